From an optimization exercise on the open Yosys and OpenROAD flow, aimed at small area, a short achievable clock period and few clock cycles per item; shortcuts taken in it are not production practice. At most, simulation tests tie the RTL to the original design; equivalence was not proved. Runs are listed by start time; runs that overlapped did not see each other's results, and the first one shown may already differ from the original design. The series may have gaps, and a smaller design here may also do less where the tests do not look. Function not checked in runs 2, 3, 5 and 7: the RTL went through the layout flow alone.

## design/flow/design.v

```verilog
`default_nettype none
package sjfq_pkg;
    localparam int QUEUE_DEPTH = 16;
    localparam int CNT_W       = $clog2(QUEUE_DEPTH + 1);
    localparam int TAG_W       = 5;
    localparam int TIME_W      = 16;
    localparam int SUM_W       = 20;
    localparam int STATUS_W    = 2;
    localparam logic [TAG_W-1:0]    POS_MAX = {TAG_W{1'b1}};
    localparam logic [SUM_W-1:0]    SUM_MAX = {SUM_W{1'b1}};
    localparam logic [STATUS_W-1:0] STATUS_OK    = 2'd0;
    localparam logic [STATUS_W-1:0] STATUS_FULL  = 2'd1;
    localparam logic [STATUS_W-1:0] STATUS_EMPTY = 2'd2;
    localparam logic KIND_ENQ = 1'b0;
    localparam logic KIND_DEQ = 1'b1;
    typedef struct packed {
        logic load1;       
        logic load2;       
        logic exec;        
        logic out_load;    
        logic out_skid;    
        logic skid_load;   
    } sjfq_cmd_t;
    localparam int RES_W = STATUS_W + TAG_W + 1 + SUM_W + TIME_W + TAG_W;
endpackage
`default_nettype wire
`default_nettype none
import sjfq_pkg::*;
module sjfq_ctrl
(
    input  wire       aclk,
    input  wire       aresetn,
    input  wire       s_tvalid,
    output logic      s_tready,
    output logic      m_tvalid,
    input  wire       m_tready,
    output sjfq_pkg::sjfq_cmd_t cmd
);
    logic v1, v2, ov, sv, rdy;
    logic v1_n, v2_n, ov_n, sv_n;
    logic exec, load2, adv1, acc, out_free;
    assign s_tready = rdy;
    assign m_tvalid = ov;
    assign exec     = v2 & ~sv;           
    assign load2    = ~(v2 & sv);         
    assign adv1     = v1 & load2;
    assign acc      = s_tvalid & rdy;
    assign out_free = ~ov | m_tready;
    assign v1_n = acc | (v1 & ~adv1);
    assign v2_n = adv1 | (v2 & ~exec);
    assign ov_n = ~out_free | sv | exec;
    assign sv_n = ~out_free & (sv | exec);
    assign cmd.load1    = rdy;
    assign cmd.load2    = load2;
    assign cmd.exec     = exec;
    assign cmd.out_load = out_free;
    assign cmd.out_skid = sv;
    assign cmd.skid_load = ~sv;
    always_ff @(posedge aclk) begin
        if (!aresetn) begin
            v1  <= 1'b0;
            v2  <= 1'b0;
            ov  <= 1'b0;
            sv  <= 1'b0;
            rdy <= 1'b1;
        end else begin
            v1  <= v1_n;
            v2  <= v2_n;
            ov  <= ov_n;
            sv  <= sv_n;
            rdy <= ~v1_n | ~v2_n | ~sv_n;
        end
    end
endmodule
`default_nettype wire
`default_nettype none
import sjfq_pkg::*;
module sjfq_dp
(
    input  wire                 aclk,
    input  wire                 aresetn,
    input  sjfq_pkg::sjfq_cmd_t cmd,
    input  wire                 in_kind,
    input  wire  [TIME_W-1:0]   in_time,
    output logic [RES_W-1:0]    res
);
    localparam int N      = QUEUE_DEPTH;
    localparam int STAG_W = 4;
    logic              k1;
    logic [TIME_W-1:0] t1;
    logic              k2;
    logic [TIME_W-1:0] t2;
    logic [N-1:0]      c2;        
    logic              ca2;       
    logic              la_ins;    
    logic [N-1:0]      la_keep;   
    logic              la_deq;    
    logic [TIME_W-1:0] st [N];
    logic [STAG_W-1:0] sg [N];
    logic [CNT_W-1:0]  count;
    logic [SUM_W-1:0]  total;
    logic              tsat;
    logic [TAG_W-1:0]  pos;
    logic [RES_W-1:0]  out_r, skid_r, res_n;
    logic [N-1:0]      cmp, kb;
    logic              cmp_a;
    logic              full, empty, ins, deq;
    always_ff @(posedge aclk) begin
        if (cmd.load1) begin
            k1 <= in_kind;
            t1 <= in_time;
        end
    end
    always_comb begin
        for (int i = 0; i < N; i++) begin
            cmp[i] = (CNT_W'(i) < count) && (st[i] <= t1);
        end
    end
    assign cmp_a = (t2 <= t1);
    always_comb begin
        for (int i = 0; i < N; i++) begin
            if (la_ins) begin
                if (la_keep[i])
                    kb[i] = c2[i];
                else if (i == 0 || la_keep[(i == 0) ? 0 : i - 1])
                    kb[i] = ca2;
                else
                    kb[i] = c2[(i == 0) ? 0 : i - 1];
            end else if (la_deq) begin
                kb[i] = (i == N - 1) ? 1'b0 : c2[(i == N - 1) ? i : i + 1];
            end else begin
                kb[i] = c2[i];
            end
        end
    end
    assign full  = (count == CNT_W'(N));
    assign empty = (count == '0);
    assign ins   = cmd.exec && (k2 == KIND_ENQ) && !full;
    assign deq   = cmd.exec && (k2 == KIND_DEQ) && !empty;
    always_ff @(posedge aclk) begin
        if (cmd.load2) begin
            k2      <= k1;
            t2      <= t1;
            c2      <= cmp;
            ca2     <= cmp_a;
            la_ins  <= ins;
            la_keep <= kb;
            la_deq  <= deq;
        end
    end
    always_ff @(posedge aclk) begin
        for (int i = 0; i < N; i++) begin
            if (deq) begin
                if (i < N - 1) begin
                    st[i] <= st[(i < N - 1) ? i + 1 : i];
                    sg[i] <= sg[(i < N - 1) ? i + 1 : i];
                end
            end else if (ins && !kb[i]) begin
                if (i == 0 || kb[(i == 0) ? 0 : i - 1]) begin
                    st[i] <= t2;
                    sg[i] <= count[STAG_W-1:0];
                end else begin
                    st[i] <= st[(i == 0) ? 0 : i - 1];
                    sg[i] <= sg[(i == 0) ? 0 : i - 1];
                end
            end
        end
    end
    logic [SUM_W:0]    sum_w;
    logic [SUM_W-1:0]  sum;
    logic              late;
    logic [TAG_W-1:0]  cnt_inc, cnt_dec, head_tag;
    assign sum_w    = {1'b0, total} + (SUM_W+1)'(st[0]);
    assign sum      = (tsat || sum_w[SUM_W]) ? SUM_MAX : sum_w[SUM_W-1:0];
    assign late     = pos[TAG_W-1] || (sg[0] < pos[STAG_W-1:0]);
    assign cnt_inc  = TAG_W'(count) + TAG_W'(1);
    assign cnt_dec  = TAG_W'(count) - TAG_W'(1);
    assign head_tag = TAG_W'(sg[0]) + TAG_W'(1);
    always_comb begin
        if (k2 == KIND_ENQ) begin
            if (full)
                res_n = {STATUS_FULL, TAG_W'(N), 1'b0, SUM_W'(0), TIME_W'(0), TAG_W'(0)};
            else
                res_n = {STATUS_OK, cnt_inc, 1'b0, SUM_W'(0), TIME_W'(0), cnt_inc};
        end else begin
            if (empty)
                res_n = {STATUS_EMPTY, TAG_W'(0), 1'b0, SUM_W'(0), TIME_W'(0), TAG_W'(0)};
            else
                res_n = {STATUS_OK, cnt_dec, late, sum, st[0], head_tag};
        end
    end
    always_ff @(posedge aclk) begin
        if (cmd.skid_load) skid_r <= res_n;
        if (cmd.out_load)  out_r  <= cmd.out_skid ? skid_r : res_n;
    end
    assign res = out_r;
    always_ff @(posedge aclk) begin
        if (!aresetn) begin
            count <= '0;
            total <= '0;
            tsat  <= 1'b0;
            pos   <= '0;
        end else if (ins) begin
            count <= count + CNT_W'(1);
        end else if (deq) begin
            count <= count - CNT_W'(1);
            if (count == CNT_W'(1)) begin
                total <= '0;
                tsat  <= 1'b0;
                pos   <= '0;
            end else begin
                total <= sum_w[SUM_W-1:0];
                tsat  <= tsat || sum_w[SUM_W];
                pos   <= (pos == POS_MAX) ? pos : pos + TAG_W'(1);
            end
        end
    end
endmodule
`default_nettype wire
`default_nettype none
import sjfq_pkg::*;
module shortest_job_first_queue_top
(
    input  wire         aclk,
    input  wire         aresetn,
    input  wire         s_tvalid,
    output logic        s_tready,
    input  wire  [15:0] s_tdata,    
    input  wire  [0:0]  s_tuser,    
    output logic        m_tvalid,
    input  wire         m_tready,
    output logic [47:0] m_tdata,    
    output logic [1:0]  m_tuser     
);
    sjfq_pkg::sjfq_cmd_t cmd;
    logic [RES_W-1:0]    res;
    sjfq_ctrl u_ctrl (
        .aclk     (aclk),
        .aresetn  (aresetn),
        .s_tvalid (s_tvalid),
        .s_tready (s_tready),
        .m_tvalid (m_tvalid),
        .m_tready (m_tready),
        .cmd      (cmd)
    );
    sjfq_dp u_dp (
        .aclk     (aclk),
        .aresetn  (aresetn),
        .cmd      (cmd),
        .in_kind  (s_tuser[0]),
        .in_time  (s_tdata[TIME_W-1:0]),
        .res      (res)
    );
    assign m_tdata = {1'b0, res[RES_W-3:0]};
    assign m_tuser = res[RES_W-1:RES_W-2];
endmodule
`default_nettype wire
```

## design/flow/run.sh

```bash
#!/bin/bash
# synth_recipe.tcl (not shown) runs the flow's synth.tcl, then flattens the netlist and writes it again
# the make line also repeats each setting of config.mk as NAME=value (left out here)
make -C /OpenROAD-flow-scripts/flow DESIGN_CONFIG=/design/flow/config.mk WORK_HOME=/design/flow/orfs CLKGATE_MAP_FILE= SYNTH_SCRIPT=/design/flow/synth_recipe.tcl finish
```

## design/flow/config.mk

```make
export PLATFORM = sky130hd
export DESIGN_NAME = shortest_job_first_queue_top
export DESIGN_NICKNAME = shortest_job_first_queue_top
export VERILOG_FILES = /design/flow/design.v
export SDC_FILE = /design/flow/constraint.sdc
export NUM_CORES = 4
export LEC_CHECK = 0
export CAP_MARGIN = 20
export CORE_MARGIN = 2
export CORE_UTILIZATION = 40
export SLEW_MARGIN = 20
```

## design/flow/constraint.sdc

```tcl
create_clock -name core_clock -period 4.0 [get_ports {aclk}]
set_input_delay 0.8000 -clock core_clock [delete_from_list [all_inputs] [get_ports {aclk}]]
set_output_delay 0.8000 -clock core_clock [all_outputs]
set_load 0.01 [all_outputs]
```

==> impl_results.md, run 1 <==
- Layout cell share with drive strength beyond 1: 0.0856
- Placed Area: 32700 um2
- Register area share after synthesis: 0.484
- Post-synth EDFFs: 438
- CTS hold repair buffers: 0
- # rows: 101
- Worst reg2reg path depth: 10
- Post-Syn Area: 30700 um2
- Clock sink count: 523
- PostCTS Resize Cnt: 0
- I/O pin total: 73
- Synth Area per Inst: 10.8 um2
- Ordered cell list for the critical path: inv_1 -> ha_1 -> nor4b_4 -> nor2b_1 -> buf_4 -> nand2_2 -> inv_8 -> nand2_1 -> or4_1 -> a21boi_0
- Cell area after layout: 34900 um2
- Tcrit/Tclk final: 0.815
- TritonRoute pass-1 iters: 8
- Vias in the first global route: 23102
- Worst Tran Pin Value: 1.23 ns
- Crit path DAT: 3.81 ns
- Clock skew: 0.0337 ns
- Routed WL: 93.5 mm
- Fin nets: 3214
- #FFs+latches synth: 523
- Post-Synthesis Cells: 2850
- Routed wire length per instance: 23.5 um
- Final hold vios: 0
- CTS tree: built
- H-tree depth: 2
- Worst hold stages: 0
- Min setup slack post-route: 0.739 ns
- Cell variety after synth: 76
- # setup viols final: 0
- Prevailing post-synth register cell: edfxtp_1
- Height of the die: 281 um
- Antenna diodes: 0
- Critical path's slowest cell: inv_8
- Required time worst endpoint: 4.55 ns
- Post-DRT Antenna Nets: 0
- RSZ-0062 raised after global routing: false
- Status: finished clean
- Total stage count of the critical path: 10
- DRC: 0
- Final min period: 3.26 ns
- Critical path type: reg2reg
- Initial Util: 0.404
- GRT Total Usage: 0.234
- HP Class: reg2reg
- Detailed placement HPWL: 67.6 mm
- First-pass GRT wire length: 141 mm
- Root buffer cell: clkbuf_16
- Max_slew headroom: 0.180
- Initial DRC count: 1986
- Worst-Skew Late Latency: 0.63 ns
- Clk buf depth: 3
- Ys async rst share: 0
- Largest net degree at the start of global routing: 123
- Die Footprint: 79000 um2
- Crit path capture type: flip-flop
- Ys Warns: 4
- CP max FO: 114
- Placement Setup Slack: 0.795 ns
- Max Freq: 307 MHz
- Core ar.: 75900 um2
- Worst Setup Start Kind: flip-flop
- Final Slew Violations: 0
- CTS Buf Count: 60
- Hold slack: 0.422 ns
- IO Port Bufs: 71
- Max_cap viols: 0
- Critical path's largest stage delay: 0.64 ns
- Global placement routability congestion: 0.915
- Vias/cell: 5.88
- Die X: 281 um
- GRT overflow: 0
- Filler cells: 6940
- Reg clk slew, reported paths: 0.06 ns
- Cell family with most CP delay: simple AND/OR/NAND/NOR gates
- Syn Nets: 3169
- Area grow syn2layout: 13.6%
- Initial antenna violation count: 1
- Post-CTS setup buffers: 0
- WP buf/inv: 3
- DR vias: 23369
==> registers in the layout (all words and copies together) (netlist names), 5 cells and up <==
| name | count |
|---|---|
| u_dp.st | 256 |
| u_dp.sg | 64 |
| u_dp.out_r | 49 |
| u_dp.skid_r | 49 |
| u_dp.total | 20 |
| u_dp.c2 | 16 |
| u_dp.la_keep | 16 |
| u_dp.t1 | 16 |
| u_dp.t2 | 16 |
| u_dp.count | 5 |
| u_dp.pos | 5 |
==> synth_stat cells (51+ instances only) <==
master    count  area (um2)
a21oi_1     107         536
buf_2        59         295
clkbuf_1     90         338
dfxtp_1      85        1700
edfxtp_1    438       13200
ha_1        297        3720
inv_1        59         221
mux2i_1     297        2970
nand2_1     431        1620
nand4_1      63         394
nor2_1       51         191
o21ai_0     385        1930
==> worst paths after layout <==
path / slack (ns) / to / startpoint
worst max-delay path: 0.74 / u_dp.total[18] / u_dp.count[0]
worst min-delay path: 0.42 / u_dp.k2 / u_dp.k1
worst max register to register: 0.74 / u_dp.total[18] / u_dp.count[0]
worst min register to register: 0.42 / u_dp.k2 / u_dp.k1
==> area by class of cell <==
type | count | area, um2 | share of cell area
Clock buffer | 74 | 1680 | 0.0481
Clock inverter | 38 | 367 | 0.0105
Inverter | 61 | 236 | 0.00678
Multi-Input combinational cell | 2103 | 15100 | 0.432
Sequential cell | 523 | 14900 | 0.426
Tap cell | 1030 | 1290 | 0.0370
Timing Repair Buffer | 146 | 1360 | 0.0390
==> metrics by stage <==
stage           util  TNS (ns)  instances
6_report       0.459         0       3975
5_1_grt        0.459         0       3975
3_3_place_gp   0.430         0       3860
4_1_cts        0.458         0       3973
3_5_place_dp   0.431         0       3861
2_1_floorplan      -    -26.78       2850
==> routing by layer <==
layer,track usage,share of wire,wire (um),vias up
met5,0,0.00014,13,-
met3,0.0451,0.072,6760,198
met2,0.372,0.45,42000,862
met4,0.0975,0.042,3930,2
li1,-,-,-,10815
met1,0.313,0.44,40800,11492
==> layout by cell type (no fill, tap or decap), drive strengths merged, types with 6 or more instances in the layout <==
master | Yosys | layout
bufinv | 0 | 6
a2111oi | 26 | 26
buf | 72 | 75
clkinv | 0 | 25
mux2i | 297 | 297
a211oi | 19 | 19
ha | 297 | 297
nor2b | 49 | 49
clkbuf | 91 | 74
nand3 | 30 | 30
xnor2 | 11 | 11
o211ai | 20 | 20
nand2b | 12 | 12
mux2 | 24 | 24
nor3 | 29 | 29
nand4 | 63 | 63
edfxtp | 438 | 438
a21o | 47 | 47
o21a | 27 | 27
o22ai | 6 | 6
o21ai | 395 | 395
a221oi | 8 | 8
clkdlybuf4s50 | 0 | 71
o21bai | 6 | 6
nor4 | 6 | 6
or2 | 6 | 6
a21oi | 109 | 109
xor2 | 10 | 10
dfxtp | 85 | 85
nand2 | 432 | 432
a22o | 15 | 15
a22oi | 13 | 13
inv | 61 | 63
nor2 | 52 | 52
a21boi | 9 | 9
or3 | 13 | 13
and2 | 6 | 6
==> kinds of logic after synthesis <==
family,Yosys count,synth area share
xor gates and xnor gates,21,0.00599
buffers and inverters,224,0.0307
AOI/OAI and AO/OA,747,0.146
and+or+nand+nor,715,0.105
DFF,523,0.484
adders and majority gates,298,0.122
muxes,321,0.106
other,1,0.000122
Testbench counts, summed over its fixed seeds: cycles 12,024, items 12,000.
Power of run 1 is not shown: the default activity estimate is doubtful for this run.
==> run 2, diff against run 1 <==
--- a/design/flow/design.v
+++ b/design/flow/design.v
@@ -17,6 +17,7 @@
         logic load1;       
         logic load2;       
         logic exec;        
+        logic exec_n;      
         logic out_load;    
         logic out_skid;    
         logic skid_load;   
@@ -53,6 +54,7 @@
     assign cmd.load1    = rdy;
     assign cmd.load2    = load2;
     assign cmd.exec     = exec;
+    assign cmd.exec_n   = v2_n & ~sv_n;
     assign cmd.out_load = out_free;
     assign cmd.out_skid = sv;
     assign cmd.skid_load = ~sv;
@@ -98,13 +100,37 @@
     logic [TIME_W-1:0] st [N];
     logic [STAG_W-1:0] sg [N];
     logic [CNT_W-1:0]  count;
-    logic [SUM_W-1:0]  total;
+    logic [SUM_W-1:0]  total;     
     logic              tsat;
     logic [TAG_W-1:0]  pos;
     logic [RES_W-1:0]  out_r, skid_r, res_n;
     logic [N-1:0]      cmp, kb;
     logic              cmp_a;
     logic              full, empty, ins, deq;
+    function automatic logic le16(input logic [TIME_W-1:0] a, input logic [TIME_W-1:0] b);
+        logic [TIME_W-1:0] g, l;
+        g = a & ~b;
+        l = ~a & b;
+        for (int w = 1; w < TIME_W; w = w * 2) begin
+            for (int j = 0; j + w < TIME_W; j = j + 2 * w) begin
+                g[j] = g[j + w] | (~l[j + w] & g[j]);
+                l[j] = l[j + w] | (~g[j + w] & l[j]);
+            end
+        end
+        le16 = ~g[0];
+    endfunction
+    function automatic logic [SUM_W:0] add20(input logic [SUM_W-1:0] a, input logic [SUM_W-1:0] b);
+        logic [SUM_W-1:0] g, p;
+        g = a & b;
+        p = a | b;
+        for (int d = 1; d < SUM_W; d = d * 2) begin
+            for (int i = SUM_W - 1; i >= d; i--) begin
+                g[i] = g[i] | (p[i] & g[i - d]);
+                p[i] = p[i] & p[i - d];
+            end
+        end
+        add20 = {g[SUM_W-1], (a ^ b) ^ {g[SUM_W-2:0], 1'b0}};
+    endfunction
     always_ff @(posedge aclk) begin
         if (cmd.load1) begin
             k1 <= in_kind;
@@ -113,10 +139,10 @@
     end
     always_comb begin
         for (int i = 0; i < N; i++) begin
-            cmp[i] = (CNT_W'(i) < count) && (st[i] <= t1);
-        end
-    end
-    assign cmp_a = (t2 <= t1);
+            cmp[i] = (CNT_W'(i) < count) && le16(st[i], t1);
+        end
+    end
+    assign cmp_a = le16(t2, t1);
     always_comb begin
         for (int i = 0; i < N; i++) begin
             if (la_ins) begin
@@ -135,8 +161,20 @@
     end
     assign full  = (count == CNT_W'(N));
     assign empty = (count == '0);
-    assign ins   = cmd.exec && (k2 == KIND_ENQ) && !full;
-    assign deq   = cmd.exec && (k2 == KIND_DEQ) && !empty;
+    logic              do_ins, do_deq, k2_n;
+    logic [CNT_W-1:0]  count_n;
+    assign ins  = do_ins;
+    assign deq  = do_deq;
+    assign k2_n = cmd.load2 ? k1 : k2;
+    always_ff @(posedge aclk) begin
+        if (!aresetn) begin
+            do_ins <= 1'b0;
+            do_deq <= 1'b0;
+        end else begin
+            do_ins <= cmd.exec_n && (k2_n == KIND_ENQ) && (count_n != CNT_W'(N));
+            do_deq <= cmd.exec_n && (k2_n == KIND_DEQ) && (count_n != '0);
+        end
+    end
     always_ff @(posedge aclk) begin
         if (cmd.load2) begin
             k2      <= k1;
@@ -148,30 +186,46 @@
             la_deq  <= deq;
         end
     end
-    always_ff @(posedge aclk) begin
-        for (int i = 0; i < N; i++) begin
-            if (deq) begin
-                if (i < N - 1) begin
-                    st[i] <= st[(i < N - 1) ? i + 1 : i];
-                    sg[i] <= sg[(i < N - 1) ? i + 1 : i];
-                end
-            end else if (ins && !kb[i]) begin
-                if (i == 0 || kb[(i == 0) ? 0 : i - 1]) begin
-                    st[i] <= t2;
-                    sg[i] <= count[STAG_W-1:0];
-                end else begin
-                    st[i] <= st[(i == 0) ? 0 : i - 1];
-                    sg[i] <= sg[(i == 0) ? 0 : i - 1];
-                end
-            end
-        end
-    end
-    logic [SUM_W:0]    sum_w;
+    localparam int SLOT_W = STAG_W + TIME_W;
+    logic [SLOT_W-1:0] sl [N];
+    logic [SLOT_W-1:0] sl_n [N];
+    logic [SLOT_W-1:0] sl_new;
+    logic [N-1:0]      s_hold, s_prev, s_next, s_new;
+    assign sl_new = {count[STAG_W-1:0], t2};
+    always_comb begin
+        for (int i = 0; i < N; i++) begin
+            s_next[i] = deq && (i < N - 1);
+            s_new[i]  = ins && !kb[i] && (i == 0 || kb[(i == 0) ? 0 : i - 1]);
+            s_prev[i] = ins && (i > 0) && !kb[(i == 0) ? 0 : i - 1];
+            s_hold[i] = !s_next[i] && !(ins && !kb[i]);
+        end
+        for (int i = 0; i < N; i++) begin
+            sl_n[i] = ({SLOT_W{s_hold[i]}} & sl[i])
+                    | ({SLOT_W{s_new[i]}}  & sl_new)
+                    | ({SLOT_W{s_prev[i]}} & sl[(i == 0) ? 0 : i - 1])
+                    | ({SLOT_W{s_next[i]}} & sl[(i == N - 1) ? i : i + 1]);
+        end
+    end
+    always_ff @(posedge aclk) begin
+        for (int i = 0; i < N; i++) begin
+            sl[i] <= sl_n[i];
+        end
+    end
+    always_comb begin
+        for (int i = 0; i < N; i++) begin
+            st[i] = sl[i][TIME_W-1:0];
+            sg[i] = sl[i][SLOT_W-1:TIME_W];
+        end
+    end
+    logic [SUM_W-1:0]  ut;        
+    logic              usat;
+    logic [SUM_W:0]    u_deq, u_ins;
     logic [SUM_W-1:0]  sum;
     logic              late;
     logic [TAG_W-1:0]  cnt_inc, cnt_dec, head_tag;
-    assign sum_w    = {1'b0, total} + (SUM_W+1)'(st[0]);
-    assign sum      = (tsat || sum_w[SUM_W]) ? SUM_MAX : sum_w[SUM_W-1:0];
+    assign u_deq    = add20(ut, SUM_W'(st[1]));
+    assign u_ins    = add20(total, SUM_W'(t2));
+    assign sum      = usat ? SUM_MAX : ut;
     assign late     = pos[TAG_W-1] || (sg[0] < pos[STAG_W-1:0]);
     assign cnt_inc  = TAG_W'(count) + TAG_W'(1);
     assign cnt_dec  = TAG_W'(count) - TAG_W'(1);
@@ -194,24 +248,38 @@
         if (cmd.out_load)  out_r  <= cmd.out_skid ? skid_r : res_n;
     end
     assign res = out_r;
+    always_comb begin
+        count_n = count;
+        if (ins) count_n = count + CNT_W'(1);
+        if (deq) count_n = count - CNT_W'(1);
+    end
     always_ff @(posedge aclk) begin
         if (!aresetn) begin
             count <= '0;
             total <= '0;
             tsat  <= 1'b0;
+            ut    <= '0;
+            usat  <= 1'b0;
             pos   <= '0;
-        end else if (ins) begin
-            count <= count + CNT_W'(1);
-        end else if (deq) begin
-            count <= count - CNT_W'(1);
-            if (count == CNT_W'(1)) begin
-                total <= '0;
-                tsat  <= 1'b0;
-                pos   <= '0;
-            end else begin
-                total <= sum_w[SUM_W-1:0];
-                tsat  <= tsat || sum_w[SUM_W];
-                pos   <= (pos == POS_MAX) ? pos : pos + TAG_W'(1);
+        end else begin
+            count <= count_n;
+            if (deq) begin
+                if (count == CNT_W'(1)) begin
+                    total <= '0;
+                    tsat  <= 1'b0;
+                    ut    <= '0;
+                    usat  <= 1'b0;
+                    pos   <= '0;
+                end else begin
+                    total <= ut;
+                    tsat  <= usat;
+                    ut    <= u_deq[SUM_W-1:0];
+                    usat  <= usat || u_deq[SUM_W];
+                    pos   <= (pos == POS_MAX) ? pos : pos + TAG_W'(1);
+                end
+            end else if (s_new[0]) begin
+                ut   <= u_ins[SUM_W-1:0];
+                usat <= tsat || u_ins[SUM_W];
             end
         end
     end
--- a/design/flow/config.mk
+++ b/design/flow/config.mk
@@ -5,7 +5,9 @@
 export SDC_FILE = /design/flow/constraint.sdc
 export NUM_CORES = 4
 export LEC_CHECK = 0
+export ABC_AREA = 1
 export CAP_MARGIN = 20
 export CORE_MARGIN = 2
 export CORE_UTILIZATION = 40
+export SETUP_SLACK_MARGIN = 2.0
 export SLEW_MARGIN = 20
==> run 2 against run 1 <==
Effect of this change: synthesized cell count grew 51%; largest cell class unchanged; fmax grew 48%; sequential share of layout area shrank 10 points; area after synthesis grew 1.4%; routed wire length grew 21%; flip-flop and latch count grew 23; still clean on timing, DRC and antenna; cell area grew 7.1%; critical path depth is the same; critical endpoint is now u_dp.sl[2][17].
==> impl_results.md, run 2 <==
- Reg clk slew, reported paths: 0.06 ns (about the same)
- # setup viols final: 0 (unchanged)
- Max Freq: 453 MHz (was 307 MHz)
- Ys async rst share: 0 (unchanged)
- Synth area leaders: dfxtp_1 28%, nand2_1 15%, edfxtp_1 11%, nand3_1 6.4%, a22oi_1 5.6% (was edfxtp_1 43%, ha_1 12%, mux2i_1 9.7%, o21ai_0 6.3%, dfxtp_1 5.5%)
- RSZ-0062 raised after global routing: true (was false)
- Max_cap viols: 0 (unchanged)
- XOR/XNOR share of the synthesized area: 0.00281 (was 0.00599)
- Worst reg2reg path depth: 10 (unchanged)
- First-pass GRT wire length: 163 mm (was 141 mm)
- Core ar.: 77200 um2 (was 75900 um2)
- Critical path type: reg2reg (unchanged)
- Largest register FFs: 320 (was 256)
- Crit path capture type: flip-flop (unchanged)
- Reg with most FFs: u_dp.sl (was u_dp.st)
- Final Slew Violations: 0 (unchanged)
- Synthesized-area fraction occupied by adder cells: 0.0306 (was 0.122)
- Clk buf depth: 3 (unchanged)
- Count leader, synth: nand2_1 (was edfxtp_1)
- Ordered cell list for the critical path: buf_4 -> buf_4 -> o211ai_1 -> nand2_2 -> inv_2 -> nand2_2 -> nand2_4 -> clkinv_4 -> nand2_1 -> nand3_1 (was inv_1 -> ha_1 -> nor4b_4 -> nor2b_1 -> buf_4 -> nand2_2 -> inv_8 -> nand2_1 -> or4_1 -> a21boi_0)
- CTS hold repair buffers: 0 (unchanged)
- Post-synthesis compound-gate area fraction: 0.195 (was 0.146)
- Top flop regs: u_dp.sl (320), u_dp.out_r (49), u_dp.skid_r (49) (was u_dp.st (256), u_dp.sg (64))
- #FFs+latches synth: 546 (was 523)
- Worst Tran Pin Value: 0.854 ns (was 1.23 ns)
- Routed wire length per instance: 20.6 um (was 23.5 um)
- Max_slew headroom: 0.430 (was 0.180)
- Final hold vios: 0 (unchanged)
- IO Port Bufs: 71 (unchanged)
- Initial Util: 0.403 (was 0.404)
- Detailed placement HPWL: 71.6 mm (was 67.6 mm)
- Most frequent cells in the layout: 1211 x nand2_1, 408 x dfxtp_1, 387 x nand3_1, 384 x inv_1, 273 x nor2_1 (was 438 x edfxtp_1, 430 x nand2_1, 370 x o21ai_0, 297 x mux2i_1, 297 x ha_1)
- CTS tree: built (unchanged)
- Global placement routability congestion: 0.913 (was 0.915)
- GRT overflow: 0 (unchanged)
- Initial antenna violation count: 1 (unchanged)
- Setup_tns: 0 ns (unchanged)
- GRT Total Usage: 0.253 (was 0.234)
- Root buffer cell: clkbuf_16 (unchanged)
- Die Footprint: 80000 um2 (was 79000 um2)
- Largest family of logic cells by synthesized area: simple AND/OR/NAND/NOR gates (was compound AO/OA/AOI/OAI gates)
- TritonRoute pass-1 iters: 6 (was 8)
- Status: finished clean (unchanged)
- Area grow syn2layout: 20.0% (was 13.6%)
- Synth area leader: dfxtp_1 (was edfxtp_1)
- Commonest non-fill, non-tap cell in the layout: nand2_1 (was edfxtp_1)
- Required time worst endpoint: 4.51 ns (was 4.55 ns)
- Largest net degree at the start of global routing: 156 (was 123)
- Die X: 283 um (was 281 um)
- H-tree depth: 2 (unchanged)
- Cell variety after synth: 63 (was 76)
- Worst hold stages: 2 (was 0)
- Vias in the first global route: 28016 (was 23102)
- HP Class: reg2reg (unchanged)
- Register area share after synthesis: 0.389 (was 0.484)
- Critical path's slowest cell: edfxtp_1 (was inv_8)
- Prevailing post-synth register cell: dfxtp_1 (was edfxtp_1)
- Routed WL: 114 mm (was 93.5 mm)
- Vias/cell: 5.65 (was 5.88)
- Synth top area share: 0.276 (was 0.429)
- Critical path's largest stage delay: 0.40 ns (was 0.64 ns)
- Clock sink count: 546 (was 523)
- Height of the die: 283 um (was 281 um)
- Initial DRC count: 4168 (was 1986)
- Worst-Skew Late Latency: 0.66 ns (was 0.63 ns)
- Post-synth EDFFs: 117 (was 438)
- Antenna diodes: 0 (unchanged)
- Post-DRT Antenna Nets: 0 (unchanged)
- DRC: 0 (unchanged)
- Post-Syn Area: 31100 um2 (was 30700 um2)
- Synth Area per Inst: 7.24 um2 (was 10.8 um2)
- Clock skew: 0.0408 ns (was 0.0337 ns)
- Crit path DAT: 2.72 ns (was 3.81 ns)
- Worst Setup Start Kind: flip-flop (unchanged)
- Layout cell share with drive strength beyond 1: 0.171 (was 0.0856)
- DR vias: 31209 (was 23369)
- Mux contribution to synthesized area: 0 (was 0.106)
- I/O pin total: 73 (unchanged)
- # rows: 102 (was 101)
- Syn Nets: 4393 (was 3169)
- Final min period: 2.21 ns (was 3.26 ns)
- Fin nets: 4526 (was 3214)
- Tcrit/Tclk final: 0.551 (was 0.815)
- CTS Buf Count: 61 (was 60)
- Ys Warns: 6 (was 4)
- CP max FO: 12 (was 114)
- Simple-gate area share of the yosys netlist: 0.277 (was 0.105)
- Post-Synthesis Cells: 4297 (was 2850)
- Most common library cells after synthesis: 1243 x nand2_1, 429 x dfxtp_1, 415 x inv_1 (was 438 x edfxtp_1, 431 x nand2_1, 385 x o21ai_0)
-- run 2: changes by cell type in the layout (fill, tap and decap cells not counted), moves of 201 or more --
cell / previous run / this run
a22oi_1: 13 / 214
edfxtp_1: 438 / 117
o21ai_0: 370 / 131
nand3_1: 30 / 387
inv_1: 59 / 384
nor2_1: 49 / 273
ha_1: 297 / 69
dfxtp_1: 84 / 408
mux2i_1: 297 / 0
nand2_1: 430 / 1211
-- run 2: kinds of logic after synthesis --
family,after synthesis
other,1
adders and majority gates,75
buffers and inverters,711
DFF,546
xor gates and xnor gates,10
and+or+nand+nor,2068
AOI/OAI and AO/OA,886
-- run 2: final timing paths --
path / end / slack, ns / from
worst max-delay path: u_dp.sl[2][17] / 1.79 / u_dp.la_deq
worst min-delay path: u_dp.skid_r[21] / 0.44 / u_dp.skid_r[21]
worst max register to register: u_dp.sl[2][17] / 1.79 / u_dp.la_deq
worst min register to register: u_dp.skid_r[21] / 0.44 / u_dp.skid_r[21]
-- run 2: repair_timing --
item,in CTS,in global routing
pin swaps,11,44
endpoints found under the hold margin,0,0
setup buffers,87,71
setup endpoints to repair,554,461
resized for setup,343,314
cloned,21,30
-- run 2: worst max-delay path, delay by kind of cell, from the launching register on --
kind | cells | cell delay [ns]
DFF | 1 | 0.40
AOI/OAI and AO/OA | 1 | 0.21
buffers and inverters | 4 | 0.71
and+or+nand+nor | 5 | 0.73
-- run 2: routing by layer --
| layer | GRT usage | vias up | routed length, um |
|---|---|---|---|
| li1 | - | 14730 | - |
| met1 | 0.365 | 14899 | 51600 |
| met2 | 0.386 | 1397 | 48600 |
| met3 | 0.0431 | 183 | 10300 |
| met4 | 0.0725 | 0 | 3000 |
| met5 | 0 | - | 0 |
-- run 2: layout make-up --
type / count / area (um2)
Timing Repair inverter: 25 / 181
Sequential cell: 546 / 12100
Clock inverter: 22 / 209
Multi-Input combinational cell: 3056 / 16900
Tap cell: 1040 / 1300
Timing Repair Buffer: 284 / 2810
Inverter: 456 / 1980
Fill cell: 7584 / 39900
Clock buffer: 90 / 1790
-- run 2: through the flow --
stage          hold WS [ns]  cell area, um2   util  setup WS, ns  cells
2_1_floorplan         0.403           31100      -          1.77   4297
3_3_place_gp          0.427           32000  0.414          1.20   5198
3_5_place_dp          0.433           32000  0.414          1.19   5198
4_1_cts               0.449           35100  0.455          1.81   5418
5_1_grt               0.464           37300  0.484          1.68   5519
6_report              0.445           37300  0.484          1.79   5519
Power of run 2 is not shown: the default activity estimate is doubtful for this run.
==> run 3, diff against run 2 <==
--- a/design/flow/config.mk
+++ b/design/flow/config.mk
@@ -9,5 +9,5 @@
 export CAP_MARGIN = 20
 export CORE_MARGIN = 2
 export CORE_UTILIZATION = 40
-export SETUP_SLACK_MARGIN = 2.0
+export SETUP_SLACK_MARGIN = 2.5
 export SLEW_MARGIN = 20
==> run 3 against run 2 <==
Effect of this change: die area is the same; critical path depth grew 6; flip-flop and latch count is the same; largest cell class unchanged; final cell count grew 4.9%; sequential share of layout area shrank 5.6 points; clock skew shrank 0.0055 ns; via count grew 10%; synthesized cell count is the same; routed wire length grew 21%; area after synthesis is the same; register-to-register slack lost 0.04 ns.
==> impl_results.md, run 3 <==
- Status: finished clean (unchanged)
- Clock skew: 0.0353 ns (was 0.0408 ns)
- Max_cap viols: 0 (unchanged)
- GRT overflow: 0 (unchanged)
- Post-synth EDFFs: 117 (unchanged)
- Final Slew Violations: 0 (unchanged)
- Die X: 283 um (unchanged)
- Ordered cell list for the critical path: buf_6 -> clkinvlp_4 -> buf_6 -> nand2_2 -> o21ai_2 -> o21ai_1 -> nand2_1 -> nand2_2 -> inv_2 -> buf_6 -> nor2_4 -> buf_12 -> buf_12 -> buf_16 -> a22oi_1 -> nand3_1 (was buf_4 -> buf_4 -> o211ai_1 -> nand2_2 -> inv_2 -> nand2_2 -> nand2_4 -> clkinv_4 -> nand2_1 -> nand3_1)
- Routed WL: 138 mm (was 114 mm)
- Placement Setup Slack: 1.33 ns (was 1.19 ns)
- Routed wire length per instance: 23.8 um (was 20.6 um)
- Synth area leader: dfxtp_1 (unchanged)
- Post-synthesis compound-gate area fraction: 0.195 (unchanged)
- Largest register FFs: 320 (unchanged)
- Filler cells: 6321 (was 7584)
- Worst Tran Pin Value: 1.03 ns (was 0.854 ns)
- Count leader, synth: nand2_1 (unchanged)
- CP max FO: 5 (was 12)
- Synth area leaders: dfxtp_1 28%, nand2_1 15%, edfxtp_1 11%, nand3_1 6.4%, a22oi_1 5.6% (unchanged)
- Fin nets: 4793 (was 4526)
- WP buf/inv: 8 (was 4)
- H-tree depth: 2 (unchanged)
- Initial DRC count: 5116 (was 4168)
- Critical path's slowest cell: edfxtp_1 (unchanged)
- Ys async rst share: 0 (unchanged)
- RSZ-0062 raised after global routing: true (unchanged)
- Commonest non-fill, non-tap cell in the layout: nand2_1 (unchanged)
- DRC: 0 (unchanged)
- CTS tree: built (unchanged)
- Tcrit/Tclk final: 0.562 (was 0.551)
- Post-route insts no fill: 5789 (was 5519)
- Layout cell share with drive strength beyond 1: 0.350 (was 0.171)
- Simple-gate area share of the yosys netlist: 0.277 (unchanged)
- #FFs+latches synth: 546 (unchanged)
- Vias in the first global route: 31102 (was 28016)
- Reg with most FFs: u_dp.sl (unchanged)
- Initial Util: 0.403 (unchanged)
- Vias/cell: 5.94 (was 5.65)
- Prevailing post-synth register cell: dfxtp_1 (unchanged)
- Max_slew headroom: 0.314 (was 0.430)
- Antenna diodes: 0 (unchanged)
- Post-Syn Area: 31100 um2 (unchanged)
- Crit path capture type: flip-flop (unchanged)
- Die Footprint: 80000 um2 (unchanged)
- I/O pin total: 73 (unchanged)
- Critical path type: reg2reg (unchanged)
- Area grow syn2layout: 45.1% (was 20.0%)
- Top flop regs: u_dp.sl (320), u_dp.out_r (49), u_dp.skid_r (49) (unchanged)
- Max Freq: 445 MHz (was 453 MHz)
- Largest net degree at the start of global routing: 79 (was 156)
- Final hold vios: 0 (unchanged)
- HP Class: reg2reg (unchanged)
- Cell variety after synth: 63 (unchanged)
- Worst-Skew Late Latency: 0.67 ns (was 0.66 ns)
- Post-DRT Antenna Nets: 0 (unchanged)
- First-pass GRT wire length: 193 mm (was 163 mm)
- Core ar.: 77200 um2 (unchanged)
- GRT Total Usage: 0.309 (was 0.253)
- Crit path DAT: 2.83 ns (was 2.72 ns)
- Global placement routability congestion: 0.912 (was 0.913)
- Syn Nets: 4393 (unchanged)
- Worst Setup Start Kind: flip-flop (unchanged)
- Critical path's largest stage delay: 0.35 ns (was 0.40 ns)
- Reg clk slew, reported paths: 0.07 ns (was 0.06 ns)
- Synthesized-area fraction occupied by adder cells: 0.0306 (unchanged)
- CTS hold repair buffers: 0 (unchanged)
- Synth top area share: 0.276 (unchanged)
- Ys Warns: 6 (unchanged)
- Cell family with most CP delay: buffers and inverters (was simple AND/OR/NAND/NOR gates)
- Hold slack: 0.446 ns (was 0.445 ns)
- Root buffer cell: clkbuf_16 (unchanged)
- DR vias: 34365 (was 31209)
- Clock sink count: 546 (unchanged)
- Height of the die: 283 um (unchanged)
- # setup viols final: 0 (unchanged)
- IO Port Bufs: 71 (unchanged)
- XOR/XNOR share of the synthesized area: 0.00281 (unchanged)
- Largest family of logic cells by synthesized area: simple AND/OR/NAND/NOR gates (unchanged)
- # rows: 102 (unchanged)
- CTS Buf Count: 61 (unchanged)
- Post-Synthesis Cells: 4297 (unchanged)
- Final min period: 2.25 ns (was 2.21 ns)
- Min setup slack post-route: 1.75 ns (was 1.79 ns)
- Synth Area per Inst: 7.24 um2 (unchanged)
- Detailed placement HPWL: 71.6 mm (about the same)
- Placed insts: 5200 (was 5198)
- Initial antenna violation count: 1 (unchanged)
- Setup_tns: 0 ns (unchanged)
- TritonRoute pass-1 iters: 9 (was 6)
- Required time worst endpoint: 4.58 ns (was 4.51 ns)
- Top cell by count, worst path: buf_6
- Mux contribution to synthesized area: 0 (unchanged)
- Most common library cells after synthesis: 1243 x nand2_1, 429 x dfxtp_1, 415 x inv_1 (unchanged)
- Clk buf depth: 3 (unchanged)
- Most frequent cells in the layout: 1064 x nand2_1, 399 x dfxtp_1, 339 x inv_1, 333 x nand3_1, 236 x nor2_1 (was 1211 x nand2_1, 408 x dfxtp_1, 387 x nand3_1, 384 x inv_1, 273 x nor2_1)
- Register area share after synthesis: 0.389 (unchanged)
## run 3: cell counts after synthesis
No cell type changed its count.
## run 3: worst paths after layout
kind / start / end / slack [ns] / cells past startpoint
worst max-delay path: u_dp.ca2 / u_dp.sl[11][12] / 1.75 / 16
worst min-delay path: u_dp.skid_r[26] / u_dp.skid_r[26] / 0.45 / 2
worst max register to register: u_dp.ca2 / u_dp.sl[11][12] / 1.75 / 16
worst min register to register: u_dp.skid_r[26] / u_dp.skid_r[26] / 0.45 / 2
## run 3: layer usage
metal / GRT usage / wire length [um] / vias up
li1: - / - / 15350
met1: 0.450 / 57000 / 16541
met2: 0.452 / 58000 / 2097
met3: 0.0670 / 17400 / 375
met4: 0.101 / 5350 / 2
met5: 0 / 13 / -
## run 3: what timing repair did
action / CTS / global route
setup buffers: 297 / 67
resized for setup: 1150 / 455
pin swaps: 217 / 234
cloned: 96 / 14
endpoints found under the setup margin: 667 / 600
## run 3: tightest hold or removal path, cell delays in order, from the launching register on
cell and delay, ns:
dfxtp_1 0.31, nand2_1 0.06, o21ai_2 0.05
## run 3: final cells by class
type,instances,area (um2),share of cell area
Sequential cell,546,12200,0.269
Multi-Input combinational cell,3064,20800,0.461
Timing Repair inverter,51,487,0.0108
Tap cell,1040,1300,0.0288
Clock buffer,90,1810,0.0400
Timing Repair Buffer,517,6180,0.137
Clock inverter,25,243,0.00538
Inverter,456,2140,0.0475
## run 3: cell families (layout without fill, tap and decap cells)
logic type      after synthesis  count (layout)
fa+ha+maj                    75              75
compound gates              886             886
xor+xnor                     10              10
flops                       546             546
other cells                   1               1
simple gates               2068            2092
buf+inv                     711            1139
## run 3: through the flow
stage,cell area [um2],utilization
after floorplan,32400,-
after global placement,32800,0.425
after detailed placement,32800,0.425
after CTS,42400,0.549
after global routing,45200,0.585
final,45200,0.585
Power of run 3 is not shown: the default activity estimate is doubtful for this run.
==> run 4, diff against run 3 <==
--- a/design/flow/design.v
+++ b/design/flow/design.v
@@ -119,18 +119,6 @@
         end
         le16 = ~g[0];
     endfunction
-    function automatic logic [SUM_W:0] add20(input logic [SUM_W-1:0] a, input logic [SUM_W-1:0] b);
-        logic [SUM_W-1:0] g, p;
-        g = a & b;
-        p = a | b;
-        for (int d = 1; d < SUM_W; d = d * 2) begin
-            for (int i = SUM_W - 1; i >= d; i--) begin
-                g[i] = g[i] | (p[i] & g[i - d]);
-                p[i] = p[i] & p[i - d];
-            end
-        end
-        add20 = {g[SUM_W-1], (a ^ b) ^ {g[SUM_W-2:0], 1'b0}};
-    endfunction
     always_ff @(posedge aclk) begin
         if (cmd.load1) begin
             k1 <= in_kind;
@@ -223,8 +211,8 @@
     logic [SUM_W-1:0]  sum;
     logic              late;
     logic [TAG_W-1:0]  cnt_inc, cnt_dec, head_tag;
-    assign u_deq    = add20(ut, SUM_W'(st[1]));
-    assign u_ins    = add20(total, SUM_W'(t2));
+    assign u_deq    = {1'b0, ut} + (SUM_W+1)'(st[1]);
+    assign u_ins    = {1'b0, total} + (SUM_W+1)'(t2);
     assign sum      = usat ? SUM_MAX : ut;
     assign late     = pos[TAG_W-1] || (sg[0] < pos[STAG_W-1:0]);
     assign cnt_inc  = TAG_W'(count) + TAG_W'(1);
--- a/design/flow/config.mk
+++ b/design/flow/config.mk
@@ -9,5 +9,5 @@
 export CAP_MARGIN = 20
 export CORE_MARGIN = 2
 export CORE_UTILIZATION = 40
-export SETUP_SLACK_MARGIN = 2.5
+export SETUP_SLACK_MARGIN = 2.0
 export SLEW_MARGIN = 20
==> run 4 against run 3 <==
Effect of this change: critical path depth fell by 3; final cell count decreased by 0.95%; flip-flop and latch count unchanged; global-route usage fell by 3.8 points; non-clock buffer count down 182; sequential share of layout area is 5.3 points higher; clock skew shrank 0.014 ns; routed wire length fell by 14%; synthesized cell count is 5.4% higher; die area is 2.0% lower; count of clock-buffer cells in the layout grew 4; worst hold slack worse by 0.0036 ns; largest cell class unchanged.
==> impl_results.md, run 4 <==
- # setup viols final: 0 (unchanged)
- Post-Synthesis Cells: 4530 (was 4297)
- Core ar.: 75700 um2 (was 77200 um2)
- Synth area leaders: dfxtp_1 28%, nand2_1 23%, edfxtp_1 12%, nand4_1 5.9%, inv_1 4.3% (was dfxtp_1 28%, nand2_1 15%, edfxtp_1 11%, nand3_1 6.4%, a22oi_1 5.6%)
- Simple-gate area share of the yosys netlist: 0.364 (was 0.277)
- IO Port Bufs: 71 (unchanged)
- Antenna diodes: 0 (unchanged)
- DR vias: 32443 (was 34365)
- Routed WL: 118 mm (was 138 mm)
- Vias in the first global route: 28595 (was 31102)
- Critical path's slowest cell: edfxtp_1 (unchanged)
- Global placement routability congestion: 0.947 (was 0.912)
- Status: finished clean (unchanged)
- Detailed placement HPWL: 73.0 mm (was 71.6 mm)
- Worst-Skew Late Latency: 0.62 ns (was 0.67 ns)
- Setup_tns: 0 ns (unchanged)
- Clock skew: 0.0209 ns (was 0.0353 ns)
- Clk buf depth: 3 (unchanged)
- # rows: 101 (was 102)
- Commonest non-fill, non-tap cell in the layout: nand2_1 (unchanged)
- Worst hold stages: 2 (unchanged)
- Prevailing post-synth register cell: dfxtp_1 (unchanged)
- Die Footprint: 78500 um2 (was 80000 um2)
- Routed met3 length: 13.1 mm (was 17.4 mm)
- Initial Util: 0.403 (about the same)
- Worst R2R Setup Slack: 1.87 ns (was 1.75 ns)
- First-pass GRT wire length: 167 mm (was 193 mm)
- Worst Tran Pin Value: 0.875 ns (was 1.03 ns)
- Final Slew Violations: 0 (unchanged)
- Die X: 280 um (was 283 um)
- Placement Setup Slack: 0.957 ns (was 1.33 ns)
- Mux contribution to synthesized area: 0 (unchanged)
- Worst Hold Endpoint: u_dp.skid_r[18] (was u_dp.skid_r[26])
- CTS tree: built (unchanged)
- Fin nets: 4767 (was 4793)
- Required time worst endpoint: 4.54 ns (was 4.58 ns)
- GRT overflow: 0 (unchanged)
- Synthesized-area fraction occupied by adder cells: 0.0185 (was 0.0306)
- Largest register FFs: 320 (unchanged)
- GRT Total Usage: 0.272 (was 0.309)
- Syn Nets: 4595 (was 4393)
- Cell variety after synth: 54 (was 63)
- WP buf/inv: 5 (was 8)
- Largest net degree at the start of global routing: 148 (was 79)
- CTS Buf Count: 66 (was 61)
- Total stage count of the critical path: 13 (was 16)
- Most common library cells after synthesis: 1864 x nand2_1, 429 x dfxtp_1, 350 x inv_1 (was 1243 x nand2_1, 429 x dfxtp_1, 415 x inv_1)
- HP Class: reg2reg (unchanged)
- I/O pin total: 73 (unchanged)
- Reg clk slew, reported paths: 0.06 ns (was 0.07 ns)
- Area grow syn2layout: 23.8% (was 45.1%)
- Area occupied by multi-input gates: 17000 um2 (was 20800 um2)
- Worst reg2reg path depth: 13 (was 16)
- Critical path's largest stage delay: 0.44 ns (was 0.35 ns)
- Root buffer cell: clkbuf_16 (unchanged)
- CTS hold repair buffers: 0 (unchanged)
- Count leader, synth: nand2_1 (unchanged)
- Tcrit/Tclk final: 0.533 (was 0.562)
- Met2 routed WL: 50.0 mm (was 58.0 mm)
- Register area: 12200 um2 (about the same)
- Post-synthesis compound-gate area fraction: 0.124 (was 0.195)
- Register area share after synthesis: 0.397 (was 0.389)
- Most frequent cells in the layout: 1783 x nand2_1, 396 x dfxtp_1, 332 x inv_1, 286 x nand4_1, 264 x nor2_1 (was 1064 x nand2_1, 399 x dfxtp_1, 339 x inv_1, 333 x nand3_1, 236 x nor2_1)
- Max layer used: met4 (was met5)
- Largest family of logic cells by synthesized area: simple AND/OR/NAND/NOR gates (unchanged)
- Synth area leader: dfxtp_1 (unchanged)
- H-tree depth: 3 (was 2)
- Met1 Wirelength: 50.6 mm (was 57.0 mm)
- Vias/cell: 5.66 (was 5.94)
- Critical path type: reg2reg (unchanged)
- Cell family with most CP delay: buffers and inverters (unchanged)
- CP max FO: 5 (unchanged)
- Initial antenna violation count: 2 (was 1)
- Post-synth EDFFs: 117 (unchanged)
- Max Freq: 469 MHz (was 445 MHz)
- Top flop regs: u_dp.sl (320), u_dp.out_r (49), u_dp.skid_r (49) (unchanged)
- Final hold vios: 0 (unchanged)
- RSZ-0062 raised after global routing: true (unchanged)
- Initial DRC count: 3785 (was 5116)
- Hold path start: u_dp.skid_r[18] (was u_dp.skid_r[26])
- Max_cap viols: 0 (unchanged)
- Crit path capture type: flip-flop (unchanged)
- TritonRoute pass-1 iters: 8 (was 9)
- Clock sink count: 546 (unchanged)
- Height of the die: 280 um (was 283 um)
- Reg with most FFs: u_dp.sl (unchanged)
- Synth top area share: 0.282 (was 0.276)
- XOR/XNOR share of the synthesized area: 0.00201 (was 0.00281)
- Reg2reg start: u_dp.ca2 (unchanged)
- Capturing point of the worst reg2reg path: u_dp.sl[15][10] (was u_dp.sl[11][12])
- Ordered cell list for the critical path: buf_6 -> buf_6 -> nand2_4 -> o21ai_2 -> o21ai_1 -> o31a_1 -> nand2_2 -> buf_12 -> nor2_4 -> buf_12 -> clkbuf_16 -> nand2_2 -> o211ai_1 (was buf_6 -> clkinvlp_4 -> buf_6 -> nand2_2 -> o21ai_2 -> o21ai_1 -> nand2_1 -> nand2_2 -> inv_2 -> buf_6 -> nor2_4 -> buf_12 -> buf_12 -> buf_16 -> a22oi_1 -> nand3_1)
- #FFs+latches synth: 546 (unchanged)
- Crit path DAT: 2.67 ns (was 2.83 ns)
- Synth Area per Inst: 6.73 um2 (was 7.24 um2)
- Post-layout util: 0.499 (was 0.585)
- Final min period: 2.13 ns (was 2.25 ns)
- Routed wire length per instance: 20.6 um (was 23.8 um)
- Ys async rst share: 0 (unchanged)
- Min setup slack post-route: 1.87 ns (was 1.75 ns)
- DRC: 0 (unchanged)
- Post-DRT Antenna Nets: 0 (unchanged)
- Layout cell share with drive strength beyond 1: 0.171 (was 0.350)
- Ys Warns: 6 (unchanged)
- Max_slew headroom: 0.416 (was 0.314)
- Filler cells: 7283 (was 6321)
- Post-Syn Area: 30500 um2 (was 31100 um2)
- Worst Setup Start Kind: flip-flop (unchanged)
[run 4: through the flow]
step | cell area [um2] | hold slack, ns | std cells
2_1_floorplan | 30500 | 0.403 | 4530
3_3_place_gp | 31600 | 0.441 | 5391
3_5_place_dp | 31600 | 0.440 | 5391
4_1_cts | 35000 | 0.457 | 5608
5_1_grt | 37800 | 0.471 | 5734
6_report | 37800 | 0.442 | 5734
[run 4: cell type report]
class	count	area share
Clock buffer	94	0.0498
Clock inverter	28	0.00911
Sequential cell	546	0.322
Timing Repair Buffer	335	0.0904
Tap cell	978	0.0324
Timing Repair inverter	15	0.00282
Inverter	393	0.0440
Multi-Input combinational cell	3345	0.449
[run 4: timing repair]
| action | in CTS | in global routing |
|---|---|---|
| resized for setup | 362 | 430 |
| gates cloned | 13 | 34 |
| endpoints found under the hold margin | 0 | 0 |
| setup endpoints to repair | 572 | 438 |
| setup buffers | 82 | 92 |
| pin swaps | 11 | 97 |
[run 4: cell families (layout without fill, tap and decap cells)]
family / count (synthesis) / count (layout)
other cells: 1 / 1
xor+xnor: 7 / 7
fa+ha+maj: 44 / 44
simple gates: 2656 / 2665
compound gates: 628 / 628
buf+inv: 648 / 865
flops: 546 / 546
[run 4: how the worst max path moves through the flow]
| stage | to | start |
|---|---|---|
| floorplan | u_ctrl.rdy | m_tready |
| CTS | u_dp.sl[11][6] | u_dp.la_deq |
| global route | u_dp.sl[11][2] | u_dp.ca2 |
| finish | u_dp.sl[15][10] | u_dp.ca2 |
| global placement | u_dp.c2[15] | u_dp.t1[11] |
| detailed placement | u_dp.c2[15] | u_dp.t1[11] |
[run 4: worst register-to-register path, cell delays in order, from the launching register on]
cell and delay (ns):
edfxtp_1 0.44, buf_6 0.17, buf_6 0.11, nand2_4 0.05, o21ai_2 0.07, o21ai_1 0.18, o31a_1 0.20, nand2_2 0.09
buf_12 0.14, nor2_4 0.11, buf_12 0.14, clkbuf_16 0.19, nand2_2 0.06, o211ai_1 0.10
[run 4: layer usage]
layer,GRT usage,vias to the layer above
met4,0.0945,0
li1,-,15322
met3,0.0516,286
met5,0,-
met2,0.414,1656
met1,0.384,15179
Testbench counts for the RTL of run 4, summed over its fixed seeds: cycles 12,024, items 12,000.
Power of run 4 is not shown: the default activity estimate is doubtful for this run.
==> run 5, diff against run 4 <==
--- a/design/flow/design.v
+++ b/design/flow/design.v
@@ -92,11 +92,7 @@
     logic [TIME_W-1:0] t1;
     logic              k2;
     logic [TIME_W-1:0] t2;
-    logic [N-1:0]      c2;        
-    logic              ca2;       
-    logic              la_ins;    
-    logic [N-1:0]      la_keep;   
-    logic              la_deq;    
+    logic [N-1:0]      kb;
     logic [TIME_W-1:0] st [N];
     logic [STAG_W-1:0] sg [N];
     logic [CNT_W-1:0]  count;
@@ -104,7 +100,7 @@
     logic              tsat;
     logic [TAG_W-1:0]  pos;
     logic [RES_W-1:0]  out_r, skid_r, res_n;
-    logic [N-1:0]      cmp, kb;
+    logic [N-1:0]      cmp, kb_n;
     logic              cmp_a;
     logic              full, empty, ins, deq;
     function automatic logic le16(input logic [TIME_W-1:0] a, input logic [TIME_W-1:0] b);
@@ -133,17 +129,17 @@
     assign cmp_a = le16(t2, t1);
     always_comb begin
         for (int i = 0; i < N; i++) begin
-            if (la_ins) begin
-                if (la_keep[i])
-                    kb[i] = c2[i];
-                else if (i == 0 || la_keep[(i == 0) ? 0 : i - 1])
-                    kb[i] = ca2;
+            if (ins) begin
+                if (kb[i])
+                    kb_n[i] = cmp[i];
+                else if (i == 0 || kb[(i == 0) ? 0 : i - 1])
+                    kb_n[i] = cmp_a;
                 else
-                    kb[i] = c2[(i == 0) ? 0 : i - 1];
-            end else if (la_deq) begin
-                kb[i] = (i == N - 1) ? 1'b0 : c2[(i == N - 1) ? i : i + 1];
+                    kb_n[i] = cmp[(i == 0) ? 0 : i - 1];
+            end else if (deq) begin
+                kb_n[i] = (i == N - 1) ? 1'b0 : cmp[(i == N - 1) ? i : i + 1];
             end else begin
-                kb[i] = c2[i];
+                kb_n[i] = cmp[i];
             end
         end
     end
@@ -167,11 +163,7 @@
         if (cmd.load2) begin
             k2      <= k1;
             t2      <= t1;
-            c2      <= cmp;
-            ca2     <= cmp_a;
-            la_ins  <= ins;
-            la_keep <= kb;
-            la_deq  <= deq;
+            kb      <= kb_n;
         end
     end
     localparam int SLOT_W = STAG_W + TIME_W;
==> run 5 against run 4 <==
Effect of this change: sequential share of layout area shrank 0.069 points; final cell count down 2.0%; cell area shrank 4.6%; setup slack got worse by 0.048 ns; first-iteration DRC count shrank 8.8%; critical path depth is the same.
==> impl_results.md, run 5 <==
- # rows: 100 (was 101)
- RSZ-0062 raised after global routing: true (unchanged)
- CTS hold repair buffers: 0 (unchanged)
- Area grow syn2layout: 20.0% (was 23.8%)
- Vias/cell: 5.58 (was 5.66)
- Cell variety after synth: 59 (was 54)
- Worst Setup Start Kind: flip-flop (unchanged)
- Global placement routability congestion: 0.932 (was 0.947)
- HP Class: reg2reg (unchanged)
- Syn Nets: 4590 (was 4595)
- # setup viols final: 0 (unchanged)
- Tcrit/Tclk final: 0.545 (was 0.533)
- CP max FO: 6 (was 5)
- Post-synth EDFFs: 98 (was 117)
- Initial antenna violation count: 1 (was 2)
- Largest net degree at the start of global routing: 114 (was 148)
- DR vias: 31361 (was 32443)
- Clock skew: 0.0199 ns (was 0.0209 ns)
- Reg with most FFs: u_dp.sl (unchanged)
- Hold path start: u_dp.skid_r[2] (was u_dp.skid_r[18])
- Final Slew Violations: 0 (unchanged)
- Initial Util: 0.404 (was 0.403)
- First-pass GRT wire length: 168 mm (was 167 mm)
- Top flop regs: u_dp.sl (320), u_dp.out_r (49), u_dp.skid_r (49) (unchanged)
- Worst hold stages: 2 (unchanged)
- Root buffer cell: clkbuf_16 (unchanged)
- Post-Synthesis Cells: 4525 (was 4530)
- Worst R2R Setup Slack: 1.82 ns (was 1.87 ns)
- Commonest non-fill, non-tap cell in the layout: nand2_1 (unchanged)
- Reg clk slew, reported paths: 0.06 ns (about the same)
- Crit path DAT: 2.57 ns (was 2.67 ns)
- Max_slew headroom: 0.239 (was 0.416)
- Prevailing post-synth register cell: dfxtp_1 (unchanged)
- IO Port Bufs: 71 (unchanged)
- Ys async rst share: 0 (unchanged)
- Core ar.: 74300 um2 (was 75700 um2)
- Detailed placement HPWL: 74.3 mm (was 73.0 mm)
- Largest register FFs: 320 (unchanged)
- TritonRoute pass-1 iters: 6 (was 8)
- Status: finished clean (unchanged)
- DRC: 0 (unchanged)
- Vias in the first global route: 28862 (was 28595)
- Height of the die: 278 um (was 280 um)
- Final hold vios: 0 (unchanged)
- Routed wire length per instance: 19.8 um (was 20.6 um)
- Layout cell share with drive strength beyond 1: 0.151 (was 0.171)
- Crit path capture type: flip-flop (unchanged)
- Post-Syn Area: 30000 um2 (was 30500 um2)
- CTS tree: built (unchanged)
- Ys Warns: 6 (unchanged)
- Synth Area per Inst: 6.63 um2 (was 6.73 um2)
- Initial DRC count: 3451 (was 3785)
- Max Freq: 459 MHz (was 469 MHz)
- Clock sink count: 527 (was 546)
- Capturing point of the worst reg2reg path: u_dp.kb[8] (was u_dp.sl[15][10])
- Die Footprint: 77300 um2 (was 78500 um2)
- Synth top area share: 0.286 (was 0.282)
- Antenna diodes: 0 (unchanged)
- Synth area leader: dfxtp_1 (unchanged)
- Register area share after synthesis: 0.384 (was 0.397)
- Most frequent cells in the layout: 1850 x nand2_1, 402 x dfxtp_1, 378 x inv_1, 251 x nor2_1, 206 x nand3_1 (was 1783 x nand2_1, 396 x dfxtp_1, 332 x inv_1, 286 x nand4_1, 264 x nor2_1)
- Critical path type: reg2reg (unchanged)
- Post-DRT Antenna Nets: 0 (unchanged)
- Setup_tns: 0 ns (unchanged)
- Final min period: 2.18 ns (was 2.13 ns)
- Count leader, synth: nand2_1 (unchanged)
- Fin nets: 4666 (was 4767)
- Reg2reg start: u_dp.t1[7] (was u_dp.ca2)
- H-tree depth: 2 (was 3)
- CTS Buf Count: 60 (was 66)
- I/O pin total: 73 (unchanged)
- #FFs+latches synth: 527 (was 546)
- Synth area leaders: dfxtp_1 29%, nand2_1 24%, edfxtp_1 9.8%, o2111ai_1 5.2%, inv_1 4.9% (was dfxtp_1 28%, nand2_1 23%, edfxtp_1 12%, nand4_1 5.9%, inv_1 4.3%)
- GRT overflow: 0 (unchanged)
- Worst Hold Endpoint: u_dp.skid_r[2] (was u_dp.skid_r[18])
- Most common library cells after synthesis: 1936 x nand2_1, 429 x dfxtp_1, 392 x inv_1 (was 1864 x nand2_1, 429 x dfxtp_1, 350 x inv_1)
- Filler cells: 7458 (was 7283)
- Max_cap viols: 0 (unchanged)
- Clk buf depth: 3 (unchanged)
- Worst-Skew Late Latency: 0.65 ns (was 0.62 ns)
- Required time worst endpoint: 4.39 ns (was 4.54 ns)
- Worst reg2reg path depth: 13 (unchanged)
- Die X: 278 um (was 280 um)
- Routed WL: 111 mm (was 118 mm)
- GRT Total Usage: 0.274 (was 0.272)
- Worst Tran Pin Value: 1.14 ns (was 0.875 ns)
run 5: metal layers:
metal / GRT usage / part of all wire
met5: 0 / 0
met4: 0.0840 / 0.030
met3: 0.0479 / 0.084
met2: 0.428 / 0.44
met1: 0.384 / 0.45
run 5: per-stage QoR:
stage / util / instances / setup slack [ns] / hold WS (ns) / area, um2
finish: 0.485 / 5617 / 1.82 / 0.453 / 36000
global route: 0.485 / 5617 / 1.70 / 0.476 / 36000
CTS: 0.468 / 5590 / 1.85 / 0.458 / 34800
detailed placement: 0.422 / 5396 / 1.28 / 0.443 / 31400
global placement: 0.422 / 5396 / 1.28 / 0.440 / 31400
floorplan: - / 4525 / 1.77 / 0.418 / 30000
run 5: area by class of cell:
class | count | area (um2) | area share
clock buffer | 93 | 1790 | 0.0497
tap | 969 | 1210 | 0.0337
timing repair buffer | 265 | 2430 | 0.0674
multi-input combinational | 3332 | 17100 | 0.474
clock inverter | 16 | 219 | 0.00608
inverter | 411 | 1680 | 0.0468
timing repair inverter | 4 | 28.8 | 0.000799
sequential | 527 | 11600 | 0.322
run 5: logic make-up (layout without fill, tap and decap cells):
family                   Yosys count  count (layout)  share of synthesized area
AND/OR/NAND/NOR                 2672            2673                      0.365
buffers and inverters            667             789                     0.0946
AO/OA/AOI/OAI                    606             606                      0.135
flip-flops                       527             527                      0.384
adder cells (fa/ha/maj)           44              44                     0.0188
XOR/XNOR                           8               8                    0.00233
other                              1               1                   0.000125
run 5: critical path: stages (launching register included):
cell      delay, ns
edfxtp_1       0.42
buf_4          0.21
buf_2          0.21
nand2_2        0.13
nand3_1        0.09
nor2_1         0.11
nand2_1        0.07
nand2_2        0.16
nand3_2        0.10
nand2_2        0.11
buf_4          0.13
o22ai_1        0.07
inv_1          0.07
nand2_1        0.05
run 5: worst max-delay path by stage:
stage / from / endpoint / slack, ns
2_1_floorplan: m_tready / u_ctrl.rdy / 1.77
3_3_place_gp: u_dp.t2[1] / u_dp.ut[16] / 1.28
3_5_place_dp: u_dp.t2[1] / u_dp.ut[16] / 1.28
4_1_cts: u_dp.t2[0] / u_dp.ut[16] / 1.85
5_1_grt: u_dp.t1[7] / u_dp.kb[8] / 1.70
6_report: u_dp.t1[7] / u_dp.kb[8] / 1.82
run 5: what timing repair did:
item                                    in CTS  in global routing
gates resized for setup                    440                240
pin swaps                                   48                 95
setup buffers                               76                 24
gates cloned                                 9                  3
hold endpoints to repair                     0                  0
endpoints found under the setup margin     445                228
Power of run 5 is not shown: the default activity estimate is doubtful for this run.
==> run 6, diff against run 5 <==
--- a/design/flow/design.v
+++ b/design/flow/design.v
@@ -17,10 +17,8 @@
         logic load1;       
         logic load2;       
         logic exec;        
-        logic exec_n;      
+        logic v2_n;        
         logic out_load;    
-        logic out_skid;    
-        logic skid_load;   
     } sjfq_cmd_t;
     localparam int RES_W = STATUS_W + TAG_W + 1 + SUM_W + TIME_W + TAG_W;
 endpackage
@@ -37,40 +35,34 @@
     input  wire       m_tready,
     output sjfq_pkg::sjfq_cmd_t cmd
 );
-    logic v1, v2, ov, sv, rdy;
-    logic v1_n, v2_n, ov_n, sv_n;
-    logic exec, load2, adv1, acc, out_free;
-    assign s_tready = rdy;
+    logic v1, v2, ov, any_free;
+    logic v1_n, v2_n;
+    logic out_free, exec, load2, adv1, acc;
     assign m_tvalid = ov;
-    assign exec     = v2 & ~sv;           
-    assign load2    = ~(v2 & sv);         
-    assign adv1     = v1 & load2;
-    assign acc      = s_tvalid & rdy;
     assign out_free = ~ov | m_tready;
+    assign exec     = v2 & out_free;
+    assign load2    = ~v2 | out_free;      
+    assign adv1     = v1 & load2;
+    assign s_tready = any_free | m_tready;   
+    assign acc      = s_tvalid & s_tready;
     assign v1_n = acc | (v1 & ~adv1);
     assign v2_n = adv1 | (v2 & ~exec);
-    assign ov_n = ~out_free | sv | exec;
-    assign sv_n = ~out_free & (sv | exec);
-    assign cmd.load1    = rdy;
+    assign cmd.load1    = s_tready;
     assign cmd.load2    = load2;
     assign cmd.exec     = exec;
-    assign cmd.exec_n   = v2_n & ~sv_n;
+    assign cmd.v2_n     = v2_n;
     assign cmd.out_load = out_free;
-    assign cmd.out_skid = sv;
-    assign cmd.skid_load = ~sv;
     always_ff @(posedge aclk) begin
         if (!aresetn) begin
-            v1  <= 1'b0;
-            v2  <= 1'b0;
-            ov  <= 1'b0;
-            sv  <= 1'b0;
-            rdy <= 1'b1;
+            v1       <= 1'b0;
+            v2       <= 1'b0;
+            ov       <= 1'b0;
+            any_free <= 1'b1;
         end else begin
-            v1  <= v1_n;
-            v2  <= v2_n;
-            ov  <= ov_n;
-            sv  <= sv_n;
-            rdy <= ~v1_n | ~v2_n | ~sv_n;
+            v1       <= v1_n;
+            v2       <= v2_n;
+            ov       <= exec | (ov & ~m_tready);
+            any_free <= ~v1_n | ~v2_n | ~(exec | (ov & ~m_tready));
         end
     end
 endmodule
@@ -99,7 +91,7 @@
     logic [SUM_W-1:0]  total;     
     logic              tsat;
     logic [TAG_W-1:0]  pos;
-    logic [RES_W-1:0]  out_r, skid_r, res_n;
+    logic [RES_W-1:0]  out_r, res_n;
     logic [N-1:0]      cmp, kb_n;
     logic              cmp_a;
     logic              full, empty, ins, deq;
@@ -129,14 +121,14 @@
     assign cmp_a = le16(t2, t1);
     always_comb begin
         for (int i = 0; i < N; i++) begin
-            if (ins) begin
+            if (ins_ok) begin
                 if (kb[i])
                     kb_n[i] = cmp[i];
                 else if (i == 0 || kb[(i == 0) ? 0 : i - 1])
                     kb_n[i] = cmp_a;
                 else
                     kb_n[i] = cmp[(i == 0) ? 0 : i - 1];
-            end else if (deq) begin
+            end else if (deq_ok) begin
                 kb_n[i] = (i == N - 1) ? 1'b0 : cmp[(i == N - 1) ? i : i + 1];
             end else begin
                 kb_n[i] = cmp[i];
@@ -145,18 +137,18 @@
     end
     assign full  = (count == CNT_W'(N));
     assign empty = (count == '0);
-    logic              do_ins, do_deq, k2_n;
+    logic              ins_ok, deq_ok, k2_n;
     logic [CNT_W-1:0]  count_n;
-    assign ins  = do_ins;
-    assign deq  = do_deq;
+    assign ins  = cmd.exec && ins_ok;
+    assign deq  = cmd.exec && deq_ok;
     assign k2_n = cmd.load2 ? k1 : k2;
     always_ff @(posedge aclk) begin
         if (!aresetn) begin
-            do_ins <= 1'b0;
-            do_deq <= 1'b0;
+            ins_ok <= 1'b0;
+            deq_ok <= 1'b0;
         end else begin
-            do_ins <= cmd.exec_n && (k2_n == KIND_ENQ) && (count_n != CNT_W'(N));
-            do_deq <= cmd.exec_n && (k2_n == KIND_DEQ) && (count_n != '0);
+            ins_ok <= cmd.v2_n && (k2_n == KIND_ENQ) && (count_n != CNT_W'(N));
+            deq_ok <= cmd.v2_n && (k2_n == KIND_DEQ) && (count_n != '0);
         end
     end
     always_ff @(posedge aclk) begin
@@ -224,8 +216,7 @@
         end
     end
     always_ff @(posedge aclk) begin
-        if (cmd.skid_load) skid_r <= res_n;
-        if (cmd.out_load)  out_r  <= cmd.out_skid ? skid_r : res_n;
+        if (cmd.out_load) out_r <= res_n;
     end
     assign res = out_r;
     always_comb begin
==> run 6 against run 5 <==
Effect of this change: still clean on timing, DRC and antenna; area after synthesis is 6.2% lower; sequential share of layout area is 2.3 points lower; core utilization is 2.2 points higher; synthesized cell count is 6.1% lower; routed wire length is 3.6% lower; count of clock-buffer cells in the layout is 18 lower; via count is 4.6% lower; critical path type unchanged; largest cell class unchanged; highest routed layer unchanged.
==> impl_results.md, run 6 <==
- Status: finished clean (unchanged)
- Die X: 269 um (was 278 um)
- Cell variety after synth: 51 (was 59)
- Ys Warns: 6 (unchanged)
- Synth area leaders: dfxtp_1 27%, nand2_1 18%, edfxtp_1 10%, o21ai_0 6.6%, inv_1 5.6% (was dfxtp_1 29%, nand2_1 24%, edfxtp_1 9.8%, o2111ai_1 5.2%, inv_1 4.9%)
- GRT overflow: 0 (unchanged)
- Root buffer cell: clkbuf_16 (unchanged)
- Vias/cell: 5.57 (was 5.58)
- CTS tree: built (unchanged)
- # rows: 97 (was 100)
- DR vias: 29915 (was 31361)
- Top flop regs: u_dp.sl (320), u_dp.out_r (49) (was u_dp.sl (320), u_dp.out_r (49), u_dp.skid_r (49))
- Post-Syn Area: 28100 um2 (was 30000 um2)
- Crit path capture type: flip-flop (unchanged)
- Most frequent cells in the layout: 1258 x nand2_1, 391 x inv_1, 354 x dfxtp_1, 276 x o21ai_0, 265 x nor2_1 (was 1850 x nand2_1, 402 x dfxtp_1, 378 x inv_1, 251 x nor2_1, 206 x nand3_1)
- Final Slew Violations: 0 (unchanged)
- Clock skew: 0.0300 ns (was 0.0199 ns)
- Reg with most FFs: u_dp.sl (unchanged)
- Worst-Skew Late Latency: 0.65 ns (about the same)
- Count leader, synth: nand2_1 (unchanged)
- Area occupied by multi-input gates: 17000 um2 (was 17100 um2)
- Clock sink count: 477 (was 527)
- Max Freq: 457 MHz (was 459 MHz)
- Syn Nets: 4312 (was 4590)
- Post-Synthesis Cells: 4247 (was 4525)
- Worst Tran Pin Value: 0.860 ns (was 1.14 ns)
- Fin nets: 4445 (was 4666)
- Ys async rst share: 0 (unchanged)
- Largest net degree at the start of global routing: 77 (was 114)
- Crit path DAT: 2.56 ns (was 2.57 ns)
- Most common library cells after synthesis: 1335 x nand2_1, 420 x inv_1, 379 x dfxtp_1 (was 1936 x nand2_1, 429 x dfxtp_1, 392 x inv_1)
- Core ar.: 69900 um2 (was 74300 um2)
- Synth Area per Inst: 6.63 um2 (about the same)
- Synth top area share: 0.270 (was 0.286)
- IO Port Bufs: 71 (unchanged)
- Final min period: 2.19 ns (was 2.18 ns)
- Detailed placement HPWL: 71.3 mm (was 74.3 mm)
- H-tree depth: 2 (unchanged)
- Min setup slack post-route: 1.81 ns (was 1.82 ns)
- Tcrit/Tclk final: 0.547 (was 0.545)
- GRT Total Usage: 0.269 (was 0.274)
- Routed WL: 107 mm (was 111 mm)
- Prevailing post-synth register cell: dfxtp_1 (unchanged)
- Global placement routability congestion: 0.976 (was 0.932)
- # setup viols final: 0 (unchanged)
- Largest register FFs: 320 (unchanged)
- First-pass GRT wire length: 156 mm (was 168 mm)
- Register area: 10600 um2 (was 11600 um2)
- Register area share after synthesis: 0.374 (was 0.384)
- Height of the die: 269 um (was 278 um)
- Post-synth EDFFs: 98 (unchanged)
- Required time worst endpoint: 4.37 ns (was 4.39 ns)
- #FFs+latches synth: 477 (was 527)
- Die Footprint: 72500 um2 (was 77300 um2)
- Synth area leader: dfxtp_1 (unchanged)
- Final hold vios: 0 (unchanged)
- HP Class: reg2reg (unchanged)
- CP max FO: 6 (unchanged)
- Placement Setup Slack: 0.511 ns (was 1.28 ns)
- CTS hold repair buffers: 0 (unchanged)
- DRC: 0 (unchanged)
- Commonest non-fill, non-tap cell in the layout: nand2_1 (unchanged)
- I/O pin total: 73 (unchanged)
- CTS Buf Count: 57 (was 60)
- Setup_tns: 0 ns (unchanged)
- Filler cells: 6869 (was 7458)
- Reg clk slew, reported paths: 0.06 ns (about the same)
- Max_cap viols: 0 (unchanged)
- Worst Setup Start Kind: flip-flop (unchanged)
- Clk buf depth: 3 (unchanged)
- Initial Util: 0.403 (was 0.404)
- Vias in the first global route: 27290 (was 28862)
- Layout cell share with drive strength beyond 1: 0.184 (was 0.151)
- RSZ-0062 raised after global routing: true (unchanged)
- Critical path type: reg2reg (unchanged)
- Post-DRT Antenna Nets: 0 (unchanged)
- Initial antenna violation count: 0 (was 1)
- Max_slew headroom: 0.426 (was 0.239)
- Routed wire length per instance: 19.9 um (was 19.8 um)
- Initial DRC count: 3071 (was 3451)
- Area grow syn2layout: 25.8% (was 20.0%)
- TritonRoute pass-1 iters: 6 (unchanged)
## run 6: cell types whose count changed after synthesis, moves of 98 or more
cell	change
a21oi_1	+122
o211ai_1	+98
nand2_1	-601
o2111ai_1	-179
a22oi_1	+138
o21ai_0	+238
## run 6: critical path, cell delays in order, from the launching register on
cell and delay [ns]:
edfxtp_1 0.49, buf_6 0.19, inv_2 0.11, nand2_1 0.09, a21boi_2 0.19, nand2_1 0.08, nand2_2 0.09, nor2_4 0.16
nand2_8 0.11, nand2_8 0.14, nand2_4 0.05, nand3_2 0.07, nand2_1 0.05, nand2_1 0.05, nand2_1 0.05
## run 6: layout make-up
cell class                 instances  area share
multi-input combinational       3108       0.480
sequential                       477       0.299
timing repair buffer             281      0.0803
inverter                         449      0.0522
clock buffer                      75      0.0451
tap                              940      0.0332
clock inverter                    33     0.00898
timing repair inverter             6     0.00163
antenna                            1   0.0000707
## run 6: kinds of logic after synthesis
group,count (synthesis),share of synthesized area
xor+xnor,10,0.00311
other cells,1,0.000133
compound gates,993,0.205
fa+ha+maj,44,0.0201
simple gates,2048,0.300
flops,477,0.374
buf+inv,674,0.0981
## run 6: worst paths after layout
| path | from | endpoint | slack (ns) | cells past startpoint |
|---|---|---|---|---|
| min reg2reg | u_dp.sl[15][19] | u_dp.sl[15][19] | 0.47 | 2 |
| max reg2reg | u_dp.t1[11] | u_dp.kb[15] | 1.81 | 14 |
| max | u_dp.t1[11] | u_dp.kb[15] | 1.81 | 14 |
| min | u_dp.sl[15][19] | u_dp.sl[15][19] | 0.47 | 2 |
## run 6: routing by layer
| metal | vias to the layer above | share of wire | GRT usage |
|---|---|---|---|
| li1 | 14452 | - | - |
| met1 | 13959 | 0.42 | 0.353 |
| met2 | 1275 | 0.46 | 0.447 |
| met3 | 229 | 0.073 | 0.0314 |
| met4 | 0 | 0.045 | 0.111 |
| met5 | - | 0 | 0 |
## run 6: metrics by stage
stage	std cells	utilization	hold slack (ns)	instance area [um2]
after floorplan	4247	-	0.421	29000
after global placement	5113	0.432	0.455	30200
after detailed placement	5113	0.432	0.461	30200
after CTS	5292	0.481	0.474	33600
after global routing	5369	0.506	0.489	35400
final	5370	0.506	0.471	35400
## run 6: what timing repair did
item	CTS	global route
pin swaps	44	102
setup endpoints to repair	522	357
cloned	14	18
setup buffers	57	59
gates resized for setup	462	253
Testbench counts for the RTL of run 6, summed over its fixed seeds: cycles 12,024, items 12,000.
Power of run 6 is not shown: the default activity estimate is doubtful for this run.
==> run 7, diff against run 6 <==
--- a/design/flow/design.v
+++ b/design/flow/design.v
@@ -14,7 +14,6 @@
     localparam logic KIND_ENQ = 1'b0;
     localparam logic KIND_DEQ = 1'b1;
     typedef struct packed {
-        logic load1;       
         logic load2;       
         logic exec;        
         logic v2_n;        
@@ -35,34 +34,30 @@
     input  wire       m_tready,
     output sjfq_pkg::sjfq_cmd_t cmd
 );
-    logic v1, v2, ov, any_free;
-    logic v1_n, v2_n;
-    logic out_free, exec, load2, adv1, acc;
+    logic v2, ov, any_free;
+    logic v2_n, ov_n;
+    logic out_free, exec, load2, acc;
     assign m_tvalid = ov;
     assign out_free = ~ov | m_tready;
     assign exec     = v2 & out_free;
-    assign load2    = ~v2 | out_free;      
-    assign adv1     = v1 & load2;
+    assign load2    = ~v2 | out_free;        
     assign s_tready = any_free | m_tready;   
     assign acc      = s_tvalid & s_tready;
-    assign v1_n = acc | (v1 & ~adv1);
-    assign v2_n = adv1 | (v2 & ~exec);
-    assign cmd.load1    = s_tready;
-    assign cmd.load2    = load2;
+    assign v2_n = acc | (v2 & ~exec);
+    assign ov_n = exec | (ov & ~m_tready);
+    assign cmd.load2    = s_tready;
     assign cmd.exec     = exec;
     assign cmd.v2_n     = v2_n;
     assign cmd.out_load = out_free;
     always_ff @(posedge aclk) begin
         if (!aresetn) begin
-            v1       <= 1'b0;
             v2       <= 1'b0;
             ov       <= 1'b0;
             any_free <= 1'b1;
         end else begin
-            v1       <= v1_n;
             v2       <= v2_n;
-            ov       <= exec | (ov & ~m_tready);
-            any_free <= ~v1_n | ~v2_n | ~(exec | (ov & ~m_tready));
+            ov       <= ov_n;
+            any_free <= ~v2_n | ~ov_n;
         end
     end
 endmodule
@@ -107,12 +102,8 @@
         end
         le16 = ~g[0];
     endfunction
-    always_ff @(posedge aclk) begin
-        if (cmd.load1) begin
-            k1 <= in_kind;
-            t1 <= in_time;
-        end
-    end
+    assign k1 = in_kind;
+    assign t1 = in_time;
     always_comb begin
         for (int i = 0; i < N; i++) begin
             cmp[i] = (CNT_W'(i) < count) && le16(st[i], t1);
==> run 7 against run 6 <==
Effect of this change: fmax is 4.3% lower; clock skew fell by 0.010 ns; global-route usage rose by 2.8 points; final cell count up 3.0%; critical endpoint is now s_tready; die area about the same; via count is 2.4% higher; critical path depth fell by 10; sequential share of layout area decreased by 1.4 points; synthesized cell count rose by 4.1%; largest cell class unchanged; count of clock-buffer cells in the layout rose by 12; register-to-register slack better by 0.099 ns; cell area is 0.39% lower.
==> impl_results.md, run 7 <==
- #FFs+latches synth: 459 (was 477)
- Synth top area share: 0.269 (was 0.270)
- Post-Syn Area: 28200 um2 (was 28100 um2)
- # setup viols final: 0 (unchanged)
- I/O pin total: 73 (unchanged)
- First-pass GRT wire length: 169 mm (was 156 mm)
- Syn Nets: 4487 (was 4312)
- IO Port Bufs: 71 (unchanged)
- Initial DRC count: 2890 (was 3071)
- Clock sink count: 459 (was 477)
- GRT overflow: 0 (unchanged)
- Worst-Skew Late Latency: 0.64 ns (was 0.65 ns)
- Vias in the first global route: 28750 (was 27290)
- Clk buf depth: 3 (unchanged)
- Count leader, synth: nand2_1 (unchanged)
- Required time worst endpoint: 3.20 ns (was 4.37 ns)
- Register area share after synthesis: 0.355 (was 0.374)
- Clock skew: 0.0197 ns (was 0.0300 ns)
- Post-synth EDFFs: 81 (was 98)
- Largest register FFs: 320 (unchanged)
- Height of the die: 269 um (about the same)
- Final hold vios: 0 (unchanged)
- Layout cell share with drive strength beyond 1: 0.192 (was 0.184)
- Register area: 10000 um2 (was 10600 um2)
- Area grow syn2layout: 25.3% (was 25.8%)
- Worst Tran Pin Value: 0.809 ns (was 0.860 ns)
- Synth area leaders: dfxtp_1 27%, nand2_1 22%, edfxtp_1 8.6%, inv_1 5.9%, o21ai_0 5.1% (was dfxtp_1 27%, nand2_1 18%, edfxtp_1 10%, o21ai_0 6.6%, inv_1 5.6%)
- Top flop regs: u_dp.sl (320), u_dp.out_r (49) (unchanged)
- Core ar.: 69900 um2 (unchanged)
- Most frequent cells in the layout: 1570 x nand2_1, 402 x inv_1, 353 x dfxtp_1, 290 x nor2_1, 205 x nand3_1 (was 1258 x nand2_1, 391 x inv_1, 354 x dfxtp_1, 276 x o21ai_0, 265 x nor2_1)
- Global placement routability congestion: 0.933 (was 0.976)
- DRC: 0 (unchanged)
- Final Slew Violations: 0 (unchanged)
- Worst Setup Start Kind: input pin (was flip-flop)
- # rows: 97 (unchanged)
- DR vias: 30624 (was 29915)
- Initial Util: 0.403 (about the same)
- Routed WL: 114 mm (was 107 mm)
- Detailed placement HPWL: 78.3 mm (was 71.3 mm)
- Filler cells: 6977 (was 6869)
- Crit path DAT: 1.49 ns (was 2.56 ns)
- Routed wire length per instance: 20.5 um (was 19.9 um)
- Reg2reg start: u_dp.t2[7] (was u_dp.t1[11])
- Commonest non-fill, non-tap cell in the layout: nand2_1 (unchanged)
- CP max FO: 3 (was 6)
- CTS Buf Count: 53 (was 57)
- TritonRoute pass-1 iters: 6 (unchanged)
- CP startpoint: m_tready (was u_dp.t1[11])
- Area occupied by multi-input gates: 17500 um2 (was 17000 um2)
- Ys async rst share: 0 (unchanged)
- Max_cap viols: 0 (unchanged)
- Reg clk slew, reported paths: 0.06 ns (about the same)
- HP Class: reg2reg (unchanged)
- Ys Warns: 6 (unchanged)
- Max_slew headroom: 0.460 (was 0.426)
- Final min period: 2.29 ns (was 2.19 ns)
- Crit path capture type: output pin (was flip-flop)
- Antenna diodes: 0 (was 1)
- H-tree depth: 2 (unchanged)
- GRT Total Usage: 0.296 (was 0.269)
- Synth area leader: dfxtp_1 (unchanged)
- Max Freq: 437 MHz (was 457 MHz)
- Post-DRT Antenna Nets: 0 (unchanged)
- Most common library cells after synthesis: 1666 x nand2_1, 442 x inv_1, 378 x dfxtp_1 (was 1335 x nand2_1, 420 x inv_1, 379 x dfxtp_1)
- Reg with most FFs: u_dp.sl (unchanged)
- Status: finished clean (unchanged)
- Post-Synthesis Cells: 4422 (was 4247)
- Setup_tns: 0 ns (unchanged)
- Die X: 269 um (about the same)
- RSZ-0062 raised after global routing: true (unchanged)
- Prevailing post-synth register cell: dfxtp_1 (unchanged)
- Die Footprint: 72500 um2 (about the same)
- Synth Area per Inst: 6.37 um2 (was 6.63 um2)
- Fin nets: 4615 (was 4445)
- Root buffer cell: clkbuf_16 (unchanged)
- Critical path type: in2out (was reg2reg)
- Initial antenna violation count: 0 (unchanged)
- CTS tree: built (unchanged)
- Largest net degree at the start of global routing: 71 (was 77)
- Tcrit/Tclk final: 0.572 (was 0.547)
- Vias/cell: 5.53 (was 5.57)
- Hold path start: u_dp.sl[15][18] (was u_dp.sl[15][19])
- Cell variety after synth: 51 (unchanged)
## run 7: changes by cell type in the layout (fill, tap and decap cells not counted), moves of 63 or more
cell and change:
o211ai_1 -75, o2111ai_1 +106, nand2_1 +312, a22oi_1 -72
o21ai_0 -119, a21oi_1 -63
## run 7: layout make-up
| class | count | area share |
|---|---|---|
| Tap cell | 940 | 0.0334 |
| Multi-Input combinational cell | 3276 | 0.495 |
| Clock inverter | 11 | 0.00291 |
| Inverter | 470 | 0.0550 |
| Clock buffer | 87 | 0.0455 |
| Sequential cell | 459 | 0.285 |
| Timing Repair Buffer | 290 | 0.0832 |
## run 7: cell families (layout without fill, tap and decap cells)
logic type / count (synthesis) / in the layout / synth area share
buffers and inverters: 694 / 858 / 0.100
other: 1 / 1 / 0.000133
flip-flops: 459 / 459 / 0.355
AND/OR/NAND/NOR: 2418 / 2425 / 0.353
adder cells (fa/ha/maj): 44 / 44 / 0.0201
XOR/XNOR: 9 / 9 / 0.00280
AO/OA/AOI/OAI: 797 / 797 / 0.169
## run 7: timing repair
item                                    CTS  global route
setup buffers                            70            46
cloned                                   12             7
pin swaps                                38           106
resized for setup                       489           302
hold buffers                              0             0
endpoints found under the setup margin  530           208
## run 7: path summary, 6_finish.rpt
kind / end / slack [ns] / depth (start not counted)
max: s_tready / 1.71 / 4
min: u_dp.sl[15][18] / 0.47 / 2
max reg2reg: u_dp.kb[2] / 1.91 / 14
min reg2reg: u_dp.sl[15][18] / 0.47 / 2
## run 7: metal layers
| layer | global-route usage | vias up | share of wire |
|---|---|---|---|
| li1 | - | 14751 | - |
| met4 | 0.172 | 0 | 0.063 |
| met3 | 0.0445 | 309 | 0.075 |
| met1 | 0.374 | 14257 | 0.41 |
| met2 | 0.481 | 1307 | 0.45 |
| met5 | 0 | - | 0 |
## run 7: through the flow
step	setup WS (ns)	hold WS (ns)	area [um2]	util	cells
6_report	1.71	0.474	35300	0.504	5533
5_1_grt	1.65	0.489	35300	0.504	5533
4_1_cts	1.69	0.479	33700	0.483	5480
3_5_place_dp	0.483	0.455	30500	0.437	5300
3_3_place_gp	0.514	0.450	30500	0.437	5300
2_1_floorplan	1.65	0.438	29400	-	4422
## run 7: worst max-delay path: stages
cell	delay [ns]
buf_6	0.12
nor2_4	0.20
clkinvlp_4	0.20
buf_6	0.16
Power of run 7 is not shown: the default activity estimate is doubtful for this run.
==> run 8, diff against run 7 <==
--- a/design/flow/design.v
+++ b/design/flow/design.v
@@ -14,6 +14,7 @@
     localparam logic KIND_ENQ = 1'b0;
     localparam logic KIND_DEQ = 1'b1;
     typedef struct packed {
+        logic load1;       
         logic load2;       
         logic exec;        
         logic v2_n;        
@@ -34,30 +35,34 @@
     input  wire       m_tready,
     output sjfq_pkg::sjfq_cmd_t cmd
 );
-    logic v2, ov, any_free;
-    logic v2_n, ov_n;
-    logic out_free, exec, load2, acc;
+    logic v1, v2, ov, any_free;
+    logic v1_n, v2_n;
+    logic out_free, exec, load2, adv1, acc;
     assign m_tvalid = ov;
     assign out_free = ~ov | m_tready;
     assign exec     = v2 & out_free;
-    assign load2    = ~v2 | out_free;        
+    assign load2    = ~v2 | out_free;      
+    assign adv1     = v1 & load2;
     assign s_tready = any_free | m_tready;   
     assign acc      = s_tvalid & s_tready;
-    assign v2_n = acc | (v2 & ~exec);
-    assign ov_n = exec | (ov & ~m_tready);
-    assign cmd.load2    = s_tready;
+    assign v1_n = acc | (v1 & ~adv1);
+    assign v2_n = adv1 | (v2 & ~exec);
+    assign cmd.load1    = s_tready;
+    assign cmd.load2    = load2;
     assign cmd.exec     = exec;
     assign cmd.v2_n     = v2_n;
     assign cmd.out_load = out_free;
     always_ff @(posedge aclk) begin
         if (!aresetn) begin
+            v1       <= 1'b0;
             v2       <= 1'b0;
             ov       <= 1'b0;
             any_free <= 1'b1;
         end else begin
+            v1       <= v1_n;
             v2       <= v2_n;
-            ov       <= ov_n;
-            any_free <= ~v2_n | ~ov_n;
+            ov       <= exec | (ov & ~m_tready);
+            any_free <= ~v1_n | ~v2_n | ~(exec | (ov & ~m_tready));
         end
     end
 endmodule
@@ -102,8 +107,12 @@
         end
         le16 = ~g[0];
     endfunction
-    assign k1 = in_kind;
-    assign t1 = in_time;
+    always_ff @(posedge aclk) begin
+        if (cmd.load1) begin
+            k1 <= in_kind;
+            t1 <= in_time;
+        end
+    end
     always_comb begin
         for (int i = 0; i < N; i++) begin
             cmp[i] = (CNT_W'(i) < count) && le16(st[i], t1);
--- a/design/flow/config.mk
+++ b/design/flow/config.mk
@@ -9,5 +9,5 @@
 export CAP_MARGIN = 20
 export CORE_MARGIN = 2
 export CORE_UTILIZATION = 40
-export SETUP_SLACK_MARGIN = 2.0
+export SETUP_SLACK_MARGIN = 1.5
 export SLEW_MARGIN = 20
==> run 8 against run 7 <==
Effect of this change: critical endpoint is now m_tvalid; via count fell by 6.6%; register-to-register slack got worse by 0.33 ns; final cell count fell by 4.9%; die area barely moved; first-iteration DRC count fell by 1.2%; worst hold slack got worse by 0.0076 ns; clock skew rose by 0.0070 ns; still clean; cell area fell by 9.1%; flip-flop and latch count rose by 18; core utilization fell by 4.6 points; sequential share of layout area rose by 4.4 points.
==> impl_results.md, run 8 <==
- Min setup slack post-route: 1.56 ns (was 1.71 ns)
- GRT Total Usage: 0.257 (was 0.296)
- Die Footprint: 72500 um2 (about the same)
- Worst Setup Start Kind: flip-flop (was input pin)
- RSZ-0062 raised after global routing: true (unchanged)
- Syn Nets: 4312 (was 4487)
- Register area share after synthesis: 0.374 (was 0.355)
- Initial Util: 0.403 (about the same)
- Global placement routability congestion: 0.973 (was 0.933)
- Reg clk slew, reported paths: 0.06 ns (about the same)
- Fin nets: 4341 (was 4615)
- Synth area leaders: dfxtp_1 27%, nand2_1 18%, edfxtp_1 10%, o21ai_0 6.6%, inv_1 5.6% (was dfxtp_1 27%, nand2_1 22%, edfxtp_1 8.6%, inv_1 5.9%, o21ai_0 5.1%)
- Max Freq: 409 MHz (was 437 MHz)
- Ordered cell list for the critical path: clkdlybuf4s50_1 (was buf_6 -> nor2_4 -> clkinvlp_4 -> buf_6)
- Die X: 269 um (about the same)
- Post-DRT Antenna Nets: 0 (unchanged)
- First-pass GRT wire length: 151 mm (was 169 mm)
- Post-route insts no fill: 5263 (was 5533)
- CTS hold repair buffers: 0 (unchanged)
- Required time worst endpoint: 3.20 ns (about the same)
- Placement Setup Slack: 0.349 ns (was 0.483 ns)
- Reg with most FFs: u_dp.sl (unchanged)
- Clock skew: 0.0268 ns (was 0.0197 ns)
- Area occupied by multi-input gates: 15000 um2 (was 17500 um2)
- Crit path capture type: output pin (unchanged)
- Detailed placement HPWL: 71.8 mm (was 78.3 mm)
- Max_cap viols: 0 (unchanged)
- Tcrit/Tclk final: 0.611 (was 0.572)
- Clock sink count: 477 (was 459)
- #FFs+latches synth: 477 (was 459)
- Filler cells: 7293 (was 6977)
- Prevailing post-synth register cell: dfxtp_1 (unchanged)
- Status: finished clean (unchanged)
- Largest register FFs: 320 (unchanged)
- HP Class: reg2reg (unchanged)
- Layout cell share with drive strength beyond 1: 0.0715 (was 0.192)
- Vias in the first global route: 26543 (was 28750)
- Top flop regs: u_dp.sl (320), u_dp.out_r (49) (unchanged)
- Ys Warns: 6 (unchanged)
- GRT overflow: 0 (unchanged)
- Critical path's slowest cell: clkdlybuf4s50_1 (was nor2_4)
- Ys async rst share: 0 (unchanged)
- Final min period: 2.44 ns (was 2.29 ns)
- IO Port Bufs: 71 (unchanged)
- Final hold vios: 0 (unchanged)
- # rows: 97 (unchanged)
- Setup_tns: 0 ns (unchanged)
- WP buf/inv: 1 (was 3)
- Critical path's largest stage delay: 0.58 ns (was 0.20 ns)
- H-tree depth: 2 (unchanged)
- Commonest non-fill, non-tap cell in the layout: nand2_1 (unchanged)
- Routed met3 length: 5.84 mm (was 8.56 mm)
- CTS Buf Count: 55 (was 53)
- Cell variety after synth: 51 (unchanged)
- Post-synth EDFFs: 98 (was 81)
- # setup viols final: 0 (unchanged)
- Core ar.: 69900 um2 (unchanged)
- TritonRoute pass-1 iters: 6 (unchanged)
- Final Slew Violations: 0 (unchanged)
- Initial DRC count: 2856 (was 2890)
- Worst-Skew Late Latency: 0.63 ns (was 0.64 ns)
- DRC: 0 (unchanged)
- Met1 Wirelength: 42.2 mm (was 46.7 mm)
- Register area: 10500 um2 (was 10000 um2)
- Height of the die: 269 um (about the same)
- Most frequent cells in the layout: 1322 x nand2_1, 411 x inv_1, 379 x dfxtp_1, 367 x o21ai_0, 303 x nor2_1 (was 1570 x nand2_1, 402 x inv_1, 353 x dfxtp_1, 290 x nor2_1, 205 x nand3_1)
- Crit path DAT: 1.64 ns (was 1.49 ns)
- Routed wire length per instance: 18.3 um (was 20.5 um)
- Synth Area per Inst: 6.63 um2 (was 6.37 um2)
- Count leader, synth: nand2_1 (unchanged)
- Cell family with most CP delay: buffers and inverters (unchanged)
- Critical path type: reg2out (was in2out)
- Post-Syn Area: 28100 um2 (was 28200 um2)
- Worst Tran Pin Value: 0.987 ns (was 0.809 ns)
- Max_slew headroom: 0.342 (was 0.460)
- Vias/cell: 5.43 (was 5.53)
- DR vias: 28604 (was 30624)
- Routed WL: 96.2 mm (was 114 mm)
- Post-Synthesis Cells: 4247 (was 4422)
- Synth top area share: 0.270 (was 0.269)
- Clk buf depth: 3 (unchanged)
- Area grow syn2layout: 13.8% (was 25.3%)
- Largest net degree at the start of global routing: 168 (was 71)
- Placed insts: 5122 (was 5300)
- CP max FO: 2 (was 3)
- Hold slack: 0.467 ns (was 0.474 ns)
- Max layer used: met4 (unchanged)
- Most common library cells after synthesis: 1335 x nand2_1, 420 x inv_1, 379 x dfxtp_1 (was 1666 x nand2_1, 442 x inv_1, 378 x dfxtp_1)
- Root buffer cell: clkbuf_16 (unchanged)
- CTS tree: built (unchanged)
- I/O pin total: 73 (unchanged)
- Synth area leader: dfxtp_1 (unchanged)
- Initial antenna violation count: 0 (unchanged)
- Met2 routed WL: 44.2 mm (was 51.1 mm)
## run 8: worst paths after layout
kind	startpoint	end	slack (ns)	cells past startpoint
worst min register to register	u_dp.tsat	u_dp.tsat	0.47	2
worst min-delay path	u_dp.tsat	u_dp.tsat	0.47	2
worst max-delay path	u_ctrl.ov	m_tvalid	1.56	1
worst max register to register	u_dp.deq_ok	u_dp.sl[12][6]	1.58	6
## run 8: what timing repair did
action	CTS	global route
setup endpoints to repair	342	125
pin swaps	4	0
resized for setup	27	37
setup buffers	21	16
cloned	0	0
## run 8: cell families after synthesis
family,synth area share
adders and majority gates,0.0201
xor gates and xnor gates,0.00311
AOI/OAI and AO/OA,0.205
and+or+nand+nor,0.300
buffers and inverters,0.0981
DFF,0.374
other,0.000133
## run 8: layout make-up
type / count / area share
diodes: 1 / 0.0000781
clock inverters: 23 / 0.00879
well taps: 940 / 0.0367
repair buffers: 197 / 0.0551
multi-input cells: 3096 / 0.468
clock buffers: 80 / 0.0487
inverters: 449 / 0.0540
flip-flops and latches: 477 / 0.329
## run 8: per-layer routing
layer,GRT usage,vias to the layer above
met1,0.343,13217
li1,-,14182
met3,0.0274,192
met4,0.104,0
met5,0,-
met2,0.424,1013
## run 8: metrics by stage
step	area (um2)	util
final	32000	0.458
after global routing	32000	0.458
after detailed placement	29700	0.425
after global placement	29700	0.425
after floorplan	28200	-
after CTS	31800	0.455
Testbench counts for the RTL of run 8, summed over its fixed seeds: cycles 12,024, items 12,000.
Power of run 8 is not shown: the default activity estimate is doubtful for this run.
==> run 9, diff against run 8 <==
--- a/design/flow/config.mk
+++ b/design/flow/config.mk
@@ -9,5 +9,6 @@
 export CAP_MARGIN = 20
 export CORE_MARGIN = 2
 export CORE_UTILIZATION = 40
-export SETUP_SLACK_MARGIN = 1.5
+export CTS_BUF_LIST = sky130_fd_sc_hd__clkbuf_4 sky130_fd_sc_hd__clkbuf_8
+export SETUP_SLACK_MARGIN = 1.7
 export SLEW_MARGIN = 20
==> run 9 against run 8 <==
Effect of this change: non-clock buffer count grew 29; sequential share of layout area shrank 0.44 points; worst hold slack gained 0.0072 ns; still clean on timing, DRC and antenna; flip-flop and latch count is the same; highest routed layer unchanged; area after synthesis is the same; routed wire length grew 4.4%.
==> impl_results.md, run 9 <==
- Core ar.: 69900 um2 (unchanged)
- Die Footprint: 72500 um2 (unchanged)
- Largest register FFs: 320 (unchanged)
- Layout cell share with drive strength beyond 1: 0.0993 (was 0.0715)
- Commonest non-fill, non-tap cell in the layout: nand2_1 (unchanged)
- Post-DRT Antenna Nets: 0 (unchanged)
- CTS tree: built (unchanged)
- Clock skew: 0.0159 ns (was 0.0268 ns)
- Prevailing post-synth register cell: dfxtp_1 (unchanged)
- IO Port Bufs: 71 (unchanged)
- Synth area leaders: dfxtp_1 27%, nand2_1 18%, edfxtp_1 10%, o21ai_0 6.6%, inv_1 5.6% (unchanged)
- Die X: 269 um (unchanged)
- Most frequent cells in the layout: 1314 x nand2_1, 409 x inv_1, 376 x dfxtp_1, 351 x o21ai_0, 299 x nor2_1 (was 1322 x nand2_1, 411 x inv_1, 379 x dfxtp_1, 367 x o21ai_0, 303 x nor2_1)
- Worst Tran Pin Value: 0.845 ns (was 0.987 ns)
- Clock sink count: 477 (unchanged)
- Area grow syn2layout: 15.4% (was 13.8%)
- Final Slew Violations: 0 (unchanged)
- Global placement routability congestion: 0.966 (was 0.973)
- Final hold vios: 0 (unchanged)
- GRT overflow: 0 (unchanged)
- HP Class: reg2reg (unchanged)
- Max_cap viols: 0 (unchanged)
- Clk buf depth: 3 (unchanged)
- I/O pin total: 73 (unchanged)
- Synth area leader: dfxtp_1 (unchanged)
- Worst Setup Start Kind: flip-flop (unchanged)
- Ys async rst share: 0 (unchanged)
- #FFs+latches synth: 477 (unchanged)
- Crit path capture type: flip-flop (was output pin)
- # rows: 97 (unchanged)
- H-tree depth: 3 (was 2)
- CTS hold repair buffers: 0 (unchanged)
- CTS Buf Count: 87 (was 55)
- DR vias: 29307 (was 28604)
- Cell variety after synth: 51 (unchanged)
- Post-synth EDFFs: 98 (unchanged)
- First-pass GRT wire length: 155 mm (was 151 mm)
- CP max FO: 4 (was 2)
- Routed wire length per instance: 18.7 um (was 18.3 um)
- Hold slack: 0.474 ns (was 0.467 ns)
- # setup viols final: 0 (unchanged)
- Critical path type: reg2reg (was reg2out)
- Final min period: 2.26 ns (was 2.44 ns)
- Post-layout util: 0.465 (was 0.458)
- Crit path DAT: 2.84 ns (was 1.64 ns)
- Initial antenna violation count: 1 (was 0)
- Reg with most FFs: u_dp.sl (unchanged)
- Max_slew headroom: 0.436 (was 0.342)
- TritonRoute pass-1 iters: 8 (was 6)
- Required time worst endpoint: 4.59 ns (was 3.20 ns)
- Post-Syn Area: 28100 um2 (unchanged)
- Routed WL: 100 mm (was 96.2 mm)
- Setup_tns: 0 ns (unchanged)
- Vias in the first global route: 27556 (was 26543)
- Largest net degree at the start of global routing: 66 (was 168)
- Synth top area share: 0.270 (unchanged)
- Initial Util: 0.403 (unchanged)
- Top flop regs: u_dp.sl (320), u_dp.out_r (49) (unchanged)
- Ys Warns: 6 (unchanged)
- Height of the die: 269 um (unchanged)
- Vias/cell: 5.47 (was 5.43)
- Worst-Skew Late Latency: 0.69 ns (was 0.63 ns)
- Root buffer cell: clkbuf_8 (was clkbuf_16)
- Syn Nets: 4312 (unchanged)
- Synth Area per Inst: 6.63 um2 (unchanged)
- Register area share after synthesis: 0.374 (unchanged)
- GRT Total Usage: 0.266 (was 0.257)
- RSZ-0062 raised after global routing: true (unchanged)
- Fin nets: 4404 (was 4341)
- Post-Synthesis Cells: 4247 (unchanged)
- DRC: 0 (unchanged)
- Detailed placement HPWL: 72.7 mm (was 71.8 mm)
- Status: finished clean (unchanged)
- Reg clk slew, reported paths: 0.06 ns (about the same)
- Max Freq: 443 MHz (was 409 MHz)
- Tcrit/Tclk final: 0.564 (was 0.611)
- Most common library cells after synthesis: 1335 x nand2_1, 420 x inv_1, 379 x dfxtp_1 (unchanged)
- Count leader, synth: nand2_1 (unchanged)
- Initial DRC count: 3036 (was 2856)
-- run 9: what timing repair did --
item,in CTS,in global routing
cloned,2,3
pin swaps,8,10
endpoints found under the hold margin,0,0
resized for setup,89,86
setup buffers,47,14
endpoints found under the setup margin,485,265
-- run 9: cell families after synthesis --
family	synth area share
simple gates	0.300
compound gates	0.205
buf+inv	0.0981
flops	0.374
fa+ha+maj	0.0201
xor+xnor	0.00311
other cells	0.000133
-- run 9: critical path, cell delays in order (launching register included) --
cell,delay (ns)
edfxtp_1,0.40
buf_6,0.15
ha_2,0.18
inv_2,0.05
fa_2,0.38
inv_2,0.07
nand3_1,0.07
nand2_2,0.14
a21oi_4,0.09
inv_2,0.09
nand3_2,0.09
nand2_1,0.07
nand2_1,0.05
nand3_1,0.09
nand3_1,0.13
nand2_1,0.08
inv_1,0.03
-- run 9: path summary, 6_finish.rpt --
path,startpoint,to,slack [ns],cells after the start
setup / recovery,u_dp.t2[0],u_dp.ut[14],1.74,16
hold / removal,u_dp.tsat,u_dp.tsat,0.47,2
setup reg to reg,u_dp.t2[0],u_dp.ut[14],1.74,16
hold reg to reg,u_dp.tsat,u_dp.tsat,0.47,2
-- run 9: metrics by stage --
stage               cells  cell area, um2  setup slack, ns
floorplan            4247           28300             1.67
global placement     5124           29800            0.726
detailed placement   5124           29800            0.701
CTS                  5335           32100             1.55
global route         5353           32500             1.55
finish               5353           32500             1.74
-- run 9: area by class of cell --
type                    instances  area, um2
fillers                      7233      37400
well taps                     940       1180
repair buffers                226       2090
flip-flops and latches        477      10500
clock inverters                32        179
repair inverters                2       12.5
diodes                          1       2.50
inverters                     449       1760
multi-input cells            3096      15100
clock buffers                 130       1600
-- run 9: routing by layer --
layer	GRT usage	wire length, um
met5	0	0
met2	0.442	46100
met1	0.345	43400
met3	0.0354	6350
met4	0.121	4540
Power of run 9 is not shown: the default activity estimate is doubtful for this run.
==> run 10, diff against run 9 <==
--- a/design/flow/config.mk
+++ b/design/flow/config.mk
@@ -8,7 +8,6 @@
 export ABC_AREA = 1
 export CAP_MARGIN = 20
 export CORE_MARGIN = 2
-export CORE_UTILIZATION = 40
-export CTS_BUF_LIST = sky130_fd_sc_hd__clkbuf_4 sky130_fd_sc_hd__clkbuf_8
+export CORE_UTILIZATION = 55
 export SETUP_SLACK_MARGIN = 1.7
 export SLEW_MARGIN = 20
==> run 10 against run 9 <==
Effect of this change: still clean on timing, DRC and antenna; clock skew grew 0.0037 ns; area after synthesis did not move; core utilization increased by 18 points; largest cell class unchanged.
==> impl_results.md, run 10 <==
- Status: finished clean (unchanged)
- Largest net degree at the start of global routing: 105 (was 66)
- Largest register FFs: 320 (unchanged)
- Commonest non-fill, non-tap cell in the layout: nand2_1 (unchanged)
- Max Freq: 442 MHz (was 443 MHz)
- Ys async rst share: 0 (unchanged)
- Top flop regs: u_dp.sl (320), u_dp.out_r (49) (unchanged)
- CTS tree: built (unchanged)
- TritonRoute pass-1 iters: 6 (was 8)
- Max_cap viols: 0 (unchanged)
- Hold path start: u_ctrl.v1 (was u_dp.tsat)
- Critical path type: reg2out (was reg2reg)
- Worst R2R Setup Slack: 1.75 ns (was 1.74 ns)
- Synth area leaders: dfxtp_1 27%, nand2_1 18%, edfxtp_1 10%, o21ai_0 6.6%, inv_1 5.6% (unchanged)
- Height of the die: 230 um (was 269 um)
- Synth top area share: 0.270 (unchanged)
- DR vias: 29259 (was 29307)
- Global placement routability congestion: 0.937 (was 0.966)
- Antenna diodes: 0 (was 1)
- Ordered cell list for the critical path: clkdlybuf4s50_1 (was buf_6 -> ha_2 -> inv_2 -> fa_2 -> inv_2 -> nand3_1 -> nand2_2 -> a21oi_4 -> inv_2 -> nand3_2 -> nand2_1 -> nand2_1 -> nand3_1 -> nand3_1 -> nand2_1 -> inv_1)
- I/O pin total: 73 (unchanged)
- Fin nets: 4384 (was 4404)
- Root buffer cell: clkbuf_16 (was clkbuf_8)
- RSZ-0062 raised after global routing: true (unchanged)
- Count leader, synth: nand2_1 (unchanged)
- First-pass GRT wire length: 147 mm (was 155 mm)
- Post-Syn Area: 28100 um2 (unchanged)
- WP buf/inv: 1 (was 5)
- Critical path's largest stage delay: 0.53 ns (was 0.40 ns)
- GRT overflow: 0 (unchanged)
- IO Port Bufs: 71 (unchanged)
- Clock skew: 0.0196 ns (was 0.0159 ns)
- Area occupied by multi-input gates: 15200 um2 (was 15100 um2)
- Hold slack: 0.479 ns (was 0.474 ns)
- CTS Buf Count: 54 (was 87)
- Synth Area per Inst: 6.63 um2 (unchanged)
- Layout cell share with drive strength beyond 1: 0.0887 (was 0.0993)
- Worst Hold Endpoint: u_ctrl.any_free (was u_dp.tsat)
- Placement Setup Slack: 0.548 ns (was 0.701 ns)
- Worst Tran Pin Value: 0.824 ns (was 0.845 ns)
- Most common library cells after synthesis: 1335 x nand2_1, 420 x inv_1, 379 x dfxtp_1 (unchanged)
- # rows: 82 (was 97)
- Crit path capture type: output pin (was flip-flop)
- Min setup slack post-route: 1.74 ns (about the same)
- H-tree depth: 2 (was 3)
- Filler cells: 4731 (was 7233)
- Post-layout util: 0.643 (was 0.465)
- Syn Nets: 4312 (unchanged)
- Worst hold stages: 1 (was 2)
- Capturing point of the worst reg2reg path: u_dp.kb[6] (was u_dp.ut[14])
- Ys Warns: 6 (unchanged)
- Core ar.: 50400 um2 (was 69900 um2)
- Initial antenna violation count: 0 (was 1)
- Reg clk slew, reported paths: 0.06 ns (about the same)
- DRC: 0 (unchanged)
- Required time worst endpoint: 3.20 ns (was 4.59 ns)
- Critical path's slowest cell: clkdlybuf4s50_1 (was edfxtp_1)
- Area grow syn2layout: 15.0% (was 15.4%)
- Final hold vios: 0 (unchanged)
- Post-synth EDFFs: 98 (unchanged)
- Clock sink count: 477 (unchanged)
- Post-DRT Antenna Nets: 0 (unchanged)
- Post-Synthesis Cells: 4247 (unchanged)
- Register area: 10500 um2 (about the same)
- Final min period: 2.26 ns (about the same)
- GRT Total Usage: 0.347 (was 0.266)
- Register area share after synthesis: 0.374 (unchanged)
- Cell variety after synth: 51 (unchanged)
- Routed wire length per instance: 18.9 um (was 18.7 um)
- Clk buf depth: 3 (unchanged)
- Worst Setup Start Kind: flip-flop (unchanged)
- Reg2reg start: u_dp.t1[9] (was u_dp.t2[0])
- Die X: 230 um (was 269 um)
- Crit path DAT: 1.46 ns (was 2.84 ns)
- HP Class: reg2reg (unchanged)
- Initial Util: 0.559 (was 0.403)
- Prevailing post-synth register cell: dfxtp_1 (unchanged)
- Most frequent cells in the layout: 1318 x nand2_1, 409 x inv_1, 379 x dfxtp_1, 349 x o21ai_0, 295 x nor2_1 (was 1314 x nand2_1, 409 x inv_1, 376 x dfxtp_1, 351 x o21ai_0, 299 x nor2_1)
- Final Slew Violations: 0 (unchanged)
- CP max FO: 1 (was 4)
- Max_slew headroom: 0.450 (was 0.436)
- Detailed placement HPWL: 69.3 mm (was 72.7 mm)
- Vias in the first global route: 26935 (was 27556)
- Cell family with most CP delay: buffers and inverters (was simple AND/OR/NAND/NOR gates)
- Routed WL: 95.3 mm (was 100 mm)
- Reg with most FFs: u_dp.sl (unchanged)
- #FFs+latches synth: 477 (unchanged)
- Setup_tns: 0 ns (unchanged)
- Die Footprint: 53000 um2 (was 72500 um2)
- Vias/cell: 5.81 (was 5.47)
- Tcrit/Tclk final: 0.566 (was 0.564)
- Initial DRC count: 2999 (was 3036)
- Synth area leader: dfxtp_1 (unchanged)
- # setup viols final: 0 (unchanged)
- Worst-Skew Late Latency: 0.62 ns (was 0.69 ns)
- Worst reg2reg path depth: 15 (was 16)
run 10: cell counts after synthesis:
Identical to the previous run, type by type.
run 10: stage by stage:
stage | instance area, um2 | std cells
after detailed placement | 29600 | 4863
final | 32400 | 5035
after global placement | 29600 | 4863
after CTS | 31700 | 5002
after global routing | 32400 | 5035
after floorplan | 28300 | 4247
run 10: kinds of logic after synthesis:
group           after synthesis  synth area share
simple gates               2048             0.300
compound gates              993             0.205
buf+inv                     674            0.0981
flops                       477             0.374
fa+ha+maj                    44            0.0201
xor+xnor                     10           0.00311
other cells                   1          0.000133
run 10: per-layer routing:
metal | wire length [um] | global-route usage
met3 | 6210 | 0.0406
met1 | 39700 | 0.442
met4 | 4430 | 0.156
met5 | 0 | 0
met2 | 44900 | 0.591
run 10: worst max path at each step:
stage,cells after the start,startpoint,slack [ns],to
after floorplan,8,m_tready,1.67,u_dp.ins_ok
after global placement,10,m_tready,0.56,u_dp.sl[6][16]
after detailed placement,10,m_tready,0.55,u_dp.sl[6][18]
after CTS,3,m_tready,1.57,s_tready
after global routing,12,u_dp.sl[1][3],1.65,u_dp.ut[15]
final,1,u_dp.out_r[31],1.74,m_tdata[31]
run 10: final cells by class:
class / instances / share of cell area
clock buffer: 74 / 0.0466
inverter: 449 / 0.0551
tap: 672 / 0.0260
timing repair inverter: 2 / 0.000502
multi-input combinational: 3097 / 0.469
clock inverter: 26 / 0.00703
timing repair buffer: 238 / 0.0709
sequential: 477 / 0.325
run 10: timing repair:
item / CTS / global route
pin swaps: 4 / 13
gates cloned: 0 / 5
endpoints found under the hold margin: 0 / 0
hold buffers: 0 / 0
setup endpoints to repair: 393 / 258
setup buffers: 39 / 28
gates resized for setup: 51 / 128
Power of run 10 is not shown: the default activity estimate is doubtful for this run.
==> run 11, diff against run 10 <==
--- a/design/flow/config.mk
+++ b/design/flow/config.mk
@@ -9,5 +9,6 @@
 export CAP_MARGIN = 20
 export CORE_MARGIN = 2
 export CORE_UTILIZATION = 55
-export SETUP_SLACK_MARGIN = 1.7
+export CTS_BUF_LIST = sky130_fd_sc_hd__clkbuf_4 sky130_fd_sc_hd__clkbuf_8
+export SETUP_SLACK_MARGIN = 1.8
 export SLEW_MARGIN = 20
==> run 11 against run 10 <==
Effect of this change: area after synthesis unchanged; core utilization increased by 2.2 points; highest routed layer unchanged; routed wire length increased by 11%; global-route usage increased by 3.3 points; via count increased by 3.3%; count of clock-buffer cells in the layout increased by 63; sequential share of layout area decreased by 1.1 points.
==> impl_results.md, run 11 <==
- Status: finished clean (unchanged)
- Fin nets: 4429 (was 4384)
- CTS tree: built (unchanged)
- DRC: 0 (unchanged)
- Reg with most FFs: u_dp.sl (unchanged)
- Max Freq: 451 MHz (was 442 MHz)
- Min setup slack post-route: 1.78 ns (was 1.74 ns)
- Cell variety after synth: 51 (unchanged)
- Setup_tns: 0 ns (unchanged)
- Height of the die: 230 um (unchanged)
- Worst-Skew Late Latency: 0.71 ns (was 0.62 ns)
- Top flop regs: u_dp.sl (320), u_dp.out_r (49) (unchanged)
- Hold slack: 0.447 ns (was 0.479 ns)
- Largest net degree at the start of global routing: 84 (was 105)
- First-pass GRT wire length: 158 mm (was 147 mm)
- Root buffer cell: clkbuf_8 (was clkbuf_16)
- GRT overflow: 0 (unchanged)
- Global placement routability congestion: 0.942 (was 0.937)
- Ordered cell list for the critical path: or2_4 -> buf_6 (was clkdlybuf4s50_1)
- Capturing point of the worst reg2reg path: u_dp.ut[6] (was u_dp.kb[6])
- Initial Util: 0.559 (unchanged)
- Post-Syn Area: 28100 um2 (unchanged)
- Die X: 230 um (unchanged)
- Count leader, synth: nand2_1 (unchanged)
- Core ar.: 50400 um2 (unchanged)
- Routed WL: 105 mm (was 95.3 mm)
- Worst Tran Pin Value: 0.954 ns (was 0.824 ns)
- Initial DRC count: 3416 (was 2999)
- Synth Area per Inst: 6.63 um2 (unchanged)
- Ys Warns: 6 (unchanged)
- #FFs+latches synth: 477 (unchanged)
- Area grow syn2layout: 19.0% (was 15.0%)
- Critical path's largest stage delay: 0.30 ns (was 0.53 ns)
- RSZ-0062 raised after global routing: true (unchanged)
- Clk buf depth: 3 (unchanged)
- Area occupied by multi-input gates: 15900 um2 (was 15200 um2)
- Largest register FFs: 320 (unchanged)
- # setup viols final: 0 (unchanged)
- Reg clk slew, reported paths: 0.06 ns (about the same)
- Synth area leaders: dfxtp_1 27%, nand2_1 18%, edfxtp_1 10%, o21ai_0 6.6%, inv_1 5.6% (unchanged)
- CTS Buf Count: 86 (was 54)
- Commonest non-fill, non-tap cell in the layout: nand2_1 (unchanged)
- Worst Hold Endpoint: u_ctrl.any_free (unchanged)
- Synth area leader: dfxtp_1 (unchanged)
- Synth top area share: 0.270 (unchanged)
- Critical path's slowest cell: dfxtp_1 (was clkdlybuf4s50_1)
- Worst Setup Start Kind: flip-flop (unchanged)
- Die Footprint: 53000 um2 (unchanged)
- IO Port Bufs: 71 (unchanged)
- Layout cell share with drive strength beyond 1: 0.137 (was 0.0887)
- Crit path DAT: 1.42 ns (was 1.46 ns)
- Routed wire length per instance: 20.7 um (was 18.9 um)
- DR vias: 30213 (was 29259)
- Final Slew Violations: 0 (unchanged)
- Vias/cell: 5.92 (was 5.81)
- Register area share after synthesis: 0.374 (unchanged)
- Vias in the first global route: 28138 (was 26935)
- Crit path capture type: output pin (unchanged)
- H-tree depth: 3 (was 2)
- HP Class: reg2reg (unchanged)
- Final hold vios: 0 (unchanged)
- Filler cells: 4576 (was 4731)
- Worst R2R Setup Slack: 1.79 ns (was 1.75 ns)
- Antenna diodes: 0 (unchanged)
- GRT Total Usage: 0.380 (was 0.347)
- Critical path type: reg2out (unchanged)
- CP max FO: 2 (was 1)
- Clock skew: 0.0397 ns (was 0.0196 ns)
- Reg2reg start: u_dp.t2[5] (was u_dp.t1[9])
- # rows: 82 (unchanged)
- Most frequent cells in the layout: 1290 x nand2_1, 403 x inv_1, 373 x dfxtp_1, 315 x o21ai_0, 279 x nor2_1 (was 1318 x nand2_1, 409 x inv_1, 379 x dfxtp_1, 349 x o21ai_0, 295 x nor2_1)
- Hold path start: u_ctrl.v1 (unchanged)
- Ys async rst share: 0 (unchanged)
- Clock sink count: 477 (unchanged)
- I/O pin total: 73 (unchanged)
- Max_cap viols: 0 (unchanged)
- Detailed placement HPWL: 71.1 mm (was 69.3 mm)
- Tcrit/Tclk final: 0.555 (was 0.566)
- TritonRoute pass-1 iters: 8 (was 6)
- Final min period: 2.22 ns (was 2.26 ns)
- Initial antenna violation count: 0 (unchanged)
- Prevailing post-synth register cell: dfxtp_1 (unchanged)
- Required time worst endpoint: 3.20 ns (about the same)
- Post-DRT Antenna Nets: 0 (unchanged)
- Worst reg2reg path depth: 11 (was 15)
- Register area: 10500 um2 (about the same)
- Post-Synthesis Cells: 4247 (unchanged)
- Post-layout util: 0.665 (was 0.643)
- Most common library cells after synthesis: 1335 x nand2_1, 420 x inv_1, 379 x dfxtp_1 (unchanged)
- Worst hold stages: 1 (unchanged)
- Post-synth EDFFs: 98 (unchanged)
- Placement Setup Slack: 0.626 ns (was 0.548 ns)
- Max_slew headroom: 0.363 (was 0.450)
- Syn Nets: 4312 (unchanged)
==> run 11: cell counts after synthesis <==
Identical to the previous run, type by type.
==> run 11: worst max-delay path by stage <==
| stage | start | end | slack [ns] | cells past startpoint |
|---|---|---|---|---|
| 2_1_floorplan | m_tready | u_dp.ins_ok | 1.67 | 8 |
| 6_report | u_ctrl.any_free | s_tready | 1.78 | 2 |
| 3_5_place_dp | m_tready | u_dp.sl[6][18] | 0.63 | 10 |
| 5_1_grt | u_dp.t1[6] | u_dp.kb[15] | 1.69 | 16 |
| 4_1_cts | u_ctrl.any_free | s_tready | 1.72 | 2 |
| 3_3_place_gp | m_tready | u_dp.sl[6][16] | 0.65 | 10 |
==> run 11: repair_timing <==
action	CTS	global route
cloned	3	8
setup buffers	42	50
pin swaps	8	34
hold buffers	0	0
setup endpoints to repair	470	126
gates resized for setup	136	185
==> run 11: cell families after synthesis <==
logic type                 count (synthesis)  synth area share
other                                      1          0.000133
xor gates and xnor gates                  10           0.00311
DFF                                      477             0.374
buffers and inverters                    674            0.0981
adders and majority gates                 44            0.0201
and+or+nand+nor                         2048             0.300
AOI/OAI and AO/OA                        993             0.205
==> run 11: metal layers <==
layer	global-route usage	wire, um	vias to the layer above
li1	-	-	14363
met1	0.472	41600	13884
met2	0.618	47100	1587
met3	0.0667	9470	379
met4	0.227	7190	0
met5	0	0	-
==> run 11: area by class of cell <==
| type | instances | area share |
|---|---|---|
| Clock buffer | 137 | 0.0505 |
| Clock inverter | 20 | 0.00370 |
| Inverter | 449 | 0.0540 |
| Multi-Input combinational cell | 3096 | 0.475 |
| Sequential cell | 477 | 0.315 |
| Tap cell | 672 | 0.0251 |
| Timing Repair Buffer | 251 | 0.0767 |
| Timing Repair inverter | 3 | 0.000710 |
==> run 11: stage by stage <==
stage          instance area (um2)  cells
2_1_floorplan                28700   4247
3_3_place_gp                 29700   4845
3_5_place_dp                 29700   4845
4_1_cts                      32100   5047
5_1_grt                      33500   5105
6_report                     33500   5105
==> run 11: critical path: cells and delay by family (launching register included) <==
| family | cells | cell delay (ns) |
|---|---|---|
| buffers and inverters | 1 | 0.14 |
| and+or+nand+nor | 1 | 0.29 |
| DFF | 1 | 0.30 |
Power of run 11 is not shown: the default activity estimate is doubtful for this run.
==> run 12, diff against run 11 <==
--- a/design/flow/config.mk
+++ b/design/flow/config.mk
@@ -10,5 +10,6 @@
 export CORE_MARGIN = 2
 export CORE_UTILIZATION = 55
 export CTS_BUF_LIST = sky130_fd_sc_hd__clkbuf_4 sky130_fd_sc_hd__clkbuf_8
-export SETUP_SLACK_MARGIN = 1.8
+export SETUP_SLACK_MARGIN = 1.7
 export SLEW_MARGIN = 20
+export TNS_END_PERCENT = 10
==> run 12 against run 11 <==
Effect of this change: setup slack worse by 0.27 ns; flip-flop and latch count unchanged; routed wire length down 11%; die area unchanged; largest cell class unchanged; critical path depth up 1; global-route usage down 3.1 points; area after synthesis unchanged; sequential share of layout area up 1.6 points; first-iteration DRC count down 16%; non-clock buffer count down 38; critical path type is now in2out; count of clock-buffer cells in the layout down 16; synthesized cell count unchanged.
==> impl_results.md, run 12 <==
- Initial antenna violation count: 1 (was 0)
- I/O pin total: 73 (unchanged)
- DRC: 0 (unchanged)
- Layout cell share with drive strength beyond 1: 0.0913 (was 0.137)
- Worst Setup Start Kind: input pin (was flip-flop)
- Initial Util: 0.559 (unchanged)
- DR vias: 29150 (was 30213)
- Most common library cells after synthesis: 1335 x nand2_1, 420 x inv_1, 379 x dfxtp_1 (unchanged)
- Required time worst endpoint: 3.20 ns (about the same)
- Initial DRC count: 2859 (was 3416)
- Tcrit/Tclk final: 0.621 (was 0.555)
- Clock skew: 0.0361 ns (was 0.0397 ns)
- Fin nets: 4390 (was 4429)
- Ordered cell list for the critical path: dlygate4sd2_1 -> or2_4 -> dlygate4sd2_1 (was or2_4 -> buf_6)
- Final Slew Violations: 0 (unchanged)
- Post-Syn Area: 28100 um2 (unchanged)
- Post-synth EDFFs: 98 (unchanged)
- Detailed placement HPWL: 68.8 mm (was 71.1 mm)
- Routed wire length per instance: 18.6 um (was 20.7 um)
- Hold path start: u_dp.sl[15][19] (was u_ctrl.v1)
- Post-DRT Antenna Nets: 0 (unchanged)
- Worst Tran Pin Value: 0.830 ns (was 0.954 ns)
- Synth Area per Inst: 6.63 um2 (unchanged)
- Vias in the first global route: 27163 (was 28138)
- RSZ-0062 raised after global routing: true (unchanged)
- Count leader, synth: nand2_1 (unchanged)
- Reg2reg start: u_dp.t2[3] (was u_dp.t2[5])
- GRT overflow: 0 (unchanged)
- CTS hold repair buffers: 0 (unchanged)
- Reg with most FFs: u_dp.sl (unchanged)
- Clk buf depth: 3 (unchanged)
- TritonRoute pass-1 iters: 6 (was 8)
- # rows: 82 (unchanged)
- HP Class: reg2reg (unchanged)
- CP max FO: 2 (unchanged)
- Commonest non-fill, non-tap cell in the layout: nand2_1 (unchanged)
- Critical path's largest stage delay: 0.31 ns (was 0.30 ns)
- Vias/cell: 5.75 (was 5.92)
- CP startpoint: m_tready (was u_ctrl.any_free)
- Synth top area share: 0.270 (unchanged)
- Die Footprint: 53000 um2 (unchanged)
- Height of the die: 230 um (unchanged)
- Prevailing post-synth register cell: dfxtp_1 (unchanged)
- Most frequent cells in the layout: 1319 x nand2_1, 410 x inv_1, 377 x dfxtp_1, 369 x o21ai_0, 302 x nor2_1 (was 1290 x nand2_1, 403 x inv_1, 373 x dfxtp_1, 315 x o21ai_0, 279 x nor2_1)
- Root buffer cell: clkbuf_8 (unchanged)
- Worst-Skew Late Latency: 0.70 ns (was 0.71 ns)
- Post-Synthesis Cells: 4247 (unchanged)
- Crit path capture type: output pin (unchanged)
- H-tree depth: 3 (unchanged)
- Die X: 230 um (unchanged)
- Ys Warns: 6 (unchanged)
- Global placement routability congestion: 0.936 (was 0.942)
- Cell variety after synth: 51 (unchanged)
- Ys async rst share: 0 (unchanged)
- Final hold vios: 0 (unchanged)
- Critical path type: in2out (was reg2out)
- Status: finished clean (unchanged)
- Top flop regs: u_dp.sl (320), u_dp.out_r (49) (unchanged)
- GRT Total Usage: 0.349 (was 0.380)
- Syn Nets: 4312 (unchanged)
- Core ar.: 50400 um2 (unchanged)
- # setup viols final: 0 (unchanged)
- Crit path DAT: 1.68 ns (was 1.42 ns)
- Largest net degree at the start of global routing: 129 (was 84)
- Synth area leader: dfxtp_1 (unchanged)
- Hold slack: 0.475 ns (was 0.447 ns)
- CTS tree: built (unchanged)
- Setup_tns: 0 ns (unchanged)
- Register area share after synthesis: 0.374 (unchanged)
- Area grow syn2layout: 13.4% (was 19.0%)
- CTS Buf Count: 86 (unchanged)
- First-pass GRT wire length: 148 mm (was 158 mm)
- Routed WL: 94.2 mm (was 105 mm)
- Top cell by count, worst path: dlygate4sd2_1
- Synth area leaders: dfxtp_1 27%, nand2_1 18%, edfxtp_1 10%, o21ai_0 6.6%, inv_1 5.6% (unchanged)
- Max_cap viols: 0 (unchanged)
- IO Port Bufs: 71 (unchanged)
- Critical path's slowest cell: dlygate4sd2_1 (was dfxtp_1)
- Final min period: 2.48 ns (was 2.22 ns)
- Reg clk slew, reported paths: 0.06 ns (about the same)
- Post-route insts no fill: 5067 (was 5105)
- Clock sink count: 477 (unchanged)
- Placed insts: 4857 (was 4845)
- Max_slew headroom: 0.446 (was 0.363)
- #FFs+latches synth: 477 (unchanged)
- Largest register FFs: 320 (unchanged)
- Max Freq: 403 MHz (was 451 MHz)
- Filler cells: 4833 (was 4576)
run 12: changes by cell type in the layout (fill, tap and decap cells not counted), sizes merged, moves of 3 or more:
cell           change
clkdlybuf4s50     +49
inv                +3
buf               -31
dlygate4sd2       -44
clkbuf            -23
clkdlybuf4s15      -4
clkinv             +7
bufinv             +3
run 12: cell families (layout without fill, tap and decap cells):
family / Yosys count / count (layout) / synth area share
AND/OR/NAND/NOR: 2048 / 2049 / 0.300
AO/OA/AOI/OAI: 993 / 993 / 0.205
XOR/XNOR: 10 / 10 / 0.00311
buffers and inverters: 674 / 820 / 0.0981
adder cells (fa/ha/maj): 44 / 44 / 0.0201
other: 1 / 2 / 0.000133
flip-flops: 477 / 477 / 0.374
run 12: critical path, delay by kind of cell:
kind / cells / cell delay, ns
and+or+nand+nor: 1 / 0.29
buffers and inverters: 2 / 0.59
run 12: repair_timing:
action / 4_1_cts / 5_1_grt
pin swaps: 1 / 8
gates cloned: 1 / 1
endpoints found under the setup margin: 473 / 386
setup buffers: 32 / 18
endpoints found under the hold margin: 0 / 0
gates resized for setup: 23 / 53
run 12: worst paths after layout:
kind                     end  slack [ns]  depth (start not counted)
max                 s_tready        1.52                          3
min          u_dp.sl[15][19]        0.47                          2
max reg2reg      u_dp.ut[13]        1.65                         12
min reg2reg  u_dp.sl[15][19]        0.47                          2
run 12: layout make-up:
cell class | instances | area [um2] | area share
timing repair buffer | 213 | 1920 | 0.0601
inverter | 449 | 1750 | 0.0547
tap | 672 | 841 | 0.0264
sequential | 477 | 10500 | 0.330
timing repair inverter | 1 | 7.51 | 0.000235
multi-input combinational | 3097 | 15100 | 0.472
antenna | 1 | 2.50 | 0.0000784
clock buffer | 121 | 1520 | 0.0475
clock inverter | 36 | 292 | 0.00914
run 12: through the flow:
| step | setup WS [ns] | area [um2] | utilization |
|---|---|---|---|
| global placement | 0.541 | 29400 | 0.584 |
| global route | 1.51 | 31900 | 0.633 |
| CTS | 1.44 | 31600 | 0.627 |
| finish | 1.52 | 31900 | 0.633 |
| detailed placement | 0.537 | 29400 | 0.584 |
| floorplan | 1.67 | 28300 | - |
run 12: metal layers:
metal,share of wire,wire [um],global-route usage
met1,0.41,38900,0.439
met2,0.47,44100,0.588
met3,0.069,6460,0.0402
met4,0.051,4830,0.186
met5,0,0,0
Power of run 12 is not shown: the default activity estimate is doubtful for this run.
==> run 13, diff against run 12 <==
--- a/design/flow/config.mk
+++ b/design/flow/config.mk
@@ -12,4 +12,3 @@
 export CTS_BUF_LIST = sky130_fd_sc_hd__clkbuf_4 sky130_fd_sc_hd__clkbuf_8
 export SETUP_SLACK_MARGIN = 1.7
 export SLEW_MARGIN = 20
-export TNS_END_PERCENT = 10
==> run 13 against run 12 <==
Effect of this change: routed wire length rose by 1.0%; sequential share of layout area fell by 0.33 points; via count is 0.28% higher; fmax rose by 10%.
==> impl_results.md, run 13 <==
- Prevailing post-synth register cell: dfxtp_1 (unchanged)
- DRC: 0 (unchanged)
- Clock skew: 0.0319 ns (was 0.0361 ns)
- Initial Util: 0.559 (unchanged)
- Clock sink count: 477 (unchanged)
- Routed WL: 95.2 mm (was 94.2 mm)
- Post-Syn Area: 28100 um2 (unchanged)
- Syn Nets: 4312 (unchanged)
- Worst Tran Pin Value: 0.827 ns (was 0.830 ns)
- Reg2reg start: u_dp.t2[0] (was u_dp.t2[3])
- Clk buf depth: 3 (unchanged)
- Global placement routability congestion: 0.937 (was 0.936)
- Post-DRT Antenna Nets: 0 (unchanged)
- Synth Area per Inst: 6.63 um2 (unchanged)
- Area occupied by multi-input gates: 15200 um2 (was 15100 um2)
- First-pass GRT wire length: 148 mm (about the same)
- WP buf/inv: 3 (was 2)
- Capturing point of the worst reg2reg path: u_dp.kb[6] (was u_dp.ut[13])
- RSZ-0062 raised after global routing: true (unchanged)
- Required time worst endpoint: 4.43 ns (was 3.20 ns)
- Crit path capture type: flip-flop (was output pin)
- I/O pin total: 73 (unchanged)
- Initial DRC count: 2821 (was 2859)
- Total stage count of the critical path: 15 (was 3)
- Core ar.: 50400 um2 (unchanged)
- Final hold vios: 0 (unchanged)
- Max_cap viols: 0 (unchanged)
- Worst-Skew Late Latency: 0.68 ns (was 0.70 ns)
- Die X: 230 um (unchanged)
- Crit path DAT: 2.68 ns (was 1.68 ns)
- Synth area leader: dfxtp_1 (unchanged)
- IO Port Bufs: 71 (unchanged)
- Max_slew headroom: 0.448 (was 0.446)
- Ys async rst share: 0 (unchanged)
- Synth area leaders: dfxtp_1 27%, nand2_1 18%, edfxtp_1 10%, o21ai_0 6.6%, inv_1 5.6% (unchanged)
- CTS tree: built (unchanged)
- Vias/cell: 5.76 (was 5.75)
- Fin nets: 4402 (was 4390)
- Layout cell share with drive strength beyond 1: 0.0997 (was 0.0913)
- # setup viols final: 0 (unchanged)
- Post-layout util: 0.640 (was 0.633)
- Top cell by count, worst path: nand2_1 (was dlygate4sd2_1)
- Final Slew Violations: 0 (unchanged)
- Post-Synthesis Cells: 4247 (unchanged)
- Height of the die: 230 um (unchanged)
- Routed wire length per instance: 18.8 um (was 18.6 um)
- CP startpoint: u_dp.t2[0] (was m_tready)
- Worst setup path end: u_dp.kb[6] (was s_tready)
- Final min period: 2.25 ns (was 2.48 ns)
- Status: finished clean (unchanged)
- Ordered cell list for the critical path: buf_4 -> buf_4 -> nand2_1 -> o21ai_0 -> nand3_1 -> nand2_1 -> nand2_1 -> nand2_4 -> nand2_4 -> nand2_8 -> inv_2 -> nand2_1 -> nand3_1 -> nand2_1 -> nand2_1 (was dlygate4sd2_1 -> or2_4 -> dlygate4sd2_1)
- Initial antenna violation count: 1 (unchanged)
- Vias in the first global route: 27260 (was 27163)
- CP max FO: 7 (was 2)
- #FFs+latches synth: 477 (unchanged)
- Largest register FFs: 320 (unchanged)
- Register area share after synthesis: 0.374 (unchanged)
- Setup_tns: 0 ns (unchanged)
- Most frequent cells in the layout: 1319 x nand2_1, 411 x inv_1, 378 x dfxtp_1, 349 x o21ai_0, 299 x nor2_1 (was 1319 x nand2_1, 410 x inv_1, 377 x dfxtp_1, 369 x o21ai_0, 302 x nor2_1)
- # rows: 82 (unchanged)
- TritonRoute pass-1 iters: 6 (unchanged)
- Filler cells: 4811 (was 4833)
- Max Freq: 445 MHz (was 403 MHz)
- Root buffer cell: clkbuf_8 (unchanged)
- Cell variety after synth: 51 (unchanged)
- Placed Area: 29600 um2 (was 29400 um2)
- Critical path's largest stage delay: 0.51 ns (was 0.31 ns)
- Worst reg2reg path depth: 15 (was 12)
- Worst Setup Start Kind: flip-flop (was input pin)
- Cell area after layout: 32200 um2 (was 31900 um2)
- Reg with most FFs: u_dp.sl (unchanged)
- Top flop regs: u_dp.sl (320), u_dp.out_r (49) (unchanged)
- CTS Buf Count: 85 (was 86)
- Cell family with most CP delay: simple AND/OR/NAND/NOR gates (was buffers and inverters)
- Critical path type: reg2reg (was in2out)
- Detailed placement HPWL: 69.3 mm (was 68.8 mm)
- Synth top area share: 0.270 (unchanged)
- Count leader, synth: nand2_1 (unchanged)
- Reg clk slew, reported paths: 0.07 ns (was 0.06 ns)
- Worst R2R Setup Slack: 1.75 ns (was 1.65 ns)
- HP Class: reg2reg (unchanged)
- GRT Total Usage: 0.351 (was 0.349)
- Worst hold stages: 1 (was 2)
- DR vias: 29231 (was 29150)
- Most common library cells after synthesis: 1335 x nand2_1, 420 x inv_1, 379 x dfxtp_1 (unchanged)
- Tcrit/Tclk final: 0.562 (was 0.621)
- Commonest non-fill, non-tap cell in the layout: nand2_1 (unchanged)
- Ys Warns: 6 (unchanged)
- Placed insts: 4863 (was 4857)
- GRT overflow: 0 (unchanged)
- Area grow syn2layout: 14.5% (was 13.4%)
- Post-route insts no fill: 5077 (was 5067)
- Register area: 10500 um2 (about the same)
- Die Footprint: 53000 um2 (unchanged)
- Post-synth EDFFs: 98 (unchanged)
- Largest net degree at the start of global routing: 105 (was 129)
- H-tree depth: 3 (unchanged)
- Critical path's slowest cell: edfxtp_1 (was dlygate4sd2_1)
-- run 13: cell types whose count changed in the layout (fill, tap and decap cells not counted), sizes merged --
cell / change
clkinv: -14
dlymetal6s2s: -1
clkdlybuf4s50: -49
diode: +2
clkbuf: +14
buf: +13
clkinvlp: -2
bufinv: -1
dlygate4sd2: +48
-- run 13: worst min path at each step --
stage / startpoint / to
6_report: u_ctrl.v1 / u_ctrl.any_free
5_1_grt: u_dp.sl[15][17] / u_dp.sl[15][17]
4_1_cts: u_dp.tsat / u_dp.tsat
3_5_place_dp: u_dp.sl[15][17] / u_dp.sl[15][17]
3_3_place_gp: u_dp.sl[15][17] / u_dp.sl[15][17]
2_1_floorplan: u_dp.t1[4] / u_dp.t2[4]
-- run 13: repair_timing --
action                                  CTS  global route
gates resized for setup                  90            82
pin swaps                                 3             6
setup buffers                            41            15
endpoints found under the setup margin  414           238
cloned                                    0             3
hold buffers                              0             0
-- run 13: layout make-up --
type | instances | share of cell area
timing repair buffer | 226 | 0.0643
clock inverter | 19 | 0.00563
clock buffer | 133 | 0.0512
timing repair inverter | 1 | 0.000233
tap | 672 | 0.0261
sequential | 477 | 0.327
antenna | 3 | 0.000233
multi-input combinational | 3097 | 0.471
inverter | 449 | 0.0547
-- run 13: cell families after synthesis --
logic type                 synth area share
AOI/OAI and AO/OA                     0.205
xor gates and xnor gates            0.00311
adders and majority gates            0.0201
buffers and inverters                0.0981
DFF                                   0.374
other                              0.000133
and+or+nand+nor                       0.300
-- run 13: stage by stage --
stage	worst slack, ns	hold slack, ns
floorplan	1.67	0.421
global placement	0.561	0.457
detailed placement	0.548	0.468
CTS	1.57	0.481
global route	1.67	0.505
finish	1.75	0.479
-- run 13: metal layers --
metal	part of all wire	global-route usage	routed length (um)
met1	0.41	0.445	39500
met2	0.47	0.594	45100
met3	0.066	0.0391	6270
met4	0.045	0.173	4310
met5	0	0	0
Power of run 13 is not shown: the default activity estimate is doubtful for this run.
==> run 14, diff against run 13 <==
--- a/design/flow/config.mk
+++ b/design/flow/config.mk
@@ -6,9 +6,9 @@
 export NUM_CORES = 4
 export LEC_CHECK = 0
 export ABC_AREA = 1
-export CAP_MARGIN = 20
+export CAP_MARGIN = 0
 export CORE_MARGIN = 2
 export CORE_UTILIZATION = 55
 export CTS_BUF_LIST = sky130_fd_sc_hd__clkbuf_4 sky130_fd_sc_hd__clkbuf_8
 export SETUP_SLACK_MARGIN = 1.7
-export SLEW_MARGIN = 20
+export SLEW_MARGIN = 0
==> run 14 against run 13 <==
Effect of this change: clock skew is the same; core utilization is the same; critical path depth is the same.
==> impl_results.md, run 14 <==
- Status: finished clean (unchanged)
- Ordered cell list for the critical path: buf_4 -> buf_4 -> nand2_1 -> o21ai_0 -> nand3_1 -> nand2_1 -> nand2_1 -> nand2_4 -> nand2_4 -> nand2_8 -> inv_2 -> nand2_1 -> nand3_1 -> nand2_1 -> nand2_1 (unchanged)
- Required time worst endpoint: 4.43 ns (about the same)
- HP Class: reg2reg (unchanged)
- Reg clk slew, reported paths: 0.07 ns (about the same)
- Max Freq: 445 MHz (unchanged)
- Register area: 10500 um2 (unchanged)
- Count leader, synth: nand2_1 (unchanged)
- Synth top area share: 0.270 (unchanged)
- Ys async rst share: 0 (unchanged)
- RSZ-0062 raised after global routing: true (unchanged)
- Final hold vios: 0 (unchanged)
- Height of the die: 230 um (unchanged)
- Worst Tran Pin Value: 0.827 ns (unchanged)
- DR vias: 29231 (unchanged)
- CTS tree: built (unchanged)
- GRT Total Usage: 0.351 (unchanged)
- Routed wire length per instance: 18.8 um (unchanged)
- Clock skew: 0.0319 ns (unchanged)
- Most frequent cells in the layout: 1319 x nand2_1, 411 x inv_1, 378 x dfxtp_1, 349 x o21ai_0, 299 x nor2_1 (unchanged)
- Routed WL: 95.2 mm (unchanged)
- Post-synth EDFFs: 98 (unchanged)
- Root buffer cell: clkbuf_8 (unchanged)
- Post-Synthesis Cells: 4247 (unchanged)
- Crit path DAT: 2.68 ns (about the same)
- Top cell by count, worst path: nand2_1 (unchanged)
- Critical path type: reg2reg (unchanged)
- Synth Area per Inst: 6.63 um2 (unchanged)
- Cell variety after synth: 51 (unchanged)
- First-pass GRT wire length: 148 mm (unchanged)
- CP max FO: 7 (unchanged)
- Synth area leaders: dfxtp_1 27%, nand2_1 18%, edfxtp_1 10%, o21ai_0 6.6%, inv_1 5.6% (unchanged)
- Clk buf depth: 3 (unchanged)
- Area grow syn2layout: 14.5% (unchanged)
- Detailed placement HPWL: 69.3 mm (unchanged)
- Vias in the first global route: 27260 (unchanged)
- Register area share after synthesis: 0.374 (unchanged)
- Top flop regs: u_dp.sl (320), u_dp.out_r (49) (unchanged)
- Largest register FFs: 320 (unchanged)
- IO Port Bufs: 71 (unchanged)
- Initial Util: 0.559 (unchanged)
- Initial antenna violation count: 1 (unchanged)
- Worst Setup Start Kind: flip-flop (unchanged)
- Reg with most FFs: u_dp.sl (unchanged)
- TritonRoute pass-1 iters: 6 (unchanged)
- Layout cell share with drive strength beyond 1: 0.0997 (unchanged)
- Crit path capture type: flip-flop (unchanged)
- Global placement routability congestion: 0.937 (unchanged)
- # setup viols final: 0 (unchanged)
- Vias/cell: 5.76 (unchanged)
- Die Footprint: 53000 um2 (unchanged)
- Critical path's largest stage delay: 0.51 ns (about the same)
- Worst-Skew Late Latency: 0.68 ns (about the same)
- Final Slew Violations: 0 (unchanged)
- Initial DRC count: 2821 (unchanged)
- Commonest non-fill, non-tap cell in the layout: nand2_1 (unchanged)
- Fin nets: 4402 (unchanged)
- # rows: 82 (unchanged)
- Tcrit/Tclk final: 0.562 (unchanged)
- Synth area leader: dfxtp_1 (unchanged)
- H-tree depth: 3 (unchanged)
- Filler cells: 4811 (unchanged)
- CP startpoint: u_dp.t2[0] (unchanged)
- Largest net degree at the start of global routing: 105 (unchanged)
- Prevailing post-synth register cell: dfxtp_1 (unchanged)
- I/O pin total: 73 (unchanged)
- Setup_tns: 0 ns (unchanged)
- Most common library cells after synthesis: 1335 x nand2_1, 420 x inv_1, 379 x dfxtp_1 (unchanged)
- Area occupied by multi-input gates: 15200 um2 (unchanged)
- #FFs+latches synth: 477 (unchanged)
- GRT overflow: 0 (unchanged)
- Syn Nets: 4312 (unchanged)
- CTS Buf Count: 85 (unchanged)
- DRC: 0 (unchanged)
- Ys Warns: 6 (unchanged)
- Final min period: 2.25 ns (unchanged)
- Max_slew headroom: 0.448 (unchanged)
- Hold path start: u_ctrl.v1 (unchanged)
- Critical path's slowest cell: edfxtp_1 (unchanged)
- Clock sink count: 477 (unchanged)
- WP buf/inv: 3 (unchanged)
- Reg2reg start: u_dp.t2[0] (unchanged)
- Post-Syn Area: 28100 um2 (unchanged)
- Die X: 230 um (unchanged)
- Max_cap viols: 0 (unchanged)
- Cell family with most CP delay: simple AND/OR/NAND/NOR gates (unchanged)
- Post-DRT Antenna Nets: 0 (unchanged)
- Core ar.: 50400 um2 (unchanged)
==> run 14: cell counts after synthesis <==
Identical to the previous run, type by type.
==> run 14: final cells by class <==
class	count	area share
Inverter	449	0.0547
Antenna cell	3	0.000233
Multi-Input combinational cell	3097	0.471
Timing Repair inverter	1	0.000233
Clock buffer	133	0.0512
Timing Repair Buffer	226	0.0643
Sequential cell	477	0.327
Clock inverter	19	0.00563
Tap cell	672	0.0261
==> run 14: kinds of logic (layout without fill, tap and decap cells) <==
group                      Yosys count  in the layout  synth area share
and+or+nand+nor                   2048           2049             0.300
AOI/OAI and AO/OA                  993            993             0.205
buffers and inverters              674            828            0.0981
DFF                                477            477             0.374
adders and majority gates           44             44            0.0201
xor gates and xnor gates            10             10           0.00311
other                                1              4          0.000133
==> run 14: metrics by stage <==
step	std cells	util	hold WS, ns	setup slack, ns	area (um2)
after floorplan	4247	-	0.421	1.67	28300
after global routing	5075	0.640	0.505	1.67	32200
after detailed placement	4863	0.587	0.468	0.548	29600
after CTS	5056	0.631	0.481	1.57	31800
final	5077	0.640	0.479	1.75	32200
after global placement	4863	0.587	0.457	0.561	29600
==> run 14: final timing paths <==
check                          to  slack, ns  cells after the start
hold reg to reg   u_ctrl.any_free       0.48                      1
setup / recovery       u_dp.kb[6]       1.75                     15
hold / removal    u_ctrl.any_free       0.48                      1
setup reg to reg       u_dp.kb[6]       1.75                     15
==> run 14: timing repair <==
item / CTS / global route
endpoints found under the setup margin: 414 / 238
endpoints found under the hold margin: 0 / 0
pin swaps: 3 / 6
gates resized for setup: 90 / 82
setup buffers: 41 / 15
hold buffers: 0 / 0
gates cloned: 0 / 3
==> run 14: routing by layer <==
layer,up-vias,global-route usage,routed length (um)
met5,-,0,0
met4,0,0.173,4310
met3,218,0.0391,6270
met2,1164,0.594,45100
met1,13554,0.445,39500
li1,14295,-,-
==> run 14: worst register-to-register path, stage by stage, from the launching register on <==
cell,delay (ns)
edfxtp_1,0.51
buf_4,0.17
buf_4,0.16
nand2_1,0.09
o21ai_0,0.08
nand3_1,0.09
nand2_1,0.10
nand2_1,0.10
nand2_4,0.13
nand2_4,0.14
nand2_8,0.15
inv_2,0.08
nand2_1,0.06
nand3_1,0.08
nand2_1,0.07
nand2_1,0.05
Power of run 14 is not shown: the default activity estimate is doubtful for this run.
==> run 15, diff against run 14 <==
--- a/design/flow/config.mk
+++ b/design/flow/config.mk
@@ -6,9 +6,9 @@
 export NUM_CORES = 4
 export LEC_CHECK = 0
 export ABC_AREA = 1
-export CAP_MARGIN = 0
+export CAP_MARGIN = 20
 export CORE_MARGIN = 2
 export CORE_UTILIZATION = 55
 export CTS_BUF_LIST = sky130_fd_sc_hd__clkbuf_4 sky130_fd_sc_hd__clkbuf_8
-export SETUP_SLACK_MARGIN = 1.7
-export SLEW_MARGIN = 0
+export SETUP_SLACK_MARGIN = 1.6
+export SLEW_MARGIN = 20
==> run 15 against run 14 <==
Effect of this change: synthesized cell count is the same; first-iteration DRC count shrank 0.35%; area after synthesis is the same; cell area shrank 0.88%; sequential share of layout area grew 0.29 points; setup slack lost 0.11 ns; critical endpoint is now u_dp.ut[10]; still clean on timing, DRC and antenna; die area is the same; fmax shrank 4.5%.
==> impl_results.md, run 15 <==
- Placed Area: 29400 um2 (was 29600 um2)
- Max_cap viols: 0 (unchanged)
- Layout cell share with drive strength beyond 1: 0.0891 (was 0.0997)
- Commonest non-fill, non-tap cell in the layout: nand2_1 (unchanged)
- Fin nets: 4390 (was 4402)
- Crit path capture type: flip-flop (unchanged)
- Reg with most FFs: u_dp.sl (unchanged)
- Critical path's slowest cell: edfxtp_1 (unchanged)
- Synth area leader: dfxtp_1 (unchanged)
- Post-route insts no fill: 5062 (was 5077)
- Ys Warns: 6 (unchanged)
- RSZ-0062 raised after global routing: true (unchanged)
- Reg2reg start: u_dp.t2[0] (unchanged)
- Register area share after synthesis: 0.374 (unchanged)
- Largest net degree at the start of global routing: 96 (was 105)
- Status: finished clean (unchanged)
- # rows: 82 (unchanged)
- Antenna diodes: 0 (was 3)
- Post-synth EDFFs: 98 (unchanged)
- Count leader, synth: nand2_1 (unchanged)
- Setup_tns: 0 ns (unchanged)
- HP Class: reg2reg (unchanged)
- Core ar.: 50400 um2 (unchanged)
- Most frequent cells in the layout: 1323 x nand2_1, 413 x inv_1, 378 x dfxtp_1, 367 x o21ai_0, 306 x nor2_1 (was 1319 x nand2_1, 411 x inv_1, 378 x dfxtp_1, 349 x o21ai_0, 299 x nor2_1)
- Top cell by count, worst path: nand3_1 (was nand2_1)
- Routed wire length per instance: 18.9 um (was 18.8 um)
- Max_slew headroom: 0.437 (was 0.448)
- Final min period: 2.36 ns (was 2.25 ns)
- Initial DRC count: 2811 (was 2821)
- Initial Util: 0.559 (unchanged)
- Detailed placement HPWL: 68.8 mm (was 69.3 mm)
- Syn Nets: 4312 (unchanged)
- Prevailing post-synth register cell: dfxtp_1 (unchanged)
- Routed WL: 95.5 mm (was 95.2 mm)
- Filler cells: 4828 (was 4811)
- Worst Tran Pin Value: 0.844 ns (was 0.827 ns)
- Height of the die: 230 um (unchanged)
- Synth area leaders: dfxtp_1 27%, nand2_1 18%, edfxtp_1 10%, o21ai_0 6.6%, inv_1 5.6% (unchanged)
- Clock sink count: 477 (unchanged)
- Clk buf depth: 3 (unchanged)
- CTS hold repair buffers: 0 (unchanged)
- Most common library cells after synthesis: 1335 x nand2_1, 420 x inv_1, 379 x dfxtp_1 (unchanged)
- Crit path DAT: 2.90 ns (was 2.68 ns)
- Post-Syn Area: 28100 um2 (unchanged)
- Area occupied by multi-input gates: 15000 um2 (was 15200 um2)
- DR vias: 29100 (was 29231)
- Max Freq: 424 MHz (was 445 MHz)
- Worst-Skew Late Latency: 0.69 ns (was 0.68 ns)
- Synth top area share: 0.270 (unchanged)
- Global placement routability congestion: 0.963 (was 0.937)
- Register area: 10500 um2 (unchanged)
- H-tree depth: 3 (unchanged)
- Final Slew Violations: 0 (unchanged)
- CP max FO: 3 (was 7)
- #FFs+latches synth: 477 (unchanged)
- TritonRoute pass-1 iters: 6 (unchanged)
- Die Footprint: 53000 um2 (unchanged)
- Cell family with most CP delay: simple AND/OR/NAND/NOR gates (unchanged)
- Synth Area per Inst: 6.63 um2 (unchanged)
- Tcrit/Tclk final: 0.589 (was 0.562)
- IO Port Bufs: 71 (unchanged)
- DRC: 0 (unchanged)
- Ordered cell list for the critical path: buf_6 -> ha_4 -> inv_1 -> fa_2 -> inv_2 -> nand3_1 -> nand2_2 -> a21oi_4 -> o21bai_2 -> or2_2 -> nand3_1 -> nand3_1 -> nand2_1 -> inv_1 (was buf_4 -> buf_4 -> nand2_1 -> o21ai_0 -> nand3_1 -> nand2_1 -> nand2_1 -> nand2_4 -> nand2_4 -> nand2_8 -> inv_2 -> nand2_1 -> nand3_1 -> nand2_1 -> nand2_1)
- Critical path's largest stage delay: 0.43 ns (was 0.51 ns)
- # setup viols final: 0 (unchanged)
- Die X: 230 um (unchanged)
- Cell variety after synth: 51 (unchanged)
- Largest register FFs: 320 (unchanged)
- Critical path type: reg2reg (unchanged)
- Initial antenna violation count: 0 (was 1)
- Top flop regs: u_dp.sl (320), u_dp.out_r (49) (unchanged)
- Area grow syn2layout: 13.5% (was 14.5%)
- I/O pin total: 73 (unchanged)
- Required time worst endpoint: 4.54 ns (was 4.43 ns)
- First-pass GRT wire length: 148 mm (about the same)
- Final hold vios: 0 (unchanged)
- Placed insts: 4853 (was 4863)
- Worst Setup Start Kind: flip-flop (unchanged)
- CTS Buf Count: 85 (unchanged)
- Post-Synthesis Cells: 4247 (unchanged)
- Hold path start: u_dp.sl[15][19] (was u_ctrl.v1)
- Reg clk slew, reported paths: 0.07 ns (about the same)
- CP startpoint: u_dp.t2[0] (unchanged)
- WP buf/inv: 4 (was 3)
- Post-DRT Antenna Nets: 0 (unchanged)
- CTS tree: built (unchanged)
- Vias/cell: 5.75 (was 5.76)
- Hold slack: 0.472 ns (was 0.479 ns)
- Clock skew: 0.0539 ns (was 0.0319 ns)
- Cell area after layout: 31900 um2 (was 32200 um2)
- Vias in the first global route: 27155 (was 27260)
- Root buffer cell: clkbuf_8 (unchanged)
- Ys async rst share: 0 (unchanged)
- GRT Total Usage: 0.351 (about the same)
- GRT overflow: 0 (unchanged)
-- run 15: cell types whose count changed in the layout (fill, tap and decap cells not counted), moves of 6 or more --
cell and change:
a21oi_1 +7, a21oi_2 -8, buf_6 -8, clkdlybuf4s50_1 +48
clkinv_2 +7, dlygate4sd2_1 -49, ha_1 +11, ha_2 -6
nor2_1 +7, o21ai_0 +18, o21ai_1 -17
-- run 15: cell families after synthesis --
kind of cell	after synthesis	synth area share
AOI/OAI and AO/OA	993	0.205
DFF	477	0.374
and+or+nand+nor	2048	0.300
xor gates and xnor gates	10	0.00311
adders and majority gates	44	0.0201
other	1	0.000133
buffers and inverters	674	0.0981
-- run 15: layer usage --
metal | global-route usage | vias up | part of all wire
li1 | - | 14273 | -
met1 | 0.445 | 13389 | 0.42
met2 | 0.589 | 1196 | 0.46
met3 | 0.0451 | 242 | 0.068
met4 | 0.174 | 0 | 0.050
met5 | 0 | - | 0
-- run 15: final timing paths --
kind	endpoint	slack, ns	depth (start not counted)
max reg2reg	u_dp.ut[10]	1.64	14
max	u_dp.ut[10]	1.64	14
min	u_dp.sl[15][19]	0.47	2
min reg2reg	u_dp.sl[15][19]	0.47	2
-- run 15: stage by stage --
stage          utilization  worst slack, ns
2_1_floorplan            -             1.63
3_3_place_gp         0.583            0.701
3_5_place_dp         0.583            0.680
4_1_cts              0.628             1.40
5_1_grt              0.634             1.52
6_report             0.634             1.64
-- run 15: cell type report --
class | count | area share
inverter | 449 | 0.0554
clock inverter | 20 | 0.00380
timing repair inverter | 1 | 0.000274
tap | 672 | 0.0263
clock buffer | 132 | 0.0514
multi-input combinational | 3096 | 0.470
sequential | 477 | 0.330
timing repair buffer | 215 | 0.0632
-- run 15: worst min-delay path, stage by stage, from the launching register on --
cell and delay [ns]:
dfxtp_1 0.32, nand2_1 0.05, nand3_1 0.07
-- run 15: timing repair --
item                                    in CTS  in global routing
setup buffers                               41                 13
endpoints found under the setup margin     376                205
pin swaps                                    2                  5
resized for setup                           41                 33
gates cloned                                 1                  2
Power of run 15 is not shown: the default activity estimate is doubtful for this run.
==> run 16, diff against run 15 <==
--- a/design/flow/config.mk
+++ b/design/flow/config.mk
@@ -8,7 +8,7 @@
 export ABC_AREA = 1
 export CAP_MARGIN = 20
 export CORE_MARGIN = 2
-export CORE_UTILIZATION = 55
+export CORE_UTILIZATION = 65
 export CTS_BUF_LIST = sky130_fd_sc_hd__clkbuf_4 sky130_fd_sc_hd__clkbuf_8
-export SETUP_SLACK_MARGIN = 1.6
+export SETUP_SLACK_MARGIN = 1.7
 export SLEW_MARGIN = 20
==> run 16 against run 15 <==
Effect of this change: core utilization up 11 points; register-to-register slack gained 0.05 ns; setup slack improved by 0.047 ns; via count is 2.7% higher; global-route usage increased by 4.7 points; still clean; critical path depth down 4; critical endpoint is now u_dp.kb[13]; critical path type unchanged; sequential share of layout area is 0.20 points higher; die area shrank 15%; synthesized cell count is the same.
==> impl_results.md, run 16 <==
- Status: finished clean (unchanged)
- Placement Setup Slack: 0.311 ns (was 0.680 ns)
- HP Class: reg2reg (unchanged)
- Setup_tns: 0 ns (unchanged)
- Ys Warns: 6 (unchanged)
- # setup viols final: 0 (unchanged)
- Critical path's largest stage delay: 0.48 ns (was 0.43 ns)
- Clock skew: 0.0308 ns (was 0.0539 ns)
- Clock sink count: 477 (unchanged)
- CP max FO: 10 (was 3)
- Synth top area share: 0.270 (unchanged)
- GRT Total Usage: 0.398 (was 0.351)
- Max_slew headroom: 0.447 (was 0.437)
- Vias in the first global route: 27290 (was 27155)
- Initial antenna violation count: 0 (unchanged)
- DRC: 0 (unchanged)
- Worst Hold Endpoint: u_ctrl.any_free (was u_dp.sl[15][19])
- Layout cell share with drive strength beyond 1: 0.0939 (was 0.0891)
- CTS Buf Count: 81 (was 85)
- Cell family with most CP delay: simple AND/OR/NAND/NOR gates (unchanged)
- Die Footprint: 45000 um2 (was 53000 um2)
- Post-route insts no fill: 4973 (was 5062)
- Reg2reg start: u_dp.count[4] (was u_dp.t2[0])
- Placed insts: 4752 (was 4853)
- Post-DRT Antenna Nets: 0 (unchanged)
- Global placement routability congestion: 0.997 (was 0.963)
- Die X: 212 um (was 230 um)
- Initial DRC count: 3527 (was 2811)
- I/O pin total: 73 (unchanged)
- CTS hold repair buffers: 0 (unchanged)
- Top cell by count, worst path: nand2_1 (was nand3_1)
- DR vias: 29879 (was 29100)
- Synth area leader: dfxtp_1 (unchanged)
- Top flop regs: u_dp.sl (320), u_dp.out_r (49) (unchanged)
- Worst Tran Pin Value: 0.829 ns (was 0.844 ns)
- Reg with most FFs: u_dp.sl (unchanged)
- Height of the die: 212 um (was 230 um)
- Register area share after synthesis: 0.374 (unchanged)
- Cell variety after synth: 51 (unchanged)
- Fin nets: 4389 (was 4390)
- Worst Setup Start Kind: flip-flop (unchanged)
- Critical path type: reg2reg (unchanged)
- Initial Util: 0.656 (was 0.559)
- IO Port Bufs: 71 (unchanged)
- Final Slew Violations: 0 (unchanged)
- Prevailing post-synth register cell: dfxtp_1 (unchanged)
- Worst hold stages: 1 (was 2)
- Root buffer cell: clkbuf_8 (unchanged)
- Filler cells: 3564 (was 4828)
- Largest net degree at the start of global routing: 171 (was 96)
- Synth Area per Inst: 6.63 um2 (unchanged)
- Post-Syn Area: 28100 um2 (unchanged)
- CTS tree: built (unchanged)
- TritonRoute pass-1 iters: 8 (was 6)
- Max_cap viols: 0 (unchanged)
- Max Freq: 433 MHz (was 424 MHz)
- Synth area leaders: dfxtp_1 27%, nand2_1 18%, edfxtp_1 10%, o21ai_0 6.6%, inv_1 5.6% (unchanged)
- Worst R2R Setup Slack: 1.69 ns (was 1.64 ns)
- H-tree depth: 3 (unchanged)
- Required time worst endpoint: 4.52 ns (was 4.54 ns)
- Hold path start: u_ctrl.v1 (was u_dp.sl[15][19])
- Critical path's slowest cell: dfxtp_1 (was edfxtp_1)
- Capturing point of the worst reg2reg path: u_dp.kb[13] (was u_dp.ut[10])
- Largest register FFs: 320 (unchanged)
- Core ar.: 42900 um2 (was 50400 um2)
- Detailed placement HPWL: 65.4 mm (was 68.8 mm)
- Routed WL: 92.5 mm (was 95.5 mm)
- Commonest non-fill, non-tap cell in the layout: nand2_1 (unchanged)
- First-pass GRT wire length: 142 mm (was 148 mm)
- # rows: 76 (was 82)
- Vias/cell: 6.01 (was 5.75)
- Final hold vios: 0 (unchanged)
- Routed wire length per instance: 18.6 um (was 18.9 um)
- Antenna diodes: 0 (unchanged)
- RSZ-0062 raised after global routing: true (unchanged)
- Min setup slack post-route: 1.69 ns (was 1.64 ns)
- Crit path capture type: flip-flop (unchanged)
- Post-Synthesis Cells: 4247 (unchanged)
- Most common library cells after synthesis: 1335 x nand2_1, 420 x inv_1, 379 x dfxtp_1 (unchanged)
- Ordered cell list for the critical path: clkinvlp_4 -> nand3_1 -> nand2_1 -> inv_1 -> nand3b_1 -> a21oi_1 -> nand2_1 -> nand2_1 -> nand2_1 -> a21oi_1 (was buf_6 -> ha_4 -> inv_1 -> fa_2 -> inv_2 -> nand3_1 -> nand2_2 -> a21oi_4 -> o21bai_2 -> or2_2 -> nand3_1 -> nand3_1 -> nand2_1 -> inv_1)
- #FFs+latches synth: 477 (unchanged)
- Ys async rst share: 0 (unchanged)
- WP buf/inv: 2 (was 4)
- Clk buf depth: 3 (unchanged)
- GRT overflow: 0 (unchanged)
- Final min period: 2.31 ns (was 2.36 ns)
- Tcrit/Tclk final: 0.577 (was 0.589)
- Crit path DAT: 2.83 ns (was 2.90 ns)
- Area grow syn2layout: 12.8% (was 13.5%)
- Worst reg2reg path depth: 10 (was 14)
- Reg clk slew, reported paths: 0.07 ns (about the same)
- Post-synth EDFFs: 98 (unchanged)
- Syn Nets: 4312 (unchanged)
- Worst-Skew Late Latency: 0.69 ns (about the same)
- Count leader, synth: nand2_1 (unchanged)
- Most frequent cells in the layout: 1317 x nand2_1, 410 x inv_1, 378 x dfxtp_1, 348 x o21ai_0, 299 x nor2_1 (was 1323 x nand2_1, 413 x inv_1, 378 x dfxtp_1, 367 x o21ai_0, 306 x nor2_1)
==> run 16: repair_timing <==
action                                  4_1_cts  5_1_grt
gates resized for setup                      87       75
setup buffers                                52       16
endpoints found under the setup margin      450      236
pin swaps                                     5        7
cloned                                        1        5
==> run 16: cell families after synthesis <==
kind of cell,count (synthesis),share of synthesized area
AOI/OAI and AO/OA,993,0.205
xor gates and xnor gates,10,0.00311
adders and majority gates,44,0.0201
buffers and inverters,674,0.0981
DFF,477,0.374
other,1,0.000133
and+or+nand+nor,2048,0.300
==> run 16: metal layers <==
layer  routed length [um]  track usage  vias up
met4                 5350        0.245        0
met2                42700        0.658     1627
met5                    0            0        -
met1                36200        0.494    13666
li1                     -            -    14268
met3                 8210       0.0545      318
==> run 16: worst reg2reg max path, stage by stage, from the launching register on <==
cell and delay, ns:
dfxtp_1 0.48, clkinvlp_4 0.38, nand3_1 0.35, nand2_1 0.09, inv_1 0.08, nand3b_1 0.08, a21oi_1 0.27, nand2_1 0.16
nand2_1 0.09, nand2_1 0.05, a21oi_1 0.12
==> run 16: worst max-delay path by stage <==
stage | startpoint | end | slack (ns) | depth (start not counted)
after floorplan | m_tready | u_dp.ins_ok | 1.67 | 8
after global placement | m_tready | u_dp.ut[9] | 0.36 | 11
after detailed placement | m_tready | u_dp.ut[9] | 0.31 | 11
after CTS | u_dp.t1[2] | u_dp.kb[15] | 1.70 | 11
after global routing | u_dp.t2[6] | u_dp.ut[13] | 1.62 | 13
final | u_dp.count[4] | u_dp.kb[13] | 1.69 | 10
==> run 16: area by class of cell <==
| class | instances | area [um2] | area share |
|---|---|---|---|
| clock inverters | 21 | 153 | 0.00481 |
| repair inverters | 4 | 31.3 | 0.000985 |
| clock buffers | 126 | 1540 | 0.0485 |
| repair buffers | 214 | 1900 | 0.0597 |
| multi-input cells | 3097 | 15100 | 0.476 |
| well taps | 585 | 732 | 0.0231 |
| inverters | 449 | 1760 | 0.0556 |
| flip-flops and latches | 477 | 10500 | 0.332 |
==> run 16: stage by stage <==
stage	util	instance area, um2	hold WS, ns
2_1_floorplan	-	28300	0.421
3_3_place_gp	0.681	29200	0.456
3_5_place_dp	0.681	29200	0.458
4_1_cts	0.731	31300	0.467
5_1_grt	0.740	31700	0.493
6_report	0.740	31700	0.465
Power of run 16 is not shown: the default activity estimate is doubtful for this run.
==> run 17, diff against run 16 <==
--- a/design/flow/config.mk
+++ b/design/flow/config.mk
@@ -8,7 +8,7 @@
 export ABC_AREA = 1
 export CAP_MARGIN = 20
 export CORE_MARGIN = 2
-export CORE_UTILIZATION = 65
+export CORE_UTILIZATION = 50
 export CTS_BUF_LIST = sky130_fd_sc_hd__clkbuf_4 sky130_fd_sc_hd__clkbuf_8
 export SETUP_SLACK_MARGIN = 1.7
 export SLEW_MARGIN = 20
==> run 17 against run 16 <==
Effect of this change: global-route usage fell by 5.6 points; worst hold slack improved by 0.0084 ns; critical endpoint is now u_dp.ut[10]; highest routed layer is now met5; via count fell by 2.3%; cell area rose by 2.1%.
==> impl_results.md, run 17 <==
- Status: finished clean (unchanged)
- Routed wire length per instance: 19.6 um (was 18.6 um)
- Post-synth EDFFs: 98 (unchanged)
- Ys Warns: 6 (unchanged)
- Required time worst endpoint: 4.58 ns (was 4.52 ns)
- Synth top area share: 0.270 (unchanged)
- Final hold vios: 0 (unchanged)
- Initial DRC count: 2428 (was 3527)
- Die X: 241 um (was 212 um)
- Reg with most FFs: u_dp.sl (unchanged)
- Final min period: 2.23 ns (was 2.31 ns)
- Final Slew Violations: 0 (unchanged)
- Prevailing post-synth register cell: dfxtp_1 (unchanged)
- IO Port Bufs: 71 (unchanged)
- CTS tree: built (unchanged)
- Vias in the first global route: 27046 (was 27290)
- Post-Synthesis Cells: 4247 (unchanged)
- Largest register FFs: 320 (unchanged)
- Synth Area per Inst: 6.63 um2 (unchanged)
- Syn Nets: 4312 (unchanged)
- Post-DRT Antenna Nets: 0 (unchanged)
- CP max FO: 5 (was 10)
- Detailed placement HPWL: 71.9 mm (was 65.4 mm)
- First-pass GRT wire length: 154 mm (was 142 mm)
- Max_slew headroom: 0.376 (was 0.447)
- Fin nets: 4415 (was 4389)
- Initial antenna violation count: 3 (was 0)
- Top flop regs: u_dp.sl (320), u_dp.out_r (49) (unchanged)
- CTS Buf Count: 86 (was 81)
- Setup_tns: 0 ns (unchanged)
- Commonest non-fill, non-tap cell in the layout: nand2_1 (unchanged)
- TritonRoute pass-1 iters: 7 (was 8)
- Max Freq: 448 MHz (was 433 MHz)
- Worst Tran Pin Value: 0.935 ns (was 0.829 ns)
- Count leader, synth: nand2_1 (unchanged)
- Post-Syn Area: 28100 um2 (unchanged)
- Critical path type: reg2reg (unchanged)
- Worst Setup Start Kind: flip-flop (unchanged)
- Worst-Skew Late Latency: 0.70 ns (was 0.69 ns)
- Max_cap viols: 0 (unchanged)
- Largest net degree at the start of global routing: 72 (was 171)
- Register area share after synthesis: 0.374 (unchanged)
- H-tree depth: 3 (unchanged)
- Post-layout util: 0.585 (was 0.740)
- Tcrit/Tclk final: 0.558 (was 0.577)
- # setup viols final: 0 (unchanged)
- Crit path capture type: flip-flop (unchanged)
- Most frequent cells in the layout: 1314 x nand2_1, 409 x inv_1, 374 x dfxtp_1, 348 x o21ai_0, 296 x nor2_1 (was 1317 x nand2_1, 410 x inv_1, 378 x dfxtp_1, 348 x o21ai_0, 299 x nor2_1)
- Root buffer cell: clkbuf_8 (unchanged)
- Vias/cell: 5.65 (was 6.01)
- I/O pin total: 73 (unchanged)
- DRC: 0 (unchanged)
- Clock sink count: 477 (unchanged)
- RSZ-0062 raised after global routing: true (unchanged)
- HP Class: reg2reg (unchanged)
- Synth area leader: dfxtp_1 (unchanged)
- Placed Area: 29600 um2 (was 29200 um2)
- Clk buf depth: 3 (unchanged)
- Crit path DAT: 2.82 ns (was 2.83 ns)
- GRT Total Usage: 0.342 (was 0.398)
- Die Footprint: 58200 um2 (was 45000 um2)
- Synth area leaders: dfxtp_1 27%, nand2_1 18%, edfxtp_1 10%, o21ai_0 6.6%, inv_1 5.6% (unchanged)
- Area grow syn2layout: 15.2% (was 12.8%)
- Layout cell share with drive strength beyond 1: 0.105 (was 0.0939)
- Cell variety after synth: 51 (unchanged)
- Core ar.: 55400 um2 (was 42900 um2)
- Reg clk slew, reported paths: 0.06 ns (was 0.07 ns)
- GRT overflow: 0 (unchanged)
- Most common library cells after synthesis: 1335 x nand2_1, 420 x inv_1, 379 x dfxtp_1 (unchanged)
- Height of the die: 241 um (was 212 um)
- Ys async rst share: 0 (unchanged)
- # rows: 86 (was 76)
- Clock skew: 0.0388 ns (was 0.0308 ns)
- Initial Util: 0.508 (was 0.656)
- Routed WL: 101 mm (was 92.5 mm)
- #FFs+latches synth: 477 (unchanged)
- Global placement routability congestion: 0.940 (was 0.997)
- DR vias: 29197 (was 29879)
- Cell area after layout: 32400 um2 (was 31700 um2)
[run 17: cell counts after synthesis]
Identical to the previous run, type by type.
[run 17: worst paths after layout]
path                     end  slack, ns            start  depth (start not counted)
min          u_dp.sl[15][17]       0.47  u_dp.sl[15][17]                          2
min reg2reg  u_dp.sl[15][17]       0.47  u_dp.sl[15][17]                          2
max              u_dp.ut[10]       1.77       u_dp.ut[8]                         11
max reg2reg      u_dp.ut[10]       1.77       u_dp.ut[8]                         11
[run 17: repair_timing]
action,in CTS,in global routing
pin swaps,5,17
resized for setup,101,105
setup endpoints to repair,441,193
hold buffers,0,0
gates cloned,4,2
hold endpoints to repair,0,0
setup buffers,36,32
[run 17: layout make-up]
| cell class | count | area, um2 |
|---|---|---|
| Antenna cell | 1 | 2.50 |
| Clock buffer | 132 | 1650 |
| Clock inverter | 26 | 123 |
| Fill cell | 5454 | 23000 |
| Inverter | 449 | 1750 |
| Multi-Input combinational cell | 3097 | 15200 |
| Sequential cell | 477 | 10500 |
| Tap cell | 748 | 936 |
| Timing Repair Buffer | 237 | 2170 |
| Timing Repair inverter | 2 | 12.5 |
[run 17: cells by family (layout without fill, tap and decap cells)]
| family | after synthesis | after routing | share of synthesized area |
|---|---|---|---|
| compound gates | 993 | 993 | 0.205 |
| flops | 477 | 477 | 0.374 |
| fa+ha+maj | 44 | 44 | 0.0201 |
| simple gates | 2048 | 2049 | 0.300 |
| xor+xnor | 10 | 10 | 0.00311 |
| buf+inv | 674 | 846 | 0.0981 |
| other cells | 1 | 2 | 0.000133 |
[run 17: critical path, stage by stage (launching register included)]
cell and delay (ns):
dfxtp_1 0.54, ha_1 0.35, nand2_1 0.17, inv_1 0.05
nand2_1 0.06, nand2_1 0.13, inv_1 0.09, nand3_1 0.23
o21ai_0 0.26, nand3_1 0.15, nand2_1 0.08, inv_1 0.03
[run 17: routing by layer]
metal / part of all wire / vias up / GRT usage
met1: 0.42 / 13475 / 0.433
met2: 0.47 / 1123 / 0.572
met5: 0.00025 / - / 0
met4: 0.048 / 4 / 0.166
met3: 0.066 / 270 / 0.0504
li1: - / 14325 / -
[run 17: through the flow]
stage               hold WS, ns  std cells  setup WS [ns]
floorplan                 0.421       4247           1.67
global placement          0.458       4936          0.479
detailed placement        0.463       4936          0.459
CTS                       0.473       5134           1.56
global route              0.490       5169           1.63
finish                    0.474       5169           1.77
Power of run 17 is not shown: the default activity estimate is doubtful for this run.

[static timing again, ports no longer ideal]
Ports are ideal in the flow. The routed layouts listed here were re-timed in OpenROAD.
Step 1 assumes that a clkbuf_16 drives the clock port and a buf_2 every other input.
Step 2 also shifts input and output timing later by t, the mid clock arrival at the registers, as if the neighbouring blocks saw the same clock.
Three values: no drivers, after step 1, after step 2; two values: the first two.
run	shift t [ns]	setup WS [ns]	worst setup path at the end	worst register clock-pin slew, ns
run 1	0.678	0.739 / 0.739 / 0.739	register to register	0.07 / 0.07
run 2	0.705	1.794 / 1.794 / 1.407	input to register	0.07 / 0.07
run 3	0.719	1.752 / 1.752 / 1.752	register to register	0.07 / 0.07
run 4	0.673	1.869 / 1.869 / 1.513	input to register	0.07 / 0.07
run 5	0.703	1.821 / 1.821 / 1.487	input to register	0.07 / 0.07
run 6	0.695	1.811 / 1.764 / 1.394	input to register	0.07 / 0.07
run 7	0.682	1.712 / 1.663 / 1.300	input to register	0.06 / 0.06
run 8	0.677	1.557 / 1.497 / 1.028	input to register	0.07 / 0.07
run 9	0.740	1.744 / 1.729 / 1.132	input to register	0.07 / 0.07
run 10	0.667	1.736 / 1.677 / 1.307	input to register	0.06 / 0.06
run 11	0.745	1.782 / 1.723 / 1.274	input to register	0.07 / 0.07
run 12	0.744	1.517 / 1.498 / 0.963	input to register	0.07 / 0.07
run 13	0.723	1.751 / 1.718 / 1.310	input to register	0.07 / 0.07
run 14	0.723	1.751 / 1.718 / 1.310	input to register	0.07 / 0.07
run 15	0.723	1.644 / 1.607 / 1.298	input to register	0.07 / 0.07
run 16	0.734	1.692 / 1.678 / 1.083	input to register	0.07 / 0.07
run 17	0.739	1.767 / 1.718 / 1.145	input to register	0.07 / 0.07
After both steps setup and hold are still met in every run listed. The setup slack of run 17, which loses most, moves by -0.049 ns with the drivers and by -0.622 ns with both steps.
